This design comes from an exercise in tuning for small area, a short achievable clock period and few clock cycles per item on the open sky130 flow, not from production work. At most, simulation tests tie the RTL to the original design; equivalence was not proved. Runs are listed by start time; runs that overlapped did not see each other's results, and the first one shown may already differ from the original design. Not every run is shown, and edits may drop behaviour that the tests do not exercise. The RTL of runs 2, 3, 10 and 11 was laid out without a check of its function.

`design.v`:
```
package srp_pkg;
    localparam int DATA_W = 31;
    localparam int CFG_W  = 7;
    localparam logic [CFG_W-1:0] WINDOW_SIZE_RESET = 7'd4;
    typedef struct packed {
        logic ready;
        logic last;
    } srp_ctrl_t;
endpackage
module srp_cell (
    input  logic                       clk,
    input  logic                       en,
    input  logic                       fresh,
    input  logic [srp_pkg::DATA_W-1:0] sample,
    input  logic [srp_pkg::DATA_W-1:0] prev_max,
    input  logic [srp_pkg::DATA_W-1:0] prev_min,
    output logic [srp_pkg::DATA_W-1:0] max_out,
    output logic [srp_pkg::DATA_W-1:0] min_out
);
    logic [srp_pkg::DATA_W-1:0] max_reg, max_next;
    logic [srp_pkg::DATA_W-1:0] min_reg, min_next;
    always_comb
    begin
        if (fresh)
        begin
            max_next = sample;
            min_next = sample;
        end
        else
        begin
            max_next = (sample > prev_max) ? sample : prev_max;
            min_next = (sample < prev_min) ? sample : prev_min;
        end
    end
    always_ff @(posedge clk)
    begin
        if (en)
        begin
            max_reg <= max_next;
            min_reg <= min_next;
        end
    end
    assign max_out = max_reg;
    assign min_out = min_reg;
endmodule
module srp_select #(
    parameter int WINDOW_MAX = 64,
    parameter int IW         = 6
) (
    input  logic                       clk,
    input  logic                       en,
    input  logic [IW-1:0]              idx,
    input  logic [WINDOW_MAX-1:0][srp_pkg::DATA_W-1:0] cell_max,
    input  logic [WINDOW_MAX-1:0][srp_pkg::DATA_W-1:0] cell_min,
    output logic [srp_pkg::DATA_W-1:0] win_max,
    output logic [srp_pkg::DATA_W-1:0] win_min
);
    logic [srp_pkg::DATA_W-1:0] max_reg;
    logic [srp_pkg::DATA_W-1:0] min_reg;
    always_ff @(posedge clk)
    begin
        if (en)
        begin
            max_reg <= cell_max[idx];
            min_reg <= cell_min[idx];
        end
    end
    assign win_max = max_reg;
    assign win_min = min_reg;
endmodule
module sliding_window_range_peak #(
    parameter int WINDOW_MAX = 64
) (
    input  logic                      clk,
    input  logic                      rst_n,
    input  logic                      cfg_we,
    input  logic [srp_pkg::CFG_W-1:0] cfg_wdata,    
    input  logic                      s_tvalid,
    output logic                      s_tready,
    input  logic [31:0]               s_tdata,      
    input  logic                      s_tlast,      
    output logic                      m_tvalid,
    input  logic                      m_tready,
    output logic [63:0]               m_tdata,      
    output logic                      m_tuser,      
    output logic                      m_tlast       
);
    localparam int CW = $clog2(WINDOW_MAX + 1);
    localparam int IW = (WINDOW_MAX > 1) ? $clog2(WINDOW_MAX) : 1;
    localparam int EW = (CW > srp_pkg::CFG_W) ? CW : srp_pkg::CFG_W;
    logic [srp_pkg::CFG_W-1:0] window_size_reg;
    always_ff @(posedge clk or negedge rst_n)
    begin
        if (!rst_n)
            window_size_reg <= srp_pkg::WINDOW_SIZE_RESET;
        else if (cfg_we)
            window_size_reg <= cfg_wdata;
    end
    logic [EW-1:0] cfg_ext;
    logic [CW-1:0] w_eff;
    always_comb
    begin
        cfg_ext = EW'(window_size_reg);
        if (cfg_ext == '0)
            w_eff = CW'(1);
        else if (cfg_ext > EW'(WINDOW_MAX))
            w_eff = CW'(WINDOW_MAX);
        else
            w_eff = CW'(cfg_ext);
    end
    logic m_tvalid_reg;
    logic pipe_en;
    logic in_accept;
    assign pipe_en   = !m_tvalid_reg || m_tready;
    assign s_tready  = pipe_en;
    assign in_accept = s_tvalid && s_tready;
    logic [srp_pkg::DATA_W-1:0] sample;
    logic              fresh_reg;     
    logic [CW-1:0]     seen_reg, seen_next;
    logic              v1_reg;
    srp_pkg::srp_ctrl_t         ctrl1_reg, ctrl1_next;
    logic [IW-1:0]     idx1_reg;
    assign sample = s_tdata[srp_pkg::DATA_W-1:0];
    always_comb
    begin
        if (fresh_reg)
            seen_next = CW'(1);
        else if (seen_reg == CW'(WINDOW_MAX))
            seen_next = seen_reg;
        else
            seen_next = seen_reg + CW'(1);
        ctrl1_next.ready = (seen_next >= w_eff);
        ctrl1_next.last  = s_tlast;
    end
    always_ff @(posedge clk or negedge rst_n)
    begin
        if (!rst_n)
        begin
            fresh_reg <= 1'b1;
            seen_reg  <= '0;
            v1_reg    <= 1'b0;
        end
        else if (pipe_en)
        begin
            v1_reg <= in_accept;
            if (in_accept)
            begin
                fresh_reg <= s_tlast;
                seen_reg  <= seen_next;
            end
        end
    end
    always_ff @(posedge clk)
    begin
        if (in_accept)
        begin
            ctrl1_reg <= ctrl1_next;
            idx1_reg  <= IW'(w_eff - CW'(1));
        end
    end
    logic [WINDOW_MAX-1:0][srp_pkg::DATA_W-1:0] cell_max;
    logic [WINDOW_MAX-1:0][srp_pkg::DATA_W-1:0] cell_min;
    genvar gi;
    generate
        for (gi = 0; gi < WINDOW_MAX; gi++)
        begin : g_cell
            logic [srp_pkg::DATA_W-1:0] prev_max;
            logic [srp_pkg::DATA_W-1:0] prev_min;
            if (gi == 0)
            begin : g_head
                assign prev_max = sample;
                assign prev_min = sample;
            end
            else
            begin : g_body
                assign prev_max = cell_max[gi-1];
                assign prev_min = cell_min[gi-1];
            end
            srp_cell u_cell (
                .clk      (clk),
                .en       (in_accept),
                .fresh    (fresh_reg),
                .sample   (sample),
                .prev_max (prev_max),
                .prev_min (prev_min),
                .max_out  (cell_max[gi]),
                .min_out  (cell_min[gi])
            );
        end
    endgenerate
    logic              v2_reg;
    srp_pkg::srp_ctrl_t         ctrl2_reg;
    logic [srp_pkg::DATA_W-1:0] win_max;
    logic [srp_pkg::DATA_W-1:0] win_min;
    srp_select #(
        .WINDOW_MAX (WINDOW_MAX),
        .IW         (IW)
    ) u_select (
        .clk      (clk),
        .en       (pipe_en && v1_reg),
        .idx      (idx1_reg),
        .cell_max (cell_max),
        .cell_min (cell_min),
        .win_max  (win_max),
        .win_min  (win_min)
    );
    always_ff @(posedge clk or negedge rst_n)
    begin
        if (!rst_n)
            v2_reg <= 1'b0;
        else if (pipe_en)
            v2_reg <= v1_reg;
    end
    always_ff @(posedge clk)
    begin
        if (pipe_en && v1_reg)
            ctrl2_reg <= ctrl1_reg;
    end
    logic [srp_pkg::DATA_W-1:0] spread;
    logic [srp_pkg::DATA_W-1:0] best_reg, best_next;
    logic [srp_pkg::DATA_W-1:0] best_out;
    logic [srp_pkg::DATA_W-1:0] spread_out_reg;
    logic [srp_pkg::DATA_W-1:0] best_out_reg;
    logic              ready_out_reg;
    logic              last_out_reg;
    always_comb
    begin
        spread   = ctrl2_reg.ready ? (win_max - win_min) : '0;
        best_out = (spread > best_reg) ? spread : best_reg;
        best_next = ctrl2_reg.last ? '0 : best_out;
    end
    always_ff @(posedge clk or negedge rst_n)
    begin
        if (!rst_n)
        begin
            best_reg     <= '0;
            m_tvalid_reg <= 1'b0;
        end
        else if (pipe_en)
        begin
            m_tvalid_reg <= v2_reg;
            if (v2_reg)
                best_reg <= best_next;
        end
    end
    always_ff @(posedge clk)
    begin
        if (pipe_en && v2_reg)
        begin
            spread_out_reg <= spread;
            best_out_reg   <= best_out;
            ready_out_reg  <= ctrl2_reg.ready;
            last_out_reg   <= ctrl2_reg.last;
        end
    end
    assign m_tvalid = m_tvalid_reg;
    assign m_tdata  = {2'b00, best_out_reg, spread_out_reg};
    assign m_tuser  = ready_out_reg;
    assign m_tlast  = last_out_reg;
endmodule
```
`run.sh`:
```
#!/bin/bash
# synth_recipe.tcl (not shown) runs the flow's synth.tcl, then flattens the netlist and writes it again
# the make line also repeats each setting of config.mk as NAME=value (left out here)
make -C /OpenROAD-flow-scripts/flow DESIGN_CONFIG=/design/flow/config.mk WORK_HOME=/design/flow/orfs CLKGATE_MAP_FILE= SYNTH_SCRIPT=/design/flow/synth_recipe.tcl finish
```
`config.mk`:
```
export PLATFORM = sky130hd
export DESIGN_NAME = sliding_window_range_peak
export DESIGN_NICKNAME = sliding_window_range_peak
export VERILOG_FILES = /design/flow/design.v
export SDC_FILE = /design/flow/constraint.sdc
export NUM_CORES = 8
export LEC_CHECK = 0
export CAP_MARGIN = 20
export CORE_MARGIN = 2
export CORE_UTILIZATION = 40
export SLEW_MARGIN = 20
```
`constraint.sdc`:
```
create_clock -name core_clock -period 7.0 [get_ports {clk}]
set_input_delay 1.4000 -clock core_clock [delete_from_list [all_inputs] [get_ports {clk}]]
set_output_delay 1.4000 -clock core_clock [all_outputs]
set_load 0.01 [all_outputs]
```
==> flow_summary.yaml, run 1 <==
logic_synthesis:
  yosys-top-cells-area: "edfxtp_1 (40%), ha_1 (16%), mux2_2 (12%)"
  synth.most_common_cell: "edfxtp_1"
  synth_compound_area_frac: 0.0942
  synth.avg_cell_area_sq_um: 12.0
  synth-simple-area-share: 0.0516
  synth_mux_area_frac: 0.224
  synthXorXnorAreaFrac: 0.000972
  yosysUniqueCellTypes: 86
  synth_ff_type: "edfxtp_1"
  synth_comb_area_leader: "multiplexers"
  synth_top_area_share: 0.399
  ys_seq_area_frac: 0.403
  synthesis.instances: 25600
  ys_seq_elements: 4122
  synth_common_cells: "edfxtp_1 (4,073), inv_1 (3,894), ha_1 (3,884), mux2_2 (3,309), mux4_2 (1,282)"
  syn-cell-area_sq_um: 306000
  synth-edff-count: 4073
  synth_top_area_cell: "edfxtp_1"
  synthArstFlopShare: 0.0119
  synthAdderAreaFrac: 0.159
  ys.warnings.count: 3
worst_hold_path:
  worstHoldStart: "ctrl1_reg[1]"
  holdCritPathClass: "flip-flop to flip-flop"
critical_path:
  path_buf_inv: 3
  cpPeakStageDelay_ns: 0.56
  cp-start-kind: "flip-flop"
  critical_path.startpoint: "u_select.min_reg[1]"
  worstPathRequired_ns: 8.04
  cpMaxStageDelayCell: "a221oi_4"
  critPathKind: "flip-flop to flip-flop"
  cp_data_arrival_time_ns: 7.00
  worstPathCellList: "inv_1, ha_1, nor2b_1, o31a_1, o31ai_1, a311oi_2, o41ai_2, buf_4, o21ai_0, xnor2_1, nor2_1, ha_1, nand4_1, nor4_1, nand3_1, and2_1, a221oi_4, buf_4, or3_1, nor2_2, a32o_1"
  r2r_start: "u_select.min_reg[1]"
  critPathCaptureType: "flip-flop"
  crit_fanout: 14
  crit_family: "compound AO/OA/AOI/OAI gates"
clock_network:
  clkSlewWorstSetupHoldPaths_ns: 0.07
  postCtsResizedCells: 0
  clockBufferDepth: 4
  worstSkewPairLatency_ns: 1.15
  cts_max_level: 5
  cts_buffers: 483
  root_buffer: "clkbuf_16"
  cts_setup_buffers: 0
  holdBufCountCts: 0
  tritoncts: "built"
  cts.sinks: 4122
floorplanning:
  core-area_sq_um: 764000
  num_rows: 321
  io_pins: 113
  fp.dieArea_sq_um: 773000
  die_y_um: 879
  start_util: 0.401
  die-width_um: 879
global_route:
  grt_max_degree: 153
  track_usage: 0.272
  grt_overflow: 0
  antenna_found_initial: 152
  grt_pass1_wl_mm: 1550
  grt_pass1_vias: 215000
placement:
  dp_hpwl_mm: 810
  gp_congestion: 0.967
  placed_area_sq_um: 325000
  port_buffers: 109
finish:
  largest_reg_flops: 1984
  drive_gt1_frac: 0.244
  fin_nets: 29600
  area_growth_syn_to_layout_pct: 11.3
  fillers: 69400
  design_area_sq_um: 341000
routing:
  wl_per_cell_um: 29.8
  wirelength_mm: 1090
  vias: 222000
  dr.pass1.iters: 6
  ant_nets: 0
  drc: 0
  first_iter_violations: 24900
  avgViaCountPerCell: 6.08
run_status:
  outcome: "no timing/DRC/antenna violations"
timing:
  clock_skew_ns: 0.107
  hold_viol: 0
  whs_ns: 0.351
  post-route-min-period_ns: 5.97
  max_freq_mhz: 168
  rsz0062_at_grt: "no"
  slew-limit-headroom: 0.171
  setup_violations: 0
  fin_crit_sh: 0.852
  drv_slew: 0
  tightestPinTransition_ns: 1.24
  fin_setup_tns_ns: 0
job:
  cap_violations: 0
==> final timing paths <==
| path | to | slack, ns | cells after the start |
|---|---|---|---|
| worst max-delay path | best_reg[30] | 1.03 | 21 |
| worst min-delay path | ctrl2_reg[1] | 0.35 | 0 |
| worst max register to register | best_reg[30] | 1.03 | 21 |
| worst min register to register | ctrl2_reg[1] | 0.35 | 0 |
| max in group asynchronous | seen_reg[2] | 6.06 | 2 |
| min in group asynchronous | best_reg[11] | 0.40 | 2 |
==> cell type report <==
class	instances	area [sq um]	area share
multi-input cells	16200	164000	0.480
inverters	3896	14600	0.0429
clock inverters	309	3060	0.00896
clock buffers	579	12600	0.0368
diodes	244	611	0.00179
flip-flops and latches	4122	124000	0.362
repair buffers	966	10200	0.0298
well taps	10200	12700	0.0373
==> per-layer routing <==
layer / track usage / part of all wire / up-vias
li1: - / - / 97300
met1: 0.361 / 0.40 / 113000
met2: 0.416 / 0.44 / 9728
met3: 0.0586 / 0.092 / 1923
met4: 0.147 / 0.065 / 64
met5: 0 / 0.00089 / -
==> logic make-up after synthesis <==
logic type	Yosys count
flip-flops	4122
other	1
buffers and inverters	5288
AND/OR/NAND/NOR	3079
adder cells (fa/ha/maj)	3885
AO/OA/AOI/OAI	4354
XOR/XNOR	34
multiplexers	4828
==> layout by cell type, fill, tap and decap left out, types with 37 or more instances in the layout <==
cell	n
a2111oi_0	78
a211o_1	52
a211oi_1	131
a21o_1	1207
a21oi_1	890
a21oi_4	39
a31oi_1	292
a41oi_1	164
and2_1	37
and3_1	42
and4_1	52
buf_12	196
buf_4	658
bufinv_16	48
clkbuf_1	91
clkbuf_16	488
clkdlybuf4s50_1	77
clkinv_1	107
clkinv_2	107
dfrtp_1	47
diode_2	244
edfxtp_1	4073
ha_1	3884
inv_1	3891
mux2_1	213
mux2_2	3309
mux4_2	1282
nand2_1	675
nand2b_1	109
nand3_1	457
nand4_1	645
nor2_1	432
nor2b_1	150
nor3_1	264
nor4_1	84
o2111ai_1	52
o211ai_1	275
o21a_1	92
o21ai_0	705
o21ai_1	55
==> through the flow <==
stage               setup slack [ns]  instances  utilization
finish                          1.03      36500        0.447
global route                   0.515      36300        0.446
CTS                            0.996      36200        0.446
detailed placement              1.06      35300        0.425
global placement               0.938      35300        0.425
floorplan                     -54.66      25600            -
Testbench counts, summed over its fixed seeds: cycles 12,682, items 12,482.
Power of run 1 is not shown: the default activity estimate is doubtful for this run.
==> inputs of run 2 (changes only) <==
==> design.v (replaced) <==
package srp_pkg;
    localparam int DATA_W = 31;
    localparam int CFG_W  = 7;
    localparam logic [CFG_W-1:0] WINDOW_SIZE_RESET = 7'd4;
    typedef struct packed {
        logic ready;
        logic last;
    } srp_ctrl_t;
endpackage
module srp_ge (input logic [30:0] a, input logic [30:0] b, output logic ge);
    logic [62:0] gt, lt;
    for (genvar i = 0; i < 32; i++) begin : g_leaf
        if (i < 31) begin : g_bit
            assign gt[31+i] = a[i] & ~b[i];
            assign lt[31+i] = ~a[i] & b[i];
        end else begin : g_pad
            assign gt[31+i] = 1'b0;
            assign lt[31+i] = 1'b0;
        end
    end
    for (genvar k = 0; k < 31; k++) begin : g_node
        assign gt[k] = gt[2*k+2] | (~lt[2*k+2] & gt[2*k+1]);
        assign lt[k] = lt[2*k+2] | (~gt[2*k+2] & lt[2*k+1]);
    end
    assign ge = ~lt[0];
endmodule
module sliding_window_range_peak #(
    parameter int WINDOW_MAX = 64
) (
    input  logic                      clk,
    input  logic                      rst_n,
    input  logic                      cfg_we,
    input  logic [srp_pkg::CFG_W-1:0] cfg_wdata,
    input  logic                      s_tvalid,
    output logic                      s_tready,
    input  logic [31:0]               s_tdata,
    input  logic                      s_tlast,
    output logic                      m_tvalid,
    input  logic                      m_tready,
    output logic [63:0]               m_tdata,
    output logic                      m_tuser,
    output logic                      m_tlast
);
    localparam int DW   = srp_pkg::DATA_W;
    localparam int WM   = 64;
    localparam int UMAX = 5;                
    localparam int N    = WM + UMAX - 1;    
    localparam int TW   = 3;                
    logic [6:0] cfg_eff, weff;
    always_comb
        if (cfg_wdata == 7'd0)      cfg_eff = 7'd1;
        else if (cfg_wdata > 7'd64) cfg_eff = 7'd64;
        else                        cfg_eff = cfg_wdata;
    always_ff @(posedge clk or negedge rst_n)
        if (!rst_n)      weff <= srp_pkg::WINDOW_SIZE_RESET;
        else if (cfg_we) weff <= cfg_eff;
    logic [WM-1:0] incl;
    always_ff @(posedge clk)
        for (int a = 0; a < WM; a++) incl[a] <= (weff > a);
    logic       tr, fresh, replay, pclr, armed, ov;
    logic [6:0] n_cnt, ph;
    logic [2:0] wc, cc;
    logic       wr, clr;
    logic [6:0] n_next;
    logic [2:0] ucnt;
    assign wr     = s_tvalid & tr;
    assign ucnt   = wc - cc;
    assign n_next = fresh ? 7'd1 : ((n_cnt == 7'd64) ? n_cnt : n_cnt + 7'd1);
    assign clr    = pclr & (ph == 7'd1);
    logic [(1<<TW)-1:0] cb_rdy, cb_last;
    always_ff @(posedge clk)
        if (wr) begin
            cb_rdy[wc]  <= (n_next >= weff);
            cb_last[wc] <= s_tlast;
        end
    logic [N-1:0][DW-1:0] ring;
    logic [N-1:0]         fmx, fmn;
    logic [WM-1:1]        ge, cen;
    for (genvar j = 1; j < WM; j++) begin : g_cmp
        srp_ge u_ge (.a(ring[0]), .b(ring[j]), .ge(ge[j]));
        assign cen[j] = (ph == 7'd0) | (ph > 7'(j));
    end
    always_ff @(posedge clk) begin
        ring[0] <= wr ? s_tdata[DW-1:0] : ring[N-1];
        for (int i = 1; i < N; i++) ring[i] <= ring[i-1];
    end
    always_ff @(posedge clk) begin
        fmx[0] <= ~wr & ~clr & fmx[N-1];
        fmn[0] <= ~wr & ~clr & fmn[N-1];
        for (int i = 1; i < N; i++) begin
            if (i - 1 >= 1 && i - 1 < WM) begin
                fmx[i] <= ~clr & (fmx[i-1] | (cen[i-1] &  ge[i-1]));
                fmn[i] <= ~clr & (fmn[i-1] | (cen[i-1] & ~ge[i-1]));
            end else begin
                fmx[i] <= ~clr & fmx[i-1];
                fmn[i] <= ~clr & fmn[i-1];
            end
        end
    end
    logic       ev;
    logic [2:0] ek;
    always_comb begin
        ek = '0;
        ev = 1'b0;
        for (int k = 0; k < UMAX; k++)
            if (ph == 7'((1 - k + N) % N)) begin
                ek = 3'(k);
                ev = (ucnt > 3'(k));
            end
        ev = ev & (~replay | armed);
    end
    logic [2:0] etag;
    assign etag = wc - 3'd1 - ek;
    logic [WM-1:0] vmx, vmn, hmx, hmn, smx, smn;
    always_comb begin
        for (int a = 0; a < WM; a++) begin
            vmx[a] = incl[a] & ~fmx[a+1];
            vmn[a] = incl[a] & ~fmn[a+1];
        end
        hmx = {1'b0, vmx[WM-1:1]};
        hmn = {1'b0, vmn[WM-1:1]};
        for (int s = 1; s < WM; s = s * 2) begin
            hmx = hmx | (hmx >> s);
            hmn = hmn | (hmn >> s);
        end
        smx = vmx & ~hmx;
        smn = vmn & ~hmn;
    end
    logic [DW-1:0] selmx, selmn;
    always_comb begin
        selmx = '0;
        selmn = '0;
        for (int a = 0; a < WM; a++) begin
            selmx = selmx | ({DW{smx[a]}} & ring[a+1]);
            selmn = selmn | ({DW{smn[a]}} & ring[a+1]);
        end
    end
    logic          va;
    logic [2:0]    taga;
    logic          rdya, lasta;
    logic [DW-1:0] mxa, mna;
    always_ff @(posedge clk) begin
        mxa   <= selmx;
        mna   <= selmn;
        taga  <= etag;
        rdya  <= cb_rdy[etag];
        lasta <= cb_last[etag];
    end
    logic          vb;
    logic [2:0]    tagb;
    logic          rdyb, lastb;
    logic [DW-1:0] spread;
    always_ff @(posedge clk) begin
        spread <= rdya ? (mxa - mna) : '0;
        tagb   <= taga;
        rdyb   <= rdya;
        lastb  <= lasta;
    end
    logic [DW-1:0] best_reg, best_out, spread_q, bestout_q;
    logic          rdy_q, last_q, bvalid;
    assign best_reg = (bvalid & ~last_q) ? bestout_q : '0;
    logic          commit, drop;
    assign best_out = (spread > best_reg) ? spread : best_reg;
    assign commit   = vb & (tagb == cc) & (~ov | m_tready);
    assign drop     = vb & ~commit;
    always_ff @(posedge clk)
        if (commit) begin
            spread_q  <= spread;
            bestout_q <= best_out;
            rdy_q     <= rdyb;
            last_q    <= lastb;
        end
    logic [2:0] wc_n, cc_n, u_n;
    logic       fresh_n, replay_n;
    logic [6:0] ph_n;
    always_comb begin
        wc_n     = wc + 3'(wr);
        cc_n     = cc + 3'(commit);
        u_n      = wc_n - cc_n;
        fresh_n  = wr ? s_tlast : fresh;
        ph_n     = wr ? 7'd0 : ((ph == 7'(N - 1)) ? 7'd0 : ph + 7'd1);
        replay_n = (replay | drop) & (u_n != 3'd0);
    end
    always_ff @(posedge clk or negedge rst_n)
        if (!rst_n) begin
            tr       <= 1'b0;
            fresh    <= 1'b1;
            replay   <= 1'b0;
            pclr     <= 1'b0;
            armed    <= 1'b0;
            ov       <= 1'b0;
            n_cnt    <= 7'd0;
            ph       <= 7'd0;
            wc       <= 3'd0;
            cc       <= 3'd0;
            va       <= 1'b0;
            vb       <= 1'b0;
            bvalid   <= 1'b0;
        end else begin
            tr     <= ~replay_n & (u_n < 3'(UMAX)) & ((fresh_n & (u_n == 3'd0)) | (ph_n == 7'd0));
            fresh  <= fresh_n;
            replay <= replay_n;
            pclr   <= replay_n & (drop | (pclr & ~clr));
            armed  <= replay_n & ~drop & (armed | clr);
            ov     <= commit | (ov & ~m_tready);
            if (wr) n_cnt <= n_next;
            ph     <= ph_n;
            wc     <= wc_n;
            cc     <= cc_n;
            va     <= ev;
            vb     <= va;
            if (commit) bvalid <= 1'b1;
        end
    assign s_tready = tr;
    assign m_tvalid = ov;
    assign m_tdata  = {2'b00, bestout_q, spread_q};
    assign m_tuser  = rdy_q;
    assign m_tlast  = last_q;
endmodule
--- a/config.mk
+++ b/config.mk
@@ -6,6 +6,8 @@
 export NUM_CORES = 8
 export LEC_CHECK = 0
+export ABC_CLOCK_PERIOD_IN_PS = 2000
 export CAP_MARGIN = 20
 export CORE_MARGIN = 2
-export CORE_UTILIZATION = 40
+export CORE_UTILIZATION = 30
+export SETUP_SLACK_MARGIN = 3.9
 export SLEW_MARGIN = 20
==> run 2 against run 1 <==
Compared with the run above: still clean; via count fell by 41%; synthesized area fell by 61%; sequential share of layout area fell by 3.0 points; count of clock-buffer cells in the layout fell by 178; sequential cell count fell by 1595; clock skew fell by 0.018 ns; first-iteration DRC count fell by 2.4%.
==> flow_summary.yaml, run 2 <==
run_status:
  outcome: "no timing/DRC/antenna violations"
finish:
  drive_gt1_frac: 0.216
  area_growth_syn_to_layout_pct: 30.6
  largest_reg_flops: 2108
  final_cell_mix: "dfxtp_1 (2,363), a21oi_1 (1,167), nand2_1 (1,068), o21ai_0 (920), a22oi_1 (802)"
  fillers: 38800
  final_common_cell: "dfxtp_1"
  fin_nets: 14400
  design_area_sq_um: 156000
timing:
  post-route-min-period_ns: 4.45
  tightestPinTransition_ns: 1.38
  clock_skew_ns: 0.0890
  fin_setup_tns_ns: 0
  setup_violations: 0
  hold_viol: 0
  rsz0062_at_grt: "yes"
  max_freq_mhz: 225
  fin_crit_sh: 0.635
  drv_slew: 0
  slew-limit-headroom: 0.0722
  whs_ns: 0.313
critical_path:
  critPathKind: "flip-flop to flip-flop"
  r2r_end: "mna[9]"
  r2r_start: "incl[63]"
  cpPeakStageDelay_ns: 0.91
  worstPathCellList: "nor2b_4, buf_6, buf_6, nor3_4, nand4_1, buf_6, buf_4, or3_4, nor2_1, and2_1, buf_4, buf_6, a22oi_1, nand4_1, nor4_4, nand3_1"
  worstPathRequired_ns: 7.84
  reg2reg_depth: 16
  path_buf_inv: 6
  cp-start-kind: "flip-flop"
  critical_path.most_common_cell: "buf_6"
  cpMaxStageDelayCell: "nand4_1"
  r2r_slack_ns: 2.55
  critPathCaptureType: "flip-flop"
  crit_fanout: 19
  cp_data_arrival_time_ns: 5.29
  crit_family: "simple AND/OR/NAND/NOR gates"
worst_hold_path:
  whs_endpoint: "ring[2093]"
  whs_path_depth: 0
  holdCritPathClass: "flip-flop to flip-flop"
  worstHoldStart: "ring[2062]"
logic_synthesis:
  synth_top_area_share: 0.405
  synthArstFlopShare: 0.0142
  synthesis.instances: 13700
  ys_seq_elements: 2527
  synth-edff-count: 80
  synth.avg_cell_area_sq_um: 8.69
  synth.most_common_cell: "dfxtp_1"
  yosys-top-cells-area: "dfxtp_1 (40%), a21oi_1 (5.4%), a22oi_1 (5.3%)"
  synth_top_area_cell: "dfxtp_1"
  synth_ff_type: "dfxtp_1"
  yosysUniqueCellTypes: 92
  synth_common_cells: "dfxtp_1 (2,411), a21oi_1 (1,296), nand2_1 (1,113), o21ai_0 (1,032), a22oi_1 (843)"
  ys_seq_area_frac: 0.433
  syn-cell-area_sq_um: 119000
  ys.warnings.count: 1
clock_network:
  cts.sinks: 2527
  holdBufCountCts: 0
  worstSkewPairLatency_ns: 1.01
  cts_max_level: 5
  clockBufferDepth: 4
  clkSlewWorstSetupHoldPaths_ns: 0.06
  tritoncts: "built"
  cts_buffers: 299
  root_buffer: "clkbuf_16"
global_route:
  grt_pass1_wl_mm: 992
  grt_max_degree: 94
  track_usage: 0.350
  antenna_found_initial: 47
  grt_pass1_vias: 119000
  grt_overflow: 0
routing:
  drc: 0
  wirelength_mm: 740
  avgViaCountPerCell: 6.63
  vias: 131000
  dr.pass1.iters: 12
  wl_per_cell_um: 37.4
  first_iter_violations: 24300
  ant_nets: 0
floorplanning:
  start_util: 0.301
  die_y_um: 634
  num_rows: 231
  core-area_sq_um: 396000
  fp.dieArea_sq_um: 402000
  die-width_um: 634
  io_pins: 113
placement:
  port_buffers: 109
  dp_hpwl_mm: 517
  gp_congestion: 1.09
  placed_area_sq_um: 128000
job:
  cap_violations: 0
run 2: worst max path at each step:
stage / start / to / slack [ns] / cells after the start
CTS: ring[1] / fmn[5] / 2.90 / 14
global placement: incl[60] / mxa[1] / 1.52 / 12
global route: incl[63] / mna[9] / 2.60 / 16
finish: incl[63] / mna[9] / 2.55 / 16
detailed placement: incl[60] / mxa[8] / 1.58 / 13
floorplan: m_tready / tr / 2.83 / 9
run 2: logic make-up after synthesis:
| family | count (synthesis) | share of synthesized area |
|---|---|---|
| xor gates and xnor gates | 33 | 0.00242 |
| AOI/OAI and AO/OA | 5498 | 0.315 |
| muxes | 74 | 0.00702 |
| and+or+nand+nor | 3272 | 0.133 |
| adders and majority gates | 666 | 0.0580 |
| buffers and inverters | 1645 | 0.0525 |
| other | 1 | 0.0000315 |
| DFF | 2527 | 0.433 |
run 2: cell type report:
cell class	count	area, sq um	share of cell area
multi-input combinational	9551	71000	0.456
sequential	2527	51700	0.332
timing repair buffer	1221	13700	0.0880
clock buffer	401	8490	0.0545
tap	5242	6560	0.0421
inverter	653	2580	0.0165
clock inverter	132	1500	0.00962
antenna	57	143	0.000916
timing repair inverter	3	33.8	0.000217
run 2: through the flow:
stage	cells	utilization	setup slack, ns
floorplan	13700	-	2.83
global placement	18600	0.324	1.52
detailed placement	18600	0.324	1.58
CTS	19600	0.384	2.90
global route	19700	0.393	2.60
finish	19800	0.393	2.55
run 2: timing repair:
| item | in CTS | in global routing |
|---|---|---|
| resized for setup | 1930 | 530 |
| setup buffers | 441 | 125 |
| pin swaps | 789 | 683 |
| setup endpoints to repair | 326 | 247 |
| gates cloned | 45 | 6 |
run 2: routing by layer:
layer / global-route usage / wire length [um] / vias up
li1: - / - / 53500
met1: 0.425 / 261000 / 63300
met2: 0.490 / 292000 / 11400
met3: 0.137 / 113000 / 2910
met4: 0.277 / 73700 / 26
met5: 0.00229 / 321 / -
Power of run 2 is not shown: the default activity estimate is doubtful for this run.
==> inputs of run 3 (changes only) <==
--- a/config.mk
+++ b/config.mk
@@ -6,5 +6,5 @@
 export NUM_CORES = 8
 export LEC_CHECK = 0
-export ABC_CLOCK_PERIOD_IN_PS = 2000
+export ABC_CLOCK_PERIOD_IN_PS = 2800
 export CAP_MARGIN = 20
 export CORE_MARGIN = 2
==> run 3 against run 2 <==
Compared with the run above: still clean; via count is the same; core utilization unchanged; clock skew unchanged; wire length stayed put; critical path depth stayed put; hold slack stayed put; non-clock buffer count stayed put; final cell count stayed put; design area did not move; die area is the same; critical endpoint unchanged.
==> flow_summary.yaml, run 3 <==
run_status:
  outcome: "no timing/DRC/antenna violations"
clock_network:
  clockBufferDepth: 4
  cts_max_level: 5
  clkSlewWorstSetupHoldPaths_ns: 0.06
  tritoncts: "built"
  cts.sinks: 2527
  worstSkewPairLatency_ns: 1.01
  cts_buffers: 299
  root_buffer: "clkbuf_16"
timing:
  post-route-min-period_ns: 4.45
  drv_slew: 0
  setup_violations: 0
  max_freq_mhz: 225
  tightestPinTransition_ns: 1.38
  slew-limit-headroom: 0.0722
  hold_viol: 0
  rsz0062_at_grt: "yes"
  fin_crit_sh: 0.635
  clock_skew_ns: 0.0890
  fin_setup_tns_ns: 0
critical_path:
  cpPeakStageDelay_ns: 0.91
  cp_data_arrival_time_ns: 5.29
  crit_family: "simple AND/OR/NAND/NOR gates"
  r2r_slack_ns: 2.55
  crit_cells: 16
  crit_end: "mna[9]"
  path_buf_inv: 6
  crit_fanout: 19
  critPathCaptureType: "flip-flop"
  r2r_start: "incl[63]"
  reg2reg_depth: 16
  r2r_end: "mna[9]"
  cp-start-kind: "flip-flop"
  critical_path.most_common_cell: "buf_6"
  worstPathRequired_ns: 7.84
  critical_path.startpoint: "incl[63]"
  critPathKind: "flip-flop to flip-flop"
  cpMaxStageDelayCell: "nand4_1"
  worstPathCellList: "nor2b_4, buf_6, buf_6, nor3_4, nand4_1, buf_6, buf_4, or3_4, nor2_1, and2_1, buf_4, buf_6, a22oi_1, nand4_1, nor4_4, nand3_1"
routing:
  ant_nets: 0
  avgViaCountPerCell: 6.63
  first_iter_violations: 24300
  vias: 131000
  dr.pass1.iters: 12
  drc: 0
  wl_per_cell_um: 37.4
  wirelength_mm: 740
finish:
  largest_reg_flops: 2108
  multi_input_area_sq_um: 71000
  seq_area_sq_um: 51700
  fillers: 38800
  area_growth_syn_to_layout_pct: 30.6
  final_common_cell: "dfxtp_1"
  final_cell_mix: "dfxtp_1 (2,363), a21oi_1 (1,167), nand2_1 (1,068), o21ai_0 (920), a22oi_1 (802)"
  fin_nets: 14400
  drive_gt1_frac: 0.216
global_route:
  track_usage: 0.350
  grt_overflow: 0
  grt_pass1_vias: 119000
  grt_max_degree: 94
  grt_pass1_wl_mm: 992
  antenna_found_initial: 47
floorplanning:
  die_y_um: 634
  core-area_sq_um: 396000
  start_util: 0.301
  fp.dieArea_sq_um: 402000
  num_rows: 231
  io_pins: 113
  die-width_um: 634
worst_hold_path:
  holdCritPathClass: "flip-flop to flip-flop"
logic_synthesis:
  yosys-top-cells-area: "dfxtp_1 (40%), a21oi_1 (5.4%), a22oi_1 (5.3%)"
  synth_common_cells: "dfxtp_1 (2,411), a21oi_1 (1,296), nand2_1 (1,113), o21ai_0 (1,032), a22oi_1 (843)"
  syn-cell-area_sq_um: 119000
  synth.most_common_cell: "dfxtp_1"
  synthesis.instances: 13700
  ys.warnings.count: 1
  yosysUniqueCellTypes: 92
  synth.avg_cell_area_sq_um: 8.69
  synth_ff_type: "dfxtp_1"
  ys_seq_elements: 2527
  synth_top_area_share: 0.405
  synthArstFlopShare: 0.0142
  synth_top_area_cell: "dfxtp_1"
  synth-edff-count: 80
  ys_seq_area_frac: 0.433
placement:
  port_buffers: 109
  gp_congestion: 1.09
  dp_hpwl_mm: 517
job:
  cap_violations: 0
-- run 3: cell counts in the layout (fill, tap and decap cells not counted) --
No cell type changed its count.
-- run 3: worst min path at each step --
stage / to / start / depth (start not counted) / slack [ns]
global placement: ring[2087] / ring[2056] / 0 / 0.31
detailed placement: ring[2052] / ring[2021] / 0 / 0.31
global route: ring[2093] / ring[2062] / 0 / 0.32
floorplan: lastb / lasta / 0 / 0.31
finish: ring[2093] / ring[2062] / 0 / 0.31
CTS: ring[2097] / ring[2066] / 0 / 0.31
-- run 3: timing repair --
action                                  4_1_cts  5_1_grt
cloned                                       45        6
gates resized for setup                    1930      530
endpoints found under the setup margin      326      247
hold buffers                                  0        0
setup buffers                               441      125
pin swaps                                   789      683
-- run 3: per-stage QoR --
step / util / cells / setup WS (ns) / cell area, sq um / hold WS (ns)
floorplan: - / 13700 / 2.83 / 120000 / 0.310
global placement: 0.324 / 18600 / 1.52 / 128000 / 0.310
detailed placement: 0.324 / 18600 / 1.58 / 128000 / 0.312
CTS: 0.384 / 19600 / 2.90 / 152000 / 0.307
global route: 0.393 / 19700 / 2.60 / 156000 / 0.321
finish: 0.393 / 19800 / 2.55 / 156000 / 0.313
-- run 3: cells by family (layout without fill, tap and decap cells) --
| family | after synthesis | after routing | share of synthesized area |
|---|---|---|---|
| XOR/XNOR | 33 | 33 | 0.00242 |
| other | 1 | 59 | 0.0000315 |
| AO/OA/AOI/OAI | 5498 | 5498 | 0.315 |
| multiplexers | 74 | 74 | 0.00702 |
| adder cells (fa/ha/maj) | 666 | 666 | 0.0580 |
| buffers and inverters | 1645 | 2410 | 0.0525 |
| AND/OR/NAND/NOR | 3272 | 3278 | 0.133 |
| flip-flops | 2527 | 2527 | 0.433 |
-- run 3: layout make-up --
class                           count  area share
Antenna cell                       57    0.000916
Timing Repair inverter              3    0.000217
Clock buffer                      401      0.0545
Tap cell                         5242      0.0421
Sequential cell                  2527       0.332
Inverter                          653      0.0165
Timing Repair Buffer             1221      0.0880
Multi-Input combinational cell   9551       0.456
Clock inverter                    132     0.00962
-- run 3: routing by layer --
metal  GRT usage  share of wire  vias up
met5     0.00229        0.00043        -
met2       0.490           0.39    11400
met1       0.425           0.35    63300
met4       0.277           0.10       26
li1            -              -    53500
met3       0.137           0.15     2910
Power of run 3 is not shown: the default activity estimate is doubtful for this run.
==> inputs of run 4 (changes only) <==
==> design.v (replaced) <==
package srp_pkg;
    localparam int DATA_W = 31;
    localparam int CFG_W  = 7;
    localparam logic [CFG_W-1:0] WINDOW_SIZE_RESET = 7'd4;
    typedef struct packed {
        logic ready;
        logic last;
    } srp_ctrl_t;
endpackage
module srp_lf (input logic nx, input logic r, output logic gt, output logic nlt);
    assign gt  = ~(nx | r);
    assign nlt = ~(nx & r);
endmodule
module srp_lfi (input logic nx, input logic r, output logic ngt, output logic lt);
    assign ngt = nx | r;
    assign lt  = nx & r;
endmodule
module srp_n0 (input logic gh, input logic nlh, input logic gl, input logic nll,
               output logic ng, output logic l);
    assign ng = ~(gh | (nlh & gl));
    assign l  = ~(nlh & (gh | nll));
endmodule
module srp_n1 (input logic ngh, input logic lh, input logic ngl, input logic ll,
               output logic g, output logic nl);
    assign g  = ~(ngh & (lh | ngl));
    assign nl = ~(lh | (ngh & ll));
endmodule
module srp_cmp (input logic [30:0] nx, input logic [30:0] r, output logic lt, output logic gt);
    logic [15:0] ng1, l1;
    logic [7:0]  g2, nl2;
    logic [3:0]  ng3, l3;
    logic [1:0]  g4, nl4;
    logic        ng5;
    for (genvar i = 0; i < 15; i++) begin : g_l1
        logic gh, nlh, gl, nll;
        srp_lf u_h (.nx(nx[2*i+2]), .r(r[2*i+2]), .gt(gh), .nlt(nlh));
        srp_lf u_l (.nx(nx[2*i+1]), .r(r[2*i+1]), .gt(gl), .nlt(nll));
        srp_n0 u_n (.gh(gh), .nlh(nlh), .gl(gl), .nll(nll), .ng(ng1[i+1]), .l(l1[i+1]));
    end
    srp_lfi u_b0 (.nx(nx[0]), .r(r[0]), .ngt(ng1[0]), .lt(l1[0]));
    for (genvar i = 0; i < 8; i++) begin : g_l2
        srp_n1 u_n (.ngh(ng1[2*i+1]), .lh(l1[2*i+1]), .ngl(ng1[2*i]), .ll(l1[2*i]),
                    .g(g2[i]), .nl(nl2[i]));
    end
    for (genvar i = 0; i < 4; i++) begin : g_l3
        srp_n0 u_n (.gh(g2[2*i+1]), .nlh(nl2[2*i+1]), .gl(g2[2*i]), .nll(nl2[2*i]),
                    .ng(ng3[i]), .l(l3[i]));
    end
    for (genvar i = 0; i < 2; i++) begin : g_l4
        srp_n1 u_n (.ngh(ng3[2*i+1]), .lh(l3[2*i+1]), .ngl(ng3[2*i]), .ll(l3[2*i]),
                    .g(g4[i]), .nl(nl4[i]));
    end
    srp_n0 u_top (.gh(g4[1]), .nlh(nl4[1]), .gl(g4[0]), .nll(nl4[0]), .ng(ng5), .l(lt));
    assign gt = ~ng5;
endmodule
module srp_pr4 (input logic [3:0] v, input logic hi, output logic [3:0] s, output logic any);
    assign s[3] = v[3] & ~hi;
    assign s[2] = v[2] & ~hi & ~v[3];
    assign s[1] = v[1] & ~hi & ~v[3] & ~v[2];
    assign s[0] = v[0] & ~hi & ~v[3] & ~v[2] & ~v[1];
    assign any  = |v;
endmodule
module srp_nor2 (input logic a, input logic b, output logic y);
    assign y = ~(a | b);
endmodule
module srp_nand2 (input logic a, input logic b, output logic y);
    assign y = ~(a & b);
endmodule
module srp_inv (input logic a, output logic y);
    assign y = ~a;
endmodule
module srp_prio64 (input logic [63:0] v, output logic [63:0] s);
    logic [15:0] g;       
    logic [15:0] hi;      
    logic [15:0] t0, u1, t2, u3;
    assign t0 = {1'b0, g[15:1]};
    for (genvar k = 0; k < 16; k++) begin : g_s1
        if (k + 1 < 16) begin : g_a srp_nor2 u (.a(t0[k]), .b(t0[k+1]), .y(u1[k])); end
        else begin : g_b srp_inv u (.a(t0[k]), .y(u1[k])); end
    end
    for (genvar k = 0; k < 16; k++) begin : g_s2
        if (k + 2 < 16) begin : g_a srp_nand2 u (.a(u1[k]), .b(u1[k+2]), .y(t2[k])); end
        else begin : g_b srp_inv u (.a(u1[k]), .y(t2[k])); end
    end
    for (genvar k = 0; k < 16; k++) begin : g_s3
        if (k + 4 < 16) begin : g_a srp_nor2 u (.a(t2[k]), .b(t2[k+4]), .y(u3[k])); end
        else begin : g_b srp_inv u (.a(t2[k]), .y(u3[k])); end
    end
    for (genvar k = 0; k < 16; k++) begin : g_s4
        if (k + 8 < 16) begin : g_a srp_nand2 u (.a(u3[k]), .b(u3[k+8]), .y(hi[k])); end
        else begin : g_b srp_inv u (.a(u3[k]), .y(hi[k])); end
    end
    for (genvar k = 0; k < 16; k++) begin : g_grp
        srp_pr4 u (.v(v[4*k+3:4*k]), .hi(hi[k]), .s(s[4*k+3:4*k]), .any(g[k]));
    end
endmodule
module srp_ao8 (input logic [7:0] s, input logic [7:0] d, output logic y);
    assign y = |(s & d);
endmodule
module srp_or8 (input logic [7:0] a, output logic y);
    assign y = |a;
endmodule
module srp_sel64 (input logic [63:0] s, input logic [63:0][30:0] d, output logic [30:0] y);
    for (genvar b = 0; b < 31; b++) begin : g_bit
        logic [7:0] p;
        for (genvar k = 0; k < 8; k++) begin : g_grp
            logic [7:0] col;
            for (genvar i = 0; i < 8; i++) begin : g_c
                assign col[i] = d[8*k+i][b];
            end
            srp_ao8 u (.s(s[8*k+7:8*k]), .d(col), .y(p[k]));
        end
        srp_or8 u_or (.a(p), .y(y[b]));
    end
endmodule
module srp_pg (input logic gh, input logic th, input logic gl, input logic tl,
               output logic g, output logic t);
    assign g = gh | (th & gl);
    assign t = th & tl;
endmodule
module srp_gc (input logic gh, input logic th, input logic gl, output logic g);
    assign g = gh | (th & gl);
endmodule
module srp_sb (input logic a, input logic b, output logic g, output logic t, output logic h);
    assign g = a & ~b;
    assign t = a | ~b;
    assign h = ~(a ^ b);
endmodule
module srp_xor (input logic a, input logic b, output logic y);
    assign y = a ^ b;
endmodule
module srp_sub (input logic [30:0] a, input logic [30:0] b, output logic [30:0] y);
    logic [31:0] g [0:5];
    logic [31:0] t [0:5];
    logic [30:0] h;
    assign g[0][0] = 1'b1;
    assign t[0][0] = 1'b0;
    for (genvar i = 0; i < 31; i++) begin : g_leaf
        srp_sb u (.a(a[i]), .b(b[i]), .g(g[0][i+1]), .t(t[0][i+1]), .h(h[i]));
    end
    for (genvar l = 0; l < 5; l++) begin : g_lvl
        for (genvar i = 0; i < 32; i++) begin : g_pos
            if ((i >> l) % 2 == 1) begin : g_c
                localparam int J = ((i >> l) << l) - 1;
                if (i < (1 << (l + 1))) begin : g_fin
                    srp_gc u (.gh(g[l][i]), .th(t[l][i]), .gl(g[l][J]), .g(g[l+1][i]));
                    assign t[l+1][i] = 1'b0;
                end else begin : g_mid
                    srp_pg u (.gh(g[l][i]), .th(t[l][i]), .gl(g[l][J]), .tl(t[l][J]),
                              .g(g[l+1][i]), .t(t[l+1][i]));
                end
            end else begin : g_p
                assign g[l+1][i] = g[l][i];
                assign t[l+1][i] = t[l][i];
            end
        end
    end
    for (genvar i = 0; i < 31; i++) begin : g_sum
        srp_xor u (.a(h[i]), .b(g[5][i]), .y(y[i]));
    end
endmodule
module sliding_window_range_peak #(
    parameter int WINDOW_MAX = 64
) (
    input  logic                      clk,
    input  logic                      rst_n,
    input  logic                      cfg_we,
    input  logic [srp_pkg::CFG_W-1:0] cfg_wdata,
    input  logic                      s_tvalid,
    output logic                      s_tready,
    input  logic [31:0]               s_tdata,
    input  logic                      s_tlast,
    output logic                      m_tvalid,
    input  logic                      m_tready,
    output logic [63:0]               m_tdata,
    output logic                      m_tuser,
    output logic                      m_tlast
);
    localparam int DW   = srp_pkg::DATA_W;
    localparam int WM   = 64;
    localparam int UMAX = 5;                
    localparam int N    = WM + UMAX - 1;    
    localparam int TW   = 3;                
    logic [6:0] cfg_eff, weff;
    always_comb
        if (cfg_wdata == 7'd0)      cfg_eff = 7'd1;
        else if (cfg_wdata > 7'd64) cfg_eff = 7'd64;
        else                        cfg_eff = cfg_wdata;
    always_ff @(posedge clk or negedge rst_n)
        if (!rst_n)      weff <= srp_pkg::WINDOW_SIZE_RESET;
        else if (cfg_we) weff <= cfg_eff;
    logic [WM-1:0] incl;
    always_ff @(posedge clk)
        for (int a = 0; a < WM; a++) incl[a] <= (weff > a);
    logic            tr, fresh, replay, pclr, armed, ov, bvalid;
    logic [6:0]      n_cnt, ph;
    logic [TW-1:0]   wc, cc, ucnt;
    logic [UMAX-1:0] fph;
    logic            wr, clr;
    logic [6:0]      n_next;
    assign wr     = s_tvalid & tr;
    assign n_next = fresh ? 7'd1 : ((n_cnt == 7'd64) ? n_cnt : n_cnt + 7'd1);
    assign clr    = pclr & fph[0];
    logic [UMAX-1:0] rb_rdy, rb_last;
    always_ff @(posedge clk)
        if (wr) begin
            rb_rdy  <= {rb_rdy[UMAX-2:0],  (n_next >= weff)};
            rb_last <= {rb_last[UMAX-2:0], s_tlast};
        end
    logic [N-1:0][DW-1:0] ring;
    logic [N-1:0]         fmx, fmn;
    logic [WM-1:1]        lt, cen;
    logic [DW-1:0]        nx;
    assign nx = ~ring[0];
    for (genvar j = 1; j < WM; j++) begin : g_cmp
        logic unused;
        srp_cmp u_cmp (.nx(nx), .r(ring[j]), .lt(lt[j]), .gt(unused));
        assign cen[j] = fph[1] | (ph > 7'(j));
    end
    always_ff @(posedge clk) begin
        ring[0] <= wr ? s_tdata[DW-1:0] : ring[N-1];
        for (int i = 1; i < N; i++) ring[i] <= ring[i-1];
    end
    always_ff @(posedge clk) begin
        fmx[0] <= ~wr & ~clr & fmx[N-1];
        fmn[0] <= ~wr & ~clr & fmn[N-1];
        for (int i = 1; i < N; i++) begin
            if (i - 1 >= 1 && i - 1 < WM) begin
                fmx[i] <= ~clr & (fmx[i-1] | (cen[i-1] & ~lt[i-1]));
                fmn[i] <= ~clr & (fmn[i-1] | (cen[i-1] &  lt[i-1]));
            end else begin
                fmx[i] <= ~clr & fmx[i-1];
                fmn[i] <= ~clr & fmn[i-1];
            end
        end
    end
    logic          ev, rdy_e, last_e;
    logic [TW-1:0] etag;
    always_comb begin
        ev     = 1'b0;
        etag   = '0;
        rdy_e  = 1'b0;
        last_e = 1'b0;
        for (int k = 0; k < UMAX; k++) begin
            ev     = ev     | (fph[k] & (ucnt > TW'(k)));
            etag   = etag   | ({TW{fph[k]}} & (wc - TW'(1 + k)));
            rdy_e  = rdy_e  | (fph[k] & rb_rdy[k]);
            last_e = last_e | (fph[k] & rb_last[k]);
        end
        ev = ev & (~replay | armed);
    end
    logic [WM-1:0]         vmx, vmn, smx, smn;
    logic [WM-1:0][DW-1:0] win;
    always_comb
        for (int a = 0; a < WM; a++) begin
            vmx[a] = incl[a] & ~fmx[a+1];
            vmn[a] = incl[a] & ~fmn[a+1];
            win[a] = ring[a+1];
        end
    srp_prio64 u_pmx (.v(vmx), .s(smx));
    srp_prio64 u_pmn (.v(vmn), .s(smn));
    logic [DW-1:0] selmx, selmn;
    srp_sel64 u_smx (.s(smx), .d(win), .y(selmx));
    srp_sel64 u_smn (.s(smn), .d(win), .y(selmn));
    logic          va;
    logic [TW-1:0] taga;
    logic          rdya, lasta;
    logic [DW-1:0] mxa, mna;
    always_ff @(posedge clk) begin
        mxa   <= selmx;
        mna   <= selmn;
        taga  <= etag;
        rdya  <= rdy_e;
        lasta <= last_e;
    end
    logic          vb;
    logic [TW-1:0] tagb;
    logic          rdyb, lastb;
    logic [DW-1:0] spread, diff;
    srp_sub u_sub (.a(mxa), .b(mna), .y(diff));
    always_ff @(posedge clk) begin
        spread <= rdya ? diff : '0;
        tagb   <= taga;
        rdyb   <= rdya;
        lastb  <= lasta;
    end
    logic [DW-1:0] best_reg, best_out, spread_q, bestout_q;
    logic          rdy_q, last_q;
    logic          commit, drop;
    assign best_reg = (bvalid & ~last_q) ? bestout_q : '0;
    logic sp_gt, sp_lt;
    srp_cmp u_best (.nx(~spread), .r(best_reg), .lt(sp_lt), .gt(sp_gt));
    assign best_out = sp_gt ? spread : best_reg;
    assign commit   = vb & (tagb == cc) & (~ov | m_tready);
    assign drop     = vb & ~commit;
    always_ff @(posedge clk)
        if (commit) begin
            spread_q  <= spread;
            bestout_q <= best_out;
            rdy_q     <= rdyb;
            last_q    <= lastb;
        end
    logic [TW-1:0]   u_n;
    logic            fresh_n, replay_n;
    logic [UMAX-1:0] fph_n;
    always_comb begin
        u_n      = ucnt + TW'(wr) - TW'(commit);
        fresh_n  = wr ? s_tlast : fresh;
        replay_n = (replay | drop) & (u_n != '0);
        fph_n[1] = wr | fph[2];
        fph_n[0] = ~wr & fph[1];
        for (int k = 2; k < UMAX - 1; k++) fph_n[k] = ~wr & fph[k+1];
        fph_n[UMAX-1] = ~wr & (ph == 7'(N - UMAX + 1));
    end
    always_ff @(posedge clk or negedge rst_n)
        if (!rst_n) begin
            tr     <= 1'b0;
            fresh  <= 1'b1;
            replay <= 1'b0;
            pclr   <= 1'b0;
            armed  <= 1'b0;
            ov     <= 1'b0;
            n_cnt  <= 7'd0;
            ph     <= 7'd0;
            fph    <= UMAX'(2);
            wc     <= '0;
            cc     <= '0;
            ucnt   <= '0;
            va     <= 1'b0;
            vb     <= 1'b0;
            bvalid <= 1'b0;
        end else begin
            tr     <= ~replay_n & (u_n < TW'(UMAX)) & ((fresh_n & (u_n == '0)) | fph_n[1]);
            fresh  <= fresh_n;
            replay <= replay_n;
            pclr   <= replay_n & (drop | (pclr & ~clr));
            armed  <= replay_n & ~drop & (armed | clr);
            ov     <= commit | (ov & ~m_tready);
            if (wr) n_cnt <= n_next;
            ph     <= wr ? 7'd0 : ((ph == 7'(N - 1)) ? 7'd0 : ph + 7'd1);
            fph    <= fph_n;
            wc     <= wc + TW'(wr);
            cc     <= cc + TW'(commit);
            ucnt   <= u_n;
            va     <= ev;
            vb     <= va;
            if (commit) bvalid <= 1'b1;
        end
    assign s_tready = tr;
    assign m_tvalid = ov;
    assign m_tdata  = {2'b00, bestout_q, spread_q};
    assign m_tuser  = rdy_q;
    assign m_tlast  = last_q;
endmodule
--- a/config.mk
+++ b/config.mk
@@ -6,8 +6,10 @@
 export NUM_CORES = 8
 export LEC_CHECK = 0
-export ABC_CLOCK_PERIOD_IN_PS = 2800
 export CAP_MARGIN = 20
 export CORE_MARGIN = 2
 export CORE_UTILIZATION = 30
-export SETUP_SLACK_MARGIN = 3.9
+export CTS_CLUSTER_DIAMETER = 100
+export CTS_CLUSTER_SIZE = 25
+export SETUP_SLACK_MARGIN = 3.8
 export SLEW_MARGIN = 20
+export SYNTH_HIERARCHICAL = 1
==> run 4 against run 3 <==
Compared with the run above: synthesized area rose by 1.4%; global-route usage decreased by 11 points; critical path type unchanged; still clean on timing, DRC and antenna; highest routed layer unchanged; synthesized cell count up 5.5%; wire length shrank 29%.
==> flow_summary.yaml, run 4 <==
floorplanning:
  io_pins: 113
  num_rows: 233
  core-area_sq_um: 402000
  die_y_um: 639
  start_util: 0.301
  fp.dieArea_sq_um: 408000
  die-width_um: 639
logic_synthesis:
  syn-cell-area_sq_um: 121000
  synth.avg_cell_area_sq_um: 8.36
  synthesis.instances: 14500
  ys.warnings.count: 12
critical_path:
  cpMaxStageDelayCell: "nor4_4"
  cpPeakStageDelay_ns: 0.70
  cp_data_arrival_time_ns: 4.09
  critPathKind: "flip-flop to flip-flop"
  worstPathCellList: "nor2b_1, or4_4, nor2_4, nand2_2, nor2_4, nand2_4, buf_12, nor4b_4, buf_6, buf_6, clkbuf_16, a22oi_1, nand4_1, nor4_4, nand2_1"
  worstPathRequired_ns: 7.71
  path_buf_inv: 4
  critPathCaptureType: "flip-flop"
  cp-start-kind: "flip-flop"
  crit_family: "simple AND/OR/NAND/NOR gates"
  crit_fanout: 7
clock_network:
  worstSkewPairLatency_ns: 0.86
  cts.sinks: 2529
  tritoncts: "built"
  root_buffer: "clkbuf_16"
  holdBufCountCts: 0
  clkSlewWorstSetupHoldPaths_ns: 0.10
  cts_buffers: 120
  cts_max_level: 3
  clockBufferDepth: 3
finish:
  drive_gt1_frac: 0.204
  fin_nets: 15100
  fin_util: 0.349
  final_cells: 20400
  final_common_cell: "dfxtp_1"
  largest_reg_flops: 2108
  final_cell_mix: "dfxtp_1 (2,382), nand2_1 (2,080), nor2_1 (2,038), a22oi_1 (1,929), a21oi_2 (1,793)"
  area_growth_syn_to_layout_pct: 16.0
routing:
  wirelength_mm: 523
  drc: 0
  first_iter_violations: 14900
  vias: 120000
  wl_per_cell_um: 25.7
  dr.pass1.iters: 8
  ant_nets: 0
  avgViaCountPerCell: 5.88
timing:
  fin_crit_sh: 0.483
  clock_skew_ns: 0.0476
  final.setup.worst_slack_ns: 3.62
  hold_viol: 0
  setup_violations: 0
  post-route-min-period_ns: 3.38
  tightestPinTransition_ns: 1.20
  max_freq_mhz: 296
  drv_slew: 0
  fin_setup_tns_ns: 0
  slew-limit-headroom: 0.199
  rsz0062_at_grt: "yes"
placement:
  place_ws_ns: 2.81
  dp_hpwl_mm: 376
  port_buffers: 109
  dp.cells: 20000
  gp_congestion: 0.977
global_route:
  grt_pass1_wl_mm: 725
  grt_overflow: 0
  track_usage: 0.237
  grt_max_degree: 127
  grt_pass1_vias: 107000
  antenna_found_initial: 45
job:
  cap_violations: 0
worst_hold_path:
  holdCritPathClass: "flip-flop to flip-flop"
run_status:
  outcome: "no timing/DRC/antenna violations"
==> run 4: stage by stage <==
| stage | instance area [sq um] | hold WS [ns] |
|---|---|---|
| final | 140000 | 0.335 |
| after global routing | 140000 | 0.340 |
| after CTS | 137000 | 0.335 |
| after detailed placement | 132000 | 0.312 |
| after global placement | 132000 | 0.311 |
| after floorplan | 122000 | 0.310 |
==> run 4: final timing paths <==
path	from	end	slack (ns)	cells after the start
min reg2reg	ring[2050]	ring[2081]	0.33	0
min	ring[2050]	ring[2081]	0.33	0
max	incl[44]	mna[27]	3.62	15
max reg2reg	incl[44]	mna[27]	3.62	15
min in group asynchronous	rst_n	bvalid	0.65	2
max in group asynchronous	rst_n	n_cnt[0]	5.90	2
==> run 4: worst register-to-register path: stages (launching register included) <==
cell and delay [ns]:
dfxtp_1 0.35, nor2b_1 0.25, or4_4 0.25, nor2_4 0.06, nand2_2 0.08, nor2_4 0.05
nand2_4 0.14, buf_12 0.14, nor4b_4 0.04, buf_6 0.16, buf_6 0.14, clkbuf_16 0.19
a22oi_1 0.21, nand4_1 0.39, nor4_4 0.70, nand2_1 0.11
==> run 4: what timing repair did <==
| action | 4_1_cts | 5_1_grt |
|---|---|---|
| gates cloned | 19 | 33 |
| setup endpoints to repair | 201 | 176 |
| pin swaps | 56 | 216 |
| setup buffers | 21 | 83 |
| resized for setup | 385 | 429 |
==> run 4: per-layer routing <==
layer / routed length (um) / share of wire / track usage / vias to the layer above
li1: - / - / - / 54700
met1: 206000 / 0.39 / 0.306 / 57200
met2: 219000 / 0.42 / 0.353 / 6589
met3: 64700 / 0.12 / 0.0793 / 1307
met4: 33200 / 0.063 / 0.113 / 28
met5: 612 / 0.0012 / 0.00390 / -
==> run 4: area by class of cell <==
class	count	area [sq um]
timing repair inverter	12	77.6
tap	5287	6620
clock buffer	145	3240
timing repair buffer	484	5700
antenna	23	57.6
clock inverter	40	443
inverter	259	1090
fill	40900	262000
sequential	2529	51600
multi-input combinational	11600	71400
Testbench counts for the RTL of run 4, summed over its fixed seeds: cycles 12,778, items 12,482.
Power of run 4 is not shown: the default activity estimate is doubtful for this run.
==> inputs of run 5 (changes only) <==
--- a/config.mk
+++ b/config.mk
@@ -11,5 +11,5 @@
 export CTS_CLUSTER_DIAMETER = 100
 export CTS_CLUSTER_SIZE = 25
-export SETUP_SLACK_MARGIN = 3.8
+export SETUP_SLACK_MARGIN = 4.1
 export SLEW_MARGIN = 20
 export SYNTH_HIERARCHICAL = 1
==> run 5 against run 4 <==
Compared with the run above: critical path depth stayed put; clock skew is 0.0036 ns lower; worst setup slack worse by 0.16 ns; wire length is 15% higher; non-clock buffer count is 284 higher; count of clock-buffer cells in the layout is 5 lower; synthesized area stayed put; die area stayed put; final cell count is 1.3% higher; design area is 2.8% higher; via count is 3.7% higher; critical endpoint is now mxa[9]; largest cell class unchanged.
==> flow_summary.yaml, run 5 <==
critical_path:
  crit_fanout: 7
  cpMaxStageDelayCell: "nor4_4"
  critPathCaptureType: "flip-flop"
  crit_family: "simple AND/OR/NAND/NOR gates"
  cp_data_arrival_time_ns: 4.24
  path_buf_inv: 4
  worstPathRequired_ns: 7.69
  worstPathCellList: "nor2b_4, or4_4, nor2_4, nand2_2, nor2_2, nand2_2, buf_12, nor4b_4, buf_6, buf_12, buf_16, a22oi_2, nand4_1, nor4_4, nand2_1"
  critPathKind: "flip-flop to flip-flop"
  cpPeakStageDelay_ns: 0.82
  cp-start-kind: "flip-flop"
finish:
  area_growth_syn_to_layout_pct: 19.3
  seq_area_sq_um: 51700
  fin_nets: 15400
  final_common_cell: "dfxtp_1"
  largest_reg_flops: 2108
  final_cell_mix: "dfxtp_1 (2,359), nand2_1 (2,064), nor2_1 (2,035), a22oi_1 (1,925), a21oi_2 (1,790)"
  final_cells: 20700
  drive_gt1_frac: 0.234
  fin_util: 0.359
  multi_input_area_sq_um: 72200
  fillers: 40500
clock_network:
  holdBufCountCts: 0
  cts_max_level: 3
  tritoncts: "built"
  clockBufferDepth: 3
  worstSkewPairLatency_ns: 0.87
  root_buffer: "clkbuf_16"
  cts.sinks: 2529
  cts_buffers: 116
  clkSlewWorstSetupHoldPaths_ns: 0.10
timing:
  fin_setup_tns_ns: 0
  drv_slew: 0
  rsz0062_at_grt: "yes"
  fin_crit_sh: 0.506
  slew-limit-headroom: 0.122
  hold_viol: 0
  max_freq_mhz: 282
  setup_violations: 0
  post-route-min-period_ns: 3.55
  tightestPinTransition_ns: 1.31
  final.setup.worst_slack_ns: 3.45
  clock_skew_ns: 0.0440
floorplanning:
  io_pins: 113
  num_rows: 233
  core-area_sq_um: 402000
  die_y_um: 639
  start_util: 0.301
  fp.dieArea_sq_um: 408000
  die-width_um: 639
job:
  cap_violations: 0
routing:
  avgViaCountPerCell: 6.01
  dr.pass1.iters: 8
  ant_nets: 0
  drc: 0
  wl_per_cell_um: 29.1
  vias: 124000
  wirelength_mm: 600
  first_iter_violations: 18300
global_route:
  track_usage: 0.277
  use_met1: 0.345
  grt-busiest-layer: "met2"
  antenna_found_initial: 46
  grt_max_degree: 127
  use_met3: 0.101
  grt_pass1_wl_mm: 820
  grt_pass1_vias: 110000
  use_met2: 0.380
  grt_overflow: 0
logic_synthesis:
  ys.warnings.count: 12
  synthesis.instances: 14500
  synth.avg_cell_area_sq_um: 8.36
  syn-cell-area_sq_um: 121000
placement:
  gp_congestion: 1.07
  port_buffers: 109
  dp_hpwl_mm: 417
  dp.cells: 20100
  place_ws_ns: 2.50
run_status:
  outcome: "no timing/DRC/antenna violations"
worst_hold_path:
  holdCritPathClass: "flip-flop to flip-flop"
## run 5: what timing repair did
action / in CTS / in global routing
gates cloned: 59 / 28
setup buffers: 203 / 104
setup endpoints to repair: 299 / 205
pin swaps: 259 / 223
resized for setup: 1044 / 377
hold endpoints to repair: 0 / 0
## run 5: layer usage
| metal | vias to the layer above | share of wire | routed length [um] |
|---|---|---|---|
| met3 | 1622 | 0.14 | 82300 |
| met4 | 26 | 0.098 | 59100 |
| met1 | 59300 | 0.38 | 225000 |
| li1 | 55300 | - | - |
| met2 | 8033 | 0.39 | 233000 |
| met5 | - | 0.00089 | 533 |
## run 5: metrics by stage
step | hold slack [ns] | instance area, sq um
final | 0.306 | 144000
after CTS | 0.301 | 141000
after detailed placement | 0.312 | 132000
after global routing | 0.309 | 144000
after global placement | 0.310 | 132000
after floorplan | 0.310 | 122000
## run 5: layout make-up
class | count | area share
Clock inverter | 24 | 0.00173
Clock buffer | 140 | 0.0217
Sequential cell | 2529 | 0.358
Inverter | 259 | 0.00783
Timing Repair inverter | 16 | 0.000729
Timing Repair Buffer | 768 | 0.0629
Multi-Input combinational cell | 11600 | 0.501
Antenna cell | 25 | 0.000434
Tap cell | 5287 | 0.0459
## run 5: path summary, 6_finish.rpt
kind	from	endpoint	slack, ns	depth (start not counted)
hold / removal	ring[2030]	ring[2061]	0.31	0
max in group asynchronous	rst_n	ph[1]	5.96	1
setup / recovery	incl[55]	mxa[9]	3.45	15
min in group asynchronous	rst_n	bvalid	0.54	1
setup reg to reg	incl[55]	mxa[9]	3.45	15
hold reg to reg	ring[2030]	ring[2061]	0.31	0
Power of run 5 is not shown: the default activity estimate is doubtful for this run.
==> inputs of run 6 (changes only) <==
--- a/config.mk
+++ b/config.mk
@@ -8,5 +8,5 @@
 export CAP_MARGIN = 20
 export CORE_MARGIN = 2
-export CORE_UTILIZATION = 30
+export CORE_UTILIZATION = 40
 export CTS_CLUSTER_DIAMETER = 100
 export CTS_CLUSTER_SIZE = 25
==> run 6 against run 5 <==
Compared with the run above: sequential cell count is the same; critical endpoint is now mna[1]; critical path depth did not move; sequential share of layout area rose by 1.0 points; via count is 2.7% lower; non-clock buffer count down 146; count of clock-buffer cells in the layout is 5 higher; core utilization grew 11 points; design area fell by 2.8%; final cell count shrank 7.1%; maximum frequency decreased by 3.7%; register-to-register slack lost 0.14 ns.
==> flow_summary.yaml, run 6 <==
finish:
  final_cell_mix: "dfxtp_1 (2,374), nand2_1 (2,086), nor2_1 (2,049), a22oi_1 (1,924), a21oi_2 (1,793)"
  fin_nets: 15300
  largest_reg_flops: 2108
  design_area_sq_um: 140000
  final_common_cell: "dfxtp_1"
  area_growth_syn_to_layout_pct: 16.0
  drive_gt1_frac: 0.220
  final_cells: 19200
clock_network:
  cts_max_level: 3
  holdBufCountCts: 0
  cts_buffers: 121
  cts.sinks: 2529
  clockBufferDepth: 3
  root_buffer: "clkbuf_16"
  worstSkewPairLatency_ns: 0.89
  tritoncts: "built"
  clkSlewWorstSetupHoldPaths_ns: 0.10
logic_synthesis:
  ys.warnings.count: 12
  syn-cell-area_sq_um: 121000
  synthesis.instances: 14500
  synth.avg_cell_area_sq_um: 8.36
routing:
  vias: 121000
  wl_per_cell_um: 30.2
  drc: 0
  ant_nets: 0
  wirelength_mm: 579
  first_iter_violations: 16300
  avgViaCountPerCell: 6.30
  dr.pass1.iters: 7
global_route:
  grt_max_degree: 127
  grt_pass1_wl_mm: 800
  grt_overflow: 0
  antenna_found_initial: 32
  track_usage: 0.360
  grt_pass1_vias: 108000
timing:
  drv_slew: 0
  clock_skew_ns: 0.0682
  tightestPinTransition_ns: 1.14
  post-route-min-period_ns: 3.68
  slew-limit-headroom: 0.237
  fin_crit_sh: 0.526
  rsz0062_at_grt: "yes"
  hold_viol: 0
  fin_setup_tns_ns: 0
  max_freq_mhz: 272
  setup_violations: 0
placement:
  port_buffers: 109
  placed_area_sq_um: 130000
  dp.cells: 18700
  dp_hpwl_mm: 415
  gp_congestion: 1.10
worst_hold_path:
  worstHoldStart: "ring[2039]"
  holdCritPathClass: "flip-flop to flip-flop"
  whs_endpoint: "ring[2070]"
  whs_path_depth: 0
floorplanning:
  die_y_um: 554
  start_util: 0.403
  fp.dieArea_sq_um: 307000
  die-width_um: 554
  num_rows: 201
  core-area_sq_um: 300000
  io_pins: 113
critical_path:
  reg2reg_depth: 15
  cp-start-kind: "flip-flop"
  critPathCaptureType: "flip-flop"
  crit_fanout: 7
  r2r_end: "mna[1]"
  r2r_start: "incl[63]"
  worstPathRequired_ns: 7.68
  r2r_slack_ns: 3.32
  critPathKind: "flip-flop to flip-flop"
  cp_data_arrival_time_ns: 4.36
run_status:
  outcome: "no timing/DRC/antenna violations"
job:
  cap_violations: 0
run 6: final cells by class:
| type | count | area (sq um) |
|---|---|---|
| antenna | 19 | 47.5 |
| clock buffer | 145 | 3240 |
| clock inverter | 37 | 561 |
| fill | 29000 | 160000 |
| inverter | 259 | 1130 |
| multi-input combinational | 11600 | 71800 |
| sequential | 2529 | 51600 |
| tap | 3958 | 4950 |
| timing repair buffer | 622 | 6800 |
| timing repair inverter | 3 | 20.0 |
run 6: worst max path at each step:
stage	start	endpoint	slack, ns	depth (start not counted)
3_5_place_dp	incl[59]	mna[1]	2.31	13
4_1_cts	incl[58]	mna[17]	3.67	16
6_report	incl[63]	mna[1]	3.32	15
5_1_grt	incl[58]	mxa[4]	3.44	13
2_1_floorplan	m_tready	armed	2.87	11
3_3_place_gp	incl[59]	mna[1]	2.36	13
run 6: per-stage QoR:
step                       util  worst slack, ns  hold WS [ns]
after global placement    0.433             2.36         0.310
final                     0.467             3.32         0.323
after floorplan               -             2.87         0.310
after CTS                 0.461             3.67         0.327
after global routing      0.467             3.44         0.338
after detailed placement  0.433             2.31         0.312
run 6: layer usage:
layer  vias up  GRT usage  wire length [um]
met1     57600      0.452            222000
met3      1218      0.143             80900
li1      55000          -                 -
met5         -          0               268
met4        12      0.247             48400
met2      7082      0.499            228000
run 6: critical path: stages, from the launching register on:
cell and delay, ns:
dfxtp_2 0.34, nor2b_4 0.16, or4_4 0.24, nor2_4 0.05, inv_2 0.09, clkinvlp_4 0.12, buf_6 0.13, buf_12 0.13
clkinv_8 0.06, nor4_4 0.04, and2_4 0.21, buf_12 0.17, a22oi_2 0.18, nand4_1 0.44, nor4_4 0.95, nand2_2 0.18
run 6: timing repair:
item,4_1_cts,5_1_grt
cloned,26,17
setup endpoints to repair,294,194
setup buffers,174,52
gates resized for setup,928,246
pin swaps,198,182
Power of run 6 is not shown: the default activity estimate is doubtful for this run.
==> inputs of run 7 (changes only) <==
--- a/design.v
+++ b/design.v
@@ -54,62 +54,37 @@
     assign gt = ~ng5;
 endmodule
-module srp_pr4 (input logic [3:0] v, input logic hi, output logic [3:0] s, output logic any);
-    assign s[3] = v[3] & ~hi;
-    assign s[2] = v[2] & ~hi & ~v[3];
-    assign s[1] = v[1] & ~hi & ~v[3] & ~v[2];
-    assign s[0] = v[0] & ~hi & ~v[3] & ~v[2] & ~v[1];
-    assign any  = |v;
-endmodule
-module srp_nor2 (input logic a, input logic b, output logic y);
-    assign y = ~(a | b);
-endmodule
-module srp_nand2 (input logic a, input logic b, output logic y);
-    assign y = ~(a & b);
-endmodule
-module srp_inv (input logic a, output logic y);
-    assign y = ~a;
-endmodule
-module srp_prio64 (input logic [63:0] v, output logic [63:0] s);
-    logic [15:0] g;       
-    logic [15:0] hi;      
-    logic [15:0] t0, u1, t2, u3;
-    assign t0 = {1'b0, g[15:1]};
-    for (genvar k = 0; k < 16; k++) begin : g_s1
-        if (k + 1 < 16) begin : g_a srp_nor2 u (.a(t0[k]), .b(t0[k+1]), .y(u1[k])); end
-        else begin : g_b srp_inv u (.a(t0[k]), .y(u1[k])); end
-    end
-    for (genvar k = 0; k < 16; k++) begin : g_s2
-        if (k + 2 < 16) begin : g_a srp_nand2 u (.a(u1[k]), .b(u1[k+2]), .y(t2[k])); end
-        else begin : g_b srp_inv u (.a(u1[k]), .y(t2[k])); end
-    end
-    for (genvar k = 0; k < 16; k++) begin : g_s3
-        if (k + 4 < 16) begin : g_a srp_nor2 u (.a(t2[k]), .b(t2[k+4]), .y(u3[k])); end
-        else begin : g_b srp_inv u (.a(t2[k]), .y(u3[k])); end
-    end
-    for (genvar k = 0; k < 16; k++) begin : g_s4
-        if (k + 8 < 16) begin : g_a srp_nand2 u (.a(u3[k]), .b(u3[k+8]), .y(hi[k])); end
-        else begin : g_b srp_inv u (.a(u3[k]), .y(hi[k])); end
-    end
-    for (genvar k = 0; k < 16; k++) begin : g_grp
-        srp_pr4 u (.v(v[4*k+3:4*k]), .hi(hi[k]), .s(s[4*k+3:4*k]), .any(g[k]));
-    end
-endmodule
 module srp_ao8 (input logic [7:0] s, input logic [7:0] d, output logic y);
     assign y = |(s & d);
 endmodule
-module srp_or8 (input logic [7:0] a, output logic y);
-    assign y = |a;
-endmodule
-module srp_sel64 (input logic [63:0] s, input logic [63:0][30:0] d, output logic [30:0] y);
-    for (genvar b = 0; b < 31; b++) begin : g_bit
-        logic [7:0] p;
-        for (genvar k = 0; k < 8; k++) begin : g_grp
+module srp_lp8 (input logic [7:0] v, output logic [7:0] s, output logic any);
+    always_comb
+        for (int i = 0; i < 8; i++) begin
+            s[i] = v[i];
+            for (int k = i + 1; k < 8; k++) s[i] = s[i] & ~v[k];
+        end
+    assign any = |v;
+endmodule
+module srp_pick64 (input logic [63:0] v, input logic [63:0][30:0] d, output logic [30:0] y);
+    logic [7:0]       ga, gs;
+    logic [7:0][7:0]  ls;
+    logic [7:0][30:0] lv;
+    for (genvar g = 0; g < 8; g++) begin : g_grp
+        srp_lp8 u_lp (.v(v[8*g+7:8*g]), .s(ls[g]), .any(ga[g]));
+        for (genvar b = 0; b < 31; b++) begin : g_bit
             logic [7:0] col;
             for (genvar i = 0; i < 8; i++) begin : g_c
-                assign col[i] = d[8*k+i][b];
+                assign col[i] = d[8*g+i][b];
             end
-            srp_ao8 u (.s(s[8*k+7:8*k]), .d(col), .y(p[k]));
+            srp_ao8 u (.s(ls[g]), .d(col), .y(lv[g][b]));
+        end
+    end
+    logic gany;
+    srp_lp8 u_gp (.v(ga), .s(gs), .any(gany));
+    for (genvar b = 0; b < 31; b++) begin : g_out
+        logic [7:0] col;
+        for (genvar g = 0; g < 8; g++) begin : g_c
+            assign col[g] = lv[g][b];
         end
-        srp_or8 u_or (.a(p), .y(y[b]));
+        srp_ao8 u (.s(gs), .d(col), .y(y[b]));
     end
 endmodule
@@ -250,5 +225,5 @@
         ev = ev & (~replay | armed);
     end
-    logic [WM-1:0]         vmx, vmn, smx, smn;
+    logic [WM-1:0]         vmx, vmn;
     logic [WM-1:0][DW-1:0] win;
     always_comb
@@ -258,9 +233,7 @@
             win[a] = ring[a+1];
         end
-    srp_prio64 u_pmx (.v(vmx), .s(smx));
-    srp_prio64 u_pmn (.v(vmn), .s(smn));
     logic [DW-1:0] selmx, selmn;
-    srp_sel64 u_smx (.s(smx), .d(win), .y(selmx));
-    srp_sel64 u_smn (.s(smn), .d(win), .y(selmn));
+    srp_pick64 u_smx (.v(vmx), .d(win), .y(selmx));
+    srp_pick64 u_smn (.v(vmn), .d(win), .y(selmn));
     logic          va;
     logic [TW-1:0] taga;
@@ -292,5 +265,5 @@
     srp_cmp u_best (.nx(~spread), .r(best_reg), .lt(sp_lt), .gt(sp_gt));
     assign best_out = sp_gt ? spread : best_reg;
-    assign commit   = vb & (tagb == cc) & (~ov | m_tready);
+    assign commit   = tag_ok & (~ov | m_tready);
     assign drop     = vb & ~commit;
     always_ff @(posedge clk)
@@ -304,6 +277,15 @@
     logic            fresh_n, replay_n;
     logic [UMAX-1:0] fph_n;
+    logic [TW-1:0] u_up, u_dn;
+    logic          tag_ok;
+    assign u_up   = ucnt + TW'(1);
+    assign u_dn   = ucnt - TW'(1);
+    assign tag_ok = vb & (tagb == cc);
     always_comb begin
-        u_n      = ucnt + TW'(wr) - TW'(commit);
+        case ({wr, commit})
+            2'b10:   u_n = u_up;
+            2'b01:   u_n = u_dn;
+            default: u_n = ucnt;
+        endcase
         fresh_n  = wr ? s_tlast : fresh;
         replay_n = (replay | drop) & (u_n != '0);
--- a/config.mk
+++ b/config.mk
@@ -8,8 +8,8 @@
 export CAP_MARGIN = 20
 export CORE_MARGIN = 2
-export CORE_UTILIZATION = 40
+export CORE_UTILIZATION = 30
 export CTS_CLUSTER_DIAMETER = 100
 export CTS_CLUSTER_SIZE = 25
-export SETUP_SLACK_MARGIN = 4.1
+export SETUP_SLACK_MARGIN = 3.8
 export SLEW_MARGIN = 20
 export SYNTH_HIERARCHICAL = 1
==> run 7 against run 6 <==
Compared with the run above: register-to-register slack improved by 0.40 ns; critical path type unchanged; highest routed layer unchanged; clock skew increased by 0.017 ns; final cell count increased by 6.0%; critical endpoint is now mxa[28]; still clean on timing, DRC and antenna.
==> flow_summary.yaml, run 7 <==
critical_path:
  r2r_end: "mxa[28]"
  critPathKind: "flip-flop to flip-flop"
  cp-start-kind: "flip-flop"
  cp_data_arrival_time_ns: 4.08
  reg2reg_depth: 7
  r2r_slack_ns: 3.72
  r2r_start: "incl[46]"
  critPathCaptureType: "flip-flop"
  worstPathRequired_ns: 7.80
  crit_fanout: 31
floorplanning:
  fp.dieArea_sq_um: 412000
  die_y_um: 642
  io_pins: 113
  core-area_sq_um: 406000
  num_rows: 234
  start_util: 0.301
  die-width_um: 642
routing:
  dr_wl_met2_mm: 243
  avgViaCountPerCell: 6.11
  ant_nets: 0
  dr.pass1.iters: 8
  wl_met1_mm: 234
  top_layer: "met5"
  wirelength_mm: 616
  wl_per_cell_um: 30.3
  vias: 124000
  wl_met3_mm: 84.0
  first_iter_violations: 19500
  drc: 0
clock_network:
  root_buffer: "clkbuf_16"
  cts_buffers: 123
  holdBufCountCts: 0
  cts_max_level: 3
  clockBufferDepth: 4
  clkSlewWorstSetupHoldPaths_ns: 0.10
  tritoncts: "built"
  worstSkewPairLatency_ns: 0.98
  cts.sinks: 2529
worst_hold_path:
  worstHoldStart: "ring[2025]"
  whs_path_depth: 0
  whs_endpoint: "ring[2056]"
  holdCritPathClass: "flip-flop to flip-flop"
timing:
  fin_setup_tns_ns: 0
  setup_violations: 0
  tightestPinTransition_ns: 1.30
  rsz0062_at_grt: "yes"
  post-route-min-period_ns: 3.28
  drv_slew: 0
  clock_skew_ns: 0.0852
  whs_ns: 0.323
  final.setup.worst_slack_ns: 3.72
  max_freq_mhz: 305
  slew-limit-headroom: 0.134
  hold_viol: 0
  fin_crit_sh: 0.469
global_route:
  grt_pass1_vias: 110000
  grt_overflow: 0
  antenna_found_initial: 75
  track_usage: 0.283
  grt_max_degree: 127
  grt_pass1_wl_mm: 848
finish:
  seq_area_sq_um: 51600
  largest_reg_flops: 2108
  drive_gt1_frac: 0.184
  final_common_cell: "dfxtp_1"
  fin_nets: 15000
  area_growth_syn_to_layout_pct: 12.4
  fin_util: 0.338
  multi_input_area_sq_um: 71100
  fillers: 41900
  final_cell_mix: "dfxtp_1 (2,406), nor2_1 (2,121), a22oi_1 (2,038), nand2_1 (2,004), o21ai_1 (1,808)"
logic_synthesis:
  syn-cell-area_sq_um: 122000
  synthesis.instances: 14500
  synth.avg_cell_area_sq_um: 8.42
  ys.warnings.count: 13
placement:
  place_ws_ns: 3.09
  port_buffers: 109
  gp_congestion: 1.05
  dp_hpwl_mm: 442
job:
  cap_violations: 0
run_status:
  outcome: "no timing/DRC/antenna violations"
==> run 7: how the worst max path moves through the flow <==
| stage | startpoint | depth (start not counted) | to |
|---|---|---|---|
| 6_report | incl[46] | 7 | mxa[28] |
| 2_1_floorplan | m_tready | 7 | tr |
| 3_3_place_gp | s_tvalid | 6 | ring[27] |
| 5_1_grt | ring[30] | 11 | fmn[17] |
| 3_5_place_dp | incl[63] | 9 | mxa[26] |
| 4_1_cts | incl[7] | 9 | mxa[26] |
==> run 7: area by class of cell <==
class,instances,area share
flip-flops and latches,2529,0.376
repair buffers,298,0.0212
well taps,5428,0.0495
inverters,212,0.00710
clock inverters,31,0.00317
multi-input cells,11700,0.519
diodes,24,0.000438
clock buffers,143,0.0236
repair inverters,5,0.000255
==> run 7: routing by layer <==
metal | vias up | global-route usage
met1 | 59400 | 0.359
met5 | - | 0
met2 | 8398 | 0.401
li1 | 54600 | -
met4 | 46 | 0.198
met3 | 1688 | 0.0964
==> run 7: worst max-delay path, stage by stage (launching register included) <==
cell and delay (ns):
dfxtp_1 0.34, nor2b_1 0.56, nor4_4 0.09, and3b_2 0.58
a22oi_1 0.33, nand4_1 0.30, a22oi_2 0.66, nand4_1 0.21
==> run 7: metrics by stage <==
step	cells	area, sq um
5_1_grt	20300	137000
6_report	20300	137000
3_5_place_dp	20100	132000
3_3_place_gp	20100	132000
2_1_floorplan	14500	122000
4_1_cts	20300	137000
==> run 7: timing repair <==
action / 4_1_cts / 5_1_grt
endpoints found under the setup margin: 268 / 185
setup buffers: 18 / 3
gates resized for setup: 318 / 107
pin swaps: 13 / 26
cloned: 10 / 2
Testbench counts for the RTL of run 7, summed over its fixed seeds: cycles 12,778, items 12,482.
Power of run 7 is not shown: the default activity estimate is doubtful for this run.
==> inputs of run 8 (changes only) <==
--- a/config.mk
+++ b/config.mk
@@ -11,5 +11,5 @@
 export CTS_CLUSTER_DIAMETER = 100
 export CTS_CLUSTER_SIZE = 25
-export SETUP_SLACK_MARGIN = 3.8
+export SETUP_SLACK_MARGIN = 4.0
 export SLEW_MARGIN = 20
 export SYNTH_HIERARCHICAL = 1
==> run 8 against run 7 <==
Compared with the run above: still clean; non-clock buffer count up 64; via count rose by 0.44%; die area did not move; design area rose by 0.79%; core utilization increased by 0.27 points; critical endpoint is now mxa[24].
==> flow_summary.yaml, run 8 <==
logic_synthesis:
  synth.avg_cell_area_sq_um: 8.42
  ys.warnings.count: 13
  syn-cell-area_sq_um: 122000
  synthesis.instances: 14500
global_route:
  grt_pass1_vias: 109000
  antenna_found_initial: 66
  grt_pass1_wl_mm: 849
  grt_max_degree: 127
  track_usage: 0.284
  grt_overflow: 0
routing:
  wirelength_mm: 623
  vias: 125000
  wl_per_cell_um: 30.5
  ant_nets: 0
  first_iter_violations: 19300
  drc: 0
  avgViaCountPerCell: 6.10
  dr.pass1.iters: 10
clock_network:
  cts_buffers: 125
  cts.sinks: 2529
  tritoncts: "built"
  worstSkewPairLatency_ns: 1.00
  clockBufferDepth: 4
  cts_max_level: 3
  clkSlewWorstSetupHoldPaths_ns: 0.11
  holdBufCountCts: 0
  root_buffer: "clkbuf_16"
timing:
  rsz0062_at_grt: "yes"
  setup_violations: 0
  whs_ns: 0.303
  fin_setup_tns_ns: 0
  max_freq_mhz: 320
  hold_viol: 0
  clock_skew_ns: 0.0940
  slew-limit-headroom: 0.0947
  post-route-min-period_ns: 3.13
  fin_crit_sh: 0.447
  drv_slew: 0
  tightestPinTransition_ns: 1.34
worst_hold_path:
  holdCritPathClass: "flip-flop to flip-flop"
finish:
  fin_nets: 15000
  drive_gt1_frac: 0.194
  final_cell_mix: "dfxtp_1 (2,395), nor2_1 (2,111), a22oi_1 (2,064), nand2_1 (2,004), o21ai_1 (1,804)"
  design_area_sq_um: 138000
  final_common_cell: "dfxtp_1"
  fin_util: 0.341
  largest_reg_flops: 2108
  area_growth_syn_to_layout_pct: 13.3
floorplanning:
  core-area_sq_um: 406000
  die_y_um: 642
  start_util: 0.301
  io_pins: 113
  fp.dieArea_sq_um: 412000
  die-width_um: 642
  num_rows: 234
critical_path:
  cp-start-kind: "flip-flop"
  critPathCaptureType: "flip-flop"
  cpMaxStageDelayCell: "a22oi_2"
  cp_data_arrival_time_ns: 3.92
  cpPeakStageDelay_ns: 0.63
  critical_path.most_common_cell: "nand4_1"
  critPathKind: "flip-flop to flip-flop"
  worstPathCellList: "nor2b_2, buf_12, nor2_2, and4b_4, a22oi_1, nand4_1, a22oi_2, nand4_1"
  worstPathRequired_ns: 7.79
  crit_fanout: 37
placement:
  port_buffers: 109
  gp_congestion: 1.05
  placed_area_sq_um: 132000
  dp_hpwl_mm: 436
run_status:
  outcome: "no timing/DRC/antenna violations"
job:
  cap_violations: 0
==> run 8: routing by layer <==
metal	routed length, um	global-route usage	share of wire
met4	56500	0.197	0.091
met1	238000	0.366	0.38
met2	240000	0.390	0.38
met5	196	0	0.00031
met3	88600	0.102	0.14
==> run 8: final cells by class <==
cell class	instances	area (sq um)
fillers	41900	268000
multi-input cells	11700	71400
flip-flops and latches	2529	51600
well taps	5428	6790
repair buffers	362	3550
clock buffers	157	3390
inverters	212	921
clock inverters	34	422
repair inverters	13	90.1
diodes	30	75.1
==> run 8: metrics by stage <==
stage	setup WS [ns]	instances
2_1_floorplan	3.30	14500
3_3_place_gp	2.84	20100
3_5_place_dp	2.81	20100
4_1_cts	3.94	20400
5_1_grt	3.91	20400
6_report	3.87	20400
==> run 8: final timing paths <==
kind | from | endpoint | slack, ns | cells after the start
min in group asynchronous | rst_n | ov | 0.54 | 2
worst min-delay path | ring[2057] | ring[2088] | 0.30 | 0
max in group asynchronous | rst_n | tr | 5.82 | 2
worst max-delay path | fmx[16] | mxa[24] | 3.87 | 8
worst max register to register | fmx[16] | mxa[24] | 3.87 | 8
worst min register to register | ring[2057] | ring[2088] | 0.30 | 0
==> run 8: what timing repair did <==
| item | CTS | global route |
|---|---|---|
| gates cloned | 18 | 11 |
| setup endpoints to repair | 309 | 233 |
| resized for setup | 487 | 193 |
| setup buffers | 49 | 19 |
| pin swaps | 17 | 37 |
==> run 8: critical path: cells and delay by family, from the launching register on <==
family / cells / cell delay, ns
and+or+nand+nor: 5 / 1.29
AOI/OAI and AO/OA: 2 / 0.90
DFF: 1 / 0.41
buffers and inverters: 1 / 0.30
Power of run 8 is not shown: the default activity estimate is doubtful for this run.
==> inputs of run 9 (changes only) <==
--- a/config.mk
+++ b/config.mk
@@ -11,5 +11,5 @@
 export CTS_CLUSTER_DIAMETER = 100
 export CTS_CLUSTER_SIZE = 25
-export SETUP_SLACK_MARGIN = 4.0
+export SETUP_SLACK_MARGIN = 4.3
 export SLEW_MARGIN = 20
 export SYNTH_HIERARCHICAL = 1
==> run 9 against run 8 <==
Compared with the run above: die area unchanged; synthesized cell count unchanged; sequential share of layout area is 2.0 points lower; final cell count grew 2.1%; synthesized area is the same; sequential cell count stayed put; via count is 6.4% higher; worst setup slack better by 0.025 ns; highest routed layer unchanged.
==> flow_summary.yaml, run 9 <==
timing:
  fin_crit_sh: 0.443
  whs_ns: 0.322
  fin_setup_tns_ns: 0
  setup_violations: 0
  max_freq_mhz: 322
  slew-limit-headroom: 0.165
  tightestPinTransition_ns: 1.25
  hold_viol: 0
  post-route-min-period_ns: 3.10
  clock_skew_ns: 0.109
  drv_slew: 0
  rsz0062_at_grt: "yes"
clock_network:
  worstSkewPairLatency_ns: 1.03
  holdBufCountCts: 0
  clkSlewWorstSetupHoldPaths_ns: 0.11
  cts_max_level: 3
  clockBufferDepth: 4
  tritoncts: "built"
  cts.sinks: 2529
  root_buffer: "clkbuf_16"
  cts_buffers: 124
critical_path:
  worstPathRequired_ns: 7.83
  r2r_start: "incl[19]"
  crit_fanout: 8
  critPathCaptureType: "flip-flop"
  critPathKind: "flip-flop to flip-flop"
  cp_data_arrival_time_ns: 3.93
  critical_path.startpoint: "incl[19]"
  cp-start-kind: "flip-flop"
global_route:
  grt_max_degree: 127
  grt_overflow: 0
  track_usage: 0.304
  grt_pass1_vias: 112000
  grt_pass1_wl_mm: 898
  antenna_found_initial: 84
floorplanning:
  fp.dieArea_sq_um: 412000
  die-width_um: 642
  start_util: 0.301
  num_rows: 234
  die_y_um: 642
  core-area_sq_um: 406000
  io_pins: 113
finish:
  final_common_cell: "dfxtp_1"
  largest_reg_flops: 2108
  fin_nets: 15400
  final_cell_mix: "dfxtp_1 (2,361), nor2_1 (2,084), nand2_1 (2,003), a22oi_1 (1,956), a21oi_2 (1,789)"
  drive_gt1_frac: 0.239
  area_growth_syn_to_layout_pct: 19.8
  final_cells: 20900
placement:
  dp_hpwl_mm: 438
  gp_congestion: 1.04
  dp.cells: 20100
  port_buffers: 109
logic_synthesis:
  synth.avg_cell_area_sq_um: 8.42
  syn-cell-area_sq_um: 122000
  synthesis.instances: 14500
  ys.warnings.count: 13
routing:
  ant_nets: 0
  drc: 0
  dr.pass1.iters: 12
  avgViaCountPerCell: 6.36
  vias: 133000
  wl_per_cell_um: 34.2
  wirelength_mm: 714
  first_iter_violations: 23800
worst_hold_path:
  worstHoldStart: "ring[2028]"
  holdCritPathClass: "flip-flop to flip-flop"
job:
  cap_violations: 0
run_status:
  outcome: "no timing/DRC/antenna violations"
==> run 9: worst max-delay path: stages, from the launching register on <==
cell	delay (ns)
dfxtp_4	0.39
nor2b_4	0.20
nor4_4	0.07
buf_6	0.13
buf_8	0.13
and3_4	0.28
buf_12	0.19
a22oi_2	0.14
nand4_1	0.63
a22oi_2	0.61
nand4_1	0.13
==> run 9: routing by layer <==
metal	GRT usage	routed length, um	part of all wire
met1	0.381	252000	0.35
met2	0.404	260000	0.36
met3	0.128	123000	0.17
met4	0.243	78300	0.11
met5	0	762	0.0011
==> run 9: layout make-up <==
class | instances | area (sq um)
repair inverters | 15 | 110
clock inverters | 35 | 408
clock buffers | 143 | 3240
fillers | 41100 | 260000
repair buffers | 724 | 9030
multi-input cells | 11700 | 73900
diodes | 64 | 160
flip-flops and latches | 2529 | 51700
inverters | 212 | 930
well taps | 5428 | 6790
==> run 9: final timing paths <==
| kind | endpoint | slack, ns | cells after the start |
|---|---|---|---|
| min | ring[2059] | 0.32 | 0 |
| min reg2reg | ring[2059] | 0.32 | 0 |
| min in group asynchronous | ov | 0.46 | 2 |
| max in group asynchronous | ph[0] | 5.90 | 2 |
| max reg2reg | mxa[18] | 3.90 | 10 |
| max | mxa[18] | 3.90 | 10 |
==> run 9: what timing repair did <==
| action | 4_1_cts | 5_1_grt |
|---|---|---|
| cloned | 79 | 77 |
| setup buffers | 140 | 218 |
| pin swaps | 94 | 228 |
| setup endpoints to repair | 355 | 310 |
| gates resized for setup | 999 | 440 |
==> run 9: through the flow <==
step,area (sq um),setup slack [ns],utilization
global route,146000,4.01,0.360
CTS,141000,4.01,0.347
global placement,132000,2.98,0.325
finish,146000,3.90,0.360
floorplan,123000,3.30,-
detailed placement,132000,2.98,0.325
Power of run 9 is not shown: the default activity estimate is doubtful for this run.
==> inputs of run 10 (changes only) <==
--- a/design.v
+++ b/design.v
@@ -187,9 +187,12 @@
     logic [WM-1:1]        lt, cen;
     logic [DW-1:0]        nx;
+    logic [WM-1:1]        phgt;
+    always_ff @(posedge clk)
+        phgt <= (wr | (ph == 7'(N - 1))) ? '0 : {phgt[WM-2:1], ~fph[1]};
     assign nx = ~ring[0];
     for (genvar j = 1; j < WM; j++) begin : g_cmp
         logic unused;
         srp_cmp u_cmp (.nx(nx), .r(ring[j]), .lt(lt[j]), .gt(unused));
-        assign cen[j] = fph[1] | (ph > 7'(j));
+        assign cen[j] = fph[1] | phgt[j];
     end
     always_ff @(posedge clk) begin
--- a/config.mk
+++ b/config.mk
@@ -11,5 +11,5 @@
 export CTS_CLUSTER_DIAMETER = 100
 export CTS_CLUSTER_SIZE = 25
-export SETUP_SLACK_MARGIN = 4.3
+export SETUP_SLACK_MARGIN = 4.0
 export SLEW_MARGIN = 20
 export SYNTH_HIERARCHICAL = 1
==> run 10 against run 9 <==
Compared with the run above: hold slack got worse by 0.0014 ns; worst setup slack got worse by 0.12 ns; sequential cell count up 63.
==> flow_summary.yaml, run 10 <==
run_status:
  outcome: "no timing/DRC/antenna violations"
critical_path:
  cpMaxStageDelayCell: "nand4_1"
  cp-start-kind: "flip-flop"
  cpPeakStageDelay_ns: 0.82
  crit_fanout: 31
  r2r_end: "mxa[24]"
  worstPathCellList: "nor2b_4, buf_12, buf_4, nor4b_4, buf_4, a22oi_1, nand4_1, a22oi_2, nand4_1"
  reg2reg_depth: 9
  critPathKind: "flip-flop to flip-flop"
  cp_data_arrival_time_ns: 4.11
  worstPathRequired_ns: 7.88
  r2r_slack_ns: 3.78
  critical_path.startpoint: "incl[55]"
  r2r_start: "incl[55]"
  critPathCaptureType: "flip-flop"
routing:
  wl_per_cell_um: 29.8
  dr.pass1.iters: 10
  avgViaCountPerCell: 6.05
  vias: 125000
  ant_nets: 0
  wirelength_mm: 614
  first_iter_violations: 19400
  drc: 0
clock_network:
  clkSlewWorstSetupHoldPaths_ns: 0.12
  holdBufCountCts: 0
  worstSkewPairLatency_ns: 1.01
  cts_buffers: 125
  tritoncts: "built"
  cts.sinks: 2592
  root_buffer: "clkbuf_16"
  clockBufferDepth: 4
  cts_max_level: 3
finish:
  fillers: 42100
  largest_reg_flops: 2108
  final_common_cell: "dfxtp_1"
  final_cell_mix: "dfxtp_1 (2,455), nor2_1 (2,243), a22oi_1 (2,068), nand2_1 (1,965), a21oi_2 (1,790)"
  fin_nets: 15300
  fin_util: 0.343
  area_growth_syn_to_layout_pct: 13.9
  drive_gt1_frac: 0.195
floorplanning:
  die-width_um: 646
  die_y_um: 646
  start_util: 0.301
  fp.dieArea_sq_um: 417000
  core-area_sq_um: 410000
  num_rows: 235
  io_pins: 113
global_route:
  grt_overflow: 0
  grt_pass1_wl_mm: 843
  grt_pass1_vias: 110000
  track_usage: 0.280
  antenna_found_initial: 43
  grt_max_degree: 127
placement:
  gp_congestion: 1.00
  place_ws_ns: 2.86
  dp_hpwl_mm: 433
  port_buffers: 109
timing:
  slew-limit-headroom: 0.112
  clock_skew_ns: 0.0916
  drv_slew: 0
  fin_crit_sh: 0.460
  hold_viol: 0
  max_freq_mhz: 310
  tightestPinTransition_ns: 1.33
  post-route-min-period_ns: 3.22
  fin_setup_tns_ns: 0
  setup_violations: 0
  final.setup.worst_slack_ns: 3.78
  rsz0062_at_grt: "yes"
job:
  cap_violations: 0
worst_hold_path:
  whs_endpoint: "ring[2060]"
  holdCritPathClass: "flip-flop to flip-flop"
  whs_path_depth: 0
  worstHoldStart: "ring[2029]"
logic_synthesis:
  ys.warnings.count: 13
  synth.avg_cell_area_sq_um: 8.44
  synthesis.instances: 14600
  syn-cell-area_sq_um: 123000
[run 10: what timing repair did]
item | CTS | global route
setup endpoints to repair | 293 | 210
pin swaps | 24 | 34
setup buffers | 80 | 49
cloned | 28 | 5
gates resized for setup | 547 | 186
[run 10: layer usage]
layer	wire length [um]	global-route usage	vias up
met5	334	0.00162	-
met1	235000	0.360	59200
met3	87100	0.0961	1693
li1	-	-	55200
met4	52000	0.186	36
met2	240000	0.393	8630
[run 10: worst max path at each step]
stage               cells after the start      end
floorplan                               7       tr
global placement                        9  mxa[24]
detailed placement                      9  mxa[24]
CTS                                    10  mna[18]
global route                            9  mxa[24]
finish                                  9  mxa[24]
[run 10: layout make-up]
class / instances / area, sq um / share of cell area
Antenna cell: 22 / 55.1 / 0.000391
Clock buffer: 140 / 3260 / 0.0232
Tap cell: 5451 / 6820 / 0.0485
Sequential cell: 2592 / 52900 / 0.376
Timing Repair inverter: 19 / 133 / 0.000943
Multi-Input combinational cell: 11700 / 71700 / 0.510
Inverter: 246 / 1040 / 0.00743
Timing Repair Buffer: 427 / 4330 / 0.0308
Clock inverter: 27 / 457 / 0.00325
[run 10: per-stage QoR]
stage / hold slack, ns / area (sq um) / instances
6_report: 0.320 / 141000 / 20600
5_1_grt: 0.334 / 141000 / 20600
4_1_cts: 0.325 / 139000 / 20600
3_5_place_dp: 0.312 / 133000 / 20300
3_3_place_gp: 0.310 / 133000 / 20300
2_1_floorplan: 0.310 / 124000 / 14600
[run 10: worst max-delay path: cells and delay by family, from the launching register on]
kind	cells	cell delay [ns]
buffers and inverters	3	0.56
flip-flops	1	0.35
AND/OR/NAND/NOR	4	1.18
AO/OA/AOI/OAI	2	1.05
Power of run 10 is not shown: the default activity estimate is doubtful for this run.
==> inputs of run 11 (changes only) <==
--- a/config.mk
+++ b/config.mk
@@ -8,7 +8,8 @@
 export CAP_MARGIN = 20
 export CORE_MARGIN = 2
-export CORE_UTILIZATION = 30
+export CORE_UTILIZATION = 35
 export CTS_CLUSTER_DIAMETER = 100
 export CTS_CLUSTER_SIZE = 25
+export PLACE_DENSITY = 0.65
 export SETUP_SLACK_MARGIN = 4.0
 export SLEW_MARGIN = 20
==> run 11 against run 10 <==
Compared with the run above: first-iteration DRC count up 4.1%; sequential share of layout area up 0.24 points; largest cell class unchanged; via count increased by 1.1%; core utilization rose by 5.4 points; worst setup slack got worse by 0.070 ns; non-clock buffer count rose by 6; final cell count shrank 3.9%; wire length down 0.76%; design area shrank 0.64%; critical path depth fell by 2; sequential cell count unchanged.
==> flow_summary.yaml, run 11 <==
run_status:
  outcome: "no timing/DRC/antenna violations"
floorplanning:
  start_util: 0.351
  num_rows: 218
  fp.dieArea_sq_um: 358000
  die-width_um: 598
  die_y_um: 598
  io_pins: 113
  core-area_sq_um: 352000
finish:
  drive_gt1_frac: 0.193
  final_cell_mix: "dfxtp_1 (2,458), nor2_1 (2,236), a22oi_1 (2,060), nand2_1 (1,965), a21oi_2 (1,793)"
  final_common_cell: "dfxtp_1"
  largest_reg_flops: 2108
  area_growth_syn_to_layout_pct: 13.2
  fin_util: 0.397
  design_area_sq_um: 140000
  fin_nets: 15300
routing:
  vias: 126000
  ant_nets: 0
  wirelength_mm: 610
  drc: 0
  dr.pass1.iters: 8
  wl_per_cell_um: 30.7
  first_iter_violations: 20200
  avgViaCountPerCell: 6.36
critical_path:
  r2r_end: "mna[27]"
  path_buf_inv: 1
  crit_end: "mna[27]"
  critical_path.most_common_cell: "nand4_1"
  worstPathRequired_ns: 7.75
  cp_data_arrival_time_ns: 4.04
  critPathCaptureType: "flip-flop"
  cp-start-kind: "flip-flop"
  r2r_start: "incl[63]"
  cpPeakStageDelay_ns: 0.81
  cpMaxStageDelayCell: "a22oi_2"
  crit_family: "simple AND/OR/NAND/NOR gates"
  crit_fanout: 16
  worstPathCellList: "nor2b_4, buf_4, and3b_4, a22oi_1, nand4_1, a22oi_2, nand4_1"
  r2r_slack_ns: 3.71
  critPathKind: "flip-flop to flip-flop"
  reg2reg_depth: 7
  critical_path.startpoint: "incl[63]"
  crit_cells: 7
job:
  cap_violations: 0
timing:
  tightestPinTransition_ns: 1.34
  setup_violations: 0
  drv_slew: 0
  clock_skew_ns: 0.0880
  post-route-min-period_ns: 3.29
  fin_crit_sh: 0.470
  slew-limit-headroom: 0.104
  rsz0062_at_grt: "yes"
  max_freq_mhz: 304
  hold_viol: 0
  fin_setup_tns_ns: 0
clock_network:
  cts_buffers: 118
  worstSkewPairLatency_ns: 0.91
  clockBufferDepth: 3
  tritoncts: "built"
  cts_max_level: 3
  cts.sinks: 2592
  clkSlewWorstSetupHoldPaths_ns: 0.10
  root_buffer: "clkbuf_16"
placement:
  port_buffers: 109
  placed_area_sq_um: 132000
  gp_congestion: 1.04
  dp_hpwl_mm: 422
logic_synthesis:
  synth.avg_cell_area_sq_um: 8.44
  synthesis.instances: 14600
  syn-cell-area_sq_um: 123000
  ys.warnings.count: 13
global_route:
  grt_max_degree: 127
  antenna_found_initial: 65
  grt_pass1_wl_mm: 823
  grt_pass1_vias: 109000
  grt_overflow: 0
  track_usage: 0.319
worst_hold_path:
  holdCritPathClass: "flip-flop to flip-flop"
  whs_path_depth: 0
## run 11: cell count changes in the layout (fill, tap and decap cells not counted), sizes merged, moves of 10 or more
| cell | change |
|---|---|
| clkbuf | +12 |
| and4b | +10 |
| clkdlybuf4s15 | -18 |
| dlygate4sd2 | +51 |
| buf | -32 |
| diode | +13 |
## run 11: worst min path at each step
stage,slack [ns],endpoint,from
final,0.28,ring[2081],ring[2050]
after floorplan,0.31,lastb,lasta
after CTS,0.29,ring[2081],ring[2050]
after detailed placement,0.31,ring[2102],ring[2071]
after global routing,0.29,ring[2081],ring[2050]
after global placement,0.31,ring[2071],ring[2040]
## run 11: per-layer routing
metal  up-vias  routed length [um]  GRT usage
met3      1998               96700      0.126
met5         -                 357    0.00441
met4        40               56800      0.224
met1     59600              226000      0.410
met2      9301              230000      0.431
li1      55300                   -          -
## run 11: through the flow
stage               setup WS (ns)  hold WS, ns  cells
finish                       3.71        0.282  19800
detailed placement           2.85        0.312  19400
global route                 3.86        0.293  19800
global placement             2.87        0.310  19400
CTS                          3.97        0.293  19700
floorplan                    3.34        0.310  14600
## run 11: what timing repair did
item                                    4_1_cts  5_1_grt
endpoints found under the setup margin      354      228
gates cloned                                 26       25
setup buffers                                67       86
pin swaps                                    25       51
resized for setup                           382      226
hold buffers                                  0        0
## run 11: layout make-up
cell class,instances,area [sq um]
fill,35100,212000
multi-input combinational,11700,71900
sequential,2592,52900
tap,4620,5780
timing repair buffer,433,4460
clock buffer,143,3170
inverter,246,1040
clock inverter,22,337
timing repair inverter,17,113
antenna,35,87.6
Power of run 11 is not shown: the default activity estimate is doubtful for this run.
==> inputs of run 12 (changes only) <==
--- a/design.v
+++ b/design.v
@@ -18,5 +18,5 @@
 module srp_n0 (input logic gh, input logic nlh, input logic gl, input logic nll,
                output logic ng, output logic l);
-    assign ng = ~(gh | (nlh & gl));
+    assign ng = ~(nlh & (gh | gl));
     assign l  = ~(nlh & (gh | nll));
 endmodule
@@ -24,5 +24,5 @@
                output logic g, output logic nl);
     assign g  = ~(ngh & (lh | ngl));
-    assign nl = ~(lh | (ngh & ll));
+    assign nl = ~(ngh & (lh | ll));
 endmodule
 module srp_cmp (input logic [30:0] nx, input logic [30:0] r, output logic lt, output logic gt);
@@ -187,12 +187,9 @@
     logic [WM-1:1]        lt, cen;
     logic [DW-1:0]        nx;
-    logic [WM-1:1]        phgt;
-    always_ff @(posedge clk)
-        phgt <= (wr | (ph == 7'(N - 1))) ? '0 : {phgt[WM-2:1], ~fph[1]};
     assign nx = ~ring[0];
     for (genvar j = 1; j < WM; j++) begin : g_cmp
         logic unused;
         srp_cmp u_cmp (.nx(nx), .r(ring[j]), .lt(lt[j]), .gt(unused));
-        assign cen[j] = fph[1] | phgt[j];
+        assign cen[j] = fph[1] | (ph > 7'(j));
     end
     always_ff @(posedge clk) begin
--- a/config.mk
+++ b/config.mk
@@ -8,8 +8,7 @@
 export CAP_MARGIN = 20
 export CORE_MARGIN = 2
-export CORE_UTILIZATION = 35
+export CORE_UTILIZATION = 30
 export CTS_CLUSTER_DIAMETER = 100
 export CTS_CLUSTER_SIZE = 25
-export PLACE_DENSITY = 0.65
 export SETUP_SLACK_MARGIN = 4.0
 export SLEW_MARGIN = 20
==> run 12 against run 11 <==
Compared with the run above: largest cell class unchanged; non-clock buffer count down 19; die area grew 8.9%; core utilization shrank 5.2 points; clock skew down 0.022 ns; register-to-register slack improved by 0.06 ns.
==> flow_summary.yaml, run 12 <==
critical_path:
  worstPathCellList: "nor2b_1, and4b_4, a22oi_1, nand4_1, a22oi_2, nand4_1"
  cpPeakStageDelay_ns: 0.88
  cpMaxStageDelayCell: "a22oi_2"
  critPathKind: "flip-flop to flip-flop"
  worstPathRequired_ns: 7.76
  reg2reg_depth: 6
  crit_fanout: 16
  cp_data_arrival_time_ns: 4.00
  r2r_start: "incl[25]"
  critical_path.most_common_cell: "nand4_1"
  cp-start-kind: "flip-flop"
  r2r_end: "mxa[25]"
  critPathCaptureType: "flip-flop"
  r2r_slack_ns: 3.76
clock_network:
  tritoncts: "built"
  root_buffer: "clkbuf_16"
  cts_max_level: 3
  cts_buffers: 117
  clkSlewWorstSetupHoldPaths_ns: 0.10
  worstSkewPairLatency_ns: 0.91
  cts.sinks: 2529
  clockBufferDepth: 3
floorplanning:
  die-width_um: 624
  die_y_um: 624
  fp.dieArea_sq_um: 389000
  num_rows: 227
  core-area_sq_um: 383000
  io_pins: 113
  start_util: 0.301
worst_hold_path:
  whs_path_depth: 0
  worstHoldStart: "ring[2044]"
  whs_endpoint: "ring[2075]"
  holdCritPathClass: "flip-flop to flip-flop"
logic_synthesis:
  syn-cell-area_sq_um: 115000
  ys.warnings.count: 13
  synthesis.instances: 14500
  synth.avg_cell_area_sq_um: 7.96
finish:
  final_cells: 20100
  fin_nets: 15100
  fin_util: 0.345
  final_common_cell: "o21ai_1"
  final_cell_mix: "o21ai_1 (3,558), dfxtp_1 (2,386), nor2_1 (2,116), a22oi_1 (2,083), nand2_1 (2,004)"
  largest_reg_flops: 2108
  drive_gt1_frac: 0.0772
  area_growth_syn_to_layout_pct: 14.6
global_route:
  grt_pass1_vias: 107000
  track_usage: 0.294
  grt_max_degree: 127
  grt_overflow: 0
  antenna_found_initial: 82
  grt_pass1_wl_mm: 824
routing:
  dr.pass1.iters: 12
  wirelength_mm: 610
  avgViaCountPerCell: 6.19
  drc: 0
  ant_nets: 0
  first_iter_violations: 20000
  wl_per_cell_um: 30.3
  vias: 124000
timing:
  setup_violations: 0
  whs_ns: 0.331
  drv_slew: 0
  max_freq_mhz: 309
  fin_crit_sh: 0.462
  tightestPinTransition_ns: 1.38
  rsz0062_at_grt: "yes"
  hold_viol: 0
  slew-limit-headroom: 0.0747
  clock_skew_ns: 0.0665
  post-route-min-period_ns: 3.24
  fin_setup_tns_ns: 0
job:
  cap_violations: 0
placement:
  gp_congestion: 1.05
  dp_hpwl_mm: 422
  dp.cells: 19700
  port_buffers: 109
run_status:
  outcome: "no timing/DRC/antenna violations"
-- run 12: layout make-up --
| cell class | instances | area, sq um |
|---|---|---|
| Inverter | 212 | 931 |
| Fill cell | 39400 | 250000 |
| Antenna cell | 53 | 133 |
| Tap cell | 5038 | 6300 |
| Multi-Input combinational cell | 11700 | 65200 |
| Clock buffer | 137 | 3070 |
| Timing Repair inverter | 17 | 105 |
| Sequential cell | 2529 | 51600 |
| Timing Repair Buffer | 414 | 4390 |
| Clock inverter | 27 | 449 |
-- run 12: how the worst max path moves through the flow --
stage               slack [ns]      end     start
global route              3.89  mxa[16]  incl[28]
CTS                       3.93  fmx[41]   ring[5]
detailed placement        2.75       tr  m_tready
finish                    3.76  mxa[25]  incl[25]
global placement          2.80       tr  m_tready
floorplan                 3.30       tr  m_tready
-- run 12: what timing repair did --
action / in CTS / in global routing
pin swaps: 20 / 41
setup buffers: 65 / 59
gates cloned: 28 / 15
endpoints found under the setup margin: 318 / 225
resized for setup: 422 / 252
hold buffers: 0 / 0
-- run 12: critical path: cells and delay by family (launching register included) --
family	cells	cell delay, ns
compound gates	2	1.13
flops	1	0.34
simple gates	4	1.61
-- run 12: through the flow --
step,cell area [sq um],worst slack (ns)
3_3_place_gp,125000,2.80
2_1_floorplan,116000,3.30
6_report,132000,3.76
3_5_place_dp,125000,2.75
4_1_cts,130000,3.93
5_1_grt,132000,3.89
-- run 12: layer usage --
layer | global-route usage | wire [um]
met5 | 0.0211 | 1450
met4 | 0.203 | 54500
met3 | 0.139 | 99900
met2 | 0.404 | 233000
met1 | 0.359 | 221000
Testbench counts for the RTL of run 12, summed over its fixed seeds: cycles 12,778, items 12,482.
Power of run 12 is not shown: the default activity estimate is doubtful for this run.
==> inputs of run 13 (changes only) <==
--- a/config.mk
+++ b/config.mk
@@ -11,5 +11,5 @@
 export CTS_CLUSTER_DIAMETER = 100
 export CTS_CLUSTER_SIZE = 25
-export SETUP_SLACK_MARGIN = 4.0
+export SETUP_SLACK_MARGIN = 4.2
 export SLEW_MARGIN = 20
 export SYNTH_HIERARCHICAL = 1
==> run 13 against run 12 <==
Compared with the run above: still clean; maximum frequency is 1.6% higher; sequential share of layout area shrank 1.0 points; non-clock buffer count is 182 higher; final cell count up 0.99%; clock skew decreased by 0.0072 ns.
==> flow_summary.yaml, run 13 <==
finish:
  area_growth_syn_to_layout_pct: 17.7
  fillers: 39000
  drive_gt1_frac: 0.105
  final_cell_mix: "o21ai_1 (3,509), dfxtp_1 (2,378), nor2_1 (2,109), a22oi_1 (2,020), nand2_1 (2,004)"
  final_common_cell: "o21ai_1"
  largest_reg_flops: 2108
  fin_util: 0.355
  fin_nets: 15300
  final_cells: 20300
routing:
  ant_nets: 0
  wirelength_mm: 639
  drc: 0
  vias: 128000
  first_iter_violations: 21400
  avgViaCountPerCell: 6.29
  wl_per_cell_um: 31.5
  dr.pass1.iters: 15
timing:
  drv_slew: 0
  whs_ns: 0.332
  fin_crit_sh: 0.455
  fin_setup_tns_ns: 0
  slew-limit-headroom: 0.169
  hold_viol: 0
  clock_skew_ns: 0.0592
  rsz0062_at_grt: "yes"
  setup_violations: 0
  max_freq_mhz: 314
  post-route-min-period_ns: 3.19
  tightestPinTransition_ns: 1.25
critical_path:
  r2r_slack_ns: 3.81
  worstPathRequired_ns: 7.72
  critPathKind: "flip-flop to flip-flop"
  critPathCaptureType: "flip-flop"
  r2r_start: "incl[31]"
  cp_data_arrival_time_ns: 3.91
  r2r_end: "mna[26]"
  crit_fanout: 7
  cp-start-kind: "flip-flop"
  reg2reg_depth: 8
global_route:
  grt_pass1_wl_mm: 834
  use_met1: 0.364
  grt_max_degree: 127
  use_met3: 0.142
  track_usage: 0.298
  grt-busiest-layer: "met2"
  grt_overflow: 0
  grt_pass1_vias: 108000
  antenna_found_initial: 96
  use_met2: 0.409
placement:
  dp_hpwl_mm: 422
  gp_congestion: 1.05
  dp.cells: 19700
  port_buffers: 109
logic_synthesis:
  ys.warnings.count: 13
  synth.avg_cell_area_sq_um: 7.96
  syn-cell-area_sq_um: 115000
  synthesis.instances: 14500
run_status:
  outcome: "no timing/DRC/antenna violations"
clock_network:
  root_buffer: "clkbuf_16"
  cts_buffers: 117
  cts_max_level: 3
  worstSkewPairLatency_ns: 0.90
  tritoncts: "built"
  clockBufferDepth: 3
  clkSlewWorstSetupHoldPaths_ns: 0.10
  cts.sinks: 2529
floorplanning:
  core-area_sq_um: 383000
  io_pins: 113
  start_util: 0.301
  die-width_um: 624
  num_rows: 227
  die_y_um: 624
  fp.dieArea_sq_um: 389000
worst_hold_path:
  whs_endpoint: "ring[2090]"
  whs_path_depth: 0
  holdCritPathClass: "flip-flop to flip-flop"
  worstHoldStart: "ring[2059]"
job:
  cap_violations: 0
[run 13: area by class of cell]
type	count	area, sq um	area share
Multi-Input combinational cell	11700	66400	0.489
Sequential cell	2529	51700	0.381
Timing Repair Buffer	596	6710	0.0494
Tap cell	5038	6300	0.0464
Clock buffer	137	3070	0.0226
Inverter	212	942	0.00694
Clock inverter	27	449	0.00331
Timing Repair inverter	17	110	0.000811
Antenna cell	43	108	0.000792
[run 13: worst max-delay path by stage]
stage | from | endpoint | slack, ns | cells past startpoint
after floorplan | m_tready | tr | 3.30 | 7
after global routing | incl[28] | mna[26] | 4.02 | 7
after detailed placement | m_tready | tr | 2.75 | 10
after global placement | m_tready | tr | 2.80 | 10
after CTS | incl[5] | mna[25] | 4.09 | 7
final | incl[31] | mna[26] | 3.81 | 8
[run 13: worst max-delay path: stages (launching register included)]
cell	delay, ns
dfxtp_2	0.34
nor2b_4	0.36
buf_12	0.19
nor4_4	0.06
and2_4	0.24
a22oi_2	0.18
nand4_1	0.42
a22oi_2	1.04
nand4_1	0.15
[run 13: metrics by stage]
step | worst slack [ns] | instance area [sq um]
after floorplan | 3.30 | 116000
after global placement | 2.80 | 125000
after detailed placement | 2.75 | 125000
after CTS | 4.09 | 132000
after global routing | 4.02 | 136000
final | 3.81 | 136000
[run 13: metal layers]
layer  vias to the layer above  wire [um]  part of all wire
met5                         -        896            0.0014
met4                        76      62600             0.098
met1                     59900     226000              0.35
met2                      9959     241000              0.38
li1                      55400          -                 -
met3                      2474     109000              0.17
[run 13: repair_timing]
item                                   in CTS  in global routing
setup buffers                             114                164
pin swaps                                  53                141
endpoints found under the hold margin       0                  0
hold buffers                                0                  0
gates resized for setup                   806                373
gates cloned                               41                 56
setup endpoints to repair                 342                293
Power of run 13 is not shown: the default activity estimate is doubtful for this run.
==> inputs of run 14 (changes only) <==
--- a/config.mk
+++ b/config.mk
@@ -11,5 +11,6 @@
 export CTS_CLUSTER_DIAMETER = 100
 export CTS_CLUSTER_SIZE = 25
-export SETUP_SLACK_MARGIN = 4.2
+export SETUP_SLACK_MARGIN = 4.1
 export SLEW_MARGIN = 20
 export SYNTH_HIERARCHICAL = 1
+export TNS_END_PERCENT = 10
==> run 14 against run 13 <==
Compared with the run above: final cell count shrank 1.8%; sequential share of layout area grew 1.5 points; synthesized area is the same; wire length shrank 7.8%; critical path depth shrank 1; largest cell class unchanged.
==> flow_summary.yaml, run 14 <==
routing:
  first_iter_violations: 18800
  vias: 122000
  dr.pass1.iters: 11
  avgViaCountPerCell: 6.14
  ant_nets: 0
  wl_per_cell_um: 29.5
  drc: 0
  wirelength_mm: 589
finish:
  final_common_cell: "o21ai_1"
  fin_nets: 15000
  final_cell_mix: "o21ai_1 (3,591), dfxtp_1 (2,408), nor2_1 (2,117), a22oi_1 (2,077), nand2_1 (2,004)"
  area_growth_syn_to_layout_pct: 13.0
  drive_gt1_frac: 0.0630
  largest_reg_flops: 2108
global_route:
  use_met1: 0.363
  grt-busiest-layer: "met2"
  grt_overflow: 0
  use_met2: 0.397
  grt_pass1_wl_mm: 805
  use_met3: 0.0975
  track_usage: 0.285
  grt_max_degree: 77
  grt_pass1_vias: 106000
  antenna_found_initial: 45
floorplanning:
  die-width_um: 624
  core-area_sq_um: 383000
  io_pins: 113
  die_y_um: 624
  start_util: 0.301
  num_rows: 227
  fp.dieArea_sq_um: 389000
clock_network:
  holdBufCountCts: 0
  worstSkewPairLatency_ns: 0.99
  clkSlewWorstSetupHoldPaths_ns: 0.11
  tritoncts: "built"
  cts_max_level: 3
  cts_buffers: 123
  root_buffer: "clkbuf_16"
  clockBufferDepth: 4
  cts.sinks: 2529
timing:
  tightestPinTransition_ns: 1.22
  drv_slew: 0
  setup_violations: 0
  hold_viol: 0
  fin_crit_sh: 0.462
  fin_setup_tns_ns: 0
  post-route-min-period_ns: 3.23
  rsz0062_at_grt: "yes"
  clock_skew_ns: 0.0816
  max_freq_mhz: 309
  slew-limit-headroom: 0.185
placement:
  port_buffers: 109
  dp_hpwl_mm: 419
  gp_congestion: 1.02
critical_path:
  critPathCaptureType: "flip-flop"
  crit_fanout: 31
  cp-start-kind: "flip-flop"
  worstPathRequired_ns: 7.85
  critPathKind: "flip-flop to flip-flop"
  cp_data_arrival_time_ns: 4.08
logic_synthesis:
  synth.avg_cell_area_sq_um: 7.96
  synthesis.instances: 14500
  ys.warnings.count: 13
  syn-cell-area_sq_um: 115000
worst_hold_path:
  holdCritPathClass: "flip-flop to flip-flop"
job:
  cap_violations: 0
run_status:
  outcome: "no timing/DRC/antenna violations"
run 14: critical path, stage by stage (launching register included):
cell,delay [ns]
dfxtp_1,0.37
nor2b_2,0.37
nor4_4,0.08
and4b_2,0.56
a22oi_1,0.33
nand4_1,0.36
a22oi_2,0.84
nand4_1,0.16
run 14: timing repair:
action,in CTS,in global routing
setup buffers,13,15
gates resized for setup,337,223
pin swaps,13,23
setup endpoints to repair,293,300
gates cloned,3,13
run 14: area by class of cell:
cell class              instances  area (sq um)
well taps                    5038          6300
flip-flops and latches       2529         51600
multi-input cells           11700         64500
inverters                     212          1030
fillers                     39600        252000
repair inverters                2          17.5
clock buffers                 141          3220
repair buffers                299          3180
diodes                         21          52.6
clock inverters                30           417
run 14: stage by stage:
stage	std cells	setup slack, ns	hold slack (ns)	utilization	area (sq um)
2_1_floorplan	14500	3.30	0.310	-	116000
3_3_place_gp	19700	3.16	0.310	0.325	124000
3_5_place_dp	19700	3.13	0.312	0.325	124000
4_1_cts	19900	3.86	0.318	0.338	129000
5_1_grt	19900	3.81	0.317	0.341	130000
6_report	19900	3.77	0.316	0.341	130000
run 14: worst paths after layout:
kind	from	to	slack, ns	cells after the start
worst min register to register	ring[2060]	ring[2091]	0.32	0
worst max-delay path	incl[14]	mxa[8]	3.77	7
min in group asynchronous	rst_n	ov	0.60	2
worst min-delay path	ring[2060]	ring[2091]	0.32	0
max in group asynchronous	rst_n	tr	5.83	2
worst max register to register	incl[14]	mxa[8]	3.77	7
run 14: per-layer routing:
| metal | share of wire | vias to the layer above | wire length [um] |
|---|---|---|---|
| met5 | 0.00027 | - | 161 |
| met4 | 0.094 | 26 | 55300 |
| met3 | 0.14 | 1627 | 83900 |
| met2 | 0.39 | 8352 | 228000 |
| met1 | 0.38 | 57800 | 222000 |
| li1 | - | 54600 | - |
Power of run 14 is not shown: the default activity estimate is doubtful for this run.
==> inputs of run 15 (changes only) <==
--- a/config.mk
+++ b/config.mk
@@ -6,4 +6,5 @@
 export NUM_CORES = 8
 export LEC_CHECK = 0
+export ABC_AREA = 1
 export CAP_MARGIN = 20
 export CORE_MARGIN = 2
@@ -11,6 +12,5 @@
 export CTS_CLUSTER_DIAMETER = 100
 export CTS_CLUSTER_SIZE = 25
-export SETUP_SLACK_MARGIN = 4.1
+export SETUP_SLACK_MARGIN = 4.0
 export SLEW_MARGIN = 20
 export SYNTH_HIERARCHICAL = 1
-export TNS_END_PERCENT = 10
==> run 15 against run 14 <==
Compared with the run above: final cell count is 38% higher; clock skew is 0.013 ns higher; global-route usage is essentially flat; die area increased by 11%; still clean on timing, DRC and antenna; maximum frequency grew 4.9%; synthesized cell count up 46%; highest routed layer unchanged; synthesized area grew 11%; hold slack better by 0.0046 ns.
==> flow_summary.yaml, run 15 <==
clock_network:
  tritoncts: "built"
  worstSkewPairLatency_ns: 0.97
  cts_buffers: 136
  clockBufferDepth: 4
  clkSlewWorstSetupHoldPaths_ns: 0.10
  root_buffer: "clkbuf_16"
  cts.sinks: 2529
  cts_max_level: 4
floorplanning:
  fp.dieArea_sq_um: 431000
  num_rows: 239
  io_pins: 113
  die-width_um: 656
  core-area_sq_um: 424000
  start_util: 0.301
  die_y_um: 656
finish:
  final_cell_mix: "nand2_1 (9,980), o21ai_1 (3,515), nor2_1 (3,351), dfxtp_1 (2,400), inv_1 (809)"
  fillers: 45700
  drive_gt1_frac: 0.0488
  design_area_sq_um: 146000
  area_growth_syn_to_layout_pct: 14.2
  fin_util: 0.344
  final_common_cell: "nand2_1"
  fin_nets: 21800
  largest_reg_flops: 2108
critical_path:
  cpMaxStageDelayCell: "nor2_2"
  critPathKind: "flip-flop to flip-flop"
  path_buf_inv: 4
  critPathCaptureType: "flip-flop"
  crit_family: "simple AND/OR/NAND/NOR gates"
  cpPeakStageDelay_ns: 0.43
  worstPathRequired_ns: 7.78
  cp-start-kind: "flip-flop"
  crit_fanout: 34
  cp_data_arrival_time_ns: 3.86
  worstPathCellList: "inv_1, nor2_4, buf_12, nor2_2, nand2_4, inv_1, nand2_2, nor2_4, nand2_8, nor2_4, buf_12, nand2_1, nand2_1, nor2_2, nand2_1"
timing:
  setup_violations: 0
  fin_crit_sh: 0.440
  final.setup.worst_slack_ns: 3.92
  post-route-min-period_ns: 3.08
  clock_skew_ns: 0.0947
  fin_setup_tns_ns: 0
  slew-limit-headroom: 0.128
  drv_slew: 0
  hold_viol: 0
  rsz0062_at_grt: "yes"
  max_freq_mhz: 324
  tightestPinTransition_ns: 1.29
logic_synthesis:
  ys.warnings.count: 13
  syn-cell-area_sq_um: 128000
  synthesis.instances: 21100
  synth.avg_cell_area_sq_um: 6.04
global_route:
  antenna_found_initial: 60
  track_usage: 0.285
  grt_pass1_wl_mm: 896
  grt_overflow: 0
  grt_pass1_vias: 123000
  grt_max_degree: 127
placement:
  place_ws_ns: 3.06
  port_buffers: 109
  placed_area_sq_um: 138000
  dp_hpwl_mm: 468
  gp_congestion: 1.02
worst_hold_path:
  holdCritPathClass: "flip-flop to flip-flop"
run_status:
  outcome: "no timing/DRC/antenna violations"
routing:
  avgViaCountPerCell: 5.21
  vias: 143000
  drc: 0
  ant_nets: 0
  dr.pass1.iters: 6
  wl_per_cell_um: 23.6
  wirelength_mm: 649
  first_iter_violations: 18500
job:
  cap_violations: 0
[run 15: path summary, 6_finish.rpt]
kind	to	startpoint	cells past startpoint	slack, ns
max reg2reg	mna[18]	incl[63]	15	3.92
max in group asynchronous	ph[1]	rst_n	2	5.95
max	mna[18]	incl[63]	15	3.92
min in group asynchronous	n_cnt[0]	rst_n	2	0.55
min reg2reg	ring[2087]	ring[2056]	0	0.32
min	ring[2087]	ring[2056]	0	0.32
[run 15: area by class of cell]
cell class	count	area, sq um	share of cell area
multi-input cells	17700	74700	0.512
flip-flops and latches	2529	51600	0.354
well taps	5663	7090	0.0486
repair buffers	440	4560	0.0313
clock buffers	162	3590	0.0246
inverters	854	3350	0.0230
clock inverters	62	748	0.00513
repair inverters	12	80.1	0.000549
diodes	22	55.1	0.000378
[run 15: metrics by stage]
stage,std cells,hold WS [ns]
floorplan,21100,0.310
global placement,27100,0.310
detailed placement,27100,0.312
CTS,27400,0.330
global route,27400,0.331
finish,27500,0.321
[run 15: repair_timing]
item,CTS,global route
setup endpoints to repair,285,208
resized for setup,426,178
pin swaps,17,25
setup buffers,82,27
gates cloned,24,10
endpoints found under the hold margin,0,0
hold buffers,0,0
[run 15: per-layer routing]
metal / GRT usage / vias up / part of all wire
li1: - / 68400 / -
met1: 0.363 / 65300 / 0.39
met2: 0.416 / 7710 / 0.40
met3: 0.0754 / 1666 / 0.12
met4: 0.206 / 34 / 0.089
met5: 0.00222 / - / 0.00056
[run 15: worst register-to-register path, stage by stage, from the launching register on]
cell and delay (ns):
dfxtp_1 0.32, inv_1 0.09, nor2_4 0.12, buf_12 0.27
nor2_2 0.11, nand2_4 0.21, inv_1 0.09, nand2_2 0.20
nor2_4 0.10, nand2_8 0.25, nor2_4 0.08, buf_12 0.19
nand2_1 0.15, nand2_1 0.22, nor2_2 0.43, nand2_1 0.14
Power of run 15 is not shown: the default activity estimate is doubtful for this run.
==> inputs of run 16 (changes only) <==
--- a/config.mk
+++ b/config.mk
@@ -6,5 +6,4 @@
 export NUM_CORES = 8
 export LEC_CHECK = 0
-export ABC_AREA = 1
 export CAP_MARGIN = 20
 export CORE_MARGIN = 2
@@ -12,5 +11,6 @@
 export CTS_CLUSTER_DIAMETER = 100
 export CTS_CLUSTER_SIZE = 25
-export SETUP_SLACK_MARGIN = 4.0
+export SETUP_SLACK_MARGIN = 4.5
 export SLEW_MARGIN = 20
 export SYNTH_HIERARCHICAL = 1
+export TNS_END_PERCENT = 3
==> run 16 against run 15 <==
Compared with the run above: highest routed layer unchanged; clock skew fell by 0.013 ns; synthesized area fell by 9.6%; first-iteration DRC count rose by 18%; wire length rose by 2.2%; die area shrank 9.6%; sequential cell count unchanged; still clean on timing, DRC and antenna; hold slack worse by 0.0041 ns; via count decreased by 10%; design area down 7.3%; sequential share of layout area increased by 2.8 points; synthesized cell count is 31% lower; maximum frequency down 2.2%.
==> flow_summary.yaml, run 16 <==
job:
  cap_violations: 0
logic_synthesis:
  ys.warnings.count: 13
  syn-cell-area_sq_um: 115000
  synth.avg_cell_area_sq_um: 7.96
  synthesis.instances: 14500
clock_network:
  clockBufferDepth: 4
  worstSkewPairLatency_ns: 1.00
  cts_buffers: 124
  clkSlewWorstSetupHoldPaths_ns: 0.11
  holdBufCountCts: 0
  root_buffer: "clkbuf_16"
  cts.sinks: 2529
  tritoncts: "built"
  cts_max_level: 3
global_route:
  grt_max_degree: 127
  grt_pass1_vias: 107000
  track_usage: 0.294
  grt_pass1_wl_mm: 825
  grt_overflow: 0
  antenna_found_initial: 76
timing:
  fin_setup_tns_ns: 0
  fin_crit_sh: 0.450
  drv_slew: 0
  rsz0062_at_grt: "yes"
  slew-limit-headroom: 0.0848
  hold_viol: 0
  clock_skew_ns: 0.0814
  post-route-min-period_ns: 3.15
  setup_violations: 0
  max_freq_mhz: 317
  tightestPinTransition_ns: 1.37
finish:
  largest_reg_flops: 2108
  area_growth_syn_to_layout_pct: 17.2
  final_cell_mix: "o21ai_1 (3,550), dfxtp_1 (2,373), nor2_1 (2,112), a22oi_1 (2,053), nand2_1 (2,004)"
  fin_nets: 15200
  seq_area_sq_um: 51700
  fillers: 39000
  final_common_cell: "o21ai_1"
  drive_gt1_frac: 0.0936
  multi_input_area_sq_um: 65600
critical_path:
  critPathCaptureType: "flip-flop"
  r2r_end: "mna[7]"
  cp-start-kind: "flip-flop"
  reg2reg_depth: 8
  critPathKind: "flip-flop to flip-flop"
  worstPathRequired_ns: 7.83
  r2r_start: "incl[11]"
  crit_fanout: 16
  cp_data_arrival_time_ns: 3.99
  r2r_slack_ns: 3.85
worst_hold_path:
  whs_path_depth: 0
  holdCritPathClass: "flip-flop to flip-flop"
  worstHoldStart: "ring[2073]"
  whs_endpoint: "ring[2104]"
routing:
  drc: 0
  avgViaCountPerCell: 6.35
  ant_nets: 0
  dr.pass1.iters: 12
  first_iter_violations: 21900
  wirelength_mm: 663
  wl_per_cell_um: 32.8
  vias: 129000
placement:
  port_buffers: 109
  gp_congestion: 1.02
  dp_hpwl_mm: 423
floorplanning:
  die_y_um: 624
  num_rows: 227
  start_util: 0.301
  core-area_sq_um: 383000
  die-width_um: 624
  fp.dieArea_sq_um: 389000
  io_pins: 113
run_status:
  outcome: "no timing/DRC/antenna violations"
## run 16: critical path, cell delays in order, from the launching register on
cell and delay (ns):
dfxtp_1 0.36, nor2b_4 0.30, nor4_4 0.08, buf_4 0.18, and3b_4 0.32, a22oi_1 0.24
nand4_1 0.34, a22oi_2 1.01, nand4_1 0.17
## run 16: timing repair
action / 4_1_cts / 5_1_grt
cloned: 29 / 80
endpoints found under the hold margin: 0 / 0
pin swaps: 49 / 60
setup buffers: 62 / 135
resized for setup: 680 / 534
endpoints found under the setup margin: 353 / 366
## run 16: per-stage QoR
step | utilization | cells | hold slack, ns | cell area (sq um) | setup WS (ns)
after floorplan | - | 14500 | 0.310 | 116000 | 3.30
after global placement | 0.325 | 19700 | 0.310 | 124000 | 3.17
after detailed placement | 0.325 | 19700 | 0.312 | 124000 | 3.11
after CTS | 0.342 | 20000 | 0.323 | 131000 | 4.00
after global routing | 0.353 | 20200 | 0.337 | 135000 | 3.96
final | 0.353 | 20200 | 0.317 | 135000 | 3.85
## run 16: area by class of cell
type	instances	share of cell area
multi-input cells	11700	0.485
inverters	212	0.00882
flip-flops and latches	2529	0.382
repair inverters	16	0.00104
clock buffers	148	0.0241
repair buffers	534	0.0489
clock inverters	29	0.00258
well taps	5038	0.0466
diodes	31	0.000574
## run 16: how the worst max path moves through the flow
stage / startpoint / endpoint
global placement: s_tvalid / tr
CTS: tr / s_tready
detailed placement: incl[63] / mna[7]
floorplan: m_tready / tr
finish: incl[11] / mna[7]
global route: ring[1] / fmx[45]
## run 16: layer usage
metal | up-vias | track usage | routed length, um
met5 | - | 0 | 232
met1 | 60100 | 0.374 | 234000
met4 | 28 | 0.219 | 74200
met3 | 2661 | 0.0991 | 107000
li1 | 55300 | - | -
met2 | 10500 | 0.410 | 247000
Power of run 16 is not shown: the default activity estimate is doubtful for this run.
==> inputs of run 17 (changes only) <==
--- a/config.mk
+++ b/config.mk
@@ -11,6 +11,6 @@
 export CTS_CLUSTER_DIAMETER = 100
 export CTS_CLUSTER_SIZE = 25
-export SETUP_SLACK_MARGIN = 4.5
+export SETUP_SLACK_MARGIN = 4.3
 export SLEW_MARGIN = 20
 export SYNTH_HIERARCHICAL = 1
-export TNS_END_PERCENT = 3
+export TNS_END_PERCENT = 5
==> run 17 against run 16 <==
Compared with the run above: final cell count decreased by 1.0%; still clean; wire length shrank 8.0%; register-to-register slack lost 0.04 ns; largest cell class unchanged.
==> flow_summary.yaml, run 17 <==
routing:
  dr.pass1.iters: 8
  wl_per_cell_um: 30.5
  drc: 0
  first_iter_violations: 19300
  wirelength_mm: 610
  avgViaCountPerCell: 6.18
  vias: 124000
  ant_nets: 0
floorplanning:
  die_y_um: 624
  start_util: 0.301
  die-width_um: 624
  fp.dieArea_sq_um: 389000
  num_rows: 227
  core-area_sq_um: 383000
  io_pins: 113
global_route:
  grt_pass1_wl_mm: 819
  grt_max_degree: 82
  grt_pass1_vias: 107000
  track_usage: 0.291
  antenna_found_initial: 52
  grt_overflow: 0
finish:
  design_area_sq_um: 132000
  fin_util: 0.345
  area_growth_syn_to_layout_pct: 14.4
  seq_area_sq_um: 51600
  drive_gt1_frac: 0.0781
  fin_nets: 15000
  final_cell_mix: "o21ai_1 (3,546), dfxtp_1 (2,393), nor2_1 (2,112), a22oi_1 (2,066), nand2_1 (2,004)"
  multi_input_area_sq_um: 65000
  largest_reg_flops: 2108
  fillers: 39400
  final_common_cell: "o21ai_1"
clock_network:
  root_buffer: "clkbuf_16"
  tritoncts: "built"
  worstSkewPairLatency_ns: 0.99
  clkSlewWorstSetupHoldPaths_ns: 0.10
  cts_buffers: 123
  cts_max_level: 3
  holdBufCountCts: 0
  clockBufferDepth: 4
  cts.sinks: 2529
critical_path:
  r2r_start: "incl[9]"
  reg2reg_depth: 6
  worstPathRequired_ns: 7.84
  crit_fanout: 16
  cp_data_arrival_time_ns: 4.04
  critPathCaptureType: "flip-flop"
  critPathKind: "flip-flop to flip-flop"
  crit_end: "mna[11]"
  r2r_end: "mna[11]"
  cp-start-kind: "flip-flop"
  r2r_slack_ns: 3.80
  critical_path.startpoint: "incl[9]"
worst_hold_path:
  holdCritPathClass: "flip-flop to flip-flop"
logic_synthesis:
  ys.warnings.count: 13
  synthesis.instances: 14500
  synth.avg_cell_area_sq_um: 7.96
  syn-cell-area_sq_um: 115000
timing:
  fin_crit_sh: 0.457
  fin_setup_tns_ns: 0
  drv_slew: 0
  rsz0062_at_grt: "yes"
  post-route-min-period_ns: 3.20
  max_freq_mhz: 313
  hold_viol: 0
  clock_skew_ns: 0.0819
  whs_ns: 0.326
  tightestPinTransition_ns: 1.28
  slew-limit-headroom: 0.143
  setup_violations: 0
placement:
  dp_hpwl_mm: 423
  gp_congestion: 1.03
  port_buffers: 109
  placed_area_sq_um: 124000
job:
  cap_violations: 0
run_status:
  outcome: "no timing/DRC/antenna violations"
==> run 17: timing repair <==
action / 4_1_cts / 5_1_grt
pin swaps: 34 / 49
resized for setup: 635 / 295
cloned: 12 / 28
setup endpoints to repair: 347 / 359
setup buffers: 29 / 51
hold endpoints to repair: 0 / 0
==> run 17: final cells by class <==
class | instances | area share
diodes | 19 | 0.000360
repair inverters | 9 | 0.000598
repair buffers | 366 | 0.0312
clock buffers | 146 | 0.0245
inverters | 212 | 0.00864
well taps | 5038 | 0.0478
multi-input cells | 11700 | 0.493
flip-flops and latches | 2529 | 0.391
clock inverters | 27 | 0.00283
==> run 17: per-stage QoR <==
stage,setup WS (ns),std cells
finish,3.80,20000
global route,3.99,20000
CTS,3.98,19900
detailed placement,3.11,19700
global placement,3.13,19700
floorplan,3.30,14500
==> run 17: metal layers <==
| layer | part of all wire | vias to the layer above | GRT usage |
|---|---|---|---|
| met4 | 0.094 | 36 | 0.202 |
| met3 | 0.14 | 1887 | 0.0977 |
| met2 | 0.39 | 8678 | 0.410 |
| li1 | - | 54800 | - |
| met1 | 0.37 | 58300 | 0.371 |
| met5 | 0.00042 | - | 0.000123 |
==> run 17: worst min path at each step <==
stage,startpoint,end,depth (start not counted)
2_1_floorplan,lasta,lastb,0
3_3_place_gp,ring[2060],ring[2091],0
3_5_place_dp,ring[2042],ring[2073],0
4_1_cts,ring[2071],ring[2102],0
5_1_grt,ring[2051],ring[2082],0
6_report,taga[1],tagb[1],0
==> run 17: worst max-delay path, cell delays in order (launching register included) <==
cell and delay [ns]:
dfxtp_1 0.38, nor2b_1 0.59, and4b_4 0.42, a22oi_1 0.27, nand4_1 0.36, a22oi_2 0.87, nand4_1 0.17
Power of run 17 is not shown: the default activity estimate is doubtful for this run.
==> inputs of run 18 (changes only) <==
--- a/config.mk
+++ b/config.mk
@@ -11,5 +11,5 @@
 export CTS_CLUSTER_DIAMETER = 100
 export CTS_CLUSTER_SIZE = 25
-export SETUP_SLACK_MARGIN = 4.3
+export SETUP_SLACK_MARGIN = 4.4
 export SLEW_MARGIN = 20
 export SYNTH_HIERARCHICAL = 1
==> run 18 against run 17 <==
Compared with the run above: still clean; clock skew decreased by 0.0063 ns; critical path depth grew 2; global-route usage rose by 0.50 points; count of clock-buffer cells in the layout unchanged; largest cell class unchanged.
==> flow_summary.yaml, run 18 <==
run_status:
  outcome: "no timing/DRC/antenna violations"
global_route:
  track_usage: 0.296
  grt_overflow: 0
  antenna_found_initial: 57
  grt_pass1_wl_mm: 831
  grt_pass1_vias: 107000
  grt_max_degree: 82
critical_path:
  crit_fanout: 31
  cp-start-kind: "flip-flop"
  r2r_slack_ns: 3.83
  critPathCaptureType: "flip-flop"
  critPathKind: "flip-flop to flip-flop"
  reg2reg_depth: 8
  cp_data_arrival_time_ns: 3.96
  worstPathRequired_ns: 7.79
floorplanning:
  num_rows: 227
  fp.dieArea_sq_um: 389000
  core-area_sq_um: 383000
  start_util: 0.301
  die_y_um: 624
  io_pins: 113
  die-width_um: 624
timing:
  hold_viol: 0
  post-route-min-period_ns: 3.17
  max_freq_mhz: 316
  rsz0062_at_grt: "yes"
  tightestPinTransition_ns: 1.34
  drv_slew: 0
  clock_skew_ns: 0.0756
  fin_crit_sh: 0.452
  setup_violations: 0
  fin_setup_tns_ns: 0
  slew-limit-headroom: 0.104
job:
  cap_violations: 0
logic_synthesis:
  synth.avg_cell_area_sq_um: 7.96
  syn-cell-area_sq_um: 115000
  synthesis.instances: 14500
  ys.warnings.count: 13
clock_network:
  clkSlewWorstSetupHoldPaths_ns: 0.11
  cts_buffers: 123
  holdBufCountCts: 0
  clockBufferDepth: 4
  cts_max_level: 3
  root_buffer: "clkbuf_16"
  cts.sinks: 2529
  tritoncts: "built"
  worstSkewPairLatency_ns: 0.98
finish:
  seq_area_sq_um: 51600
  multi_input_area_sq_um: 65100
  final_cell_mix: "o21ai_1 (3,559), dfxtp_1 (2,398), nor2_1 (2,110), a22oi_1 (2,065), nand2_1 (2,004)"
  fin_nets: 15100
  area_growth_syn_to_layout_pct: 14.6
  largest_reg_flops: 2108
  drive_gt1_frac: 0.0789
  final_common_cell: "o21ai_1"
  fillers: 39400
routing:
  first_iter_violations: 20000
  dr.pass1.iters: 9
  vias: 124000
  wl_per_cell_um: 30.8
  avgViaCountPerCell: 6.20
  ant_nets: 0
  wirelength_mm: 617
  drc: 0
placement:
  gp_congestion: 1.03
  port_buffers: 109
  dp_hpwl_mm: 423
worst_hold_path:
  whs_path_depth: 0
  holdCritPathClass: "flip-flop to flip-flop"
[run 18: worst paths after layout]
check                           start          to
max reg2reg                  incl[47]      mna[4]
max                          incl[47]      mna[4]
min in group asynchronous       rst_n          ov
min reg2reg                ring[2071]  ring[2102]
max in group asynchronous       rst_n     weff[5]
min                        ring[2071]  ring[2102]
[run 18: worst max-delay path, cell delays in order (launching register included)]
cell and delay, ns:
dfxtp_1 0.32, nor2b_4 0.13, buf_12 0.17, nor2_2 0.50, nand3_2 0.32, nor3b_4 0.24, buf_6 0.24, a22oi_2 0.87
nand4_1 0.17
[run 18: metrics by stage]
stage               hold WS [ns]   util  std cells  area [sq um]  worst slack [ns]
finish                     0.313  0.346      20000        132000              3.83
global route               0.334  0.345      20000        132000              3.97
global placement           0.310  0.325      19700        124000              3.13
detailed placement         0.312  0.325      19700        124000              3.11
CTS                        0.328  0.341      19900        131000              3.98
floorplan                  0.310      -      14500        116000              3.30
[run 18: area by class of cell]
| cell class | instances | share of cell area |
|---|---|---|
| timing repair buffer | 378 | 0.0323 |
| clock buffer | 146 | 0.0245 |
| timing repair inverter | 10 | 0.000663 |
| sequential | 2529 | 0.391 |
| tap | 5038 | 0.0477 |
| multi-input combinational | 11700 | 0.492 |
| inverter | 212 | 0.00892 |
| clock inverter | 27 | 0.00282 |
| antenna | 20 | 0.000379 |
[run 18: layer usage]
| layer | global-route usage | vias up | routed length [um] |
|---|---|---|---|
| li1 | - | 54900 | - |
| met2 | 0.414 | 8867 | 241000 |
| met5 | 0.000370 | - | 269 |
| met4 | 0.215 | 42 | 58900 |
| met3 | 0.106 | 1966 | 87700 |
| met1 | 0.372 | 58500 | 229000 |
[run 18: repair_timing]
| item | in CTS | in global routing |
|---|---|---|
| gates cloned | 27 | 25 |
| endpoints found under the hold margin | 0 | 0 |
| setup buffers | 38 | 52 |
| endpoints found under the setup margin | 363 | 367 |
| pin swaps | 34 | 52 |
| gates resized for setup | 708 | 231 |
Power of run 18 is not shown: the default activity estimate is doubtful for this run.
==> inputs of run 19 (changes only) <==
--- a/design.v
+++ b/design.v
@@ -168,5 +168,5 @@
     always_ff @(posedge clk)
         for (int a = 0; a < WM; a++) incl[a] <= (weff > a);
-    logic            tr, fresh, replay, pclr, armed, ov, bvalid;
+    logic            tr, fresh, replay, pclr, armed, ov, bvalid, clrw;
     logic [6:0]      n_cnt, ph;
     logic [TW-1:0]   wc, cc, ucnt;
@@ -176,5 +176,5 @@
     assign wr     = s_tvalid & tr;
     assign n_next = fresh ? 7'd1 : ((n_cnt == 7'd64) ? n_cnt : n_cnt + 7'd1);
-    assign clr    = pclr & fph[0];
+    assign clr    = (pclr & fph[1]) | clrw;
     logic [UMAX-1:0] rb_rdy, rb_last;
     always_ff @(posedge clk)
@@ -202,9 +202,9 @@
         for (int i = 1; i < N; i++) begin
             if (i - 1 >= 1 && i - 1 < WM) begin
-                fmx[i] <= ~clr & (fmx[i-1] | (cen[i-1] & ~lt[i-1]));
-                fmn[i] <= ~clr & (fmn[i-1] | (cen[i-1] &  lt[i-1]));
+                fmx[i] <= fmx[i-1] | (cen[i-1] & ~lt[i-1]);
+                fmn[i] <= fmn[i-1] | (cen[i-1] &  lt[i-1]);
             end else begin
-                fmx[i] <= ~clr & fmx[i-1];
-                fmn[i] <= ~clr & fmn[i-1];
+                fmx[i] <= fmx[i-1];
+                fmn[i] <= fmn[i-1];
             end
         end
@@ -301,4 +301,5 @@
             replay <= 1'b0;
             pclr   <= 1'b0;
+            clrw   <= 1'b0;
             armed  <= 1'b0;
             ov     <= 1'b0;
@@ -316,6 +317,7 @@
             fresh  <= fresh_n;
             replay <= replay_n;
-            pclr   <= replay_n & (drop | (pclr & ~clr));
-            armed  <= replay_n & ~drop & (armed | clr);
+            pclr   <= replay_n & (drop | (pclr & ~fph[1]));
+            clrw   <= replay_n & clr & ~fph[2];
+            armed  <= replay_n & ~drop & (armed | (clr & fph[0]));
             ov     <= commit | (ov & ~m_tready);
             if (wr) n_cnt <= n_next;
==> run 19 against run 18 <==
Compared with the run above: highest routed layer unchanged; final cell count rose by 0.13%; non-clock buffer count rose by 126; synthesized area fell by 0.37%; sequential cell count rose by 1; core utilization rose by 0.73 points; global-route usage rose by 1.2 points; sequential share of layout area fell by 0.67 points; die area fell by 0.37%; still clean; critical path type unchanged; design area rose by 1.9%.
==> flow_summary.yaml, run 19 <==
global_route:
  grt_max_degree: 82
  track_usage: 0.308
  grt_pass1_wl_mm: 855
  grt_pass1_vias: 108000
  grt_overflow: 0
  antenna_found_initial: 90
finish:
  largest_reg_flops: 2108
  fin_nets: 15100
  drive_gt1_frac: 0.0940
  final_common_cell: "o21ai_1"
  area_growth_syn_to_layout_pct: 17.2
  final_cell_mix: "o21ai_1 (3,507), dfxtp_1 (2,373), a22oi_1 (2,036), nand2_1 (2,005), nor2_1 (2,003)"
critical_path:
  worstPathCellList: "nor2b_4, nor4_4, nand3_2, and3_4, a22oi_1, nand4_1"
  cpPeakStageDelay_ns: 0.69
  reg2reg_depth: 6
  crit_family: "simple AND/OR/NAND/NOR gates"
  critPathKind: "flip-flop to flip-flop"
  r2r_start: "fmx[15]"
  crit_cells: 6
  cpMaxStageDelayCell: "nor4_4"
  crit_fanout: 15
  path_buf_inv: 0
  critPathCaptureType: "flip-flop"
  r2r_end: "mxa[19]"
  worstPathRequired_ns: 7.76
  r2r_slack_ns: 3.86
  cp-start-kind: "flip-flop"
  cp_data_arrival_time_ns: 3.91
timing:
  drv_slew: 0
  hold_viol: 0
  tightestPinTransition_ns: 1.36
  post-route-min-period_ns: 3.14
  fin_crit_sh: 0.449
  rsz0062_at_grt: "yes"
  clock_skew_ns: 0.104
  slew-limit-headroom: 0.0898
  max_freq_mhz: 318
  setup_violations: 0
  fin_setup_tns_ns: 0
clock_network:
  root_buffer: "clkbuf_16"
  clkSlewWorstSetupHoldPaths_ns: 0.11
  holdBufCountCts: 0
  worstSkewPairLatency_ns: 0.96
  tritoncts: "built"
  cts_buffers: 120
  clockBufferDepth: 3
  cts_max_level: 3
  cts.sinks: 2530
placement:
  gp_congestion: 1.01
  port_buffers: 109
  dp_hpwl_mm: 431
floorplanning:
  io_pins: 113
  start_util: 0.301
  fp.dieArea_sq_um: 388000
  num_rows: 227
  core-area_sq_um: 382000
  die_y_um: 623
  die-width_um: 623
logic_synthesis:
  synthesis.instances: 14400
  syn-cell-area_sq_um: 115000
  ys.warnings.count: 13
  synth.avg_cell_area_sq_um: 8.00
routing:
  dr.pass1.iters: 10
  first_iter_violations: 22200
  wirelength_mm: 657
  ant_nets: 0
  drc: 0
  wl_per_cell_um: 32.7
  vias: 127000
  avgViaCountPerCell: 6.35
worst_hold_path:
  holdCritPathClass: "flip-flop to flip-flop"
  worstHoldStart: "ring[2052]"
  whs_endpoint: "ring[2083]"
  whs_path_depth: 0
run_status:
  outcome: "no timing/DRC/antenna violations"
job:
  cap_violations: 0
run 19: cell types whose count changed in the layout (fill, tap and decap cells not counted), moves of 31 or more:
cell      change
a21oi_1      -59
buf_4        +69
nor2_1      -107
o21ai_1      -52
o21ai_2      +31
o21bai_1     +91
run 19: area by class of cell:
| class | instances | area (sq um) |
|---|---|---|
| fillers | 39300 | 247000 |
| multi-input cells | 11600 | 65100 |
| flip-flops and latches | 2530 | 51700 |
| repair buffers | 504 | 6390 |
| well taps | 5038 | 6300 |
| clock buffers | 135 | 3080 |
| inverters | 221 | 1340 |
| clock inverters | 34 | 445 |
| repair inverters | 26 | 228 |
| diodes | 21 | 52.6 |
run 19: layer usage:
layer / wire length (um) / global-route usage / share of wire
met1: 238000 / 0.388 / 0.36
met3: 110000 / 0.128 / 0.17
met4: 61600 / 0.210 / 0.094
met2: 247000 / 0.424 / 0.38
met5: 416 / 0.000123 / 0.00063
run 19: timing repair:
item / 4_1_cts / 5_1_grt
endpoints found under the setup margin: 405 / 403
setup buffers: 120 / 33
gates cloned: 62 / 37
hold endpoints to repair: 0 / 0
resized for setup: 827 / 324
pin swaps: 101 / 38
run 19: worst max path at each step:
stage | from | end | slack (ns)
floorplan | incl[44] | mna[0] | 3.25
global placement | s_tvalid | tr | 2.89
detailed placement | s_tvalid | tr | 2.87
CTS | last_q | m_tlast | 4.04
global route | bestout_q[10] | m_tdata[41] | 4.02
finish | fmx[15] | mxa[19] | 3.86
run 19: through the flow:
step                      instances  instance area [sq um]   util  worst slack [ns]  hold WS (ns)
after floorplan               14400                 115000      -              3.25         0.310
after global placement        19600                 124000  0.325              2.89         0.311
after detailed placement      19600                 124000  0.325              2.87         0.312
after CTS                     20000                 133000  0.348              4.04         0.334
after global routing          20100                 135000  0.353              4.02         0.340
final                         20100                 135000  0.353              3.86         0.326
Testbench counts for the RTL of run 19, summed over its fixed seeds: cycles 12,778, items 12,482.
Power of run 19 is not shown: the default activity estimate is doubtful for this run.
==> inputs of run 20 (changes only) <==
--- a/config.mk
+++ b/config.mk
@@ -11,5 +11,5 @@
 export CTS_CLUSTER_DIAMETER = 100
 export CTS_CLUSTER_SIZE = 25
-export SETUP_SLACK_MARGIN = 4.4
+export SETUP_SLACK_MARGIN = 4.3
 export SLEW_MARGIN = 20
 export SYNTH_HIERARCHICAL = 1
==> run 20 against run 19 <==
Compared with the run above: wire length decreased by 3.8%; die area unchanged; hold slack got worse by 0.0014 ns; clock skew decreased by 0.0068 ns; critical endpoint is now mxa[27].
==> flow_summary.yaml, run 20 <==
finish:
  drive_gt1_frac: 0.0824
  multi_input_area_sq_um: 64700
  final_common_cell: "o21ai_1"
  seq_area_sq_um: 51700
  final_cell_mix: "o21ai_1 (3,509), dfxtp_1 (2,390), a22oi_1 (2,042), nand2_1 (2,005), nor2_1 (2,005)"
  largest_reg_flops: 2108
  area_growth_syn_to_layout_pct: 15.4
  fin_nets: 15000
  fillers: 39500
logic_synthesis:
  synthesis.instances: 14400
  syn-cell-area_sq_um: 115000
  synth.avg_cell_area_sq_um: 8.00
  ys.warnings.count: 13
worst_hold_path:
  holdCritPathClass: "flip-flop to flip-flop"
  worstHoldStart: "ring[2072]"
timing:
  tightestPinTransition_ns: 1.32
  hold_viol: 0
  clock_skew_ns: 0.0968
  fin_setup_tns_ns: 0
  drv_slew: 0
  rsz0062_at_grt: "yes"
  max_freq_mhz: 322
  slew-limit-headroom: 0.115
  post-route-min-period_ns: 3.10
  setup_violations: 0
  fin_crit_sh: 0.443
critical_path:
  cp-start-kind: "flip-flop"
  crit_fanout: 7
  critical_path.most_common_cell: "buf_12"
  worstPathRequired_ns: 7.72
  worstPathCellList: "nor2b_4, buf_12, nor2_2, and4b_2, buf_12, buf_12, a22oi_1, nand4_1, a22oi_1, nand4_1"
  crit_family: "simple AND/OR/NAND/NOR gates"
  critPathCaptureType: "flip-flop"
  critical_path.startpoint: "incl[15]"
  cpMaxStageDelayCell: "a22oi_1"
  critPathKind: "flip-flop to flip-flop"
  path_buf_inv: 3
  cp_data_arrival_time_ns: 3.82
  r2r_start: "incl[15]"
  cpPeakStageDelay_ns: 0.75
clock_network:
  cts.sinks: 2530
  cts_max_level: 3
  cts_buffers: 120
  root_buffer: "clkbuf_16"
  clockBufferDepth: 3
  worstSkewPairLatency_ns: 0.92
  clkSlewWorstSetupHoldPaths_ns: 0.11
  holdBufCountCts: 0
  tritoncts: "built"
global_route:
  grt_pass1_vias: 107000
  track_usage: 0.300
  grt_overflow: 0
  antenna_found_initial: 92
  grt_max_degree: 82
  grt_pass1_wl_mm: 836
floorplanning:
  fp.dieArea_sq_um: 388000
  die_y_um: 623
  core-area_sq_um: 382000
  io_pins: 113
  num_rows: 227
  die-width_um: 623
  start_util: 0.301
routing:
  top_layer: "met5"
  wl_per_cell_um: 31.6
  wl_met1_mm: 233
  vias: 125000
  avgViaCountPerCell: 6.24
  wirelength_mm: 632
  drc: 0
  wl_met3_mm: 101
  first_iter_violations: 20800
  ant_nets: 0
  dr.pass1.iters: 9
  dr_wl_met2_mm: 241
placement:
  gp_congestion: 1.01
  port_buffers: 109
  dp_hpwl_mm: 431
job:
  cap_violations: 0
run_status:
  outcome: "no timing/DRC/antenna violations"
[run 20: routing by layer]
metal,up-vias,global-route usage
met3,2091,0.117
met5,-,0
met1,58700,0.385
met4,54,0.193
met2,9251,0.416
li1,54500,-
[run 20: worst reg2reg max path, delay by kind of cell (launching register included)]
kind | cells | cell delay [ns]
compound gates | 2 | 0.95
buf+inv | 3 | 0.44
simple gates | 5 | 1.17
flops | 1 | 0.34
[run 20: repair_timing]
action,in CTS,in global routing
cloned,29,25
gates resized for setup,681,295
pin swaps,48,42
setup buffers,55,17
setup endpoints to repair,351,383
[run 20: path summary, 6_finish.rpt]
kind,end,slack [ns],depth (start not counted)
worst max-delay path,mxa[27],3.90,10
worst min-delay path,ring[2103],0.32,0
worst min register to register,ring[2103],0.32,0
min in group asynchronous,n_cnt[0],0.61,2
worst max register to register,mxa[27],3.90,10
max in group asynchronous,weff[1],5.92,2
[run 20: layout make-up]
type / instances / area share
Timing Repair Buffer: 404 / 0.0375
Multi-Input combinational cell: 11500 / 0.488
Clock buffer: 135 / 0.0232
Clock inverter: 34 / 0.00336
Timing Repair inverter: 14 / 0.000924
Inverter: 221 / 0.00934
Tap cell: 5038 / 0.0475
Sequential cell: 2530 / 0.390
Antenna cell: 49 / 0.000924
[run 20: stage by stage]
| stage | area, sq um | setup WS, ns | util | hold WS, ns | std cells |
|---|---|---|---|---|---|
| after CTS | 131000 | 4.04 | 0.344 | 0.334 | 19900 |
| final | 133000 | 3.90 | 0.347 | 0.325 | 20000 |
| after detailed placement | 124000 | 2.87 | 0.325 | 0.312 | 19600 |
| after floorplan | 115000 | 3.25 | - | 0.310 | 14400 |
| after global placement | 124000 | 2.89 | 0.325 | 0.311 | 19600 |
| after global routing | 133000 | 4.04 | 0.347 | 0.340 | 19900 |
Power of run 20 is not shown: the default activity estimate is doubtful for this run.

==> separate check: timing with driven ports <==
The results above use ideal ports. As a check the final layouts listed here were re-extracted and re-timed, cells and wires unchanged.
Step 1 sets driving cells, clkbuf_16 on the clock port and buf_2 on the other inputs (assumed; they add their load-dependent delay and slew).
Step 2 also shifts input and output timing later by t, the mid clock arrival at the registers, as if the neighbouring blocks saw the same clock.
a / b / c = no drivers / after step 1 / after step 2; a / b = the first two.
| run | t, ns | slack for setup (ns) | hold slack, ns | worst setup path at the end | worst slew at a driven data input, ns |
|---|---|---|---|---|---|
| run 1 | 1.234 | 1.034 / 1.034 / 1.034 | 0.351 / 0.281 / 0.351 | register to register | 0.11 |
| run 2 | 1.076 | 2.554 / 2.554 / 2.554 | 0.313 / 0.313 / 0.313 | register to register | 0.11 |
| run 3 | 1.076 | 2.554 / 2.554 / 2.554 | 0.313 / 0.313 / 0.313 | register to register | 0.11 |
| run 4 | 0.952 | 3.618 / 3.618 / 2.980 | 0.335 / 0.335 / 0.335 | input to register | 0.18 |
| run 5 | 0.954 | 3.455 / 3.455 / 3.289 | 0.306 / 0.306 / 0.306 | input to register | 0.08 |
| run 6 | 0.957 | 3.318 / 3.318 / 3.299 | 0.323 / 0.323 / 0.323 | input to register | 0.06 |
| run 7 | 1.046 | 3.720 / 3.720 / 3.032 | 0.323 / 0.323 / 0.323 | input to register | 0.14 |
| run 8 | 1.054 | 3.871 / 3.871 / 3.104 | 0.303 / 0.303 / 0.303 | input to register | 0.19 |
| run 9 | 1.079 | 3.896 / 3.896 / 3.401 | 0.322 / 0.322 / 0.322 | input to register | 0.13 |
| run 10 | 1.066 | 3.777 / 3.777 / 3.207 | 0.320 / 0.320 / 0.320 | input to register | 0.09 |
| run 11 | 0.961 | 3.707 / 3.707 / 3.239 | 0.282 / 0.282 / 0.282 | input to register | 0.08 |
| run 12 | 1.009 | 3.763 / 3.763 / 3.225 | 0.331 / 0.331 / 0.331 | input to register | 0.08 |
| run 13 | 0.994 | 3.815 / 3.815 / 3.368 | 0.332 / 0.332 / 0.332 | input to register | 0.08 |
| run 14 | 1.065 | 3.766 / 3.766 / 3.085 | 0.316 / 0.316 / 0.316 | input to register | 0.15 |
| run 15 | 1.035 | 3.917 / 3.917 / 3.257 | 0.321 / 0.321 / 0.321 | input to register | 0.05 |
| run 16 | 1.071 | 3.847 / 3.847 / 3.189 | 0.317 / 0.317 / 0.317 | input to register | 0.24 |
| run 17 | 1.067 | 3.803 / 3.803 / 3.090 | 0.326 / 0.326 / 0.326 | input to register | 0.18 |
| run 18 | 1.060 | 3.833 / 3.833 / 3.077 | 0.313 / 0.313 / 0.313 | input to register | 0.18 |
| run 19 | 1.000 | 3.857 / 3.857 / 3.291 | 0.326 / 0.326 / 0.326 | input to register | 0.07 |
| run 20 | 0.981 | 3.897 / 3.897 / 3.303 | 0.325 / 0.325 / 0.325 | input to register | 0.06 |
After both steps setup and hold are still met in every run listed. For run 8, which loses most, drivers alone change the setup slack by 0.000 ns; drivers and shift together by -0.767 ns.
